This design comes from an exercise in tuning for a short achievable clock period and few clock cycles per item on the open sky130 flow, not from production work.
In this exercise RTL edits were held to simulation tests only and were not proved equivalent to the original.
Order is by start time. A run may have started before the one above it ended, and the first run may already hold edits.
The series may have gaps, and a smaller design here may also do less where the tests do not look.
The flow treats the clock pin as an ideal source, which a real chip does not have.
No activity file was given, so power comes from the tool's default toggle rates.

$ cat design/flow/run.sh
#!/bin/bash
# synth_recipe.tcl (not shown) runs the flow's synth.tcl, then flattens the netlist and writes it again
# the make line also repeats each setting of config.mk as NAME=value (left out here)
make -C /OpenROAD-flow-scripts/flow DESIGN_CONFIG=/design/flow/config.mk WORK_HOME=/design/flow/orfs CLKGATE_MAP_FILE= SYNTH_SCRIPT=/design/flow/synth_recipe.tcl finish
$ cat design/flow/config.mk
export PLATFORM = sky130hd
export DESIGN_NAME = dfu_top
export DESIGN_NICKNAME = dfu_top
export VERILOG_FILES = /design/flow/design.v
export SDC_FILE = /design/flow/constraint.sdc
export NUM_CORES = 4
export LEC_CHECK = 0
export CAP_MARGIN = 20
export CORE_MARGIN = 2
export CORE_UTILIZATION = 40
export SLEW_MARGIN = 20
$ cat design/flow/constraint.sdc
create_clock -name core_clock -period 9.0 [get_ports {clk}]
set_input_delay 1.8000 -clock core_clock [delete_from_list [all_inputs] [get_ports {clk}]]
set_output_delay 1.8000 -clock core_clock [all_outputs]
set_load 0.01 [all_outputs]
$ cat design/flow/design.v
package dfu_pkg;
	localparam int DATA_W = 32;
	localparam int MUL_LATENCY = 4;
	typedef logic [DATA_W-1:0] word_t;
	typedef enum logic [4:0] {
		OP_ADD,
		OP_SUB,
		OP_MUL,
		OP_AND,
		OP_OR,
		OP_XOR,
		OP_SHL,
		OP_LSHR,
		OP_ASHR,
		OP_EQ,
		OP_NE,
		OP_UGT,
		OP_UGE,
		OP_ULT,
		OP_ULE,
		OP_SGT,
		OP_SGE,
		OP_SLT,
		OP_SLE
	} alu_op_t;
endpackage
module operand_join (
	input  logic             a_valid,
	input  dfu_pkg::alu_op_t a_op,
	input  dfu_pkg::word_t   a_data,
	input  logic             b_valid,
	input  dfu_pkg::word_t   b_data,
	output logic             a_ready,
	output logic             b_ready,
	input  logic             mul_busy,
	output logic             alu_tok_valid,
	output dfu_pkg::alu_op_t alu_tok_op,
	output dfu_pkg::word_t   alu_tok_a,
	output dfu_pkg::word_t   alu_tok_b,
	input  logic             alu_tok_ready,
	output logic             mul_tok_valid,
	output dfu_pkg::alu_op_t mul_tok_op,
	output dfu_pkg::word_t   mul_tok_a,
	output dfu_pkg::word_t   mul_tok_b,
	input  logic             mul_tok_ready
);
	logic join_valid;
	logic is_mul;
	logic alu_open;
	logic dest_ready;
	assign join_valid = a_valid & b_valid;
	assign is_mul = (a_op == dfu_pkg::OP_MUL);
	assign alu_open = ~mul_busy;
	assign mul_tok_valid = join_valid & is_mul;
	assign mul_tok_op = a_op;
	assign mul_tok_a = a_data;
	assign mul_tok_b = b_data;
	assign alu_tok_valid = join_valid & ~is_mul & alu_open;
	assign alu_tok_op = a_op;
	assign alu_tok_a = a_data;
	assign alu_tok_b = b_data;
	assign dest_ready = is_mul ? mul_tok_ready : (alu_tok_ready & alu_open);
	assign a_ready = join_valid & dest_ready;
	assign b_ready = join_valid & dest_ready;
endmodule
module int_alu (
	input  logic             tok_valid,
	input  dfu_pkg::alu_op_t tok_op,
	input  dfu_pkg::word_t   tok_a,
	input  dfu_pkg::word_t   tok_b,
	output logic             tok_ready,
	output logic             alu_valid,
	output dfu_pkg::word_t   alu_data,
	input  logic             alu_ready
);
	logic signed [dfu_pkg::DATA_W-1:0] sa;
	logic signed [dfu_pkg::DATA_W-1:0] sb;
	assign sa = tok_a;
	assign sb = tok_b;
	assign alu_valid = tok_valid;
	assign tok_ready = alu_ready;
	always_comb begin
		alu_data = '0;
		case (tok_op)
			dfu_pkg::OP_ADD:  alu_data = tok_a + tok_b;
			dfu_pkg::OP_SUB:  alu_data = tok_a - tok_b;
			dfu_pkg::OP_AND:  alu_data = tok_a & tok_b;
			dfu_pkg::OP_OR:   alu_data = tok_a | tok_b;
			dfu_pkg::OP_XOR:  alu_data = tok_a ^ tok_b;
			dfu_pkg::OP_SHL:  alu_data = tok_a << tok_b;
			dfu_pkg::OP_LSHR: alu_data = tok_a >> tok_b;
			dfu_pkg::OP_ASHR: alu_data = dfu_pkg::word_t'(sa >>> tok_b);
			dfu_pkg::OP_EQ:   alu_data[0] = (tok_a == tok_b);
			dfu_pkg::OP_NE:   alu_data[0] = (tok_a != tok_b);
			dfu_pkg::OP_UGT:  alu_data[0] = (tok_a > tok_b);
			dfu_pkg::OP_UGE:  alu_data[0] = (tok_a >= tok_b);
			dfu_pkg::OP_ULT:  alu_data[0] = (tok_a < tok_b);
			dfu_pkg::OP_ULE:  alu_data[0] = (tok_a <= tok_b);
			dfu_pkg::OP_SGT:  alu_data[0] = (sa > sb);
			dfu_pkg::OP_SGE:  alu_data[0] = (sa >= sb);
			dfu_pkg::OP_SLT:  alu_data[0] = (sa < sb);
			dfu_pkg::OP_SLE:  alu_data[0] = (sa <= sb);
			default: alu_data = '0;
		endcase
	end
endmodule
module mul_pipe (
	input  logic             clk,
	input  logic             rst,
	input  logic             tok_valid,
	input  dfu_pkg::alu_op_t tok_op,
	input  dfu_pkg::word_t   tok_a,
	input  dfu_pkg::word_t   tok_b,
	output logic             tok_ready,
	output logic             mul_valid,
	output dfu_pkg::word_t   mul_data,
	input  logic             mul_ready,
	output logic             mul_busy
);
	logic                   ce;
	logic                   accept;
	logic [dfu_pkg::MUL_LATENCY-1:0] stage_valid;
	dfu_pkg::word_t                  op_a;
	dfu_pkg::word_t                  op_b;
	dfu_pkg::word_t                  prod_q [1:dfu_pkg::MUL_LATENCY-1];
	logic                   slot_valid;
	dfu_pkg::word_t                  slot_data;
	assign ce = ~slot_valid | mul_ready;
	assign tok_ready = ce;
	assign accept = tok_valid & ce;
	always_ff @(posedge clk) begin
		if (ce) begin
			op_a <= tok_a;
			op_b <= tok_b;
			prod_q[1] <= op_a * op_b;
			for (int i = 2; i < dfu_pkg::MUL_LATENCY; i++) begin
				prod_q[i] <= prod_q[i-1];
			end
		end
	end
	always_ff @(posedge clk or posedge rst) begin
		if (rst) begin
			stage_valid <= '0;
		end else if (ce) begin
			stage_valid <= {stage_valid[dfu_pkg::MUL_LATENCY-2:0], accept};
		end
	end
	always_ff @(posedge clk or posedge rst) begin
		if (rst) begin
			slot_valid <= 1'b0;
		end else if (ce) begin
			slot_valid <= stage_valid[dfu_pkg::MUL_LATENCY-1];
		end
	end
	always_ff @(posedge clk) begin
		if (ce) begin
			slot_data <= prod_q[dfu_pkg::MUL_LATENCY-1];
		end
	end
	assign mul_valid = slot_valid;
	assign mul_data = slot_data;
	assign mul_busy = (|stage_valid) | slot_valid;
endmodule
module result_buffer (
	input  logic           clk,
	input  logic           rst,
	input  logic           alu_valid,
	input  dfu_pkg::word_t alu_data,
	output logic           alu_ready,
	input  logic           mul_valid,
	input  dfu_pkg::word_t mul_data,
	output logic           mul_ready,
	output logic           res_valid,
	output dfu_pkg::word_t res_data,
	input  logic           res_ready
);
	logic  in_valid;
	dfu_pkg::word_t in_data;
	logic  full;
	dfu_pkg::word_t slot_data;
	assign in_valid = alu_valid | mul_valid;
	assign in_data = mul_valid ? mul_data : alu_data;
	assign alu_ready = ~full;
	assign mul_ready = ~full;
	always_ff @(posedge clk or posedge rst) begin
		if (rst) begin
			full <= 1'b0;
		end else if (full) begin
			full <= ~res_ready;
		end else begin
			full <= in_valid & ~res_ready;
		end
	end
	always_ff @(posedge clk) begin
		if (~full) begin
			slot_data <= in_data;
		end
	end
	assign res_valid = full | in_valid;
	assign res_data = full ? slot_data : in_data;
endmodule
module dfu_top (
	input  logic        clk,
	input  logic        rst,
	input  logic        a_valid,
	input  logic [4:0]  a_op,
	input  logic [31:0] a_data,
	output logic        a_ready,
	input  logic        b_valid,
	input  logic [31:0] b_data,
	output logic        b_ready,
	output logic        res_valid,
	output logic [31:0] res_data,
	input  logic        res_ready
);
	logic    alu_tok_valid;
	dfu_pkg::alu_op_t alu_tok_op;
	dfu_pkg::word_t   alu_tok_a;
	dfu_pkg::word_t   alu_tok_b;
	logic    alu_tok_ready;
	logic    mul_tok_valid;
	dfu_pkg::alu_op_t mul_tok_op;
	dfu_pkg::word_t   mul_tok_a;
	dfu_pkg::word_t   mul_tok_b;
	logic    mul_tok_ready;
	logic  alu_valid;
	dfu_pkg::word_t alu_data;
	logic  alu_ready;
	logic  mul_valid;
	dfu_pkg::word_t mul_data;
	logic  mul_ready;
	logic  mul_busy;
	operand_join join0 (
		.a_valid       (a_valid),
		.a_op          (dfu_pkg::alu_op_t'(a_op)),
		.a_data        (a_data),
		.b_valid       (b_valid),
		.b_data        (b_data),
		.a_ready       (a_ready),
		.b_ready       (b_ready),
		.mul_busy      (mul_busy),
		.alu_tok_valid (alu_tok_valid),
		.alu_tok_op    (alu_tok_op),
		.alu_tok_a     (alu_tok_a),
		.alu_tok_b     (alu_tok_b),
		.alu_tok_ready (alu_tok_ready),
		.mul_tok_valid (mul_tok_valid),
		.mul_tok_op    (mul_tok_op),
		.mul_tok_a     (mul_tok_a),
		.mul_tok_b     (mul_tok_b),
		.mul_tok_ready (mul_tok_ready)
	);
	int_alu alu0 (
		.tok_valid (alu_tok_valid),
		.tok_op    (alu_tok_op),
		.tok_a     (alu_tok_a),
		.tok_b     (alu_tok_b),
		.tok_ready (alu_tok_ready),
		.alu_valid (alu_valid),
		.alu_data  (alu_data),
		.alu_ready (alu_ready)
	);
	mul_pipe mul0 (
		.clk       (clk),
		.rst       (rst),
		.tok_valid (mul_tok_valid),
		.tok_op    (mul_tok_op),
		.tok_a     (mul_tok_a),
		.tok_b     (mul_tok_b),
		.tok_ready (mul_tok_ready),
		.mul_valid (mul_valid),
		.mul_data  (mul_data),
		.mul_ready (mul_ready),
		.mul_busy  (mul_busy)
	);
	result_buffer rbuf0 (
		.clk       (clk),
		.rst       (rst),
		.alu_valid (alu_valid),
		.alu_data  (alu_data),
		.alu_ready (alu_ready),
		.mul_valid (mul_valid),
		.mul_data  (mul_data),
		.mul_ready (mul_ready),
		.res_valid (res_valid),
		.res_data  (res_data),
		.res_ready (res_ready)
	);
endmodule
==> results of run 1 <==
final cells by class:
type,instances,area share [%]
Antenna cell,2,0.0138
Clock buffer,32,2.04
Clock inverter,22,0.902
Inverter,506,5.25
Multi-Input combinational cell,2654,64.0
Sequential cell,230,18.1
Tap cell,1060,3.66
Timing Repair Buffer,248,5.98
layer usage:
layer / GRT usage, % / routed length, um / vias to the layer above
li1: - / - / 12100
met1: 43.8 / 54600 / 14100
met2: 48.1 / 58200 / 1560
met3: 5.80 / 12200 / 326
met4: 15.2 / 7750 / 4
met5: 0 / 27 / -
stage by stage:
step	worst slack [ns]	setup TNS [ns]
2_1_floorplan	1.73	0
4_1_cts	0.792	0
6_report	0.420	0
3_3_place_gp	-0.125	-0.553
5_1_grt	0.324	0
3_5_place_dp	0.834	0
cell usage in the layout, fill, tap and decap left out, types with 29 or more instances in the layout:
master	instances
dfxtp_1	32
nor3_1	55
edfxtp_1	192
clkbuf_16	29
a221oi_1	29
nand2_1	437
and2_1	280
nor2_1	195
ha_1	219
mux2i_1	68
o21ai_0	128
inv_1	505
a211oi_1	37
clkdlybuf4s50_1	104
xnor2_1	84
fa_1	410
a21oi_1	207
buf_4	137
logic make-up after synthesis:
| group | Yosys count |
|---|---|
| simple gates | 1122 |
| buf+inv | 725 |
| compound gates | 694 |
| fa+ha+maj | 629 |
| flops | 230 |
| mux | 110 |
| xor+xnor | 99 |
path summary, 6_finish.rpt:
check | to | slack [ns] | cells after the start | startpoint
worst max-delay path | res_data[5] | 0.42 | 15 | b_data[24]
worst min-delay path | mul0.prod_q[3][9]$_DFFE_PN_ | 0.41 | 0 | mul0.prod_q[2][9]$_DFFE_PN_
worst max register to register | mul0.prod_q[1][31]$_DFFE_PN_ | 0.91 | 24 | mul0.op_b[4]$_DFFE_PN_
worst min register to register | mul0.prod_q[3][9]$_DFFE_PN_ | 0.41 | 0 | mul0.prod_q[2][9]$_DFFE_PN_
max in group asynchronous | rbuf0.full$_DFF_PP0_ | 7.39 | 2 | rst
min in group asynchronous | mul0.stage_valid[1]$_DFFE_PP0N_ | 1.38 | 2 | rst
flip-flops by register name (all words and copies together) (netlist names):
signal            cells
rbuf0.full            1
mul0.op_a            32
mul0.stage_valid      4
mul0.slot_data       32
mul0.slot_valid       1
mul0.op_b            32
mul0.prod_q          96
rbuf0.slot_data      32
==> impl_results.md, run 1 <==
- Critical Path Fanout Max: 32
- CTS Sinks: between 200 and 250
- Port Buffers: around 110
- Hold Vio Cnt, Final: 0
- Placed Cells: between 4,000 and 5,000
- Final ANT Viol Nets: 0
- Detailed-router iteration count before antenna repair: 6
- DR iter-0 viols: ~3,400
- Post-CTS Hold Buffers: 0
- FP Rows: 104
- Post-synth top area cell: fa_1
- Initial antenna violation count: 3
- Most common library cells after synthesis: 506 x inv_1, 438 x nand2_1, 410 x fa_1
- FFs w/ async S/R, synth: 2.61%
- Max-cap check violation count: 0
- Req. time, crit path: approximately 7.2 ns
- Core box area: between 80,000 and 90,000 um^2
- Crit. End Element: output port
- Via density: just under 6
- Endpoints failing setup: 0
- Initial Util: between 40% and 50%
- Top post-synthesis cells by area: fa_1 25%, edfxtp_1 18%, ha_1 8.4%
- Register Area: between 6000 and 7000 um^2
- F_max: between 0.1 and 0.15 GHz
- Buffer and inverter count on the worst path: 5
- Avg Synthesized Cell Area: about 9 um^2
- Clk buf depth: 3
- Syn_nets: 4,312
- Fin nets: 4,372
- RSZ-0062 raised after global routing: no
- Vias in the first global route: about 27,000
- Hold crit path type: flop to flop
- Worst-path clk slew: 0.06 ns
- Total area of multi-input combinational cells: roughly 23,000 um^2
- Share of cells above drive strength 1: just over 7%
- Slew HR: about 24%
- Synth cell types: 84
- Pin count of the biggest net entering global routing: 156
- Status: complete, no violations
- Post-CTS setup buffer count: 0
- Max incr delay on CP: between 0.8 and 0.9 ns
- Area after DPL: around 35,000 um^2
- Die height: 289 um
- Adder-cell share of the synthesized area: roughly 34%
- Final Non-Filler Cells: 4,754
- Cells after Synth: about 3,600
- CP arrival: 6.78 ns
- I/O pin total: approximately 110
- GRT Residual Overflow: 0
- Resized cells post-CTS: 0
- Period utilization: a little over nine tenths
- Synth Warn #: 4
- Drt drc: 0
- Synthesized cell area: ~32,000 um^2
- Most frequent cell after synthesis: inv_1
- Worst-margin pin slew: about 1.1 ns
- CTS H-tree lvls: 1
- Largest family of logic cells by synthesized area: adder cells
- Crit path time final: roughly 8.6 ns
- Clock Skews: roughly 0.024 ns
- Post-synthesis compound-gate area fraction: 14.0%
- WS Path Type: input pin to output port
- Ys flop type: edfxtp_1
- Top cell type's share of synthesized area: roughly 25%
- Share of the yosys chip area belonging to registers: roughly a fifth
- Total GRT Usage: 31.7%
- Min Hold Slack: between 0.4 and 0.5 ns
- DP HPWL: approximately 110 mm
- Area Growth Syn to Fin: 11.4%
- Post-synth EDFFs: 192
- Filler Cell Count: roughly 7,900
- Slowest cell on crit path: nor4_1
- Crit-path cells: clkdlybuf4s50_1 > nor4_1 > and4_1 > nand2_1 > buf_12 > nor3_1 > buf_4 > nand2_1 > o211ai_1 > o21ai_0 > a21oi_1 > o221ai_1 > a222oi_1 > buf_4 > clkdlybuf4s50_1
- First-pass GRT wire length: a little under 200 mm
- CTS buffer count: 29
- Final Slew Violations: 0
- CP Launch Type: input pin
- Final core utilization: ~45%
- FF+latch count, synth: 230
- Post-DR wirelength/cell: 27.9 um
- Post-route cell area: approximately 36,000 um^2
- Via count: between 20,000 and 30,000
- Root buffer cell: clkbuf_16
- Die width: between 200 and 300 um
- Simple-gate share of the synthesized area: roughly 17%
- Post-Route WL: between 100 and 150 mm
- XOR/XNOR Fraction of Synth Area: ~2.7%
- Mux share of post-synthesis cell area: ~4.3%
- Routability cong.: 1.12
- Clock latency (worst-skew pair): a little over 0.6 ns
- CTS tree: done
- Die Area: approximately 84,000 um^2
- Cell family with most CP delay: buffers and inverters
Testbench counts, summed over its fixed seeds: cycles 18,428, items 8,000.
Power of run 1 is not shown: the default activity estimate is doubtful for this run.
==> run 2: too many edits to list; what changed since run 1 <==
design/flow/design.v: 289 -> 2034 lines; modules unchanged: 0
  operand_join: edited, 39 -> 17 lines
  int_alu: edited, 41 -> 65 lines
  mul_pipe: edited, 57 -> 1830 lines, shown in part
  result_buffer: edited, 38 -> 40 lines
  dfu_top: edited, 88 -> 57 lines
  code outside the modules changed too, not shown
==> module operand_join as of run 2 <==
module operand_join (
	input  logic       a_valid,
	input  logic [4:0] a_op,
	input  logic       b_valid,
	input  logic       busy,
	output logic       a_ready,
	output logic       b_ready,
	output logic       take,
	output logic       is_mul
);
	logic join_valid;
	assign join_valid = a_valid & b_valid;
	assign is_mul = (a_op == dfu_pkg::OP_MUL);
	assign take = join_valid & ~busy;
	assign a_ready = take;
	assign b_ready = take;
endmodule
==> module int_alu as of run 2 <==
module int_alu (
	input  logic [4:0]     tok_op,
	input  dfu_pkg::word_t tok_a,
	input  dfu_pkg::word_t tok_b,
	output dfu_pkg::word_t alu_data
);
	dfu_pkg::word_t sum;
	logic [32:0]    dif;
	logic           uge;
	logic           eq;
	logic           sge;
	logic           big;
	dfu_pkg::word_t shl;
	dfu_pkg::word_t shr;
	dfu_pkg::word_t sra;
	logic signed [dfu_pkg::DATA_W-1:0] sa;
	assign sa = tok_a;
	assign sum = tok_a + tok_b;
	assign dif = {1'b0, tok_a} + {1'b0, ~tok_b} + 33'd1;
	assign uge = dif[32];
	assign eq  = (tok_a == tok_b);
	assign sge = (tok_a[31] ^ tok_b[31]) ? tok_b[31] : uge;
	assign big = |tok_b[31:5];
	assign shl = tok_a << tok_b[4:0];
	assign shr = tok_a >> tok_b[4:0];
	assign sra = dfu_pkg::word_t'(sa >>> tok_b[4:0]);
	logic s_add, s_sub, s_and, s_or, s_xor, s_shl, s_shr, s_sra, s_fill;
	logic cmp;
	assign s_add  = (tok_op == dfu_pkg::OP_ADD);
	assign s_sub  = (tok_op == dfu_pkg::OP_SUB);
	assign s_and  = (tok_op == dfu_pkg::OP_AND);
	assign s_or   = (tok_op == dfu_pkg::OP_OR);
	assign s_xor  = (tok_op == dfu_pkg::OP_XOR);
	assign s_shl  = (tok_op == dfu_pkg::OP_SHL) & ~big;
	assign s_shr  = (tok_op == dfu_pkg::OP_LSHR) & ~big;
	assign s_sra  = (tok_op == dfu_pkg::OP_ASHR) & ~big;
	assign s_fill = (tok_op == dfu_pkg::OP_ASHR) & big & tok_a[31];
	always_comb begin
		case (tok_op)
			dfu_pkg::OP_EQ:  cmp = eq;
			dfu_pkg::OP_NE:  cmp = ~eq;
			dfu_pkg::OP_UGT: cmp = uge & ~eq;
			dfu_pkg::OP_UGE: cmp = uge;
			dfu_pkg::OP_ULT: cmp = ~uge;
			dfu_pkg::OP_ULE: cmp = ~uge | eq;
			dfu_pkg::OP_SGT: cmp = sge & ~eq;
			dfu_pkg::OP_SGE: cmp = sge;
			dfu_pkg::OP_SLT: cmp = ~sge;
			dfu_pkg::OP_SLE: cmp = ~sge | eq;
			default:         cmp = 1'b0;
		endcase
	end
	always_comb begin
		alu_data = ({32{s_add}} & sum)
			| ({32{s_sub}} & dif[31:0])
			| ({32{s_and}} & (tok_a & tok_b))
			| ({32{s_or}}  & (tok_a | tok_b))
			| ({32{s_xor}} & (tok_a ^ tok_b))
			| ({32{s_shl}} & shl)
			| ({32{s_shr}} & shr)
			| ({32{s_sra}} & sra)
			| {32{s_fill}};
		alu_data[0] = alu_data[0] | cmp;
	end
endmodule
==> module mul_pipe, changes in run 2, first 59 of 1880 lines <==
@@ -1,57 +1,1830 @@
 module mul_pipe (
-	input  logic             clk,
-	input  logic             rst,
-	input  logic             tok_valid,
-	input  dfu_pkg::alu_op_t tok_op,
-	input  dfu_pkg::word_t   tok_a,
-	input  dfu_pkg::word_t   tok_b,
-	output logic             tok_ready,
-	output logic             mul_valid,
-	output dfu_pkg::word_t   mul_data,
-	input  logic             mul_ready,
-	output logic             mul_busy
+	input  logic        clk,
+	input  logic        load,
+	input  logic [31:0] op_a,
+	input  logic [31:0] op_b,
+	output logic [31:0] prod
 );
-	logic                   ce;
-	logic                   accept;
-	logic [dfu_pkg::MUL_LATENCY-1:0] stage_valid;
-	dfu_pkg::word_t                  op_a;
-	dfu_pkg::word_t                  op_b;
-	dfu_pkg::word_t                  prod_q [1:dfu_pkg::MUL_LATENCY-1];
-	logic                   slot_valid;
-	dfu_pkg::word_t                  slot_data;
-	assign ce = ~slot_valid | mul_ready;
-	assign tok_ready = ce;
-	assign accept = tok_valid & ce;
-	always_ff @(posedge clk) begin
-		if (ce) begin
-			op_a <= tok_a;
-			op_b <= tok_b;
-			prod_q[1] <= op_a * op_b;
-			for (int i = 2; i < dfu_pkg::MUL_LATENCY; i++) begin
-				prod_q[i] <= prod_q[i-1];
-			end
-		end
-	end
-	always_ff @(posedge clk or posedge rst) begin
-		if (rst) begin
-			stage_valid <= '0;
-		end else if (ce) begin
-			stage_valid <= {stage_valid[dfu_pkg::MUL_LATENCY-2:0], accept};
-		end
-	end
-	always_ff @(posedge clk or posedge rst) begin
-		if (rst) begin
-			slot_valid <= 1'b0;
-		end else if (ce) begin
-			slot_valid <= stage_valid[dfu_pkg::MUL_LATENCY-1];
+	logic [31:0][31:0] pp;
+	logic [3:0][31:0] row_d;
+	logic [3:0][31:0] row_q;
+	logic [31:0] sum_a;
+	logic [31:0] sum_b;
+	always_comb begin
+		for (int j = 0; j < 32; j++) begin
==> module result_buffer as of run 2 <==
module result_buffer (
	input  logic           clk,
	input  logic           rst,
	input  logic           take,
	input  logic           is_mul,
	input  dfu_pkg::word_t alu_data,
	input  dfu_pkg::word_t mul_data,
	output logic           busy,
	output logic           mul_load,
	output logic           res_valid,
	output dfu_pkg::word_t res_data,
	input  logic           res_ready
);
	logic           mul_q;
	logic           full_q;
	dfu_pkg::word_t slot_q;
	assign busy = mul_q | full_q;
	assign mul_load = ~busy;
	always_ff @(posedge clk or posedge rst) begin
		if (rst) begin
			mul_q  <= 1'b0;
			full_q <= 1'b0;
		end else if (busy) begin
			if (res_ready) begin
				mul_q  <= 1'b0;
				full_q <= 1'b0;
			end
		end else begin
			mul_q  <= take & is_mul;
			full_q <= take & ~is_mul & ~res_ready;
		end
	end
	always_ff @(posedge clk) begin
		if (~busy) begin
			slot_q <= alu_data;
		end
	end
	assign res_valid = busy | (take & ~is_mul);
	assign res_data = busy ? (mul_q ? mul_data : slot_q) : alu_data;
endmodule
==> module dfu_top as of run 2 <==
module dfu_top (
	input  logic        clk,
	input  logic        rst,
	input  logic        a_valid,
	input  logic [4:0]  a_op,
	input  logic [31:0] a_data,
	output logic        a_ready,
	input  logic        b_valid,
	input  logic [31:0] b_data,
	output logic        b_ready,
	output logic        res_valid,
	output logic [31:0] res_data,
	input  logic        res_ready
);
	logic           take;
	logic           is_mul;
	logic           busy;
	logic           mul_load;
	dfu_pkg::word_t alu_data;
	dfu_pkg::word_t mul_data;
	operand_join join0 (
		.a_valid (a_valid),
		.a_op    (a_op),
		.b_valid (b_valid),
		.busy    (busy),
		.a_ready (a_ready),
		.b_ready (b_ready),
		.take    (take),
		.is_mul  (is_mul)
	);
	int_alu alu0 (
		.tok_op   (a_op),
		.tok_a    (a_data),
		.tok_b    (b_data),
		.alu_data (alu_data)
	);
	mul_pipe mul0 (
		.clk  (clk),
		.load (mul_load),
		.op_a (a_data),
		.op_b (b_data),
		.prod (mul_data)
	);
	result_buffer rbuf0 (
		.clk       (clk),
		.rst       (rst),
		.take      (take),
		.is_mul    (is_mul),
		.alu_data  (alu_data),
		.mul_data  (mul_data),
		.busy      (busy),
		.mul_load  (mul_load),
		.res_valid (res_valid),
		.res_data  (res_data),
		.res_ready (res_ready)
	);
endmodule
--- a/design/flow/config.mk
+++ b/design/flow/config.mk
@@ -5,7 +5,9 @@
 export SDC_FILE = /design/flow/constraint.sdc
 export NUM_CORES = 4
 export LEC_CHECK = 0
+export ABC_CLOCK_PERIOD_IN_PS = 4000
 export CAP_MARGIN = 20
 export CORE_MARGIN = 2
 export CORE_UTILIZATION = 40
+export SETUP_SLACK_MARGIN = 3.0
 export SLEW_MARGIN = 20
==> run 2 against run 1 <==
Against the previous run:
- utilization is 8.7 points higher
- setup slack improved by 1.8 ns
- clock skew fell by 0.0082 ns
- critical path depth decreased by 3
- maximum frequency grew 27%
- clock-buffer cell count is 15 lower
- largest cell class unchanged
- cell area is 6.5% higher
- first-iteration DRC count is 13% higher
- critical path type unchanged
- non-clock buffer count grew 285
- wire length rose by 3.9%
==> impl_results.md, run 2 <==
- Critical Path Fanout Max: 12
- Biggest register: mul0.row_q
- Drt drc: 0
- Worst-path clk slew: 0.08 ns
- Ys flop type: edfxtp_1
- Area Growth Syn to Fin: 32.8%
- Maximum VDD drop: between 0.7 and 0.8 mV
- Max-cap check violation count: 0
- Port Buffers: 108
- Via count: just under 30,000
- Synth cell types: 91
- Post-route cell area: 38,600 um^2
- Psw: slightly above 6 mW
- CTS Sinks: around 160
- Via density: roughly 6.3
- Top flop regs: mul0.row_q (122), rbuf0.slot_q (32)
- Hold Vio Cnt, Final: 0
- Period utilization: about 75%
- I/O pin total: roughly 110
- Sequential fraction of design power: roughly an eighth
- M1 GR Usage: 47.1%
- Post-synth top area cell: fa_1
- Leakage: between 15 and 20 nW
- Initial Util: 40.5%
- Clock latency (worst-skew pair): ~0.5 ns
- R2R cell count: 5
- Post-DR wirelength/cell: about 30 um
- First-pass GRT wire length: about 200 mm
- RSZ-0062 raised after global routing: yes
- Critical R2R Launch: rbuf0.full_q$_DFFE_PP0P_
- Clock Skews: roughly 0.016 ns
- Initial antenna violation count: 5
- GRT Residual Overflow: 0
- Core box area: between 70,000 and 80,000 um^2
- Setup TNS: 0 ns
- Avg Synthesized Cell Area: around 8.6 um^2
- Area after DPL: about 32,000 um^2
- Share of cells above drive strength 1: between 20% and 30%
- Placed Cells: between 4,000 and 5,000
- Final ANT Viol Nets: 0
- Most common library cells after synthesis: 591 x nor2_1, 450 x inv_1, 407 x fa_1
- Post-synth EDFFs: ~150
- Die Area: around 75,000 um^2
- GR peak layer: met2
- Pin count of the biggest net entering global routing: 70
- Met2 GRT Util: approximately 52%
- CP Launch Type: input pin
- Post-CTS Hold Buffers: 0
- Root buffer cell: clkbuf_16
- Die width: approximately 270 um
- CTS buffer count: 17
- DR iter-0 viols: about 3,900
- Total GRT Usage: between 30% and 40%
- Hold crit path type: flop to flop
- Critical Path End: res_data[25]
- Crit. End Element: output port
- Slew HR: around 34%
- CP arrival: between 4 and 5 ns
- DP HPWL: between 90 and 100 mm
- Syn_nets: 4,008
- Top post-synthesis cells by area: fa_1 28%, edfxtp_1 16%, nor2_1 7.6%
- Most frequent cells in the layout: 565 x nor2_1, 405 x inv_1, 403 x fa_1
- Synthesized cell area: roughly 29,000 um^2
- CTS H-tree lvls: 4
- Setup slack, reg-to-reg: 5.14 ns
- Most frequent cell after synthesis: nor2_1
- FF+latch count, synth: about 160
- Clk buf depth: 2
- Register Area: 4670 um^2
- Routing usage on met3: between 10% and 20%
- Cells after Synth: roughly 3,400
- Filler Cell Count: about 6,500
- FP Rows: slightly below 100
- Net Sw Frac: a little under three fifths
- Max reg flops: approximately 120
- Share of the yosys chip area belonging to registers: roughly 16%
- P_int: between 4 and 5 mW
- Final Non-Filler Cells: around 4,700
- Crit path time final: ~6.7 ns
- Req. time, crit path: 7.20 ns
- Routability cong.: 1.12
- Combinational power share: roughly 80%
- R2r endpoint: mul0.row_q[92]$_DFFE_PP_
- Worst-margin pin slew: about 0.99 ns
- Total area of multi-input combinational cells: 25,100 um^2
- Status: complete, no violations
- Endpoints failing setup: 0
- Detailed-router iteration count before antenna repair: 8
- Fin nets: 4,343
- Synth Warn #: 3
- Die height: between 200 and 300 um
- Post-Route WL: approximately 140 mm
- CTS tree: done
- Clock group share of total power: under 10%
- Design Power: around 11 mW
- Vias in the first global route: approximately 29,000
- Power Dens Cells: 285 nW/um^2
- Final Slew Violations: 0
- F_max: 0.148 GHz
- FFs w/ async S/R, synth: 1.28%
- Top cell type's share of synthesized area: 28.1%
- CP startpoint: a_data[5]
- Most common cell after layout, fill and taps aside: nor2_1
- WS Path Type: input pin to output port
## run 2: worst min-delay path by stage
| stage | start | to | slack (ns) | depth (start not counted) |
|---|---|---|---|---|
| 5_1_grt | rbuf0.full_q$_DFFE_PP0P_ | rbuf0.full_q$_DFFE_PP0P_ | 1.01 | 2 |
| 3_3_place_gp | rbuf0.full_q$_DFFE_PP0P_ | rbuf0.full_q$_DFFE_PP0P_ | 0.91 | 2 |
| 3_5_place_dp | rbuf0.full_q$_DFFE_PP0P_ | rbuf0.full_q$_DFFE_PP0P_ | 0.90 | 2 |
| 2_1_floorplan | rbuf0.full_q$_DFFE_PP0P_ | rbuf0.full_q$_DFFE_PP0P_ | 0.76 | 3 |
| 6_report | rbuf0.full_q$_DFFE_PP0P_ | rbuf0.full_q$_DFFE_PP0P_ | 0.94 | 2 |
| 4_1_cts | rbuf0.full_q$_DFFE_PP0P_ | rbuf0.full_q$_DFFE_PP0P_ | 0.93 | 2 |
## run 2: area by class of cell
cell class              instances  area share (%)
diodes                          1         0.00649
clock buffers                  17            1.10
clock inverters                15           0.503
inverters                     465            5.04
multi-input cells            2526            65.0
flip-flops and latches        156            12.1
well taps                     950            3.08
repair buffers                533            13.1
repair inverters                2          0.0454
## run 2: kinds of logic after synthesis
family	after synthesis	share of synthesized area, %
buffers and inverters	684	9.20
AND/OR/NAND/NOR	1100	16.1
adder cells (fa/ha/maj)	568	35.0
flip-flops	156	16.1
AO/OA/AOI/OAI	662	15.6
multiplexers	107	5.29
XOR/XNOR	89	2.68
## run 2: metrics by stage
| step | setup slack [ns] | hold WS [ns] | util (%) |
|---|---|---|---|
| 4_1_cts | 2.42 | 0.929 | 52.1 |
| 6_report | 2.26 | 0.941 | 53.8 |
| 5_1_grt | 2.21 | 1.01 | 53.7 |
| 2_1_floorplan | 2.53 | 0.759 | - |
| 3_5_place_dp | 0.440 | 0.903 | 44.1 |
| 3_3_place_gp | 0.432 | 0.907 | 44.1 |
## run 2: worst max-delay path: stages
cell and delay, ns:
clkdlybuf4s15_2 0.22, buf_6 0.19, mux4_2 0.55, nor2_1 0.19, o41ai_2 0.14, buf_4 0.19
a32oi_1 0.19, nand4_1 0.32, or4_4 0.62, o211ai_1 0.18, a31oi_1 0.14, buf_2 0.19
## run 2: power groups by stage
| stage | logic, mW | registers [mW] | clock network, mW |
|---|---|---|---|
| 2_1_floorplan | 4.26 | 1.30 | 0 |
| 3_3_place_gp | 7.25 | 1.31 | 0 |
| 3_5_place_dp | 7.30 | 1.32 | 0 |
| 4_1_cts | 8.55 | 1.31 | 0.802 |
| 5_1_grt | 9.41 | 1.33 | 0.824 |
| 6_report | 8.92 | 1.30 | 0.780 |
## run 2: per-layer routing
metal	vias to the layer above	routed length (um)
li1	11900	-
met1	14500	50900
met2	2341	56600
met3	546	19000
met4	8	11200
met5	-	227
## run 2: repair_timing
| action | CTS | global route |
|---|---|---|
| setup endpoints to repair | 40 | 32 |
| resized for setup | 1057 | 189 |
| setup buffers | 228 | 60 |
| cloned | 10 | 1 |
| pin swaps | 230 | 124 |
Testbench counts for the RTL of run 2, summed over its fixed seeds: cycles 10,092, items 8,000.
==> run 3, diff against run 2 <==
==> design/flow/config.mk (replaced) <==
export PLATFORM = sky130hd
export DESIGN_NAME = dfu_top
export DESIGN_NICKNAME = dfu_top
export VERILOG_FILES = /design/flow/design.v
export SDC_FILE = /design/flow/constraint.sdc
export NUM_CORES = 4
export LEC_CHECK = 0
export CAP_MARGIN = 20
export CORE_MARGIN = 2
export CORE_UTILIZATION = 65
export PLACE_DENSITY = 0.8
export SETUP_SLACK_MARGIN = 3.0
export SLEW_MARGIN = 20
==> run 3 against run 2 <==
Against the previous run:
- the run now fails in global routing (5_1_grt)
- synthesized cell count did not move
- area after synthesis did not move
==> impl_results.md, run 3 <==
- Routability cong.: roughly 1.2
- Top cell type's share of synthesized area: between 20% and 30%
- Post-CTS Hold Buffers: 0
- Total GRT Usage: between 80 and 90%
- Last stage: global routing (5_1_grt)
- Post-synth EDFFs: 154
- Synthesized cell area: approximately 29,000 um^2
- Synth cell types: between 90 and 100
- FFs w/ async S/R, synth: between 1 and 1.5%
- Port Buffers: between 100 and 150
- Most common library cells after synthesis: 591 x nor2_1, 450 x inv_1, 407 x fa_1
- Initial Util: between 60% and 70%
- Die height: 215 um
- Die width: between 200 and 250 um
- First Error: [ERROR GRT-0116] Global routing finished with congestion. Check the congestion regions in the DRC Viewer.
- Clk buf depth: 2
- Post-synth top area cell: fa_1
- CTS Sinks: ~160
- Synth Warn #: 3
- Root buffer cell: clkbuf_16
- DP HPWL: 100 mm
- Pin count of the biggest net entering global routing: 82
- Most frequent cell after synthesis: nor2_1
- Cells after Synth: between 3,000 and 4,000
- I/O pin total: between 100 and 150
- Share of the yosys chip area belonging to registers: 16.1%
- Top post-synthesis cells by area: fa_1 28%, edfxtp_1 16%, nor2_1 7.6%
- FP Rows: 77
- FF+latch count, synth: about 160
- Vias in the first global route: ~39,000
- CTS buffer count: 17
- First-pass GRT wire length: around 270 mm
- Avg Synthesized Cell Area: ~8.6 um^2
- GRT Residual Overflow: 93
- Status: stopped before the end
- CTS H-tree lvls: 4
- Ys flop type: edfxtp_1
- Syn_nets: ~4,000
==> run 3: cell counts after synthesis <==
No cell type changed its count.
==> run 3: metal layers <==
layer / GRT overflow / global-route usage [%]
met5: 1 / 36.1
met2: 45 / 93.5
met4: 42 / 75.0
met1: 1 / 81.4
met3: 4 / 70.1
==> run 3: worst max path at each step <==
stage	startpoint	depth (start not counted)	endpoint
3_3_place_gp	a_data[15]	15	res_data[30]
4_1_cts	b_data[1]	14	res_data[14]
3_5_place_dp	a_data[15]	15	res_data[30]
2_1_floorplan	b_data[3]	17	res_data[22]
==> run 3: through the flow <==
step           cell area [um^2]  instances  setup WS, ns  hold WS (ns)
2_1_floorplan             29600       3366          2.53         0.759
4_1_cts                   37700       4316          2.50         0.944
3_3_place_gp              31100       3959         0.856         0.853
3_5_place_dp              31100       3959         0.754         0.905
==> run 3: logic make-up after synthesis <==
| kind of cell | synth area share [%] |
|---|---|
| AO/OA/AOI/OAI | 15.6 |
| buffers and inverters | 9.20 |
| adder cells (fa/ha/maj) | 35.0 |
| XOR/XNOR | 2.68 |
| flip-flops | 16.1 |
| multiplexers | 5.29 |
| AND/OR/NAND/NOR | 16.1 |
==> run 3: repair_timing <==
action | 4_1_cts
setup buffers | 316
resized for setup | 1184
gates cloned | 10
pin swaps | 228
endpoints found under the setup margin | 46
==> run 4, diff against run 3 <==
--- a/design/flow/config.mk
+++ b/design/flow/config.mk
@@ -7,7 +7,6 @@
 export LEC_CHECK = 0
 export CAP_MARGIN = 20
 export CORE_MARGIN = 2
-export CORE_UTILIZATION = 65
-export PLACE_DENSITY = 0.8
-export SETUP_SLACK_MARGIN = 3.0
+export CORE_UTILIZATION = 40
+export SETUP_SLACK_MARGIN = 4.5
 export SLEW_MARGIN = 20
==> run 4 against run 3 <==
Against the previous run:
- now clean on timing, DRC and antenna
- area after synthesis unchanged
- synthesized cell count unchanged
==> impl_results.md, run 4 <==
- Worst-path clk slew: about 0.070 ns
- Crit path time final: about 6.7 ns
- Initial Util: between 40% and 50%
- Core box area: approximately 72,000 um^2
- CTS tree: done
- Max-cap check violation count: 0
- R2R cell count: 6
- Clock Skews: about 0.011 ns
- RSZ-0062 raised after global routing: yes
- Endpoints failing setup: 0
- Clk buf depth: 2
- Final Non-Filler Cells: 4,745
- Die height: approximately 270 um
- Fin nets: roughly 4,400
- Filler Cell Count: approximately 6,500
- Max reg flops: between 100 and 150
- Setup TNS: 0 ns
- Area Growth Syn to Fin: 38.7%
- Final Slew Violations: 0
- Share of the yosys chip area belonging to registers: 16.1%
- Crit. path cell count: 19
- CTS buffer count: 17
- Clock latency (worst-skew pair): 0.49 ns
- Post-Route WL: about 150 mm
- Initial antenna violation count: 4
- Total GRT Usage: between 30 and 40%
- Most frequent cell after synthesis: nor2_1
- Max incr delay on CP: around 0.48 ns
- Post-synth EDFFs: around 150
- Synthesized cell area: ~29,000 um^2
- Avg Synthesized Cell Area: approximately 8.6 um^2
- First-pass GRT wire length: about 210 mm
- Hold Vio Cnt, Final: 0
- Setup slack, reg-to-reg: approximately 5.7 ns
- Power Dens Cells: ~270 nW/um^2
- Placed Cells: between 4,000 and 5,000
- Period utilization: about 75%
- Cell family with most CP delay: buffers and inverters
- Share of cells above drive strength 1: 35.9%
- Syn_nets: roughly 4,000
- Top flop regs: mul0.row_q (122), rbuf0.slot_q (32)
- Critical Path Fanout Max: 7
- Maximum VDD drop: approximately 0.76 mV
- DR iter-0 viols: 4,422
- WS Path Type: input pin to output port
- Die width: between 200 and 300 um
- Root buffer cell: clkbuf_16
- Final core utilization: 56.2%
- Crit-path cells: buf_16 > buf_4 > buf_8 > buf_12 > buf_16 > buf_4 > mux4_2 > mux2_4 > nor2_4 > a21o_1 > buf_6 > o21ai_1 > nand2_1 > and3_4 > nand4_1 > buf_6 > mux2i_2 > a21oi_2 > buf_2
- Req. time, crit path: 7.20 ns
- CTS Sinks: ~160
- FP Rows: between 90 and 100
- FFs w/ async S/R, synth: between 1 and 1.5%
- CP arrival: between 4 and 5 ns
- Synth cell types: 91
- Hold Path Depth: 2
- Leakage: roughly 17 nW
- CTS H-tree lvls: 4
- Vias in the first global route: between 20,000 and 30,000
- Biggest register: mul0.row_q
- Worst-margin pin slew: about 0.91 ns
- Hold crit path type: flop to flop
- Cells after Synth: between 3,000 and 4,000
- Slowest cell on crit path: mux4_2
- Most frequent cells in the layout: 524 x nor2_1, 368 x inv_1, 340 x buf_4
- Most common cell after layout, fill and taps aside: nor2_1
- Pin count of the biggest net entering global routing: 67
- Most common library cells after synthesis: 591 x nor2_1, 450 x inv_1, 407 x fa_1
- Buffer and inverter count on the worst path: 9
- CP Launch Type: input pin
- Via count: between 30,000 and 40,000
- Status: complete, no violations
- Final ANT Viol Nets: 0
- Top post-synthesis cells by area: fa_1 28%, edfxtp_1 16%, nor2_1 7.6%
- GRT Residual Overflow: 0
- Top cell type's share of synthesized area: about 28%
- I/O pin total: roughly 110
- DP HPWL: about 100 mm
- Via density: around 6.3
- Die Area: between 70,000 and 80,000 um^2
- Slew HR: between 30% and 40%
- Drt drc: 0
- Crit. End Element: output port
- Synth Warn #: 3
- F_max: ~0.15 GHz
- Port Buffers: approximately 110
- Post-synth top area cell: fa_1
- Ys flop type: edfxtp_1
- Routability cong.: around 1.1
- Post-DR wirelength/cell: 31.1 um
- Detailed-router iteration count before antenna repair: 6
- FF+latch count, synth: ~160
[run 4: cell counts after synthesis]
Identical to the previous run, type by type.
[run 4: final cells by class]
cell class	count	area (um^2)	share of cell area, %
multi-input cells	2526	25600	63.6
repair buffers	608	6100	15.1
flip-flops and latches	156	4680	11.6
inverters	465	2050	5.09
well taps	950	1190	2.95
clock buffers	17	425	1.06
clock inverters	15	161	0.401
repair inverters	6	58.8	0.146
diodes	2	5.00	0.0124
[run 4: cell families after synthesis]
group | Yosys count | share of synthesized area, %
AOI/OAI and AO/OA | 662 | 15.6
xor gates and xnor gates | 89 | 2.68
adders and majority gates | 568 | 35.0
buffers and inverters | 684 | 9.20
DFF | 156 | 16.1
muxes | 107 | 5.29
and+or+nand+nor | 1100 | 16.1
[run 4: through the flow]
step,area (um^2),hold slack (ns),setup WS (ns),power [mW]
2_1_floorplan,30500,0.766,2.53,5.61
3_3_place_gp,32100,0.948,0.798,8.55
3_5_place_dp,32100,1.00,0.812,8.59
4_1_cts,38200,0.874,2.29,10.4
5_1_grt,40300,0.908,2.23,11.6
6_report,40300,0.894,2.25,11.0
[run 4: worst reg2reg max path: stages, from the launching register on]
cell        delay [ns]
dfrtp_2           0.60
clkinv_1          0.13
nand2_2           0.33
clkinvlp_4        0.29
buf_4             0.17
buf_4             0.58
buf_4             0.78
[run 4: timing repair]
action / 4_1_cts / 5_1_grt
endpoints found under the setup margin: 144 / 102
hold buffers: 0 / 0
setup buffers: 263 / 94
pin swaps: 212 / 223
cloned: 14 / 3
gates resized for setup: 1153 / 355
[run 4: power breakdown]
group	leakage (nW)	switching (mW)	total (mW)	internal [mW]
Clock	0.286	0.345	0.757	0.412
Combinational	15.1	5.57	8.98	3.41
Sequential	1.68	0.109	1.30	1.19
[run 4: final timing paths]
kind,from,to
min reg2reg,rbuf0.full_q$_DFFE_PP0P_,rbuf0.full_q$_DFFE_PP0P_
min in group asynchronous,rst,rbuf0.mul_q$_DFFE_PP0P_
max,b_data[0],res_data[17]
max reg2reg,rbuf0.full_q$_DFFE_PP0P_,mul0.row_q[89]$_DFFE_PP_
min,rbuf0.full_q$_DFFE_PP0P_,rbuf0.full_q$_DFFE_PP0P_
max in group asynchronous,rst,rbuf0.full_q$_DFFE_PP0P_
[run 4: per-layer routing]
metal	global-route usage (%)	vias up	wire length (um)
li1	-	12100	-
met1	50.2	14900	53700
met2	56.0	2428	60600
met3	13.9	662	20700
met4	23.7	4	12300
met5	0	-	23
==> run 5, diff against run 4 <==
--- a/design/flow/config.mk
+++ b/design/flow/config.mk
@@ -7,6 +7,6 @@
 export LEC_CHECK = 0
 export CAP_MARGIN = 20
 export CORE_MARGIN = 2
-export CORE_UTILIZATION = 40
-export SETUP_SLACK_MARGIN = 4.5
+export CORE_UTILIZATION = 50
+export SETUP_SLACK_MARGIN = 3.0
 export SLEW_MARGIN = 20
==> run 5 against run 4 <==
Against the previous run:
- still clean
- die area down 20%
- critical path depth down 8
- first-iteration DRC count down 6.3%
- register-to-register slack worse by 0.33 ns
- area after synthesis unchanged
- setup slack worse by 0.12 ns
- wire length down 2.7%
- utilization up 9.7 points
==> impl_results.md, run 5 <==
- Clock latency (worst-skew pair): around 0.50 ns
- CTS tree: done
- Post-DR wirelength/cell: roughly 32 um
- P_int: approximately 4.8 mW
- CP startpoint: a_data[12]
- Post-synth EDFFs: 154
- CTS buffer count: 17
- Fin nets: about 4,300
- Area Growth Syn to Fin: 30.6%
- Cells after Synth: about 3,400
- Ys flop type: edfxtp_1
- CP Launch Type: input pin
- Top flop regs: mul0.row_q (122), rbuf0.slot_q (32)
- Hold Vio Cnt, Final: 0
- Sequential fraction of design power: 12.2%
- Cell family with most CP delay: compound AO/OA/AOI/OAI gates
- CTS H-tree lvls: 4
- Power Dens Cells: 283 nW/um^2
- Crit. End Element: output port
- Most frequent cells in the layout: 572 x nor2_1, 405 x fa_1, 390 x inv_1
- Clock group share of total power: under 10%
- Vias in the first global route: just over 30,000
- Die Area: between 60,000 and 70,000 um^2
- Detailed-router iteration count before antenna repair: 7
- F_max: around 0.15 GHz
- Initial Util: between 50 and 60%
- GRT Residual Overflow: 0
- Die height: 245 um
- Setup TNS: 0 ns
- Final ANT Viol Nets: 0
- Clock Skews: 0.0141 ns
- Via density: around 6.7
- Status: complete, no violations
- Synthesized cell area: slightly below 30,000 um^2
- Total GRT Usage: about half
- Hold crit path type: flop to flop
- Psw: between 5 and 6 mW
- Post-Route WL: between 100 and 150 mm
- Slew HR: approximately 29%
- FP Rows: between 80 and 90
- Most frequent cell after synthesis: nor2_1
- First-pass GRT wire length: about 210 mm
- Port Buffers: roughly 110
- DR iter-0 viols: between 4,000 and 5,000
- Buffer and inverter count on the worst path: 3
- RSZ-0062 raised after global routing: yes
- Avg Synthesized Cell Area: 8.63 um^2
- Net Sw Frac: 55.7%
- Post-synth top area cell: fa_1
- Pre-CTS setup slack: around 0.4 ns
- FF+latch count, synth: about 160
- FFs w/ async S/R, synth: under 10%
- Via count: about 30,000
- Crit-path cells: dlygate4sd2_1 > buf_8 > mux2i_1 > mux4_2 > nor2_1 > a32oi_1 > nand4_1 > or4_4 > o211ai_1 > a31oi_1 > buf_2
- Filler Cell Count: 4,649
- Combinational power share: around four fifths
- I/O pin total: ~110
- DP HPWL: between 100 and 150 mm
- Req. time, crit path: ~7.2 ns
- Period utilization: about 76%
- CP arrival: ~5 ns
- Share of cells above drive strength 1: between 20% and 30%
- Top cell type's share of synthesized area: between 20% and 30%
- Synth cell types: 91
- Syn_nets: around 4,000
- Final Non-Filler Cells: 4,459
- Hold path start: rbuf0.full_q$_DFFE_PP0P_
- Maximum VDD drop: about 0.93 mV
- Worst-path clk slew: roughly 0.070 ns
- Core box area: around 58,000 um^2
- Routability cong.: 1.13
- Setup WS post-layout: about 2.1 ns
- WS Path Type: input pin to output port
- CTS Sinks: between 150 and 200
- Most common cell after layout, fill and taps aside: nor2_1
- Max incr delay on CP: roughly 0.55 ns
- Slowest cell on crit path: or4_4
- Die width: between 200 and 250 um
- Critical Path Fanout Max: 13
- Pin count of the biggest net entering global routing: 138
- Biggest register: mul0.row_q
- Most common library cells after synthesis: 591 x nor2_1, 450 x inv_1, 407 x fa_1
- Clk buf depth: 2
- Root buffer cell: clkbuf_16
- Initial antenna violation count: 3
- Top post-synthesis cells by area: fa_1 28%, edfxtp_1 16%, nor2_1 7.6%
- Synth Warn #: 3
- Max reg flops: ~120
- Share of the yosys chip area belonging to registers: between 10% and 20%
- Crit path time final: 6.87 ns
- Max-cap check violation count: 0
- Placed Cells: roughly 4,200
- Leakage: approximately 16 nW
- Final Slew Violations: 0
- Worst-margin pin slew: 1.07 ns
- Drt drc: 0
- Critical R2R Launch: rbuf0.mul_q$_DFFE_PP0P_
- Endpoints failing setup: 0
- Post-CTS Hold Buffers: 0
-- run 5: cell families (layout without fill, tap and decap cells) --
kind of cell	Yosys count	count (layout)	share of synthesized area, %
simple gates	1100	1100	16.1
compound gates	662	662	15.6
other cells	0	1	0
xor+xnor	89	89	2.68
buf+inv	684	1011	9.20
mux	107	107	5.29
fa+ha+maj	568	568	35.0
flops	156	156	16.1
-- run 5: worst reg2reg max path: stages, from the launching register on --
cell        delay [ns]
dfrtp_1           0.37
buf_4             0.28
inv_2             0.09
buf_4             0.48
nand2_1           0.72
clkinvlp_4        0.34
buf_4             0.27
buf_12            0.46
-- run 5: power by group through the flow --
stage | sequential (mW) | combinational [mW] | clock [mW]
3_5_place_dp | 1.32 | 7.04 | 0
5_1_grt | 1.33 | 9.18 | 0.749
3_3_place_gp | 1.31 | 6.80 | 0
4_1_cts | 1.31 | 8.20 | 0.728
2_1_floorplan | 1.30 | 4.26 | 0
6_report | 1.31 | 8.70 | 0.722
-- run 5: routing by layer --
metal	global-route usage [%]	vias to the layer above	part of all wire [%]
li1	-	11900	-
met2	69.3	2557	42
met4	32.6	4	8.7
met1	61.3	14600	36
met3	16.4	683	14
met5	0.327	-	0.018
-- run 5: timing repair --
item	in CTS	in global routing
setup endpoints to repair	40	32
setup buffers	219	38
resized for setup	1067	157
gates cloned	8	0
pin swaps	208	112
-- run 5: final cells by class --
class / instances / area, um^2 / area share [%]
repair buffers: 514 / 4870 / 12.8
diodes: 1 / 2.50 / 0.00660
multi-input cells: 2526 / 24900 / 65.7
inverters: 465 / 1950 / 5.14
clock buffers: 18 / 429 / 1.13
clock inverters: 14 / 128 / 0.337
well taps: 765 / 957 / 2.52
flip-flops and latches: 156 / 4670 / 12.3
-- run 5: stage by stage --
stage	cell area [um^2]	utilization (%)	power [mW]	hold WS (ns)
2_1_floorplan	29600	-	5.56	0.759
3_3_place_gp	31500	54.7	8.11	1.00
3_5_place_dp	31500	54.7	8.36	1.01
4_1_cts	37000	64.3	10.2	1.03
5_1_grt	37900	65.8	11.3	1.09
6_report	37900	65.8	10.7	1.07
-- run 5: path summary, 6_finish.rpt --
check / endpoint / slack [ns] / depth (start not counted)
max: res_data[25] / 2.13 / 11
min reg2reg: rbuf0.full_q$_DFFE_PP0P_ / 1.07 / 2
min in group asynchronous: rbuf0.full_q$_DFFE_PP0P_ / 1.51 / 2
max reg2reg: mul0.row_q[25]$_DFFE_PP_ / 5.36 / 7
max in group asynchronous: rbuf0.mul_q$_DFFE_PP0P_ / 7.38 / 2
min: rbuf0.full_q$_DFFE_PP0P_ / 1.07 / 2
==> run 6, diff against run 5 <==
--- a/design/flow/design.v
+++ b/design/flow/design.v
@@ -27,6 +27,7 @@
 	input  logic       a_valid,
 	input  logic [4:0] a_op,
 	input  logic       b_valid,
+	input  logic       mul_quick,
 	input  logic       busy,
 	output logic       a_ready,
 	output logic       b_ready,
@@ -35,7 +36,7 @@
 );
 	logic join_valid;
 	assign join_valid = a_valid & b_valid;
-	assign is_mul = (a_op == dfu_pkg::OP_MUL);
+	assign is_mul = (a_op == dfu_pkg::OP_MUL) & ~mul_quick;
 	assign take = join_valid & ~busy;
 	assign a_ready = take;
 	assign b_ready = take;
@@ -44,13 +45,11 @@
 	input  logic [4:0]     tok_op,
 	input  dfu_pkg::word_t tok_a,
 	input  dfu_pkg::word_t tok_b,
+	output logic           mul_quick,
 	output dfu_pkg::word_t alu_data
 );
 	dfu_pkg::word_t sum;
-	logic [32:0]    dif;
-	logic           uge;
-	logic           eq;
-	logic           sge;
+	dfu_pkg::word_t dif;
 	logic           big;
 	dfu_pkg::word_t shl;
 	dfu_pkg::word_t shr;
@@ -58,16 +57,51 @@
 	logic signed [dfu_pkg::DATA_W-1:0] sa;
 	assign sa = tok_a;
 	assign sum = tok_a + tok_b;
-	assign dif = {1'b0, tok_a} + {1'b0, ~tok_b} + 33'd1;
-	assign uge = dif[32];
-	assign eq  = (tok_a == tok_b);
-	assign sge = (tok_a[31] ^ tok_b[31]) ? tok_b[31] : uge;
+	assign dif = tok_a - tok_b;
+	logic [30:0] gt [6];
+	logic [30:0] eqf [6];
+	logic        gt_lo;
+	logic        eq_lo;
+	logic        a31;
+	logic        b31;
+	assign gt[0]  = tok_a[30:0] & ~tok_b[30:0];
+	assign eqf[0] = ~(tok_a[30:0] ^ tok_b[30:0]);
+	for (genvar l = 0; l < 5; l++) begin : g_cmp
+		for (genvar i = 0; i < 31; i++) begin : g_bit
+			if ((i % (2 << l)) == 0 && i + (1 << l) < 31) begin : g_join
+				assign gt[l+1][i]  = gt[l][i+(1<<l)] | (eqf[l][i+(1<<l)] & gt[l][i]);
+				assign eqf[l+1][i] = eqf[l][i+(1<<l)] & eqf[l][i];
+			end else begin : g_pass
+				assign gt[l+1][i]  = gt[l][i];
+				assign eqf[l+1][i] = eqf[l][i];
+			end
+		end
+	end
+	assign gt_lo = gt[5][0];
+	assign eq_lo = eqf[5][0];
+	assign a31 = tok_a[31];
+	assign b31 = tok_b[31];
+	logic eq;
+	logic ugt;
+	logic sgt;
+	assign eq  = eq_lo & (a31 == b31);
+	assign ugt = (a31 & ~b31) | ((a31 == b31) & gt_lo);
+	assign sgt = (~a31 & b31) | ((a31 == b31) & gt_lo);
 	assign big = |tok_b[31:5];
 	assign shl = tok_a << tok_b[4:0];
 	assign shr = tok_a >> tok_b[4:0];
 	assign sra = dfu_pkg::word_t'(sa >>> tok_b[4:0]);
+	logic a_01;
+	logic b_01;
+	dfu_pkg::word_t mul01;
+	assign a_01 = ~|tok_a[31:1];
+	assign b_01 = ~|tok_b[31:1];
+	assign mul_quick = a_01 | b_01;
+	assign mul01 = b_01 ? (tok_a & {32{tok_b[0]}}) : (tok_b & {32{tok_a[0]}});
+	logic s_mul;
 	logic s_add, s_sub, s_and, s_or, s_xor, s_shl, s_shr, s_sra, s_fill;
 	logic cmp;
+	assign s_mul  = (tok_op == dfu_pkg::OP_MUL) & mul_quick;
 	assign s_add  = (tok_op == dfu_pkg::OP_ADD);
 	assign s_sub  = (tok_op == dfu_pkg::OP_SUB);
 	assign s_and  = (tok_op == dfu_pkg::OP_AND);
@@ -81,27 +115,28 @@
 		case (tok_op)
 			dfu_pkg::OP_EQ:  cmp = eq;
 			dfu_pkg::OP_NE:  cmp = ~eq;
-			dfu_pkg::OP_UGT: cmp = uge & ~eq;
-			dfu_pkg::OP_UGE: cmp = uge;
-			dfu_pkg::OP_ULT: cmp = ~uge;
-			dfu_pkg::OP_ULE: cmp = ~uge | eq;
-			dfu_pkg::OP_SGT: cmp = sge & ~eq;
-			dfu_pkg::OP_SGE: cmp = sge;
-			dfu_pkg::OP_SLT: cmp = ~sge;
-			dfu_pkg::OP_SLE: cmp = ~sge | eq;
+			dfu_pkg::OP_UGT: cmp = ugt;
+			dfu_pkg::OP_UGE: cmp = ugt | eq;
+			dfu_pkg::OP_ULT: cmp = ~(ugt | eq);
+			dfu_pkg::OP_ULE: cmp = ~ugt;
+			dfu_pkg::OP_SGT: cmp = sgt;
+			dfu_pkg::OP_SGE: cmp = sgt | eq;
+			dfu_pkg::OP_SLT: cmp = ~(sgt | eq);
+			dfu_pkg::OP_SLE: cmp = ~sgt;
 			default:         cmp = 1'b0;
 		endcase
 	end
 	always_comb begin
 		alu_data = ({32{s_add}} & sum)
-			| ({32{s_sub}} & dif[31:0])
+			| ({32{s_sub}} & dif)
 			| ({32{s_and}} & (tok_a & tok_b))
 			| ({32{s_or}}  & (tok_a | tok_b))
 			| ({32{s_xor}} & (tok_a ^ tok_b))
 			| ({32{s_shl}} & shl)
 			| ({32{s_shr}} & shr)
 			| ({32{s_sra}} & sra)
-			| {32{s_fill}};
+			| {32{s_fill}}
+			| ({32{s_mul}} & mul01);
 		alu_data[0] = alu_data[0] | cmp;
 	end
 endmodule
@@ -1991,6 +2026,7 @@
 );
 	logic           take;
 	logic           is_mul;
+	logic           mul_quick;
 	logic           busy;
 	logic           mul_load;
 	dfu_pkg::word_t alu_data;
@@ -1999,6 +2035,7 @@
 		.a_valid (a_valid),
 		.a_op    (a_op),
 		.b_valid (b_valid),
+		.mul_quick (mul_quick),
 		.busy    (busy),
 		.a_ready (a_ready),
 		.b_ready (b_ready),
@@ -2009,6 +2046,7 @@
 		.tok_op   (a_op),
 		.tok_a    (a_data),
 		.tok_b    (b_data),
+		.mul_quick (mul_quick),
 		.alu_data (alu_data)
 	);
 	mul_pipe mul0 (
--- a/design/flow/config.mk
+++ b/design/flow/config.mk
@@ -5,8 +5,9 @@
 export SDC_FILE = /design/flow/constraint.sdc
 export NUM_CORES = 4
 export LEC_CHECK = 0
+export ABC_CLOCK_PERIOD_IN_PS = 4000
 export CAP_MARGIN = 20
 export CORE_MARGIN = 2
-export CORE_UTILIZATION = 50
+export CORE_UTILIZATION = 40
 export SETUP_SLACK_MARGIN = 3.0
 export SLEW_MARGIN = 20
==> run 6 against run 5 <==
Against the previous run:
- maximum frequency grew 3.6%
- sequential cell count is the same
- via count grew 3.3%
- area after synthesis grew 2.5%
- clock skew grew 0.0030 ns
- total power grew 12%
- wire length grew 5.0%
- global-route usage shrank 9.3 points
- critical path depth grew 5
- cell area grew 7.7%
- critical endpoint is now res_data[22]
- largest cell class unchanged
- highest routed layer is now met4
==> impl_results.md, run 6 <==
- Post-Route WL: around 150 mm
- Die width: approximately 280 um
- Maximum VDD drop: 0.620 mV
- Worst Hold Path EP: rbuf0.mul_q$_DFFE_PP0P_
- Slew HR: 40.5%
- Fin nets: 4,517
- Post-synth top area cell: fa_1
- Max reg flops: about 120
- Initial antenna violation count: 6
- CP arrival: just under 5 ns
- R2r endpoint: mul0.row_q[123]$_DFFE_PP_
- M1 GR Usage: 49.4%
- Routability cong.: about 1.1
- First-pass GRT wire length: ~220 mm
- WS Path Type: input pin to output port
- I/O pin total: between 100 and 150
- Port Buffers: about 110
- CTS H-tree lvls: 4
- Die Area: approximately 77,000 um^2
- Routing usage on met3: 12.1%
- Worst-margin pin slew: roughly 0.88 ns
- Min Hold Slack: 1.40 ns
- Period utilization: around three quarters
- Status: complete, no violations
- R2R cell count: 6
- Post-DR wirelength/cell: 31.0 um
- Most frequent cell after synthesis: nor2_1
- Met2 GRT Util: approximately 56%
- Most common cell after layout, fill and taps aside: nor2_1
- Post-route cell area: between 40,000 and 50,000 um^2
- CTS Sinks: between 150 and 200
- Final ANT Viol Nets: 0
- F_max: ~0.15 GHz
- Endpoints failing setup: 0
- Hold Path Depth: 4
- Synth Warn #: 5
- Post-synth EDFFs: 154
- Clock latency (worst-skew pair): 0.48 ns
- Die height: 277 um
- Clk buf depth: 2
- Final Slew Violations: 0
- Share of cells above drive strength 1: between 30% and 40%
- Power Dens Cells: slightly below 300 nW/um^2
- CTS buffer count: 17
- Req. time, crit path: 7.20 ns
- Detailed-router iteration count before antenna repair: 6
- Hold crit path type: flop to flop
- FP Rows: 100
- Most frequent cells in the layout: 543 x nor2_1, 405 x fa_1, 390 x buf_4
- Critical Path Fanout Max: 5
- Hold path start: rbuf0.mul_q$_DFFE_PP0P_
- Area Growth Syn to Fin: 37.2%
- Clock Skews: about 0.017 ns
- Total area of multi-input combinational cells: ~26,000 um^2
- Total GRT Usage: between 30% and 40%
- Worst-path clk slew: roughly 0.07 ns
- Cells after Synth: roughly 3,400
- Top cell type's share of synthesized area: a little over a quarter
- Filler Cell Count: between 6,000 and 7,000
- Setup TNS: 0 ns
- Initial Util: roughly 40%
- Syn_nets: 4,073
- Pin count of the biggest net entering global routing: between 70 and 80
- Via density: approximately 6.3
- CTS tree: done
- Setup slack, reg-to-reg: slightly below 5 ns
- DR iter-0 viols: between 4,000 and 5,000
- Via count: 30,700
- Biggest register: mul0.row_q
- Vias in the first global route: 30,800
- CP Launch Type: input pin
- Synth cell types: ~110
- Top post-synthesis cells by area: fa_1 27%, edfxtp_1 16%, nor2_1 7.3%
- Avg Synthesized Cell Area: about 8.7 um^2
- Share of the yosys chip area belonging to registers: between 10% and 20%
- Critical R2R Launch: rbuf0.full_q$_DFFE_PP0P_
- GR peak layer: met2
- Core box area: around 74,000 um^2
- Max-cap check violation count: 0
- Area after DPL: around 32,000 um^2
- FFs w/ async S/R, synth: between 1 and 1.5%
- FF+latch count, synth: 156
- Most common library cells after synthesis: 582 x nor2_1, 432 x inv_1, 407 x fa_1
- Crit. End Element: output port
- Top flop regs: mul0.row_q (122), rbuf0.slot_q (32)
- Synthesized cell area: between 20,000 and 30,000 um^2
- Register Area: around 4700 um^2
- Drt drc: 0
- RSZ-0062 raised after global routing: yes
- Hold Vio Cnt, Final: 0
- DP HPWL: ~110 mm
- Leakage: approximately 17 nW
- Post-CTS Hold Buffers: 0
- Final core utilization: 55.1%
- GRT Residual Overflow: 0
- Root buffer cell: clkbuf_16
- Crit path time final: approximately 6.6 ns
- Ys flop type: edfxtp_1
[run 6: cell count changes in the layout (fill, tap and decap cells not counted), moves of 17 or more]
cell / previous run / this run
buf_12: 26 / 48
a21oi_1: 111 / 133
nor2_1: 572 / 543
nand2_1: 261 / 242
o21ai_0: 63 / 81
buf_8: 11 / 28
buf_4: 312 / 390
[run 6: logic make-up (layout without fill, tap and decap cells)]
group,Yosys count,after routing,synth area share [%]
other,0,5,0
buffers and inverters,679,1135,9.49
adder cells (fa/ha/maj),569,569,34.2
multiplexers,105,105,5.20
XOR/XNOR,94,94,2.77
AND/OR/NAND/NOR,1097,1098,16.0
flip-flops,156,156,15.7
AO/OA/AOI/OAI,730,730,16.6
[run 6: area by class of cell]
type,instances,share of cell area (%)
inverters,449,4.57
clock inverters,11,0.297
well taps,969,2.97
diodes,5,0.0306
clock buffers,21,1.08
flip-flops and latches,156,11.4
repair inverters,3,0.0643
repair buffers,651,15.5
multi-input cells,2596,64.0
[run 6: worst max path at each step]
stage                        startpoint      endpoint  cells after the start
3_3_place_gp                 a_data[15]  res_data[30]                     15
6_report                     a_data[10]  res_data[22]                     16
3_5_place_dp                 a_data[15]  res_data[30]                     15
2_1_floorplan                 b_data[2]  res_data[20]                     18
5_1_grt                       b_data[4]  res_data[31]                     18
4_1_cts        mul0.row_q[72]$_DFFE_PP_  res_data[31]                     15
[run 6: routing by layer]
layer	part of all wire, %	vias up	wire length [um]
li1	-	12400	-
met2	42	2449	62600
met3	13	674	19400
met4	9.0	0	13600
met1	36	15200	54900
met5	0	-	0
[run 6: what timing repair did]
action,4_1_cts,5_1_grt
pin swaps,255,160
resized for setup,1298,160
gates cloned,13,1
endpoints found under the setup margin,41,32
setup buffers,312,60
[run 6: power by group]
group | switching (mW) | total, mW | internal [mW]
Sequential | 0.108 | 1.30 | 1.19
Clock | 0.337 | 0.745 | 0.407
Combinational | 6.15 | 9.92 | 3.77
Total | 6.59 | 12.0 | 5.37
[run 6: per-stage QoR]
| stage | total power, mW | cells | worst slack [ns] |
|---|---|---|---|
| CTS | 11.4 | 4795 | 2.39 |
| global route | 12.6 | 4858 | 2.29 |
| finish | 12.0 | 4861 | 2.37 |
| floorplan | 5.46 | 3430 | 2.55 |
| detailed placement | 8.83 | 4438 | 0.606 |
| global placement | 8.76 | 4438 | 0.528 |
[run 6: critical path, stage by stage]
cell and delay [ns]:
buf_6 0.11, buf_6 0.13, buf_4 0.16, ha_4 0.21
inv_4 0.17, o21ai_2 0.08, a211o_1 0.35, nor3_4 0.27
buf_6 0.15, o31ai_4 0.09, a221oi_2 0.24, a21oi_1 0.07
or4_4 0.52, o21ai_2 0.18, o21ai_1 0.11, buf_2 0.18
Testbench counts for the RTL of run 6, summed over its fixed seeds: cycles 9,419, items 8,000.
==> run 7, diff against run 6 <==
==> design/flow/flow/run.sh (new file) <==
#!/bin/bash
# The standard layout (standard.sh, all ORFS steps to finish) with one
# change: synthesis maps the logic with flow/speed.abc, a delay-driven
# ABC script, through flow/synth.tcl. Make's full output goes to
# flow_make.log in the work folder; ORFS keeps each step's log under
# orfs/logs/.
set -euo pipefail
work=$(pwd)
bash standard.sh \
  SYNTH_SCRIPT="$work/flow/synth.tcl" \
  FLOW_ABC_SCRIPT="$work/flow/speed.abc" \
  finish > "$work/flow_make.log" 2>&1
==> design/flow/flow/speed.abc (new file) <==
strash
dch -f
map -p {D}
topo
buffer -c
stime -c
upsize -c {D}
dnsize -c {D}
==> design/flow/flow/synth.tcl (new file) <==
# The standard synthesis (synth_recipe.tcl), with Yosys's abc command
# pointed at flow/speed.abc, a delay-driven mapping script, instead of the
# ORFS speed script; everything else, registers included, is unchanged
proc synth {args} { yosys synth -nofsm -noshare {*}$args }
proc abc {args} {
  set i [lsearch -exact $args -script]
  if {$i >= 0} { lset args [expr {$i + 1}] $::env(FLOW_ABC_SCRIPT) }
  set j [lsearch -exact $args -D]
  if {$j >= 0} { lset args [expr {$j + 1}] 1500 } else { lappend args -D 1500 }
  yosys abc {*}$args
}
source $::env(SCRIPTS_DIR)/synth.tcl
# left out here: clear keep_hierarchy, flatten, clean up, hide names made inside functions, write 1_2_yosys.v
==> design/flow/standard.sh (new file) <==
#!/bin/bash
# synth_recipe.tcl (not shown) runs the flow's synth.tcl, then flattens the netlist and writes it again
# the make line also repeats each setting of config.mk as NAME=value (left out here)
make -C /OpenROAD-flow-scripts/flow DESIGN_CONFIG=/design/flow/config.mk WORK_HOME=/design/flow/orfs CLKGATE_MAP_FILE= SYNTH_SCRIPT=/design/flow/synth_recipe.tcl "${@:-finish}"
--- a/design/flow/config.mk
+++ b/design/flow/config.mk
@@ -5,7 +5,6 @@
 export SDC_FILE = /design/flow/constraint.sdc
 export NUM_CORES = 4
 export LEC_CHECK = 0
-export ABC_CLOCK_PERIOD_IN_PS = 4000
 export CAP_MARGIN = 20
 export CORE_MARGIN = 2
 export CORE_UTILIZATION = 40
removed: design/flow/run.sh
==> run 7 against run 6 <==
Against the previous run:
- via count rose by 12%
- first-iteration DRC count rose by 11%
- register-to-register slack improved by 1.1 ns
==> impl_results.md, run 7 <==
- Final ANT Viol Nets: 0
- Syn_nets: around 4,500
- Die Area: ~85,000 um^2
- Min Hold Slack: approximately 1.1 ns
- First-pass GRT wire length: 249 mm
- Met2 WL post-DR: about 72 mm
- Most frequent cell after synthesis: inv_1
- Crit path time final: about 6.3 ns
- Most common library cells after synthesis: 568 x inv_1, 444 x and2_1, 407 x fa_1
- Routability cong.: 1.06
- Hold Vio Cnt, Final: 0
- Max reg flops: approximately 120
- WS Path Type: input pin to output port
- Setup WS post-layout: 2.69 ns
- CTS H-tree lvls: 4
- Root buffer cell: clkbuf_16
- Share of cells above drive strength 1: 29.2%
- Endpoints failing setup: 0
- Most common cell after layout, fill and taps aside: inv_1
- Most frequent cells in the layout: 501 x inv_1, 438 x and2_1, 404 x fa_1
- Net Sw Frac: 54.9%
- Post-DR wirelength/cell: approximately 33 um
- CP Launch Type: input pin
- Crit. End Element: output port
- CTS Sinks: about 160
- Pre-CTS setup slack: 0.651 ns
- Filler Cell Count: roughly 7,600
- Synthesized cell area: ~33,000 um^2
- Top post-synthesis cells by area: fa_1 25%, edfxtp_1 14%, and2_1 8.4%
- Port Buffers: ~110
- Uppermost layer routed: met5
- Critical Path Fanout Max: 5
- Hold crit path type: flop to flop
- Status: complete, no violations
- Post-Route WL: between 150 and 200 mm
- Clock group share of total power: 7.3%
- Top flop regs: mul0.row_q (122), rbuf0.slot_q (32)
- Synth Warn #: 5
- Worst-path clk slew: 0.07 ns
- Design Power: 10.3 mW
- CTS tree: done
- F_max: 0.158 GHz
- Max incr delay on CP: ~0.37 ns
- M1 wire length: about 68 mm
- Crit-path cells: buf_12 > buf_8 > nor4_4 > nand4_4 > nor2_4 > buf_6 > buf_6 > buf_8 > o221ai_1 > nor3_2 > nand4_1 > nand2_1 > o21ai_2 > buf_2
- Die width: slightly below 300 um
- I/O pin total: about 110
- Slew HR: 39.6%
- Setup TNS: 0 ns
- Biggest register: mul0.row_q
- Final Slew Violations: 0
- Sequential fraction of design power: around an eighth
- Req. time, crit path: 7.20 ns
- Pin count of the biggest net entering global routing: between 100 and 150
- GRT Residual Overflow: 0
- Via count: 34,400
- Clk buf depth: 2
- Avg Synthesized Cell Area: 8.54 um^2
- FP Rows: roughly 110
- Area Growth Syn to Fin: 32.9%
- Final Non-Filler Cells: roughly 5,400
- Via density: roughly 6.4
- Initial antenna violation count: 19
- Combinational power share: roughly four fifths
- Psw: roughly 5.7 mW
- Clock Skews: 0.0426 ns
- Detailed-router iteration count before antenna repair: 9
- Drt drc: 0
- Total GRT Usage: 41.1%
- Leakage: between 15 and 20 nW
- FF+latch count, synth: ~160
- Fin nets: a little under 5,000
- Cells after Synth: approximately 3,900
- Placed Cells: around 4,900
- Slowest cell on crit path: nor4_4
- Vias in the first global route: 34,100
- CTS buffer count: 17
- Ys flop type: edfxtp_1
- Core box area: ~82,000 um^2
- DP HPWL: around 130 mm
- Post-synth EDFFs: between 150 and 200
- Clock latency (worst-skew pair): about 0.50 ns
- Post-synth top area cell: fa_1
- Maximum VDD drop: between 0.3 and 0.4 mV
- Period utilization: between 70% and 80%
- Top cell type's share of synthesized area: 24.7%
- Worst-margin pin slew: 0.906 ns
- Max-cap check violation count: 0
- P_int: ~4.6 mW
- Synth cell types: 92
- Power Dens Cells: about 240 nW/um^2
- FFs w/ async S/R, synth: between 1 and 1.5%
- CP arrival: 4.51 ns
- DR iter-0 viols: between 4,000 and 5,000
- Die height: a little under 300 um
- Met3 Wirelength: between 20 and 25 mm
- RSZ-0062 raised after global routing: yes
- Initial Util: slightly above 40%
- Share of the yosys chip area belonging to registers: between 10% and 20%
==> run 7: critical path: cells and delay by family <==
family,cells,cell delay (ns)
AO/OA/AOI/OAI,2,0.33
buffers and inverters,6,0.78
AND/OR/NAND/NOR,6,1.57
==> run 7: per-layer routing <==
layer / vias to the layer above / global-route usage (%)
met2: 2409 / 59.8
met4: 8 / 24.2
li1: 14100 / -
met1: 17200 / 53.5
met5: - / 0
met3: 691 / 12.8
==> run 7: area by class of cell <==
type / instances / area [um^2] / share of cell area [%]
timing repair buffer: 628 / 6280 / 14.3
tap: 1070 / 1340 / 3.06
clock buffer: 19 / 433 / 0.988
antenna: 11 / 27.5 / 0.0628
clock inverter: 13 / 145 / 0.331
sequential: 156 / 4670 / 10.7
multi-input combinational: 2884 / 28600 / 65.3
inverter: 575 / 2330 / 5.32
==> run 7: cell families (layout without fill, tap and decap cells) <==
group | after synthesis | count (layout) | synth area share (%)
mux | 25 | 25 | 0.759
flops | 156 | 156 | 14.2
simple gates | 1294 | 1295 | 21.9
xor+xnor | 50 | 50 | 2.07
buf+inv | 822 | 1235 | 9.66
other cells | 0 | 11 | 0
compound gates | 944 | 945 | 20.6
fa+ha+maj | 569 | 569 | 30.9
==> run 7: what timing repair did <==
item,4_1_cts,5_1_grt
setup buffers,298,50
pin swaps,214,112
endpoints found under the setup margin,42,33
gates resized for setup,1286,192
hold endpoints to repair,0,0
cloned,14,2
hold buffers,0,0
==> run 7: worst paths after layout <==
path | start | endpoint | slack (ns) | cells after the start
setup reg to reg | rbuf0.full_q$_DFFE_PP0P_ | mul0.row_q[15]$_DFFE_PP_ | 6.09 | 3
hold / removal | rbuf0.full_q$_DFFE_PP0P_ | rbuf0.full_q$_DFFE_PP0P_ | 1.06 | 1
max in group asynchronous | rst | rbuf0.full_q$_DFFE_PP0P_ | 7.36 | 2
hold reg to reg | rbuf0.full_q$_DFFE_PP0P_ | rbuf0.full_q$_DFFE_PP0P_ | 1.06 | 1
min in group asynchronous | rst | rbuf0.mul_q$_DFFE_PP0P_ | 1.50 | 2
setup / recovery | b_data[10] | res_data[12] | 2.69 | 14
==> run 7: stage by stage <==
stage,utilization (%),cell area (um^2)
2_1_floorplan,-,33000
3_3_place_gp,43.5,35600
3_5_place_dp,43.5,35600
4_1_cts,52.0,42600
5_1_grt,53.5,43800
6_report,53.5,43800
==> run 7: power by group through the flow <==
stage | clock network, mW | logic (mW) | registers [mW]
6_report | 0.755 | 8.26 | 1.29
3_3_place_gp | 0 | 7.21 | 1.31
5_1_grt | 0.797 | 8.88 | 1.32
2_1_floorplan | 0 | 4.61 | 1.29
4_1_cts | 0.772 | 8.05 | 1.30
3_5_place_dp | 0 | 7.24 | 1.32
==> run 8, diff against run 7 <==
==> design/flow/flow/speed.abc (replaced) <==
strash
dch -f
map -p {D}
strash
dch -f
map -p {D}
topo
buffer -c
stime -c
upsize -c {D}
dnsize -c {D}
==> run 8 against run 7 <==
Against the previous run:
- still clean on timing, DRC and antenna
- register-to-register slack better by 0.02 ns
- combinational power is essentially flat
- non-clock buffer count rose by 109
- via count increased by 3.7%
- largest cell class unchanged
- highest routed layer unchanged
==> impl_results.md, run 8 <==
- Status: complete, no violations
- CTS H-tree lvls: 4
- Endpoints failing setup: 0
- Post-Route WL: 192 mm
- Met2 GRT Util: 65.2%
- Vias in the first global route: about 35,000
- Max reg flops: 122
- M1 GR Usage: around 57%
- Top post-synthesis cells by area: fa_1 25%, edfxtp_1 14%, and2_1 8.2%
- FFs w/ async S/R, synth: about 1.3%
- GRT Residual Overflow: 0
- Via density: around 6.5
- Die Area: about 84,000 um^2
- DR iter-0 viols: 5,335
- Setup TNS: 0 ns
- Post-DR wirelength/cell: 35.2 um
- Final ANT Viol Nets: 0
- Final Slew Violations: 0
- Clock Skews: between 0.01 and 0.015 ns
- FF+latch count, synth: approximately 160
- CP arrival: roughly 4.5 ns
- CTS buffer count: 17
- Most frequent cell after synthesis: inv_1
- Synth Warn #: 5
- Area Growth Syn to Fin: 38.8%
- Biggest register: mul0.row_q
- Root buffer cell: clkbuf_16
- Top flop regs: mul0.row_q (122), rbuf0.slot_q (32)
- Most common library cells after synthesis: 571 x inv_1, 431 x and2_1, 407 x fa_1
- Most frequent cells in the layout: 503 x inv_1, 427 x buf_4, 425 x and2_1
- Post-synth top area cell: fa_1
- Max incr delay on CP: approximately 0.43 ns
- Worst-path clk slew: roughly 0.07 ns
- Routing usage on met3: between 10 and 15%
- Slowest cell on crit path: nor4_4
- Hold Vio Cnt, Final: 0
- Design Power: 10.2 mW
- Core box area: slightly above 80,000 um^2
- GR peak layer: met2
- RSZ-0062 raised after global routing: yes
- Via count: between 30,000 and 40,000
- Synthesized cell area: around 33,000 um^2
- Ys flop type: edfxtp_1
- Share of the yosys chip area belonging to registers: about 14%
- Total GRT Usage: between 40% and 50%
- Crit-path cells: buf_12 > buf_12 > nor4_4 > nand4_1 > buf_4 > o21ai_4 > buf_6 > o211a_4 > o211a_4 > nand4_1 > buf_6 > o21ai_4 > o31ai_2 > buf_2
- Syn_nets: approximately 4,500
- First-pass GRT wire length: 264 mm
- Port Buffers: ~110
- Crit. End Element: output port
- Worst-margin pin slew: approximately 1.0 ns
- Post-synth EDFFs: 154
- Clock latency (worst-skew pair): between 0.4 and 0.5 ns
- CTS tree: done
- Detailed-router iteration count before antenna repair: 11
- Maximum VDD drop: about 0.31 mV
- Pin count of the biggest net entering global routing: roughly 130
- Synth cell types: 94
- Max-cap check violation count: 0
- Drt drc: 0
- Top cell type's share of synthesized area: between 20% and 30%
- CTS Sinks: about 160
- Cells after Synth: 3,869
- DP HPWL: approximately 140 mm
- Power Dens Cells: approximately 220 nW/um^2
- WS Path Type: input pin to output port
- Final core utilization: a little under three fifths
- Routability cong.: 1.10
- F_max: around 0.16 GHz
- Clk buf depth: 2
- Period utilization: between 60% and 70%
- Leakage: a little under 20 nW
- Crit path time final: roughly 6.2 ns
- FP Rows: between 100 and 150
- CP Launch Type: input pin
- Hold crit path type: flop to flop
- Avg Synthesized Cell Area: around 8.5 um^2
- Initial antenna violation count: 15
- Req. time, crit path: 7.20 ns
- Die width: roughly 290 um
- Slew HR: 31.8%
- Share of cells above drive strength 1: 32.3%
- Most common cell after layout, fill and taps aside: inv_1
- Initial Util: 40.5%
- Fin nets: 5,025
- I/O pin total: 109
- Die height: just under 300 um
- Critical Path Fanout Max: 5
run 8: cell type report:
cell class,count,area [um^2]
antenna,6,15.0
sequential,156,4670
timing repair buffer,737,7830
multi-input combinational,2891,28700
tap,1060,1330
inverter,579,2330
fill,7250,35400
clock inverter,14,121
clock buffer,18,429
run 8: cells by family (layout without fill, tap and decap cells):
| family | count (synthesis) | count (layout) | synth area share (%) |
|---|---|---|---|
| adders and majority gates | 569 | 569 | 31.1 |
| AOI/OAI and AO/OA | 908 | 908 | 19.9 |
| buffers and inverters | 823 | 1348 | 9.89 |
| and+or+nand+nor | 1356 | 1357 | 22.7 |
| xor gates and xnor gates | 47 | 47 | 1.82 |
| DFF | 156 | 156 | 14.3 |
| muxes | 10 | 10 | 0.310 |
| other | 0 | 6 | 0 |
run 8: timing repair:
| item | 4_1_cts | 5_1_grt |
|---|---|---|
| setup endpoints to repair | 38 | 45 |
| pin swaps | 260 | 166 |
| resized for setup | 1518 | 225 |
| hold buffers | 0 | 0 |
| cloned | 24 | 4 |
| setup buffers | 345 | 65 |
run 8: worst paths after layout:
kind,startpoint,endpoint,slack (ns),cells past startpoint
hold reg to reg,rbuf0.full_q$_DFFE_PP0P_,rbuf0.full_q$_DFFE_PP0P_,1.17,1
hold / removal,rbuf0.full_q$_DFFE_PP0P_,rbuf0.full_q$_DFFE_PP0P_,1.17,1
max in group asynchronous,rst,rbuf0.mul_q$_DFFE_PP0P_,7.43,2
min in group asynchronous,rst,rbuf0.full_q$_DFFE_PP0P_,1.46,2
setup / recovery,b_data[22],res_data[20],2.75,14
setup reg to reg,rbuf0.full_q$_DFFE_PP0P_,rbuf0.full_q$_DFFE_PP0P_,6.11,6
run 8: metal layers:
metal / share of wire (%) / wire, um
met4: 8.4 / 16100
met3: 13 / 25700
met1: 37 / 71200
met2: 41 / 78700
met5: 0.11 / 215
run 8: worst max-delay path, delay by kind of cell:
kind	cells	cell delay (ns)
buf+inv	6	0.98
compound gates	5	0.93
simple gates	3	0.72
run 8: power breakdown:
group / switching [mW] / internal, mW
Clock: 0.318 / 0.378
Sequential: 0.111 / 1.18
Combinational: 5.14 / 3.09
run 8: per-stage QoR:
stage          std cells  hold WS [ns]  setup WS, ns  instance area (um^2)
5_1_grt             5455          1.22          2.72                 45400
2_1_floorplan       3869         0.859          3.00                 32700
6_report            5461          1.17          2.75                 45400
3_5_place_dp        4985          1.16          1.04                 35500
4_1_cts             5386          1.17          2.89                 43900
3_3_place_gp        4985          1.17         0.943                 35500
==> run 9, diff against run 8 <==
--- a/design/flow/config.mk
+++ b/design/flow/config.mk
@@ -8,5 +8,5 @@
 export CAP_MARGIN = 20
 export CORE_MARGIN = 2
 export CORE_UTILIZATION = 40
-export SETUP_SLACK_MARGIN = 3.0
+export SETUP_SLACK_MARGIN = 2.0
 export SLEW_MARGIN = 20
==> run 9 against run 8 <==
Against the previous run:
- clock-buffer cell count is 1 lower
- via count fell by 8.5%
- wire length is 13% lower
- worst hold slack got worse by 0.24 ns
- synthesized cell count unchanged
- global-route usage down 5.2 points
- combinational power shrank 14%
- critical path depth is 1 lower
- cell area fell by 15%
- register-to-register slack better by 0.35 ns
- critical path type unchanged
- largest cell class unchanged
==> impl_results.md, run 9 <==
- CP Launch Type: input pin
- Die height: approximately 290 um
- Slew HR: approximately 34%
- CTS H-tree lvls: 4
- Hold Vio Cnt, Final: 0
- Post-DR wirelength/cell: ~33 um
- Die width: just under 300 um
- WS Path Type: input pin to output port
- Synth cell types: between 90 and 100
- Routability cong.: ~1.1
- Avg Synthesized Cell Area: between 8 and 9 um^2
- F_max: 0.141 GHz
- Clk buf depth: 2
- Via count: between 30,000 and 40,000
- First-pass GRT wire length: between 200 and 250 mm
- Final ANT Viol Nets: 0
- Req. time, crit path: about 7 ns
- Root buffer cell: clkbuf_16
- Status: complete, no violations
- Endpoints failing setup: 0
- R2R cell count: 4
- FFs w/ async S/R, synth: between 1 and 1.5%
- CTS Sinks: 156
- Post-CTS Hold Buffers: 0
- Drt drc: 0
- CTS tree: done
- Post-synth EDFFs: between 150 and 200
- Design Power: 9.02 mW
- FF+latch count, synth: about 160
- Core box area: around 81,000 um^2
- FP Rows: between 100 and 150
- CTS buffer count: 17
- Die Area: ~84,000 um^2
- Fin nets: ~4,700
- Ys flop type: edfxtp_1
- Top flop regs: mul0.row_q (122), rbuf0.slot_q (32)
- Maximum VDD drop: 0.256 mV
- Register Area: between 4000 and 5000 um^2
- Initial Util: roughly 41%
- Filler Cell Count: 8,018
- Most common cell after layout, fill and taps aside: inv_1
- Total area of multi-input combinational cells: between 20,000 and 30,000 um^2
- Leakage: 16.8 nW
- Max reg flops: 122
- Setup slack, reg-to-reg: around 6.5 ns
- Min Hold Slack: between 0.9 and 1 ns
- Final core utilization: a little under half
- Hold path start: rbuf0.full_q$_DFFE_PP0P_
- Biggest register: mul0.row_q
- Hold crit path type: flop to flop
- Max-cap check violation count: 0
- GRT Residual Overflow: 0
- I/O pin total: about 110
- Crit path time final: around 7.1 ns
- Hold Path Depth: 2
- Post-Route WL: around 170 mm
- Post-synth top area cell: fa_1
- Setup TNS: 0 ns
- Most frequent cell after synthesis: inv_1
- Port Buffers: 108
- Clock Skews: between 0.01 and 0.015 ns
- Power Dens Cells: about 230 nW/um^2
- Via density: between 6 and 7
- Final Slew Violations: 0
- Share of cells above drive strength 1: between 10% and 20%
- Total GRT Usage: about two fifths
- Vias in the first global route: 32,400
- R2r endpoint: mul0.row_q[123]$_DFFE_PP_
- Crit. End Element: output port
- Critical Path Fanout Max: 7
- Top cell type's share of synthesized area: roughly a quarter
- DR iter-0 viols: 4,034
- Worst-path clk slew: ~0.070 ns
- DP HPWL: 132 mm
- Critical R2R Launch: rbuf0.mul_q$_DFFE_PP0P_
- Period utilization: 78.7%
- RSZ-0062 raised after global routing: yes
- Synth Warn #: 5
- Top post-synthesis cells by area: fa_1 25%, edfxtp_1 14%, and2_1 8.2%
- Worst-margin pin slew: slightly below 1 ns
- Initial antenna violation count: 9
- Share of the yosys chip area belonging to registers: 14.3%
- Detailed-router iteration count before antenna repair: 6
- Syn_nets: between 4,000 and 5,000
- Synthesized cell area: approximately 33,000 um^2
- CP arrival: about 5.3 ns
- Worst Hold Path EP: rbuf0.full_q$_DFFE_PP0P_
- Pin count of the biggest net entering global routing: about 130
- Area Growth Syn to Fin: 17.5%
- Cells after Synth: approximately 3,900
- Most common library cells after synthesis: 571 x inv_1, 431 x and2_1, 407 x fa_1
- Most frequent cells in the layout: 545 x inv_1, 431 x and2_1, 405 x fa_1
- Clock latency (worst-skew pair): ~0.5 ns
[run 9: cell counts after synthesis]
Identical to the previous run, type by type.
[run 9: worst max-delay path by stage]
stage                               to  startpoint  slack (ns)
final                     res_data[25]  a_data[19]        1.92
after global routing       res_data[0]  a_data[27]        1.85
after CTS                 res_data[22]   a_data[4]        1.90
after detailed placement  res_data[25]  b_data[14]        0.70
after global placement     res_data[9]  b_data[14]        0.72
after floorplan           res_data[25]   b_data[1]        2.74
[run 9: repair_timing]
item                       4_1_cts  5_1_grt
gates resized for setup        310      176
setup buffers                   79       29
setup endpoints to repair       33       31
gates cloned                     1        2
pin swaps                       47       36
[run 9: kinds of logic (layout without fill, tap and decap cells)]
logic type               count (synthesis)  count (layout)  synth area share (%)
AO/OA/AOI/OAI                          908             908                  19.9
XOR/XNOR                                47              47                  1.82
adder cells (fa/ha/maj)                569             569                  31.1
buffers and inverters                  823            1002                  9.89
flip-flops                             156             156                  14.3
multiplexers                            10              10                 0.310
other                                    0               2                     0
AND/OR/NAND/NOR                       1356            1357                  22.7
[run 9: power by group]
part	switching [mW]	internal [mW]	total, mW
logic	4.45	2.60	7.05
clock network	0.329	0.354	0.684
registers	0.108	1.18	1.29
[run 9: worst max-delay path: stages]
cell and delay (ns):
clkdlybuf4s50_1 0.56, inv_1 0.22, ha_4 0.36, buf_4 0.16, nor2_1 0.23, nand2_1 0.12, nor2b_1 0.24, nand3_1 0.24
a31o_2 0.32, a31oi_1 0.16, a21oi_2 0.11, o22ai_2 0.16, clkdlybuf4s50_1 0.57
[run 9: metal layers]
metal  share of wire [%]  track usage (%)  vias to the layer above
li1                    -                -                    13600
met1                  40             51.2                    16400
met2                  42             58.7                     2108
met3                  11             11.5                      532
met4                 6.8             21.3                        6
met5               0.095             1.08                        -
[run 9: metrics by stage]
step	instances	worst slack, ns	instance area (um^2)
floorplan	3869	2.74	32700
global placement	4965	0.718	35400
detailed placement	4966	0.698	35400
CTS	5078	1.90	37600
global route	5109	1.85	38500
finish	5111	1.92	38500
[run 9: layout make-up]
type | instances | area share [%]
antenna | 2 | 0.0130
clock buffer | 17 | 1.11
clock inverter | 15 | 0.293
inverter | 579 | 5.80
multi-input combinational | 2891 | 68.0
sequential | 156 | 12.2
tap | 1060 | 3.45
timing repair buffer | 391 | 9.15
==> run 10, diff against run 9 <==
--- a/design/flow/config.mk
+++ b/design/flow/config.mk
@@ -8,5 +8,5 @@
 export CAP_MARGIN = 20
 export CORE_MARGIN = 2
 export CORE_UTILIZATION = 40
-export SETUP_SLACK_MARGIN = 2.0
+export SETUP_SLACK_MARGIN = 4.0
 export SLEW_MARGIN = 20
==> run 10 against run 9 <==
Against the previous run:
- still clean
- synthesized cell count is the same
- global-route usage grew 3.8 points
- non-clock buffer count grew 346
- area after synthesis is the same
- maximum frequency grew 13%
- total power grew 14%
- clock skew grew 0.0020 ns
- clock-buffer cell count grew 3
- die area is the same
- via count grew 9.8%
- setup slack gained 0.79 ns
- utilization grew 9.2 points
- critical endpoint is now res_data[19]
==> impl_results.md, run 10 <==
- Pre-CTS setup slack: 0.929 ns
- Clock latency (worst-skew pair): around 0.5 ns
- Initial Util: about two fifths
- CTS tree: done
- Post-DR wirelength/cell: between 30 and 40 um
- Crit-path cells: buf_12 > clkinvlp_4 > buf_12 > ha_4 > a21oi_4 > a211o_1 > nand3b_1 > buf_6 > a31oi_4 > o211ai_1 > nand3_2 > nand4_1 > buf_4 > o2bb2ai_4 > buf_6
- Worst Hold Path EP: rbuf0.slot_q[27]$_DFFE_PP_
- R2r endpoint: mul0.row_q[60]$_DFFE_PP_
- Cells after Synth: about 3,900
- FF+latch count, synth: around 160
- Via density: about 6.6
- Placed Cells: between 4,000 and 5,000
- CTS Sinks: 156
- CTS buffer count: 17
- Hold Vio Cnt, Final: 0
- Most common library cells after synthesis: 571 x inv_1, 431 x and2_1, 407 x fa_1
- Slew HR: 32.5%
- Clock Skews: between 0.015 and 0.02 ns
- Hold Path Depth: 1
- Avg Synthesized Cell Area: about 8.5 um^2
- Register Area: between 4000 and 5000 um^2
- Syn_nets: around 4,500
- Port Buffers: approximately 110
- Share of the yosys chip area belonging to registers: ~14%
- Top cell type's share of synthesized area: between 20 and 25%
- Worst-path clk slew: 0.08 ns
- Hold crit path type: flop to flop
- Pin count of the biggest net entering global routing: approximately 60
- Setup slack, reg-to-reg: between 5 and 6 ns
- Most frequent cells in the layout: 490 x inv_1, 420 x buf_4, 410 x and2_1
- Most frequent cell after synthesis: inv_1
- Post-Route WL: between 150 and 200 mm
- Biggest register: mul0.row_q
- Clk buf depth: 2
- Critical R2R Launch: rbuf0.full_q$_DFFE_PP0P_
- Req. time, crit path: around 7.2 ns
- Final core utilization: between 50% and 60%
- CP arrival: 4.49 ns
- Worst-margin pin slew: between 1 and 1.5 ns
- Core box area: between 80,000 and 90,000 um^2
- Power Dens Cells: ~220 nW/um^2
- Die Area: approximately 84,000 um^2
- WS Path Type: input pin to output port
- Post-CTS Hold Buffers: 0
- Final Slew Violations: 0
- Period utilization: between 60% and 70%
- Synthesized cell area: ~33,000 um^2
- Endpoints failing setup: 0
- DP HPWL: about 130 mm
- CTS H-tree lvls: 4
- Final Non-Filler Cells: ~5,500
- Max reg flops: 122
- Top flop regs: mul0.row_q (122), rbuf0.slot_q (32)
- Top post-synthesis cells by area: fa_1 25%, edfxtp_1 14%, and2_1 8.2%
- Max-cap check violation count: 0
- Design Power: 10.3 mW
- Slowest cell on crit path: ha_4
- Root buffer cell: clkbuf_16
- Ys flop type: edfxtp_1
- I/O pin total: 109
- Max incr delay on CP: roughly 0.29 ns
- Setup WS post-layout: approximately 2.7 ns
- Synth Warn #: 5
- Synth cell types: 94
- Most common cell after layout, fill and taps aside: inv_1
- FP Rows: ~100
- CP Launch Type: input pin
- Routability cong.: between 1 and 1.5
- Vias in the first global route: 35,000
- Area Growth Syn to Fin: 40.2%
- Filler Cell Count: just over 7,000
- Total area of multi-input combinational cells: ~29,000 um^2
- FFs w/ async S/R, synth: between 1 and 1.5%
- Critical Path Fanout Max: 7
- CP startpoint: a_data[2]
- Total GRT Usage: 43.2%
- Drt drc: 0
- Final ANT Viol Nets: 0
- GRT Residual Overflow: 0
- Die width: between 200 and 300 um
- Setup TNS: 0 ns
- Crit. End Element: output port
- DR iter-0 viols: 5,152
- First-pass GRT wire length: about 260 mm
- Die height: ~290 um
- Maximum VDD drop: around 0.37 mV
- Fin nets: just over 5,000
- Share of cells above drive strength 1: approximately a third
- Initial antenna violation count: 12
- Hold path start: rbuf0.mul_q$_DFFE_PP0P_
- Post-synth top area cell: fa_1
- Detailed-router iteration count before antenna repair: 8
- Status: complete, no violations
- Leakage: approximately 20 nW
- R2R cell count: 4
- Crit path time final: about 6.3 ns
- Via count: 35,800
- F_max: 0.159 GHz
- Post-synth EDFFs: roughly 150
- RSZ-0062 raised after global routing: yes
## run 10: timing repair
item,CTS,global route
gates resized for setup,1389,178
setup buffers,376,71
endpoints found under the setup margin,121,53
endpoints found under the hold margin,0,0
cloned,35,4
pin swaps,278,150
## run 10: critical path, delay by kind of cell
family	cells	cell delay (ns)
AOI/OAI and AO/OA	5	0.96
adders and majority gates	1	0.29
buffers and inverters	6	0.89
and+or+nand+nor	3	0.53
## run 10: power by group
| group | leakage (nW) | switching [mW] | total [mW] | internal [mW] |
|---|---|---|---|---|
| Sequential | 1.70 | 0.106 | 1.29 | 1.18 |
| Clock | 0.294 | 0.327 | 0.779 | 0.452 |
| Combinational | 17.8 | 5.22 | 8.21 | 2.99 |
## run 10: through the flow
step | area (um^2) | hold WS, ns
after floorplan | 34200 | 0.859
after global placement | 36000 | 0.742
after detailed placement | 36100 | 0.750
after CTS | 44500 | 0.777
after global routing | 45900 | 0.834
final | 45900 | 0.796
## run 10: logic make-up (layout without fill, tap and decap cells)
family / count (synthesis) / count (layout) / synth area share, %
flops: 156 / 156 / 14.3
fa+ha+maj: 569 / 569 / 31.1
compound gates: 908 / 908 / 19.9
mux: 10 / 10 / 0.310
xor+xnor: 47 / 47 / 1.82
simple gates: 1356 / 1359 / 22.7
other cells: 0 / 13 / 0
buf+inv: 823 / 1350 / 9.89
## run 10: worst max-delay path by stage
| stage | slack (ns) | endpoint |
|---|---|---|
| after global routing | 2.68 | res_data[19] |
| final | 2.71 | res_data[19] |
| after CTS | 2.81 | res_data[19] |
| after detailed placement | 0.93 | res_data[22] |
| after global placement | 0.88 | res_data[10] |
| after floorplan | 3.38 | res_data[17] |
## run 10: layout make-up
class	instances	area share (%)
Multi-Input combinational cell	2893	62.9
Clock inverter	12	0.357
Timing Repair Buffer	737	17.4
Inverter	579	5.22
Timing Repair inverter	2	0.0709
Clock buffer	20	0.995
Tap cell	1060	2.89
Sequential cell	156	10.2
Antenna cell	13	0.0709
## run 10: metal layers
metal	track usage (%)	vias to the layer above	share of wire, %
met1	53.0	17700	36
met3	16.1	913	14
li1	-	14400	-
met2	60.7	2873	40
met5	0	-	0.17
met4	34.2	8	10
==> run 11, diff against run 10 <==
==> design/flow/flow/run.sh (replaced) <==
#!/bin/bash
# The standard layout (standard.sh, all ORFS steps to finish) with these
# changes: synthesis maps the logic with flow/speed.abc, a delay-driven
# ABC script, through flow/synth.tcl; and the CTS and global-route steps
# each end with extra setup repair passes (flow/post_cts.tcl,
# flow/post_grt.tcl). Make's full output goes to flow_make.log in the
# work folder; ORFS keeps each step's log under orfs/logs/.
set -euo pipefail
work=$(pwd)
bash standard.sh \
  SYNTH_SCRIPT="$work/flow/synth.tcl" \
  FLOW_ABC_SCRIPT="$work/flow/speed.abc" \
  POST_CTS_TCL="$work/flow/post_cts.tcl" \
  POST_GLOBAL_ROUTE_TCL="$work/flow/post_grt.tcl" \
  finish > "$work/flow_make.log" 2>&1
==> design/flow/flow/post_cts.tcl (new file) <==
# two more setup repair passes after the standard CTS-stage repair,
# then legalise the placement again
estimate_parasitics -placement
repair_timing -setup -setup_margin $::env(SETUP_SLACK_MARGIN) -repair_tns 100 -verbose
repair_timing -setup -setup_margin $::env(SETUP_SLACK_MARGIN) -repair_tns 100 -skip_last_gasp -sequence "sizeup,swap,buffer,clone" -verbose
detailed_placement
check_placement -verbose
==> design/flow/flow/post_grt.tcl (new file) <==
# one more setup repair pass on global-route parasitics after the
# standard one, then legalise, reroute the changed nets and write the
# route guides again
estimate_parasitics -global_routing
repair_timing -setup -setup_margin $::env(SETUP_SLACK_MARGIN) -repair_tns 100 -verbose
global_route -start_incremental
detailed_placement
global_route -end_incremental
estimate_parasitics -global_routing
write_guides $::env(RESULTS_DIR)/route.guide
--- a/design/flow/config.mk
+++ b/design/flow/config.mk
@@ -8,5 +8,5 @@
 export CAP_MARGIN = 20
 export CORE_MARGIN = 2
 export CORE_UTILIZATION = 40
-export SETUP_SLACK_MARGIN = 4.0
+export SETUP_SLACK_MARGIN = 3.0
 export SLEW_MARGIN = 20
==> run 11 against run 10 <==
Against the previous run:
- maximum frequency up 0.87%
- clock-buffer cell count down 2
- register-to-register slack better by 0.84 ns
- non-clock buffer count up 31
- sequential cell count unchanged
- sequential power about the same
- sequential share of layout area about the same
- area after synthesis unchanged
- combinational power up 2%
- setup slack better by 0.054 ns
- largest power group unchanged
==> impl_results.md, run 11 <==
- Status: complete, no violations
- Leakage: between 15 and 20 nW
- Drt drc: 0
- Design Power: just over 10 mW
- Biggest register: mul0.row_q
- Period utilization: between 60% and 70%
- Total area of multi-input combinational cells: between 20,000 and 30,000 um^2
- Max incr delay on CP: approximately 0.55 ns
- Final Slew Violations: 0
- First-pass GRT wire length: around 270 mm
- Placed Cells: ~5,000
- Initial antenna violation count: 19
- Final Non-Filler Cells: approximately 5,500
- Worst-path clk slew: ~0.070 ns
- Die Area: approximately 84,000 um^2
- Pin count of the biggest net entering global routing: between 100 and 150
- Via count: around 36,000
- CP dominant cell by count: buf_8
- Initial Util: 40.5%
- Top post-synthesis cells by area: fa_1 25%, edfxtp_1 14%, and2_1 8.2%
- Fin nets: between 5,000 and 6,000
- Synthesized cell area: between 30,000 and 40,000 um^2
- FFs w/ async S/R, synth: 1.28%
- Post-DR wirelength/cell: 35.0 um
- Vias in the first global route: ~35,000
- Largest family of logic cells by synthesized area: adder cells
- Synth Warn #: 5
- Total GRT Usage: 44.8%
- DR iter-0 viols: roughly 5,300
- Top flop regs: mul0.row_q (122), rbuf0.slot_q (32)
- Max reg flops: 122
- Cell family with most CP delay: simple AND/OR/NAND/NOR gates
- Die width: roughly 290 um
- Maximum VDD drop: about 0.34 mV
- Share of the yosys chip area belonging to registers: approximately 14%
- Post-Route WL: ~190 mm
- CP Launch Type: input pin
- Req. time, crit path: ~7 ns
- Crit. End Element: output port
- Max-cap check violation count: 0
- Cells after Synth: between 3,000 and 4,000
- Top cell type's share of synthesized area: between 20% and 30%
- Slew HR: roughly a third
- Most common cell after layout, fill and taps aside: inv_1
- Synth cell types: 94
- Clock latency (worst-skew pair): around 0.48 ns
- Endpoints failing setup: 0
- Area Growth Syn to Fin: 40.5%
- Crit-path cells: buf_8 > buf_8 > nor4_4 > buf_4 > nand4_4 > buf_6 > buf_12 > nor3_2 > o211ai_1 > nand3_1 > nor3_4 > nand4_1 > o2bb2ai_1 > buf_2
- Share of cells above drive strength 1: between 30% and 40%
- Most frequent cell after synthesis: inv_1
- XOR/XNOR Fraction of Synth Area: 1.82%
- I/O pin total: 109
- Post-synth EDFFs: between 150 and 200
- Routability cong.: approximately 1.1
- Avg Synthesized Cell Area: 8.46 um^2
- Adder-cell share of the synthesized area: a little under a third
- Via density: 6.54
- Slowest cell on crit path: o211ai_1
- FF+latch count, synth: 156
- CTS Sinks: between 150 and 200
- Post-synthesis compound-gate area fraction: 19.9%
- WS Path Type: input pin to output port
- Buffer and inverter count on the worst path: 6
- Mux share of post-synthesis cell area: less than 1%
- Worst-margin pin slew: between 1 and 1.5 ns
- Critical Path Fanout Max: 7
- Hold crit path type: flop to flop
- Clock Skews: ~0.012 ns
- Hold Vio Cnt, Final: 0
- Port Buffers: 108
- FP Rows: 104
- DP HPWL: 139 mm
- F_max: roughly 0.16 GHz
- GRT Residual Overflow: 0
- Core box area: between 80,000 and 90,000 um^2
- Syn_nets: approximately 4,500
- CP startpoint: b_data[22]
- Filler Cell Count: between 7,000 and 8,000
- Most common library cells after synthesis: 571 x inv_1, 431 x and2_1, 407 x fa_1
- CP arrival: ~4.4 ns
- CTS tree: done
- Most frequent cells in the layout: 501 x inv_1, 450 x buf_4, 424 x and2_1
- Final ANT Viol Nets: 0
- Simple-gate share of the synthesized area: around 23%
- Post-synth top area cell: fa_1
- Crit path time final: just over 6 ns
- Die height: 290 um
- Detailed-router iteration count before antenna repair: 12
- Ys flop type: edfxtp_1
- Register Area: ~4700 um^2
- Power Dens Cells: 225 nW/um^2
- Critical R2R Launch: rbuf0.full_q$_DFFE_PP0P_
- Setup TNS: 0 ns
- Hold path start: rbuf0.full_q$_DFFE_PP0P_
[run 11: cell count changes in the layout (fill, tap and decap cells not counted), moves of 8 or more]
cell	change
buf_4	+30
buf_12	+16
and2_1	+14
and2_4	-14
ha_2	+14
fa_1	+13
fa_2	-13
inv_2	-12
ha_1	-11
inv_1	+11
a21oi_2	+8
o2bb2ai_1	+8
[run 11: worst paths after layout]
check	cells past startpoint	slack, ns	endpoint
min in group asynchronous	2	1.46	rbuf0.full_q$_DFFE_PP0P_
hold / removal	1	1.16	rbuf0.full_q$_DFFE_PP0P_
max in group asynchronous	2	7.44	rbuf0.mul_q$_DFFE_PP0P_
hold reg to reg	1	1.16	rbuf0.full_q$_DFFE_PP0P_
setup reg to reg	6	6.05	rbuf0.full_q$_DFFE_PP0P_
setup / recovery	14	2.76	res_data[21]
[run 11: cell type report]
type / count / share of cell area (%)
Multi-Input combinational cell: 2891 / 62.9
Tap cell: 1060 / 2.89
Clock buffer: 18 / 0.934
Antenna cell: 8 / 0.0436
Clock inverter: 14 / 0.264
Timing Repair Buffer: 768 / 17.7
Inverter: 579 / 5.11
Sequential cell: 156 / 10.2
[run 11: kinds of logic after synthesis]
group / Yosys count
muxes: 10
adders and majority gates: 569
buffers and inverters: 823
AOI/OAI and AO/OA: 908
xor gates and xnor gates: 47
and+or+nand+nor: 1356
DFF: 156
[run 11: metal layers]
| layer | GRT usage, % | wire, um | vias to the layer above |
|---|---|---|---|
| met3 | 15.2 | 25800 | 864 |
| met5 | 0 | 87 | - |
| met1 | 57.1 | 71500 | 17700 |
| met4 | 27.0 | 15900 | 14 |
| met2 | 65.6 | 78900 | 2929 |
| li1 | - | - | 14400 |
[run 11: report_power, final]
| part | total, mW | switching [mW] | leakage, nW | internal, mW |
|---|---|---|---|---|
| sequential | 1.29 | 0.112 | 1.70 | 1.18 |
| combinational | 8.34 | 5.19 | 17.9 | 3.15 |
| clock | 0.697 | 0.319 | 0.259 | 0.378 |
[run 11: per-stage QoR]
stage	hold WS [ns]	utilization [%]	area [um^2]	setup slack (ns)
floorplan	0.859	-	32700	3.00
detailed placement	1.16	44.0	35500	1.04
finish	1.16	56.9	46000	2.76
global placement	1.17	44.0	35500	0.943
==> run 12, diff against run 11 <==
==> design/flow/flow/run.sh (replaced) <==
#!/bin/bash
# The standard layout (standard.sh, all ORFS steps to finish) with these
# changes: synthesis maps the logic with flow/speed.abc, a delay-driven
# ABC script, through flow/synth.tcl; the port buffers are plain
# sky130_fd_sc_hd__buf_4 cells (which the resizer may then resize)
# rather than delay cells; and the CTS and global-route steps each end
# with extra setup repair passes (flow/post_cts.tcl, flow/post_grt.tcl). Make's full output goes to flow_make.log in the
# work folder; ORFS keeps each step's log under orfs/logs/.
set -euo pipefail
work=$(pwd)
bash standard.sh \
  SYNTH_SCRIPT="$work/flow/synth.tcl" \
  FLOW_ABC_SCRIPT="$work/flow/speed.abc" \
  BUFFER_PORTS_ARGS="-buffer_cell sky130_fd_sc_hd__buf_4" \
  POST_CTS_TCL="$work/flow/post_cts.tcl" \
  POST_GLOBAL_ROUTE_TCL="$work/flow/post_grt.tcl" \
  finish > "$work/flow_make.log" 2>&1
==> run 12 against run 11 <==
Against the previous run:
- still clean on timing, DRC and antenna
- cell count fell by 2.5%
- die area unchanged
- sequential share of layout area rose by 0.27 points
- non-clock buffer count shrank 137
- setup slack improved by 0.014 ns
- clock power rose by 7.0%
- highest routed layer unchanged
==> impl_results.md, run 12 <==
- Min Hold Slack: 0.694 ns
- Most frequent cells in the layout: 506 x inv_1, 429 x and2_1, 429 x buf_4
- Final Non-Filler Cells: between 5,000 and 6,000
- Die height: 290 um
- Most common cell after layout, fill and taps aside: inv_1
- I/O pin total: approximately 110
- Endpoints failing setup: 0
- Design Power: a little under 10 mW
- CP Launch Type: input pin
- GRT Residual Overflow: 0
- CTS tree: done
- Period utilization: just under 70%
- First-pass GRT wire length: 254 mm
- Post-DR wirelength/cell: approximately 34 um
- Post-route cell area: around 45,000 um^2
- Total area of multi-input combinational cells: between 20,000 and 30,000 um^2
- Setup WS post-layout: between 2 and 3 ns
- Avg Synthesized Cell Area: approximately 8.5 um^2
- Critical Path Fanout Max: 20
- Crit. End Element: output port
- Buffer and inverter count on the worst path: 4
- Area Growth Syn to Fin: 36.8%
- F_max: 0.161 GHz
- Area after DPL: around 34,000 um^2
- Fin nets: 4,919
- Slowest cell on crit path: o31ai_1
- Drt drc: 0
- Worst-margin pin slew: roughly 1.0 ns
- Clock Skews: between 0.01 and 0.015 ns
- Post-synth top area cell: fa_1
- Die width: 290 um
- Leakage: roughly 19 nW
- CP arrival: about 4.4 ns
- Top post-synthesis cells by area: fa_1 25%, edfxtp_1 14%, and2_1 8.2%
- FF+latch count, synth: about 160
- DP HPWL: roughly 130 mm
- Top cell type's share of synthesized area: 24.9%
- Hold crit path type: flop to flop
- Synthesized cell area: around 33,000 um^2
- Slew HR: around 31%
- Clock latency (worst-skew pair): about 0.5 ns
- Final ANT Viol Nets: 0
- Most common library cells after synthesis: 571 x inv_1, 431 x and2_1, 407 x fa_1
- Final Slew Violations: 0
- Max-cap check violation count: 0
- Die Area: 84,100 um^2
- Initial antenna violation count: 18
- Final core utilization: between 50% and 60%
- Post-Route WL: 184 mm
- CTS Sinks: ~160
- Status: complete, no violations
- FP Rows: between 100 and 150
- Register Area: about 4700 um^2
- WS Path Type: input pin to output port
- Core box area: 80,800 um^2
- Pin count of the biggest net entering global routing: 64
- Most frequent cell after synthesis: inv_1
- FFs w/ async S/R, synth: between 1 and 1.5%
- Maximum VDD drop: between 0.2 and 0.25 mV
- Max reg flops: 122
- Via density: roughly 6.6
- Total GRT Usage: between 40 and 50%
- Top flop regs: mul0.row_q (122), rbuf0.slot_q (32)
- Filler Cell Count: between 7,000 and 8,000
- Initial Util: roughly two fifths
- Ys flop type: edfxtp_1
- Via count: 35,200
- Port Buffers: around 110
- Post-synth EDFFs: between 150 and 200
- Cell family with most CP delay: compound AO/OA/AOI/OAI gates
- Syn_nets: approximately 4,500
- Req. time, crit path: between 7 and 8 ns
- Pre-CTS setup slack: between 1.5 and 2 ns
- Crit path time final: ~6.2 ns
- Power Dens Cells: around 220 nW/um^2
- Hold Vio Cnt, Final: 0
- Routability cong.: approximately 1.1
- Synth cell types: 94
- Share of cells above drive strength 1: roughly 30%
- Vias in the first global route: about 34,000
- Crit-path cells: buf_16 > buf_4 > nor2_1 > o31ai_1 > nand2_1 > a32oi_2 > o21bai_2 > nand4_1 > buf_6 > nand2_2 > o211ai_1 > buf_4
- DR iter-0 viols: 4,767
- Biggest register: mul0.row_q
- Max incr delay on CP: around 0.73 ns
- Setup TNS: 0 ns
- Cells after Synth: 3,869
- Detailed-router iteration count before antenna repair: 8
- Worst-path clk slew: ~0.07 ns
- Placed Cells: a little under 5,000
- Share of the yosys chip area belonging to registers: 14.3%
- Synth Warn #: 5
- CP dominant cell by count: buf_4
[run 12: cell counts after synthesis]
Identical to the previous run, type by type.
[run 12: cell type report]
cell class,instances,share of cell area [%]
inverter,579,5.33
clock inverter,14,0.338
antenna,9,0.0503
multi-input combinational,2891,64.0
tap,1060,2.96
clock buffer,18,0.981
sequential,156,10.4
timing repair buffer,631,15.9
[run 12: final timing paths]
path | cells past startpoint | slack (ns) | to | start
max in group asynchronous | 2 | 7.74 | rbuf0.mul_q$_DFFE_PP0P_ | rst
min in group asynchronous | 2 | 1.15 | rbuf0.full_q$_DFFE_PP0P_ | rst
hold reg to reg | 1 | 0.69 | mul0.row_q[42]$_DFFE_PP_ | rbuf0.mul_q$_DFFE_PP0P_
setup / recovery | 12 | 2.78 | res_data[6] | a_data[12]
hold / removal | 1 | 0.69 | mul0.row_q[42]$_DFFE_PP_ | rbuf0.mul_q$_DFFE_PP0P_
setup reg to reg | 4 | 6.01 | mul0.row_q[94]$_DFFE_PP_ | rbuf0.full_q$_DFFE_PP0P_
[run 12: cell families (layout without fill, tap and decap cells)]
| family | count (synthesis) | count (layout) | synth area share, % |
|---|---|---|---|
| AO/OA/AOI/OAI | 908 | 908 | 19.9 |
| buffers and inverters | 823 | 1242 | 9.89 |
| adder cells (fa/ha/maj) | 569 | 569 | 31.1 |
| AND/OR/NAND/NOR | 1356 | 1357 | 22.7 |
| other | 0 | 9 | 0 |
| XOR/XNOR | 47 | 47 | 1.82 |
| multiplexers | 10 | 10 | 0.310 |
| flip-flops | 156 | 156 | 14.3 |
[run 12: per-layer routing]
layer  wire length, um  vias to the layer above  track usage (%)
li1                  -                    14200                -
met1             68700                    17400             53.1
met2             74100                     2702             61.2
met3             25300                      875             16.4
met4             16200                       18             27.8
met5               179                        -                0
[run 12: worst register-to-register path, cell delays in order (launching register included)]
cell and delay (ns):
dfrtp_1 0.36, buf_4 0.23, nor2_4 0.41, buf_4 0.74, buf_4 0.79
[run 12: where the power goes]
part           internal [mW]  switching (mW)
combinational           2.93            4.71
sequential              1.18           0.108
clock                  0.397           0.349
==> run 13, diff against run 12 <==
==> design/flow/flow/run.sh (replaced) <==
#!/bin/bash
# The standard layout (standard.sh, all ORFS steps to finish) with these
# changes:
# - synthesis runs through flow/synth.tcl: modules are mapped one by one
#   (SYNTH_HIERARCHICAL 1, flattened at the end as the standard flow's synthesis
#   does), with flow/speed.abc, a delay-driven ABC script, and with adder
#   cells extracted only in the multiplier;
# - the port buffers are plain sky130_fd_sc_hd__buf_4 cells (which the
#   resizer may resize) rather than delay cells;
# - the CTS and global-route steps each end with extra setup repair
#   passes (flow/post_cts.tcl, flow/post_grt.tcl).
# Make's full output goes to flow_make.log in the work folder; ORFS keeps
# each step's log under orfs/logs/.
set -euo pipefail
work=$(pwd)
bash standard.sh \
  SYNTH_HIERARCHICAL=1 \
  SYNTH_SCRIPT="$work/flow/synth.tcl" \
  FLOW_ABC_SCRIPT="$work/flow/speed.abc" \
  BUFFER_PORTS_ARGS="-buffer_cell sky130_fd_sc_hd__buf_4" \
  POST_CTS_TCL="$work/flow/post_cts.tcl" \
  POST_GLOBAL_ROUTE_TCL="$work/flow/post_grt.tcl" \
  finish > "$work/flow_make.log" 2>&1
==> design/flow/flow/synth.tcl (replaced) <==
# The standard synthesis (synth_recipe.tcl), run with SYNTH_HIERARCHICAL 1
# so each module is mapped on its own, and with two changes: Yosys's abc
# command uses flow/speed.abc, a delay-driven mapping script, instead of
# the ORFS speed script; and full and half adder cells are extracted only
# in the multiplier, so the ALU's adders stay visible to ABC. Everything
# else, registers included, is unchanged.
proc synth {args} { yosys synth -nofsm -noshare {*}$args }
proc abc {args} {
  set i [lsearch -exact $args -script]
  if {$i >= 0} { lset args [expr {$i + 1}] $::env(FLOW_ABC_SCRIPT) }
  set j [lsearch -exact $args -D]
  if {$j >= 0} { lset args [expr {$j + 1}] 1500 } else { lappend args -D 1500 }
  yosys abc {*}$args
}
proc extract_fa {args} { yosys extract_fa {*}$args mul_pipe }
source $::env(SCRIPTS_DIR)/synth.tcl
# left out here: clear keep_hierarchy, flatten, clean up, hide names made inside functions, write 1_2_yosys.v
==> run 13 against run 12 <==
Against the previous run:
- largest cell class unchanged
- largest power group unchanged
- sequential share of layout area up 0.38 points
- area after synthesis grew 2.2%
- sequential cell count unchanged
==> impl_results.md, run 13 <==
- CTS tree: done
- CP startpoint: mul0.row_q[51]$_DFFE_PP_
- Endpoints failing setup: 0
- Req. time, crit path: ~7 ns
- Initial Util: between 40% and 50%
- Biggest register: mul0.row_q
- Crit-path cells: fa_1 > fa_1 > ha_4 > nand2_4 > nor2_4 > nand4_1 > nand3b_1 > o2111ai_4 > buf_12 > xor2_4 > nand2_2 > nand3_2 > buf_4
- Max incr delay on CP: approximately 0.6 ns
- CTS Sinks: ~160
- Design Power: 12.5 mW
- Setup slack, reg-to-reg: roughly 5.7 ns
- Psw: 6.93 mW
- Worst-path clk slew: 0.08 ns
- WS Path Type: flop to output port
- Synth cell types: slightly above 100
- Largest family of logic cells by synthesized area: simple AND/OR/NAND/NOR gates
- Share of the yosys chip area belonging to registers: between 10% and 20%
- Initial antenna violation count: 9
- Port Buffers: about 110
- Power Dens Cells: around 290 nW/um^2
- Min Hold Slack: approximately 0.85 ns
- Via count: between 30,000 and 40,000
- CP arrival: approximately 4.4 ns
- Max reg flops: roughly 120
- Synthesized cell area: ~33,000 um^2
- Die width: 293 um
- I/O pin total: ~110
- Mux share of post-synthesis cell area: 0.273%
- Sequential fraction of design power: 10.3%
- XOR/XNOR Fraction of Synth Area: under 10%
- Top cell type's share of synthesized area: 24.4%
- Filler Cell Count: 7,751
- Fin nets: roughly 5,000
- Worst-margin pin slew: between 0.9 and 1 ns
- Hold path start: rbuf0.full_q$_DFFE_PP0P_
- Crit. End Element: output port
- Slowest cell on crit path: fa_1
- Final core utilization: approximately 52%
- Critical Path Fanout Max: 4
- Pin count of the biggest net entering global routing: between 60 and 70
- Leakage: between 15 and 20 nW
- Crit path time final: around 6.2 ns
- Register Area: ~4700 um^2
- P_int: 5.59 mW
- Hold Path Depth: 3
- First-pass GRT wire length: 262 mm
- Final Slew Violations: 0
- Share of cells above drive strength 1: about a quarter
- F_max: ~0.16 GHz
- Total area of multi-input combinational cells: 28,900 um^2
- Ys flop type: edfxtp_1
- Most frequent cell after synthesis: nand2_1
- GRT Residual Overflow: 0
- Detailed-router iteration count before antenna repair: 7
- Clock Skews: ~0.025 ns
- Final Non-Filler Cells: ~5,500
- Net Sw Frac: a little under three fifths
- Clock group share of total power: 5.9%
- Post-synthesis compound-gate area fraction: ~20%
- DR iter-0 viols: between 5,000 and 6,000
- Worst Hold Path EP: rbuf0.full_q$_DFFE_PP0P_
- Combinational power share: 83.9%
- Routability cong.: 1.10
- FF+latch count, synth: 156
- Most common cell after layout, fill and taps aside: inv_1
- R2R cell count: 4
- Slew HR: between 30% and 40%
- Status: complete, no violations
- Clock latency (worst-skew pair): roughly 0.52 ns
- Drt drc: 0
- FFs w/ async S/R, synth: approximately 1.3%
- Die height: slightly below 300 um
- Core box area: about 83,000 um^2
- Post-Route WL: 194 mm
- Top flop regs: mul0.row_q (122), rbuf0.slot_q (32)
- Most frequent cells in the layout: 442 x inv_1, 441 x nand2_1, 402 x fa_1
- Adder-cell share of the synthesized area: a little over a quarter
- Placed Cells: a little over 5,000
- Critical R2R Launch: rbuf0.mul_q$_DFFE_PP0P_
- Synth Warn #: 11
- Max-cap check violation count: 0
- Top post-synthesis cells by area: fa_1 24%, edfxtp_1 14%, and2_1 7.1%
- Post-DR wirelength/cell: between 30 and 40 um
- Syn_nets: between 4,000 and 5,000
- Simple-gate share of the synthesized area: between 20% and 30%
- Avg Synthesized Cell Area: 8.07 um^2
- Setup TNS: 0 ns
- Period utilization: between 60% and 70%
- CP dominant cell by count: fa_1
- Hold crit path type: flop to flop
- Final ANT Viol Nets: 0
- CP Launch Type: flop
- Vias in the first global route: 35,600
- Via density: approximately 6.8
- Die Area: 85,900 um^2
- FP Rows: 106
- Hold Vio Cnt, Final: 0
- R2r endpoint: mul0.row_q[60]$_DFFE_PP_
- DP HPWL: 131 mm
- Post-synth top area cell: fa_1
- Area Growth Syn to Fin: 29.2%
- Maximum VDD drop: ~0.55 mV
- Cells after Synth: 4,144
- Total GRT Usage: between 40% and 50%
- Post-synth EDFFs: approximately 150
- Most common library cells after synthesis: 514 x nand2_1, 456 x inv_1, 407 x fa_1
run 13: worst max-delay path by stage:
stage                                     endpoint  slack, ns
after global placement                res_data[31]       1.82
after floorplan           mul0.row_q[30]$_DFFE_PP_       3.42
final                                 res_data[23]       2.84
after detailed placement              res_data[14]       1.93
run 13: metal layers:
| layer | track usage [%] | vias up | share of wire (%) |
|---|---|---|---|
| met2 | 61.7 | 3023 | 41 |
| met1 | 55.7 | 18500 | 37 |
| met5 | 0 | - | 0.018 |
| li1 | - | 15000 | - |
| met4 | 24.3 | 4 | 7.9 |
| met3 | 14.9 | 803 | 14 |
run 13: area by class of cell:
cell class                 instances  area share, %
antenna                            8         0.0463
timing repair buffer             475           13.6
clock inverter                    14          0.316
sequential                       156           10.8
multi-input combinational       3244           66.9
tap                             1080           3.13
clock buffer                      18          0.993
inverter                         463           4.15
run 13: per-stage QoR:
step / instance area (um^2) / setup WS (ns)
6_report: 43200 / 2.84
3_5_place_dp: 34900 / 1.93
3_3_place_gp: 34900 / 1.82
2_1_floorplan: 33400 / 3.42
run 13: critical path: cells and delay by family, from the launching register on:
kind	cells	cell delay, ns
AND/OR/NAND/NOR	6	1.24
XOR/XNOR	1	0.26
buffers and inverters	2	0.28
adder cells (fa/ha/maj)	3	1.41
AO/OA/AOI/OAI	1	0.25
flip-flops	1	0.41
run 13: logic make-up (layout without fill, tap and decap cells):
kind of cell	Yosys count	after routing
flip-flops	156	156
other	0	8
AO/OA/AOI/OAI	900	900
adder cells (fa/ha/maj)	467	467
buffers and inverters	744	970
AND/OR/NAND/NOR	1817	1817
multiplexers	9	9
XOR/XNOR	51	51
run 13: per-module statistics from Yosys (local to each module, per instance), a selection:
| module | area, um^2 | cells inside | flops+latches | times used |
|---|---|---|---|---|
| int_alu | 12100 | 2009 | 0 | 1 |
| result_buffer | 1850 | 190 | 34 | 1 |
| operand_join | 45.0 | 8 | 0 | 1 |
| mul_pipe | 19500 | 1937 | 122 | 1 |
run 13: power groups by stage:
stage,Combinational [mW],Clock [mW],Sequential [mW]
after detailed placement,7.44,0,1.31
final,10.5,0.734,1.29
after global placement,7.40,0,1.30
after floorplan,4.47,0,1.27
==> run 14, diff against run 13 <==
--- a/design/flow/config.mk
+++ b/design/flow/config.mk
@@ -7,6 +7,6 @@
 export LEC_CHECK = 0
 export CAP_MARGIN = 20
 export CORE_MARGIN = 2
-export CORE_UTILIZATION = 40
+export CORE_UTILIZATION = 30
 export SETUP_SLACK_MARGIN = 3.0
 export SLEW_MARGIN = 20
==> run 14 against run 13 <==
Against the previous run:
- critical path type is now input pin to output port
- die area is 33% higher
- register-to-register slack worse by 0.26 ns
- utilization is 13 points lower
- critical path depth is 1 lower
- global-route usage is 11 points lower
- area after synthesis stayed put
- non-clock buffer count is 40 lower
- highest routed layer unchanged
- setup slack better by 0.051 ns
- cell count is 6.7% higher
==> impl_results.md, run 14 <==
- Biggest register: mul0.row_q
- Hold path start: rbuf0.full_q$_DFFE_PP0P_
- Max-cap check violation count: 0
- Crit path time final: 6.11 ns
- Sequential fraction of design power: 9.9%
- Clock group share of total power: about 6.0%
- Total GRT Usage: a little under a third
- Hold Vio Cnt, Final: 0
- Ys flop type: edfxtp_1
- Synth cell types: between 100 and 150
- Maximum VDD drop: between 0.7 and 0.8 mV
- Most common library cells after synthesis: 514 x nand2_1, 456 x inv_1, 407 x fa_1
- Synth Warn #: 11
- GRT Residual Overflow: 0
- Period utilization: 67.9%
- CP Launch Type: input pin
- Setup slack, reg-to-reg: between 5 and 6 ns
- FP Rows: ~120
- Endpoints failing setup: 0
- WS Path Type: input pin to output port
- DR iter-0 viols: roughly 5,500
- FFs w/ async S/R, synth: under 10%
- Top flop regs: mul0.row_q (122), rbuf0.slot_q (32)
- Critical R2R Launch: rbuf0.mul_q$_DFFE_PP0P_
- Hold crit path type: flop to flop
- Final ANT Viol Nets: 0
- Via density: about 6.3
- Fin nets: between 4,000 and 5,000
- Most frequent cell after synthesis: nand2_1
- Via count: between 30,000 and 40,000
- Worst Hold Path EP: rbuf0.full_q$_DFFE_PP0P_
- Syn_nets: between 4,000 and 5,000
- Initial Util: a little under a third
- Register Area: between 4000 and 5000 um^2
- First-pass GRT wire length: between 200 and 300 mm
- I/O pin total: about 110
- Crit. End Element: output port
- Power Dens Cells: approximately 300 nW/um^2
- Total area of multi-input combinational cells: between 20,000 and 30,000 um^2
- Worst-path clk slew: approximately 0.08 ns
- DP HPWL: 130 mm
- Cells after Synth: between 4,000 and 5,000
- Hold Path Depth: 3
- Share of the yosys chip area belonging to registers: 14.0%
- Net Sw Frac: 55.6%
- Area Growth Syn to Fin: 28.9%
- Most frequent cells in the layout: 439 x inv_1, 439 x nand2_1, 401 x fa_1
- Clock latency (worst-skew pair): roughly 0.48 ns
- Critical Path Fanout Max: 20
- Top cell type's share of synthesized area: around 24%
- Slew HR: a little over a third
- Req. time, crit path: between 7 and 8 ns
- Detailed-router iteration count before antenna repair: 14
- Final core utilization: between 30 and 40%
- R2R cell count: 4
- Status: complete, no violations
- Die height: roughly 340 um
- Routability cong.: 1.12
- Placed Cells: 5,518
- Initial antenna violation count: 10
- Final Non-Filler Cells: 5,826
- Setup TNS: 0 ns
- P_int: 5.74 mW
- R2r endpoint: mul0.row_q[26]$_DFFE_PP_
- Top post-synthesis cells by area: fa_1 24%, edfxtp_1 14%, and2_1 7.1%
- Post-synth top area cell: fa_1
- Avg Synthesized Cell Area: 8.07 um^2
- Filler Cell Count: around 11,000
- CTS Sinks: approximately 160
- Die width: about 340 um
- CTS tree: done
- Vias in the first global route: between 30,000 and 40,000
- Core box area: 111,000 um^2
- Die Area: about 110,000 um^2
- F_max: about 0.16 GHz
- Share of cells above drive strength 1: between 20% and 30%
- Synthesized cell area: approximately 33,000 um^2
- Worst-margin pin slew: 0.965 ns
- Pin count of the biggest net entering global routing: between 60 and 70
- Post-synth EDFFs: between 150 and 200
- Leakage: approximately 18 nW
- Drt drc: 0
- Max reg flops: between 100 and 150
- Post-DR wirelength/cell: about 32 um
- Psw: between 7 and 8 mW
- Final Slew Violations: 0
- Clock Skews: about 0.019 ns
- FF+latch count, synth: 156
- CP arrival: 4.31 ns
- Post-Route WL: around 190 mm
- Combinational power share: 84.1%
- Port Buffers: about 110
-- run 14: cell counts after synthesis --
Identical to the previous run, type by type.
-- run 14: power by group through the flow --
stage / Sequential [mW] / Clock, mW / Combinational, mW
global placement: 1.29 / 0 / 7.53
detailed placement: 1.30 / 0 / 7.57
floorplan: 1.27 / 0 / 4.47
finish: 1.28 / 0.775 / 10.9
-- run 14: worst max-delay path, cell delays in order --
cell	delay (ns)
buf_8	0.22
nand2b_1	0.25
a21boi_0	0.35
o21ai_1	0.20
a31oi_2	0.37
nand4_1	0.14
o211ai_1	0.21
nand3_2	0.21
nand3_1	0.17
nand2_1	0.09
nand3_2	0.14
buf_6	0.11
-- run 14: how the worst max path moves through the flow --
stage                           from                       end  slack, ns  cells past startpoint
after global placement     b_data[7]              res_data[24]       1.44                     13
after floorplan            a_data[2]  mul0.row_q[30]$_DFFE_PP_       3.42                     12
after detailed placement   b_data[7]              res_data[26]       1.53                     13
final                     b_data[22]              res_data[31]       2.89                     12
-- run 14: final cells by class --
cell class	instances	area share (%)
Clock inverter	13	0.389
Multi-Input combinational cell	3246	67.0
Inverter	463	4.20
Antenna cell	5	0.0290
Clock buffer	19	1.00
Timing Repair inverter	1	0.0174
Tap cell	1488	4.32
Sequential cell	156	10.8
Timing Repair Buffer	435	12.2
-- run 14: stage by stage --
stage	hold slack, ns	power [mW]	setup WS [ns]	instance area, um^2
global placement	0.822	8.83	1.44	35300
detailed placement	0.830	8.87	1.53	35300
floorplan	0.657	5.74	3.42	33400
finish	0.845	12.9	2.89	43100
-- run 14: metal layers --
layer / track usage [%] / vias up / part of all wire (%)
li1: - / 14900 / -
met4: 20.1 / 12 / 8.2
met5: 0 / - / 0.087
met3: 13.1 / 781 / 15
met2: 44.9 / 3046 / 40
met1: 39.7 / 18200 / 37
-- run 14: modules after synthesis (local to each module, per instance), excerpt --
| module | cell area (um^2) | cells inside | flip-flops and latches |
|---|---|---|---|
| int_alu | 12100 | 2009 | 0 |
| mul_pipe | 19500 | 1937 | 122 |
| operand_join | 45.0 | 8 | 0 |
| result_buffer | 1850 | 190 | 34 |
-- run 14: logic make-up (layout without fill, tap and decap cells) --
family	Yosys count	count (layout)	synth area share (%)
and+or+nand+nor	1817	1818	29.0
AOI/OAI and AO/OA	900	901	19.6
buffers and inverters	744	931	9.06
adders and majority gates	467	467	26.6
DFF	156	156	14.0
xor gates and xnor gates	51	51	1.52
muxes	9	9	0.273
other	0	5	0
==> run 15, diff against run 14 <==
--- a/design/flow/config.mk
+++ b/design/flow/config.mk
@@ -7,6 +7,7 @@
 export LEC_CHECK = 0
 export CAP_MARGIN = 20
 export CORE_MARGIN = 2
-export CORE_UTILIZATION = 30
+export CORE_UTILIZATION = 55
+export PLACE_DENSITY = 0.7
 export SETUP_SLACK_MARGIN = 3.0
 export SLEW_MARGIN = 20
==> run 15 against run 14 <==
Against the previous run:
- area after synthesis did not move
- utilization increased by 31 points
- die area shrank 45%
- wire length down 2.7%
- sequential power is essentially flat
- sequential cell count is the same
- first-iteration DRC count rose by 39%
- non-clock buffer count grew 2
==> impl_results.md, run 15 <==
- CP Launch Type: input pin
- GRT Residual Overflow: 0
- Crit. End Element: output port
- Drt drc: 0
- F_max: 0.158 GHz
- DR iter-0 viols: 7,688
- I/O pin total: ~110
- Via count: between 30,000 and 40,000
- First-pass GRT wire length: 236 mm
- Top flop regs: mul0.row_q (122), rbuf0.slot_q (32)
- Top post-synthesis cells by area: fa_1 24%, edfxtp_1 14%, and2_1 7.1%
- Power Dens Cells: 279 nW/um^2
- Slew HR: around a third
- Vias in the first global route: 34,700
- Clock Skews: between 0.015 and 0.02 ns
- Status: complete, no violations
- Most frequent cell after synthesis: nand2_1
- Placed Cells: 4,807
- Avg Synthesized Cell Area: 8.07 um^2
- Port Buffers: roughly 110
- Endpoints failing setup: 0
- Syn_nets: between 4,000 and 5,000
- Worst-margin pin slew: 1.02 ns
- Synth cell types: roughly 100
- Combinational power share: around 80%
- Max-cap check violation count: 0
- Area Growth Syn to Fin: 25.7%
- Pin count of the biggest net entering global routing: between 70 and 80
- Setup TNS: 0 ns
- Critical Path Fanout Max: 19
- Synth Warn #: 11
- P_int: between 5 and 6 mW
- Sequential fraction of design power: a little over a tenth
- Total GRT Usage: roughly 52%
- Final Non-Filler Cells: 5,128
- Routability cong.: ~1.2
- CTS tree: done
- Cells after Synth: approximately 4,100
- FP Rows: 90
- Max reg flops: 122
- Setup WS post-layout: ~2.7 ns
- Most common cell after layout, fill and taps aside: nand2_1
- Biggest register: mul0.row_q
- Initial Util: approximately 56%
- Clock latency (worst-skew pair): slightly below 0.5 ns
- Hold crit path type: flop to flop
- CP arrival: between 4 and 5 ns
- Clock group share of total power: ~6.7%
- Share of the yosys chip area belonging to registers: 14.0%
- FF+latch count, synth: 156
- Period utilization: between 70% and 80%
- Register Area: between 4000 and 5000 um^2
- Req. time, crit path: between 7 and 8 ns
- Filler Cell Count: 4,653
- Maximum VDD drop: approximately 0.55 mV
- Synthesized cell area: between 30,000 and 40,000 um^2
- FFs w/ async S/R, synth: around 1.3%
- Most common library cells after synthesis: 514 x nand2_1, 456 x inv_1, 407 x fa_1
- Fin nets: between 4,000 and 5,000
- Detailed-router iteration count before antenna repair: 14
- Total area of multi-input combinational cells: 28,400 um^2
- Min Hold Slack: around 0.85 ns
- Initial antenna violation count: 15
- Post-Route WL: 184 mm
- DP HPWL: about 120 mm
- Die Area: about 63,000 um^2
- Psw: 6.58 mW
- Core box area: 60,200 um^2
- CTS Sinks: 156
- Top cell type's share of synthesized area: about a quarter
- Most frequent cells in the layout: 450 x nand2_1, 445 x inv_1, 404 x fa_1
- Pre-CTS setup slack: roughly 1.9 ns
- Net Sw Frac: 56.2%
- WS Path Type: input pin to output port
- Die width: around 250 um
- Worst-path clk slew: 0.08 ns
- Post-DR wirelength/cell: roughly 36 um
- Final Slew Violations: 0
- Die height: about 250 um
- Post-synth EDFFs: approximately 150
- Hold Vio Cnt, Final: 0
- Final ANT Viol Nets: 0
- Ys flop type: edfxtp_1
- Via density: around 7.6
- Post-synth top area cell: fa_1
- Leakage: roughly 18 nW
- Crit path time final: 6.31 ns
- Share of cells above drive strength 1: ~22%
- Design Power: about 12 mW
## run 15: modules after synthesis (local to each module, per instance), excerpt
module	cell area, um^2	times used	cells inside
operand_join	45.0	1	8
mul_pipe	19500	1	1937
int_alu	12100	1	2009
result_buffer	1850	1	190
## run 15: stage by stage
step	util, %	cell area [um^2]
floorplan	-	33400
global placement	57.0	34300
detailed placement	57.0	34300
finish	69.8	42000
## run 15: final cells by class
| cell class | count | share of cell area, % |
|---|---|---|
| Inverter | 463 | 4.25 |
| Clock buffer | 17 | 1.01 |
| Timing Repair Buffer | 437 | 13.2 |
| Timing Repair inverter | 1 | 0.0179 |
| Antenna cell | 12 | 0.0714 |
| Tap cell | 782 | 2.33 |
| Sequential cell | 156 | 11.1 |
| Clock inverter | 15 | 0.423 |
| Multi-Input combinational cell | 3245 | 67.6 |
## run 15: cell families (layout without fill, tap and decap cells)
logic type / Yosys count / in the layout / share of synthesized area, %
AND/OR/NAND/NOR: 1817 / 1818 / 29.0
AO/OA/AOI/OAI: 900 / 900 / 19.6
buffers and inverters: 744 / 933 / 9.06
adder cells (fa/ha/maj): 467 / 467 / 26.6
flip-flops: 156 / 156 / 14.0
XOR/XNOR: 51 / 51 / 1.52
multiplexers: 9 / 9 / 0.273
other: 0 / 12 / 0
## run 15: routing by layer
layer	part of all wire, %	GRT usage, %
met5	0.23	1.00
met4	11	33.4
met2	38	72.0
met3	18	24.7
met1	33	64.9
## run 15: path summary, 6_finish.rpt
kind,start,slack (ns),endpoint,depth (start not counted)
setup / recovery,a_data[24],2.69,res_data[0],13
hold / removal,rbuf0.full_q$_DFFE_PP0P_,0.85,rbuf0.full_q$_DFFE_PP0P_,3
setup reg to reg,rbuf0.mul_q$_DFFE_PP0P_,5.34,mul0.row_q[125]$_DFFE_PP_,4
hold reg to reg,rbuf0.full_q$_DFFE_PP0P_,0.85,rbuf0.full_q$_DFFE_PP0P_,3
max in group asynchronous,rst,7.70,rbuf0.mul_q$_DFFE_PP0P_,2
min in group asynchronous,rst,1.17,rbuf0.full_q$_DFFE_PP0P_,2
## run 15: critical path: stages
cell and delay [ns]:
buf_12 0.19, nand2_4 0.16, inv_1 0.10, o22ai_1 0.13, nor2_2 0.28, nand4_1 0.28
o211ai_1 0.55, nand4_1 0.34, a21oi_2 0.18, nand3_1 0.10, nand2_1 0.10, nand3_2 0.12
buf_6 0.14
## run 15: power groups by stage
stage	sequential, mW	combinational [mW]	clock, mW
6_report	1.28	9.65	0.787
3_5_place_dp	1.30	7.15	0
3_3_place_gp	1.29	7.09	0
2_1_floorplan	1.27	4.47	0
==> run 16, diff against run 15 <==
--- a/design/flow/flow/run.sh
+++ b/design/flow/flow/run.sh
@@ -3,8 +3,8 @@
 # changes:
 # - synthesis runs through flow/synth.tcl: modules are mapped one by one
 #   (SYNTH_HIERARCHICAL 1, flattened at the end as the standard flow's synthesis
-#   does), with flow/speed.abc, a delay-driven ABC script, and with adder
-#   cells extracted only in the multiplier;
+#   does), with flow/speed.abc, a delay-driven ABC script, and with no
+#   adder cells extracted;
 # - the port buffers are plain sky130_fd_sc_hd__buf_4 cells (which the
 #   resizer may resize) rather than delay cells;
 # - the CTS and global-route steps each end with extra setup repair
==> design/flow/flow/synth.tcl (replaced) <==
# The standard synthesis (synth_recipe.tcl), run with SYNTH_HIERARCHICAL 1
# so each module is mapped on its own, and with two changes: Yosys's abc
# command uses flow/speed.abc, a delay-driven mapping script, instead of
# the ORFS speed script; and no full or half adder cells are extracted, so
# ABC maps all the adder logic itself. Everything else, registers
# included, is unchanged.
proc synth {args} { yosys synth -nofsm -noshare {*}$args }
proc abc {args} {
  set i [lsearch -exact $args -script]
  if {$i >= 0} { lset args [expr {$i + 1}] $::env(FLOW_ABC_SCRIPT) }
  set j [lsearch -exact $args -D]
  if {$j >= 0} { lset args [expr {$j + 1}] 1500 } else { lappend args -D 1500 }
  yosys abc {*}$args
}
proc extract_fa {args} {}
source $::env(SCRIPTS_DIR)/synth.tcl
# left out here: clear keep_hierarchy, flatten, clean up, hide names made inside functions, write 1_2_yosys.v
--- a/design/flow/config.mk
+++ b/design/flow/config.mk
@@ -7,7 +7,6 @@
 export LEC_CHECK = 0
 export CAP_MARGIN = 20
 export CORE_MARGIN = 2
-export CORE_UTILIZATION = 55
-export PLACE_DENSITY = 0.7
+export CORE_UTILIZATION = 40
 export SETUP_SLACK_MARGIN = 3.0
 export SLEW_MARGIN = 20
==> run 16 against run 15 <==
Against the previous run:
- still clean
- first-iteration DRC count increased by 8.4%
- critical path depth unchanged
- die area increased by 76%
- synthesized cell count increased by 49%
- via count increased by 39%
- cell count increased by 51%
- global-route usage decreased by 12 points
- utilization decreased by 21 points
- sequential power decreased by 4%
==> impl_results.md, run 16 <==
- FFs w/ async S/R, synth: under 10%
- Critical Path End: res_data[9]
- Die height: 332 um
- Final Slew Violations: 0
- Hold Vio Cnt, Final: 0
- Biggest register: mul0.row_q
- Routability cong.: 1.08
- Vias in the first global route: around 47,000
- Placed Cells: around 7,400
- Synth Warn #: 11
- Slowest cell on crit path: o211ai_1
- Die width: ~330 um
- Most common cell after layout, fill and taps aside: nand2_1
- Initial Util: 40.2%
- CTS Sinks: around 160
- Req. time, crit path: 7.20 ns
- Syn_nets: 6,238
- Status: complete, no violations
- Register Area: roughly 4700 um^2
- CP arrival: between 4 and 5 ns
- Combinational power share: about four fifths
- I/O pin total: around 110
- Cells after Synth: 6,164
- GRT Residual Overflow: 0
- FP Rows: 120
- R2r endpoint: mul0.row_q[63]$_DFFE_PP_
- Crit-path cells: buf_16 > clkinv_16 > clkbuf_16 > o211ai_1 > o31ai_2 > o211ai_1 > buf_4 > o21ai_1 > a21oi_2 > nand4_1 > nand2_1 > nand3_2 > buf_6
- Hold crit path type: flop to flop
- Post-Route WL: roughly 250 mm
- Area after DPL: around 44,000 um^2
- DP HPWL: roughly 170 mm
- CTS tree: done
- Via count: around 54,000
- CP Launch Type: input pin
- Final ANT Viol Nets: 0
- Top flop regs: mul0.row_q (122), rbuf0.slot_q (32)
- Total GRT Usage: just over 40%
- Psw: just under 6 mW
- F_max: 0.164 GHz
- Drt drc: 0
- Setup WS post-layout: 2.90 ns
- CP dominant cell by count: o211ai_1
- Detailed-router iteration count before antenna repair: 8
- Max-cap check violation count: 0
- First-pass GRT wire length: between 300 and 400 mm
- Ys flop type: edfxtp_1
- Share of the yosys chip area belonging to registers: 10.9%
- Crit path time final: slightly above 6 ns
- Worst-path clk slew: about 0.06 ns
- Top post-synthesis cells by area: edfxtp_1 11%, nand2_1 7.6%, nand3_1 6.7%
- Min Hold Slack: between 0.8 and 0.9 ns
- WS Path Type: input pin to output port
- Most frequent cell after synthesis: nand2_1
- Final Non-Filler Cells: 7,747
- Net Sw Frac: between 50% and 60%
- Most frequent cells in the layout: 803 x nand2_1, 533 x nand3_1, 474 x inv_1
- Crit. End Element: output port
- Die Area: 110,000 um^2
- Critical Path Fanout Max: 8
- P_int: between 4 and 5 mW
- Synthesized cell area: between 40,000 and 50,000 um^2
- Area Growth Syn to Fin: 22.4%
- Via density: 7.01
- Post-route cell area: 52,700 um^2
- Leakage: between 20 and 25 nW
- Clock group share of total power: about 7.6%
- Initial antenna violation count: 10
- Setup TNS: 0 ns
- Hold Path Depth: 3
- Power Dens Cells: between 150 and 200 nW/um^2
- Post-synth top area cell: edfxtp_1
- Share of cells above drive strength 1: a little under a fifth
- Slew HR: 22.9%
- FF+latch count, synth: 156
- Fin nets: 6,402
- Setup slack, reg-to-reg: between 5 and 6 ns
- Most common library cells after synthesis: 866 x nand2_1, 578 x nand3_1, 489 x inv_1
- Maximum VDD drop: between 0.2 and 0.3 mV
- Clock latency (worst-skew pair): between 0.5 and 0.6 ns
- Total area of multi-input combinational cells: roughly 37,000 um^2
- Critical R2R Launch: rbuf0.mul_q$_DFFE_PP0P_
- Max reg flops: between 100 and 150
- Pre-CTS setup slack: about 1.7 ns
- Core box area: around 110,000 um^2
- Filler Cell Count: about 10,000
- Synth cell types: approximately 120
- Top cell type's share of synthesized area: around 11%
- DR iter-0 viols: around 8,300
- Post-DR wirelength/cell: roughly 32 um
- CP startpoint: b_data[1]
- Port Buffers: between 100 and 150
- Avg Synthesized Cell Area: 6.98 um^2
- Pin count of the biggest net entering global routing: roughly 70
- Worst-margin pin slew: about 1.2 ns
- Endpoints failing setup: 0
- Max incr delay on CP: about 0.50 ns
- R2R cell count: 5
- Period utilization: just under 70%
- Sequential fraction of design power: between 10% and 20%
- Post-synth EDFFs: 154
- Clock Skews: 0.0191 ns
[run 16: metrics by stage]
stage                     util [%]  power, mW
after floorplan                  -       6.17
after detailed placement      41.4       8.44
final                         49.3       10.1
after global placement        41.4       8.38
[run 16: layer usage]
metal  vias to the layer above  global-route usage, %  routed length, um
li1                      23600                      -                  -
met4                         6                   25.8              22000
met3                      1057                   10.8              34500
met2                      4017                   58.4              96600
met1                     25600                   52.5              92700
met5                         -                      0                117
[run 16: kinds of logic after synthesis]
family,Yosys count,synth area share [%]
multiplexers,9,0.212
AO/OA/AOI/OAI,1966,34.0
AND/OR/NAND/NOR,2873,34.8
XOR/XNOR,259,10.3
adder cells (fa/ha/maj),41,0.971
buffers and inverters,860,8.90
flip-flops,156,10.9
[run 16: power groups by stage]
stage / Combinational, mW / Clock (mW) / Sequential [mW]
6_report: 8.10 / 0.770 / 1.23
3_5_place_dp: 7.20 / 0 / 1.24
3_3_place_gp: 7.15 / 0 / 1.23
2_1_floorplan: 4.97 / 0 / 1.20
[run 16: worst min-delay path by stage]
stage                                         from                        to
after detailed placement  rbuf0.full_q$_DFFE_PP0P_  rbuf0.full_q$_DFFE_PP0P_
after global placement    rbuf0.full_q$_DFFE_PP0P_  rbuf0.full_q$_DFFE_PP0P_
final                     rbuf0.full_q$_DFFE_PP0P_  rbuf0.full_q$_DFFE_PP0P_
after floorplan           rbuf0.full_q$_DFFE_PP0P_  rbuf0.full_q$_DFFE_PP0P_
[run 16: critical path, delay by kind of cell]
kind                   cells  cell delay, ns
AO/OA/AOI/OAI              5            1.32
AND/OR/NAND/NOR            3            0.48
buffers and inverters      5            0.70
[run 16: final cells by class]
| cell class | count | area share (%) |
|---|---|---|
| timing repair buffer | 499 | 12.3 |
| multi-input combinational | 5148 | 70.5 |
| tap | 1403 | 3.33 |
| clock buffer | 18 | 0.815 |
| antenna | 3 | 0.0143 |
| sequential | 156 | 8.88 |
| clock inverter | 14 | 0.304 |
| timing repair inverter | 5 | 0.0926 |
| inverter | 501 | 3.72 |
[run 16: per-module statistics from Yosys (local to each module, per instance), a selection]
module         cells inside  copies in the design  area (um^2)  flip-flops and latches
int_alu                2009                     1        12100                       0
mul_pipe               3957                     1        29100                     122
operand_join              8                     1         45.0                       0
result_buffer           190                     1         1850                      34
==> run 17, diff against run 16 <==
--- a/design/flow/config.mk
+++ b/design/flow/config.mk
@@ -8,5 +8,5 @@
 export CAP_MARGIN = 20
 export CORE_MARGIN = 2
 export CORE_UTILIZATION = 40
-export SETUP_SLACK_MARGIN = 3.0
+export SETUP_SLACK_MARGIN = 4.0
 export SLEW_MARGIN = 20
==> run 17 against run 16 <==
Against the previous run:
- setup slack better by 0.021 ns
- first-iteration DRC count up 0.78%
- total power up 8.8%
- die area unchanged
- worst hold slack better by 0.011 ns
- critical path depth up 2
- combinational power up 11%
- register-to-register slack better by 0.94 ns
- synthesized cell count unchanged
- non-clock buffer count up 120
- utilization up 2.6 points
- largest cell class unchanged
==> impl_results.md, run 17 <==
- Status: complete, no violations
- Port Buffers: between 100 and 150
- Clock Skews: ~0.022 ns
- Leakage: 23.9 nW
- Clock latency (worst-skew pair): around 0.54 ns
- Avg Synthesized Cell Area: approximately 7 um^2
- Ys flop type: edfxtp_1
- CP dominant cell by count: nand4_1
- Largest family of logic cells by synthesized area: simple AND/OR/NAND/NOR gates
- Routability cong.: 1.07
- Crit. path cell count: 15
- Worst-path clk slew: about 0.070 ns
- Drt drc: 0
- Power Dens Cells: 198 nW/um^2
- Slew HR: 26.0%
- Setup TNS: 0 ns
- WS Path Type: input pin to output port
- Synth Warn #: 11
- Maximum VDD drop: 0.285 mV
- Core box area: 107,000 um^2
- Max reg flops: 122
- Most frequent cell after synthesis: nand2_1
- Crit. End Element: output port
- DP HPWL: about 180 mm
- Req. time, crit path: 7.20 ns
- XOR/XNOR Fraction of Synth Area: between 10% and 20%
- Synth cell types: 115
- Share of the yosys chip area belonging to registers: a little over a tenth
- Critical Path Fanout Max: 8
- CTS Sinks: around 160
- Share of cells above drive strength 1: a little under a quarter
- Max incr delay on CP: 0.35 ns
- Post-synth EDFFs: roughly 150
- Top flop regs: mul0.row_q (122), rbuf0.slot_q (32)
- Detailed-router iteration count before antenna repair: 10
- Die height: between 300 and 400 um
- Pre-CTS setup slack: 1.76 ns
- Initial Util: roughly two fifths
- FF+latch count, synth: between 150 and 200
- I/O pin total: ~110
- Fin nets: around 6,500
- Final ANT Viol Nets: 0
- First-pass GRT wire length: 371 mm
- Worst-margin pin slew: about 1.1 ns
- Post-synthesis compound-gate area fraction: 34.0%
- Crit-path cells: buf_16 > nor3_2 > nand4_1 > nor2_4 > buf_6 > buf_12 > buf_6 > nand4_1 > nand4_1 > nand4_1 > a211oi_4 > nand3_2 > nand2_2 > nand3_2 > buf_6
- Total GRT Usage: a little under half
- Max-cap check violation count: 0
- CP Launch Type: input pin
- Mux share of post-synthesis cell area: less than 1%
- Vias in the first global route: 50,900
- Via count: roughly 56,000
- Most common library cells after synthesis: 866 x nand2_1, 578 x nand3_1, 489 x inv_1
- FP Rows: 120
- Pin count of the biggest net entering global routing: ~140
- Design Power: roughly 11 mW
- Syn_nets: around 6,200
- Adder-cell share of the synthesized area: 0.971%
- Die Area: roughly 110,000 um^2
- FFs w/ async S/R, synth: about 1.3%
- Post-synth top area cell: edfxtp_1
- Hold Path Depth: 3
- Top cell type's share of synthesized area: about 11%
- Die width: around 330 um
- Synthesized cell area: 43,000 um^2
- Initial antenna violation count: 9
- Hold crit path type: flop to flop
- Cell family with most CP delay: simple AND/OR/NAND/NOR gates
- Crit path time final: between 6 and 7 ns
- Most common cell after layout, fill and taps aside: nand2_1
- GRT Residual Overflow: 0
- DR iter-0 viols: about 8,400
- Buffer and inverter count on the worst path: 5
- Slowest cell on crit path: a211oi_4
- Simple-gate share of the synthesized area: between 30% and 40%
- Final Slew Violations: 0
- Top post-synthesis cells by area: edfxtp_1 11%, nand2_1 7.6%, nand3_1 6.7%
- Endpoints failing setup: 0
- Setup WS post-layout: slightly below 3 ns
- Area Growth Syn to Fin: 28.8%
- Period utilization: 67.6%
- F_max: 0.164 GHz
- Filler Cell Count: 10,400
- Via density: 7.09
- CTS tree: done
- Hold Vio Cnt, Final: 0
- CP arrival: around 4.3 ns
- Post-Route WL: ~270 mm
- R2R cell count: 3
- Cells after Synth: just over 6,000
- Biggest register: mul0.row_q
- Post-DR wirelength/cell: around 34 um
- Most frequent cells in the layout: 786 x nand2_1, 505 x nand3_1, 458 x inv_1
[run 17: routing by layer]
| metal | global-route usage [%] | up-vias | routed length (um) |
|---|---|---|---|
| met5 | 1.13 | - | 377 |
| met4 | 34.1 | 13 | 25900 |
| met3 | 17.9 | 1219 | 38700 |
| met2 | 65.4 | 4155 | 104000 |
| met1 | 57.2 | 26500 | 99200 |
| li1 | - | 23900 | - |
[run 17: modules after synthesis, one instance, submodules excluded, a selection]
module         cells inside  cell area [um^2]  times used  flip-flops and latches
operand_join              8              45.0           1                       0
int_alu                2009             12100           1                       0
mul_pipe               3957             29100           1                     122
result_buffer           190              1850           1                      34
[run 17: worst paths after layout]
path | start | to | slack, ns
worst max-delay path | b_data[17] | res_data[29] | 2.92
worst min-delay path | rbuf0.full_q$_DFFE_PP0P_ | rbuf0.full_q$_DFFE_PP0P_ | 0.88
worst max register to register | rbuf0.mul_q$_DFFE_PP0P_ | mul0.row_q[63]$_DFFE_PP_ | 6.21
worst min register to register | rbuf0.full_q$_DFFE_PP0P_ | rbuf0.full_q$_DFFE_PP0P_ | 0.88
max in group asynchronous | rst | rbuf0.mul_q$_DFFE_PP0P_ | 7.75
min in group asynchronous | rst | rbuf0.mul_q$_DFFE_PP0P_ | 1.13
[run 17: through the flow]
step	std cells	hold WS [ns]	instance area [um^2]	utilization, %
after floorplan	6164	0.657	43600	-
after detailed placement	7401	0.870	44700	41.8
after global placement	7401	0.874	44700	41.8
final	7866	0.881	55400	51.8
[run 17: worst min-delay path, cell delays in order (launching register included)]
cell     delay, ns
dfrtp_1       0.37
buf_4         0.29
inv_1         0.10
o21ai_0       0.09
[run 17: report_power, final]
| part | switching (mW) | internal [mW] |
|---|---|---|
| clock network | 0.407 | 0.363 |
| logic | 5.89 | 3.07 |
| registers | 0.175 | 1.08 |
| total | 6.47 | 4.51 |
[run 17: kinds of logic after synthesis]
| family | after synthesis |
|---|---|
| buffers and inverters | 860 |
| muxes | 9 |
| DFF | 156 |
| adders and majority gates | 41 |
| xor gates and xnor gates | 259 |
| AOI/OAI and AO/OA | 1966 |
| and+or+nand+nor | 2873 |
[run 17: final cells by class]
cell class                      instances  area [um^2]  share of cell area, %
Sequential cell                       156         4680                   8.44
Tap cell                             1403         1760                   3.17
Timing Repair inverter                  1         11.3                 0.0203
Inverter                              501         2000                   3.61
Clock inverter                         14          130                  0.235
Clock buffer                           18          429                  0.774
Antenna cell                            3         7.51                 0.0135
Timing Repair Buffer                  619         7810                   14.1
Multi-Input combinational cell       5151        38600                   69.6
==> run 18, diff against run 17 <==
--- a/design/flow/config.mk
+++ b/design/flow/config.mk
@@ -7,6 +7,6 @@
 export LEC_CHECK = 0
 export CAP_MARGIN = 20
 export CORE_MARGIN = 2
-export CORE_UTILIZATION = 40
+export CORE_UTILIZATION = 30
 export SETUP_SLACK_MARGIN = 4.0
 export SLEW_MARGIN = 20
==> run 18 against run 17 <==
Against the previous run:
- wire length fell by 2.3%
- sequential share of layout area fell by 0.095 points
- global-route usage fell by 13 points
- synthesized cell count did not move
- non-clock buffer count rose by 24
- total power fell by 2.8%
- utilization fell by 12 points
- first-iteration DRC count rose by 5.6%
- die area rose by 33%
- maximum frequency fell by 0.37%
- critical path depth fell by 1
- still clean on timing, DRC and antenna
==> impl_results.md, run 18 <==
- GRT Residual Overflow: 0
- Post-synth top area cell: edfxtp_1
- CP arrival: 4.30 ns
- Most common cell after layout, fill and taps aside: nand2_1
- Clock Skews: ~0.022 ns
- Share of the yosys chip area belonging to registers: 10.9%
- Total GRT Usage: between 30% and 40%
- FFs w/ async S/R, synth: roughly 1.3%
- Most frequent cell after synthesis: nand2_1
- Critical R2R Launch: rbuf0.mul_q$_DFFE_PP0P_
- Share of cells above drive strength 1: between 20% and 30%
- Die Area: ~150,000 um^2
- Routability cong.: between 1 and 1.5
- Synth Warn #: 11
- Vias in the first global route: 51,000
- Ys flop type: edfxtp_1
- CTS tree: done
- Die height: 383 um
- Area Growth Syn to Fin: 30.3%
- Slew HR: ~25%
- Critical Path Fanout Max: 10
- Hold Path Depth: 3
- Max reg flops: 122
- F_max: between 0.15 and 0.2 GHz
- Post-synth EDFFs: 154
- Top post-synthesis cells by area: edfxtp_1 11%, nand2_1 7.6%, nand3_1 6.7%
- DR iter-0 viols: around 8,900
- Pin count of the biggest net entering global routing: 68
- Via density: 6.71
- Crit path time final: between 6 and 7 ns
- Biggest register: mul0.row_q
- Power Dens Cells: roughly 190 nW/um^2
- Syn_nets: slightly above 6,000
- Final ANT Viol Nets: 0
- Pre-CTS setup slack: 1.92 ns
- Top cell type's share of synthesized area: between 10% and 20%
- Leakage: approximately 24 nW
- Core box area: 142,000 um^2
- Hold crit path type: flop to flop
- Period utilization: 67.8%
- Final Slew Violations: 0
- Synth cell types: 115
- WS Path Type: input pin to output port
- Clock latency (worst-skew pair): between 0.5 and 0.6 ns
- First-pass GRT wire length: about 360 mm
- Req. time, crit path: about 7 ns
- Fin nets: 6,543
- Max-cap check violation count: 0
- Avg Synthesized Cell Area: between 6 and 7 um^2
- Endpoints failing setup: 0
- Drt drc: 0
- DP HPWL: ~180 mm
- Port Buffers: between 100 and 150
- Maximum VDD drop: ~0.28 mV
- Min Hold Slack: ~0.91 ns
- Post-Route WL: approximately 260 mm
- Worst-margin pin slew: about 1.1 ns
- Most common library cells after synthesis: 866 x nand2_1, 578 x nand3_1, 489 x inv_1
- Die width: between 300 and 400 um
- FF+latch count, synth: 156
- Status: complete, no violations
- Most frequent cells in the layout: 786 x nand2_1, 501 x nand3_1, 470 x inv_1
- Post-DR wirelength/cell: 31.2 um
- Hold Vio Cnt, Final: 0
- CP Launch Type: input pin
- Hold path start: rbuf0.full_q$_DFFE_PP0P_
- FP Rows: between 100 and 150
- CP startpoint: b_data[5]
- Cells after Synth: between 6,000 and 7,000
- Design Power: approximately 11 mW
- Initial antenna violation count: 17
- Via count: between 50,000 and 60,000
- R2R cell count: 5
- Setup TNS: 0 ns
- Crit. End Element: output port
- I/O pin total: ~110
- Final core utilization: 39.5%
- Setup WS post-layout: 2.90 ns
- Synthesized cell area: 43,000 um^2
- Worst-path clk slew: about 0.060 ns
- CTS Sinks: ~160
- Initial Util: between 30 and 40%
- Detailed-router iteration count before antenna repair: 17
- Top flop regs: mul0.row_q (122), rbuf0.slot_q (32)
==> run 18: cell count changes in the layout (fill, tap and decap cells not counted), moves of 11 or more <==
cell,before,now
nor2_1,177,188
nor2_2,43,31
o21ai_2,39,26
buf_4,350,378
buf_6,101,89
clkinvlp_4,28,14
bufbuf_16,20,35
o21ai_1,69,83
inv_1,458,470
buf_16,51,62
==> run 18: worst paths after layout <==
path / endpoint / slack, ns
max: res_data[29] / 2.90
min: rbuf0.full_q$_DFFE_PP0P_ / 0.91
max reg2reg: mul0.row_q[127]$_DFFE_PP_ / 5.07
min reg2reg: rbuf0.full_q$_DFFE_PP0P_ / 0.91
max in group asynchronous: rbuf0.mul_q$_DFFE_PP0P_ / 7.72
min in group asynchronous: rbuf0.full_q$_DFFE_PP0P_ / 1.16
==> run 18: power breakdown <==
group / total, mW / internal [mW] / switching (mW) / leakage [nW]
clock: 0.735 / 0.380 / 0.355 / 0.262
sequential: 1.23 / 1.08 / 0.147 / 1.72
combinational: 8.71 / 2.94 / 5.77 / 22.3
==> run 18: logic make-up (layout without fill, tap and decap cells) <==
logic type / after synthesis / after routing / synth area share [%]
xor gates and xnor gates: 259 / 259 / 10.3
adders and majority gates: 41 / 41 / 0.971
other: 0 / 9 / 0
DFF: 156 / 156 / 10.9
buffers and inverters: 860 / 1175 / 8.90
and+or+nand+nor: 2873 / 2874 / 34.8
muxes: 9 / 9 / 0.212
AOI/OAI and AO/OA: 1966 / 1966 / 34.0
==> run 18: final cells by class <==
class                   instances  area [um^2]
clock buffers                  18          429
fillers                     14500        85900
repair buffers                643         8310
diodes                          9         22.5
flip-flops and latches        156         4680
inverters                     501         1980
clock inverters                12          111
multi-input cells            5149        38200
repair inverters                1         8.76
well taps                    1890         2360
==> run 18: per-layer routing <==
metal / vias up / wire [um] / track usage (%)
met5: - / 226 / 0.265
met4: 14 / 21900 / 21.6
met3: 1338 / 39500 / 14.0
met2: 4361 / 101000 / 47.3
met1: 26600 / 98600 / 42.6
li1: 23900 / - / -
==> run 18: Yosys stat by module (local to each module, per instance), a selection <==
module | copies in the design | flops+latches | cells
mul_pipe | 1 | 122 | 3957
int_alu | 1 | 0 | 2009
result_buffer | 1 | 34 | 190
operand_join | 1 | 0 | 8
==> run 18: worst max-delay path, cell delays in order <==
cell and delay, ns:
buf_16 0.14, nor2_4 0.11, nand4_1 0.20, nor2_4 0.18, buf_12 0.14, buf_4 0.12
nand4_1 0.08, nand4_1 0.26, nand4_1 0.31, a211oi_4 0.42, nand3_4 0.19, nand2_2 0.11
nand3_2 0.08, buf_6 0.13
==> run 18: stage by stage <==
stage	std cells	instance area, um^2
final	8379	56100
after detailed placement	7884	45300
after global placement	7884	45300
after floorplan	6164	43600
==> run 19, diff against run 18 <==
--- a/design/flow/design.v
+++ b/design/flow/design.v
@@ -46,8 +46,11 @@
 	input  dfu_pkg::word_t tok_a,
 	input  dfu_pkg::word_t tok_b,
 	output logic           mul_quick,
-	output dfu_pkg::word_t alu_data
+	input  logic           busy,
+	input  dfu_pkg::word_t held_data,
+	output dfu_pkg::word_t res_data
 );
+	dfu_pkg::word_t alu_data;
 	dfu_pkg::word_t sum;
 	dfu_pkg::word_t dif;
 	logic           big;
@@ -139,6 +142,7 @@
 			| ({32{s_mul}} & mul01);
 		alu_data[0] = alu_data[0] | cmp;
 	end
+	assign res_data = busy ? held_data : alu_data;
 endmodule
 module mul_pipe (
 	input  logic        clk,
@@ -1975,12 +1979,12 @@
 	input  logic           rst,
 	input  logic           take,
 	input  logic           is_mul,
-	input  dfu_pkg::word_t alu_data,
 	input  dfu_pkg::word_t mul_data,
 	output logic           busy,
 	output logic           mul_load,
 	output logic           res_valid,
-	output dfu_pkg::word_t res_data,
+	output dfu_pkg::word_t held_data,
+	input  dfu_pkg::word_t res_data,
 	input  logic           res_ready
 );
 	logic           mul_q;
@@ -2004,11 +2008,11 @@
 	end
 	always_ff @(posedge clk) begin
 		if (~busy) begin
-			slot_q <= alu_data;
+			slot_q <= res_data;
 		end
 	end
 	assign res_valid = busy | (take & ~is_mul);
-	assign res_data = busy ? (mul_q ? mul_data : slot_q) : alu_data;
+	assign held_data = mul_q ? mul_data : slot_q;
 endmodule
 module dfu_top (
 	input  logic        clk,
@@ -2029,7 +2033,7 @@
 	logic           mul_quick;
 	logic           busy;
 	logic           mul_load;
-	dfu_pkg::word_t alu_data;
+	dfu_pkg::word_t held_data;
 	dfu_pkg::word_t mul_data;
 	operand_join join0 (
 		.a_valid (a_valid),
@@ -2047,7 +2051,9 @@
 		.tok_a    (a_data),
 		.tok_b    (b_data),
 		.mul_quick (mul_quick),
-		.alu_data (alu_data)
+		.busy      (busy),
+		.held_data (held_data),
+		.res_data  (res_data)
 	);
 	mul_pipe mul0 (
 		.clk  (clk),
@@ -2061,11 +2067,11 @@
 		.rst       (rst),
 		.take      (take),
 		.is_mul    (is_mul),
-		.alu_data  (alu_data),
 		.mul_data  (mul_data),
 		.busy      (busy),
 		.mul_load  (mul_load),
 		.res_valid (res_valid),
+		.held_data (held_data),
 		.res_data  (res_data),
 		.res_ready (res_ready)
 	);
--- a/design/flow/config.mk
+++ b/design/flow/config.mk
@@ -7,6 +7,6 @@
 export LEC_CHECK = 0
 export CAP_MARGIN = 20
 export CORE_MARGIN = 2
-export CORE_UTILIZATION = 30
+export CORE_UTILIZATION = 40
 export SETUP_SLACK_MARGIN = 4.0
 export SLEW_MARGIN = 20
==> run 19 against run 18 <==
Against the previous run:
- die area shrank 25%
- area after synthesis shrank 0.52%
- total power up 14%
- worst hold slack got worse by 0.30 ns
- still clean on timing, DRC and antenna
- cell count fell by 6.9%
- non-clock buffer count is 3 higher
- setup slack lost 0.0079 ns
==> impl_results.md, run 19 <==
- Post-DR wirelength/cell: around 36 um
- CP Launch Type: input pin
- Top post-synthesis cells by area: edfxtp_1 11%, nand2_1 7.1%, nand4_1 6.3%
- Initial Util: roughly two fifths
- Share of the yosys chip area belonging to registers: 10.9%
- CP dominant cell by count: buf_16
- Slew HR: 23.4%
- Cells after Synth: slightly above 6,000
- Top flop regs: mul0.row_q (122), rbuf0.slot_q (32)
- Most common library cells after synthesis: 815 x nand2_1, 514 x nand3_1, 503 x inv_1
- Top cell type's share of synthesized area: a little over a tenth
- Die Area: 110,000 um^2
- Synth cell types: about 120
- Routability cong.: approximately 1.1
- Most common cell after layout, fill and taps aside: nand2_1
- CP arrival: 4.31 ns
- Syn_nets: 6,126
- Most frequent cell after synthesis: nand2_1
- Maximum VDD drop: 0.273 mV
- Power Dens Cells: 217 nW/um^2
- Biggest register: mul0.row_q
- FF+latch count, synth: 156
- Fin nets: between 6,000 and 7,000
- Port Buffers: around 110
- Hold Vio Cnt, Final: 0
- First-pass GRT wire length: approximately 370 mm
- Die height: between 300 and 400 um
- Status: complete, no violations
- Share of cells above drive strength 1: 25.7%
- Pre-CTS setup slack: between 1.5 and 2 ns
- Worst-margin pin slew: about 1.1 ns
- Avg Synthesized Cell Area: 7.07 um^2
- Ys flop type: edfxtp_1
- Clock latency (worst-skew pair): 0.58 ns
- Max reg flops: between 100 and 150
- FP Rows: 119
- Most frequent cells in the layout: 717 x nand2_1, 483 x nand3_1, 465 x inv_1
- DP HPWL: about 190 mm
- Period utilization: between 60 and 70%
- Post-Route WL: between 200 and 300 mm
- Core box area: between 100,000 and 150,000 um^2
- Setup TNS: 0 ns
- Post-synth EDFFs: between 150 and 200
- Hold crit path type: flop to flop
- Via density: between 7 and 8
- Min Hold Slack: slightly above 0.6 ns
- Max incr delay on CP: around 0.66 ns
- Post-synth top area cell: edfxtp_1
- Initial antenna violation count: 15
- F_max: approximately 0.16 GHz
- Endpoints failing setup: 0
- FFs w/ async S/R, synth: 1.28%
- Crit-path cells: buf_16 > buf_4 > buf_16 > o31ai_2 > a2111oi_2 > a311oi_4 > a31oi_4 > buf_6
- GRT Residual Overflow: 0
- Req. time, crit path: 7.20 ns
- CTS tree: done
- Crit path time final: just over 6 ns
- WS Path Type: input pin to output port
- DR iter-0 viols: 8,474
- Total GRT Usage: approximately half
- Die width: about 330 um
- Worst-path clk slew: roughly 0.070 ns
- Crit. End Element: output port
- I/O pin total: 109
- Drt drc: 0
- Critical Path Fanout Max: between 40 and 50
- Synth Warn #: 11
- Synthesized cell area: between 40,000 and 50,000 um^2
- R2R cell count: 16
- Vias in the first global route: 49,700
- Final ANT Viol Nets: 0
- Leakage: around 24 nW
- Detailed-router iteration count before antenna repair: 12
- Slowest cell on crit path: a311oi_4
- Pin count of the biggest net entering global routing: between 100 and 150
- Via count: 56,300
- Design Power: between 10 and 15 mW
- Setup WS post-layout: just under 3 ns
- Hold Path Depth: 2
- Clock Skews: about 0.045 ns
- CTS Sinks: between 150 and 200
- Area Growth Syn to Fin: 30.8%
- Max-cap check violation count: 0
- Final Slew Violations: 0
## run 19: cell types whose count changed after synthesis, moves of 13 or more
| cell | before | now |
|---|---|---|
| nand3b_1 | 158 | 134 |
| a21o_1 | 169 | 145 |
| nor2_1 | 258 | 237 |
| mux2_4 | 0 | 29 |
| nand3_1 | 578 | 514 |
| o2111ai_1 | 49 | 30 |
| a41oi_1 | 19 | 45 |
| nor2b_1 | 44 | 85 |
| clkbuf_1 | 90 | 103 |
| inv_1 | 489 | 503 |
| nand2b_1 | 102 | 89 |
| nand2_1 | 866 | 815 |
| buf_2 | 186 | 153 |
## run 19: routing by layer
metal	vias to the layer above	part of all wire, %	global-route usage [%]
met5	-	0.11	0
met4	10	11	38.8
met3	1389	14	14.9
met2	4495	40	69.4
met1	26800	36	58.6
li1	23700	-	-
## run 19: cell families (layout without fill, tap and decap cells)
group | Yosys count | count (layout) | synth area share [%]
XOR/XNOR | 255 | 255 | 10.3
other | 0 | 14 | 0
buffers and inverters | 859 | 1200 | 8.84
AND/OR/NAND/NOR | 2748 | 2749 | 33.6
flip-flops | 156 | 156 | 10.9
adder cells (fa/ha/maj) | 40 | 40 | 0.953
multiplexers | 47 | 47 | 1.45
AO/OA/AOI/OAI | 1947 | 1947 | 33.9
## run 19: power breakdown
| part | total [mW] | internal [mW] | leakage [nW] | switching (mW) |
|---|---|---|---|---|
| clock network | 0.820 | 0.368 | 0.278 | 0.452 |
| logic | 10.1 | 3.51 | 21.7 | 6.54 |
| registers | 1.28 | 1.09 | 1.72 | 0.186 |
## run 19: metrics by stage
stage | instances | util, % | instance area (um^2)
3_5_place_dp | 7323 | 42.0 | 44400
3_3_place_gp | 7323 | 42.0 | 44400
6_report | 7799 | 52.9 | 56000
2_1_floorplan | 6052 | - | 42800
## run 19: worst paths after layout
path	start	slack, ns	end
setup reg to reg	mul0.row_q[91]$_DFFE_PP_	5.22	rbuf0.slot_q[29]$_DFFE_PP_
setup / recovery	b_data[1]	2.89	res_data[27]
min in group asynchronous	rst	1.10	rbuf0.full_q$_DFFE_PP0P_
hold reg to reg	rbuf0.full_q$_DFFE_PP0P_	0.61	rbuf0.full_q$_DFFE_PP0P_
max in group asynchronous	rst	7.78	rbuf0.mul_q$_DFFE_PP0P_
hold / removal	rbuf0.full_q$_DFFE_PP0P_	0.61	rbuf0.full_q$_DFFE_PP0P_
## run 19: layout make-up
cell class / instances / area [um^2]
diodes: 14 / 35.0
well taps: 1391 / 1740
clock buffers: 17 / 425
repair buffers: 646 / 7980
multi-input cells: 5038 / 38800
flip-flops and latches: 156 / 4680
inverters: 522 / 2180
clock inverters: 15 / 148
fillers: 10100 / 49800
## run 19: modules after synthesis (local to each module, per instance), excerpt
module	cells	times used	area, um^2
result_buffer	84	1	1620
operand_join	8	1	45.0
mul_pipe	3957	1	29100
int_alu	2003	1	12100
## run 19: critical path: cells and delay by family
kind	cells	cell delay [ns]
compound gates	4	1.75
buf+inv	4	0.71
Testbench counts for the RTL of run 19, summed over its fixed seeds: cycles 9,419, items 8,000.
==> run 20, diff against run 19 <==
--- a/design/flow/design.v
+++ b/design/flow/design.v
@@ -27,7 +27,6 @@
 	input  logic       a_valid,
 	input  logic [4:0] a_op,
 	input  logic       b_valid,
-	input  logic       mul_quick,
 	input  logic       busy,
 	output logic       a_ready,
 	output logic       b_ready,
@@ -36,7 +35,7 @@
 );
 	logic join_valid;
 	assign join_valid = a_valid & b_valid;
-	assign is_mul = (a_op == dfu_pkg::OP_MUL) & ~mul_quick;
+	assign is_mul = (a_op == dfu_pkg::OP_MUL);
 	assign take = join_valid & ~busy;
 	assign a_ready = take;
 	assign b_ready = take;
@@ -45,12 +44,8 @@
 	input  logic [4:0]     tok_op,
 	input  dfu_pkg::word_t tok_a,
 	input  dfu_pkg::word_t tok_b,
-	output logic           mul_quick,
-	input  logic           busy,
-	input  dfu_pkg::word_t held_data,
-	output dfu_pkg::word_t res_data
+	output dfu_pkg::word_t alu_data
 );
-	dfu_pkg::word_t alu_data;
 	dfu_pkg::word_t sum;
 	dfu_pkg::word_t dif;
 	logic           big;
@@ -94,17 +89,8 @@
 	assign shl = tok_a << tok_b[4:0];
 	assign shr = tok_a >> tok_b[4:0];
 	assign sra = dfu_pkg::word_t'(sa >>> tok_b[4:0]);
-	logic a_01;
-	logic b_01;
-	dfu_pkg::word_t mul01;
-	assign a_01 = ~|tok_a[31:1];
-	assign b_01 = ~|tok_b[31:1];
-	assign mul_quick = a_01 | b_01;
-	assign mul01 = b_01 ? (tok_a & {32{tok_b[0]}}) : (tok_b & {32{tok_a[0]}});
-	logic s_mul;
 	logic s_add, s_sub, s_and, s_or, s_xor, s_shl, s_shr, s_sra, s_fill;
 	logic cmp;
-	assign s_mul  = (tok_op == dfu_pkg::OP_MUL) & mul_quick;
 	assign s_add  = (tok_op == dfu_pkg::OP_ADD);
 	assign s_sub  = (tok_op == dfu_pkg::OP_SUB);
 	assign s_and  = (tok_op == dfu_pkg::OP_AND);
@@ -138,11 +124,9 @@
 			| ({32{s_shl}} & shl)
 			| ({32{s_shr}} & shr)
 			| ({32{s_sra}} & sra)
-			| {32{s_fill}}
-			| ({32{s_mul}} & mul01);
+			| {32{s_fill}};
 		alu_data[0] = alu_data[0] | cmp;
 	end
-	assign res_data = busy ? held_data : alu_data;
 endmodule
 module mul_pipe (
 	input  logic        clk,
@@ -1979,12 +1963,12 @@
 	input  logic           rst,
 	input  logic           take,
 	input  logic           is_mul,
+	input  dfu_pkg::word_t alu_data,
 	input  dfu_pkg::word_t mul_data,
 	output logic           busy,
 	output logic           mul_load,
 	output logic           res_valid,
-	output dfu_pkg::word_t held_data,
-	input  dfu_pkg::word_t res_data,
+	output dfu_pkg::word_t res_data,
 	input  logic           res_ready
 );
 	logic           mul_q;
@@ -2008,11 +1992,11 @@
 	end
 	always_ff @(posedge clk) begin
 		if (~busy) begin
-			slot_q <= res_data;
+			slot_q <= alu_data;
 		end
 	end
 	assign res_valid = busy | (take & ~is_mul);
-	assign held_data = mul_q ? mul_data : slot_q;
+	assign res_data = busy ? (mul_q ? mul_data : slot_q) : alu_data;
 endmodule
 module dfu_top (
 	input  logic        clk,
@@ -2030,16 +2014,14 @@
 );
 	logic           take;
 	logic           is_mul;
-	logic           mul_quick;
 	logic           busy;
 	logic           mul_load;
-	dfu_pkg::word_t held_data;
+	dfu_pkg::word_t alu_data;
 	dfu_pkg::word_t mul_data;
 	operand_join join0 (
 		.a_valid (a_valid),
 		.a_op    (a_op),
 		.b_valid (b_valid),
-		.mul_quick (mul_quick),
 		.busy    (busy),
 		.a_ready (a_ready),
 		.b_ready (b_ready),
@@ -2050,10 +2032,7 @@
 		.tok_op   (a_op),
 		.tok_a    (a_data),
 		.tok_b    (b_data),
-		.mul_quick (mul_quick),
-		.busy      (busy),
-		.held_data (held_data),
-		.res_data  (res_data)
+		.alu_data (alu_data)
 	);
 	mul_pipe mul0 (
 		.clk  (clk),
@@ -2067,11 +2046,11 @@
 		.rst       (rst),
 		.take      (take),
 		.is_mul    (is_mul),
+		.alu_data  (alu_data),
 		.mul_data  (mul_data),
 		.busy      (busy),
 		.mul_load  (mul_load),
 		.res_valid (res_valid),
-		.held_data (held_data),
 		.res_data  (res_data),
 		.res_ready (res_ready)
 	);
==> run 20 against run 19 <==
Against the previous run:
- synthesized cell count down 1.6%
- critical path depth increased by 8
- sequential cell count stayed put
- maximum frequency down 1.3%
- still clean
- critical path type unchanged
- area after synthesis down 1.8%
- sequential power fell by 4%
- die area is 1.8% lower
- cell count shrank 4.2%
==> impl_results.md, run 20 <==
- Status: complete, no violations
- Most frequent cells in the layout: 790 x nand2_1, 471 x nand3_1, 469 x inv_1
- Hold crit path type: flop to flop
- DR iter-0 viols: 7,290
- FP Rows: approximately 120
- Uppermost layer routed: met5
- Initial antenna violation count: 6
- Synthesized cell area: 42,000 um^2
- Via count: just over 50,000
- Clock latency (worst-skew pair): around 0.53 ns
- Met2 WL post-DR: 87.2 mm
- Post-synth top area cell: edfxtp_1
- Synth cell types: ~110
- Die Area: roughly 110,000 um^2
- Drt drc: 0
- DP HPWL: ~150 mm
- Routability cong.: approximately 1.1
- Maximum VDD drop: ~0.23 mV
- Avg Synthesized Cell Area: 7.06 um^2
- Clock Skews: about 0.029 ns
- Setup TNS: 0 ns
- Final Non-Filler Cells: about 7,500
- Area Growth Syn to Fin: 21.8%
- Post-DR wirelength/cell: around 29 um
- FF+latch count, synth: around 160
- Hold Vio Cnt, Final: 0
- Die height: 328 um
- Pin count of the biggest net entering global routing: 68
- M1 wire length: roughly 81 mm
- Crit path time final: between 6 and 7 ns
- Post-Route WL: about 210 mm
- Min Hold Slack: roughly 0.80 ns
- First-pass GRT wire length: 302 mm
- FFs w/ async S/R, synth: between 1 and 1.5%
- Crit. End Element: output port
- GRT Residual Overflow: 0
- Leakage: roughly 22 nW
- Power Dens Cells: roughly 190 nW/um^2
- F_max: 0.161 GHz
- Fin nets: ~6,100
- Top cell type's share of synthesized area: 11.0%
- Req. time, crit path: between 7 and 8 ns
- Placed Cells: between 7,000 and 8,000
- Vias in the first global route: 46,200
- Worst-margin pin slew: roughly 1.2 ns
- Detailed-router iteration count before antenna repair: 10
- Worst-path clk slew: ~0.070 ns
- Ys flop type: edfxtp_1
- Max reg flops: between 100 and 150
- Share of cells above drive strength 1: a little under a fifth
- Port Buffers: approximately 110
- Cells after Synth: ~6,000
- Critical Path Fanout Max: 6
- WS Path Type: input pin to output port
- Core box area: between 100,000 and 150,000 um^2
- I/O pin total: ~110
- Initial Util: about 40%
- Synth Warn #: 11
- CTS Sinks: approximately 160
- Top flop regs: mul0.row_q (122), rbuf0.slot_q (32)
- Total GRT Usage: 37.6%
- Most frequent cell after synthesis: nand2_1
- Most common cell after layout, fill and taps aside: nand2_1
- Top post-synthesis cells by area: edfxtp_1 11%, nand2_1 7.5%, nand3_1 6.1%
- CP Launch Type: input pin
- Met3 Wirelength: 29.1 mm
- Post-synth EDFFs: 154
- Final core utilization: 49.3%
- Share of the yosys chip area belonging to registers: between 10% and 20%
- Die width: roughly 330 um
- Final Slew Violations: 0
- Period utilization: 68.8%
- CP arrival: 4.40 ns
- Most common library cells after synthesis: 842 x nand2_1, 510 x nand3_1, 484 x inv_1
- Syn_nets: between 6,000 and 7,000
- Via density: between 6 and 7
- Biggest register: mul0.row_q
- Final ANT Viol Nets: 0
- Endpoints failing setup: 0
- Max-cap check violation count: 0
- Slew HR: 17.9%
- CTS tree: done
-- run 20: worst paths after layout --
| check | from | to | slack [ns] | cells after the start |
|---|---|---|---|---|
| worst min-delay path | rbuf0.full_q$_DFFE_PP0P_ | mul0.row_q[66]$_DFFE_PP_ | 0.80 | 1 |
| max in group asynchronous | rst | rbuf0.mul_q$_DFFE_PP0P_ | 7.73 | 2 |
| worst max-delay path | b_data[17] | res_data[12] | 2.80 | 16 |
| worst max register to register | rbuf0.mul_q$_DFFE_PP0P_ | mul0.row_q[28]$_DFFE_PP_ | 5.82 | 4 |
| worst min register to register | rbuf0.full_q$_DFFE_PP0P_ | mul0.row_q[66]$_DFFE_PP_ | 0.80 | 1 |
| min in group asynchronous | rst | rbuf0.full_q$_DFFE_PP0P_ | 1.15 | 2 |
-- run 20: critical path: stages --
cell and delay (ns):
buf_16 0.12, nor4_4 0.37, nand4_4 0.28, buf_6 0.22
nor2_4 0.11, buf_12 0.14, buf_12 0.10, nand4_4 0.22
buf_4 0.23, nand4_1 0.10, o31ai_2 0.13, nand4_1 0.11
buf_4 0.15, nand2_1 0.06, nand3_1 0.11, buf_4 0.13
-- run 20: area by class of cell --
type,instances,area [um^2]
fillers,10100,52600
multi-input cells,4962,36600
repair buffers,439,5630
flip-flops and latches,156,4680
inverters,499,1960
well taps,1380,1730
clock buffers,17,425
clock inverters,15,159
diodes,3,7.51
-- run 20: Yosys stat by module, one instance, submodules excluded, a selection --
| module | area, um^2 | cells |
|---|---|---|
| operand_join | 45.0 | 8 |
| result_buffer | 1850 | 190 |
| mul_pipe | 29100 | 3957 |
| int_alu | 11100 | 1798 |
-- run 20: per-layer routing --
layer	up-vias	track usage [%]
met4	2	24.9
met1	24300	47.6
met5	-	0
li1	22700	-
met3	873	11.4
met2	3643	54.9
-- run 20: stage by stage --
stage	cell area [um^2]	worst slack, ns	power, mW
global placement	43300	1.40	8.12
floorplan	42300	3.65	6.16
finish	51200	2.80	9.65
detailed placement	43300	1.43	8.20
-- run 20: cells by family (layout without fill, tap and decap cells) --
group	after synthesis	in the layout	synth area share (%)
AOI/OAI and AO/OA	1956	1957	34.7
and+or+nand+nor	2672	2675	33.0
xor gates and xnor gates	271	271	10.8
buffers and inverters	839	970	8.86
DFF	156	156	11.1
muxes	18	18	0.441
other	0	3	0
adders and majority gates	41	41	0.994
-- run 20: where the power goes --
part | switching [mW] | internal, mW | leakage, nW
logic | 4.92 | 2.74 | 20.4
registers | 0.143 | 1.08 | 1.72
clock network | 0.371 | 0.389 | 0.281
Testbench counts for the RTL of run 20, summed over its fixed seeds: cycles 10,092, items 8,000.
==> run 21, diff against run 20 <==
--- a/design/flow/design.v
+++ b/design/flow/design.v
@@ -27,6 +27,7 @@
 	input  logic       a_valid,
 	input  logic [4:0] a_op,
 	input  logic       b_valid,
+	input  logic       mul_quick,
 	input  logic       busy,
 	output logic       a_ready,
 	output logic       b_ready,
@@ -35,7 +36,7 @@
 );
 	logic join_valid;
 	assign join_valid = a_valid & b_valid;
-	assign is_mul = (a_op == dfu_pkg::OP_MUL);
+	assign is_mul = (a_op == dfu_pkg::OP_MUL) & ~mul_quick;
 	assign take = join_valid & ~busy;
 	assign a_ready = take;
 	assign b_ready = take;
@@ -44,6 +45,7 @@
 	input  logic [4:0]     tok_op,
 	input  dfu_pkg::word_t tok_a,
 	input  dfu_pkg::word_t tok_b,
+	output logic           mul_quick,
 	output dfu_pkg::word_t alu_data
 );
 	dfu_pkg::word_t sum;
@@ -89,8 +91,17 @@
 	assign shl = tok_a << tok_b[4:0];
 	assign shr = tok_a >> tok_b[4:0];
 	assign sra = dfu_pkg::word_t'(sa >>> tok_b[4:0]);
+	logic a_01;
+	logic b_01;
+	dfu_pkg::word_t mul01;
+	assign a_01 = ~|tok_a[31:1];
+	assign b_01 = ~|tok_b[31:1];
+	assign mul_quick = a_01 | b_01;
+	assign mul01 = b_01 ? (tok_a & {32{tok_b[0]}}) : (tok_b & {32{tok_a[0]}});
+	logic s_mul;
 	logic s_add, s_sub, s_and, s_or, s_xor, s_shl, s_shr, s_sra, s_fill;
 	logic cmp;
+	assign s_mul  = (tok_op == dfu_pkg::OP_MUL) & mul_quick;
 	assign s_add  = (tok_op == dfu_pkg::OP_ADD);
 	assign s_sub  = (tok_op == dfu_pkg::OP_SUB);
 	assign s_and  = (tok_op == dfu_pkg::OP_AND);
@@ -124,7 +135,8 @@
 			| ({32{s_shl}} & shl)
 			| ({32{s_shr}} & shr)
 			| ({32{s_sra}} & sra)
-			| {32{s_fill}};
+			| {32{s_fill}}
+			| ({32{s_mul}} & mul01);
 		alu_data[0] = alu_data[0] | cmp;
 	end
 endmodule
@@ -2014,6 +2026,7 @@
 );
 	logic           take;
 	logic           is_mul;
+	logic           mul_quick;
 	logic           busy;
 	logic           mul_load;
 	dfu_pkg::word_t alu_data;
@@ -2022,6 +2035,7 @@
 		.a_valid (a_valid),
 		.a_op    (a_op),
 		.b_valid (b_valid),
+		.mul_quick (mul_quick),
 		.busy    (busy),
 		.a_ready (a_ready),
 		.b_ready (b_ready),
@@ -2032,6 +2046,7 @@
 		.tok_op   (a_op),
 		.tok_a    (a_data),
 		.tok_b    (b_data),
+		.mul_quick (mul_quick),
 		.alu_data (alu_data)
 	);
 	mul_pipe mul0 (
==> design/flow/flow/post_cts.tcl (replaced) <==
# more setup repair passes after the standard CTS-stage repair, then
# legalise the placement again
estimate_parasitics -placement
repair_timing -setup -setup_margin $::env(SETUP_SLACK_MARGIN) -repair_tns 100 -verbose
repair_timing -setup -setup_margin $::env(SETUP_SLACK_MARGIN) -repair_tns 100 -skip_last_gasp -sequence "sizeup,swap,buffer,clone" -verbose
repair_timing -setup -setup_margin $::env(SETUP_SLACK_MARGIN) -repair_tns 100 -verbose
repair_timing -setup -setup_margin $::env(SETUP_SLACK_MARGIN) -repair_tns 100 -skip_last_gasp -sequence "unbuffer,sizeup,swap,buffer,clone,split" -verbose
detailed_placement
check_placement -verbose
==> design/flow/flow/post_grt.tcl (replaced) <==
# more setup repair passes on global-route parasitics after the
# standard one, then legalise, reroute the changed nets and write the
# route guides again
estimate_parasitics -global_routing
repair_timing -setup -setup_margin $::env(SETUP_SLACK_MARGIN) -repair_tns 100 -verbose
repair_timing -setup -setup_margin $::env(SETUP_SLACK_MARGIN) -repair_tns 100 -skip_last_gasp -sequence "sizeup,swap,buffer,clone" -verbose
global_route -start_incremental
detailed_placement
global_route -end_incremental
estimate_parasitics -global_routing
write_guides $::env(RESULTS_DIR)/route.guide
==> run 21 against run 20 <==
Against the previous run:
- via count increased by 9.4%
- clock-buffer cell count rose by 1
- critical path type unchanged
- largest cell class unchanged
- sequential power barely moved
==> impl_results.md, run 21 <==
- Critical Path Fanout Max: 20
- P_int: about 4.6 mW
- Psw: 6.48 mW
- Crit. End Element: output port
- Avg Synthesized Cell Area: approximately 7 um^2
- WS Path Type: input pin to output port
- Setup TNS: 0 ns
- Die Area: between 100,000 and 150,000 um^2
- XOR/XNOR Fraction of Synth Area: between 10 and 15%
- Worst-path clk slew: approximately 0.070 ns
- DR iter-0 viols: ~8,800
- Most common cell after layout, fill and taps aside: nand2_1
- DP HPWL: 183 mm
- Cells after Synth: between 6,000 and 7,000
- Die height: approximately 330 um
- CP dominant cell by count: buf_12
- Adder-cell share of the synthesized area: 0.971%
- Endpoints failing setup: 0
- Ys flop type: edfxtp_1
- Crit-path cells: buf_12 > nor2_2 > nand4_1 > nor2_4 > buf_12 > nand4_4 > nor2_4 > buf_12 > buf_8 > o211ai_1 > nand3_1 > nor4_4 > nand3_4 > nand2_2 > nand3_2 > buf_6
- Filler Cell Count: roughly 10,000
- Post-synth EDFFs: 154
- Synthesized cell area: 43,000 um^2
- Combinational power share: approximately four fifths
- Biggest register: mul0.row_q
- F_max: 0.165 GHz
- Drt drc: 0
- Clock Skews: 0.0197 ns
- Max incr delay on CP: ~0.4 ns
- CP Launch Type: input pin
- Register Area: about 4700 um^2
- Via density: between 7 and 8
- Total GRT Usage: a little under half
- Area after DPL: between 40,000 and 50,000 um^2
- Hold path start: rbuf0.full_q$_DFFE_PP0P_
- Sequential fraction of design power: a little under an eighth
- Initial antenna violation count: 16
- Initial Util: ~40%
- GRT Residual Overflow: 0
- Critical R2R Launch: rbuf0.mul_q$_DFFE_PP0P_
- Post-DR wirelength/cell: about 34 um
- Synth cell types: between 100 and 150
- Hold crit path type: flop to flop
- Area Growth Syn to Fin: 31.2%
- CP startpoint: b_data[6]
- Simple-gate share of the synthesized area: between 30% and 40%
- Top cell type's share of synthesized area: between 10% and 20%
- Mux share of post-synthesis cell area: less than 1%
- Top post-synthesis cells by area: edfxtp_1 11%, nand2_1 7.6%, nand3_1 6.7%
- Req. time, crit path: 7.20 ns
- Max reg flops: 122
- Final Slew Violations: 0
- Hold Vio Cnt, Final: 0
- FFs w/ async S/R, synth: 1.28%
- Net Sw Frac: between 50% and 60%
- Clock group share of total power: under 10%
- Slowest cell on crit path: nor4_4
- Post-Route WL: approximately 270 mm
- Most frequent cell after synthesis: nand2_1
- Core box area: approximately 110,000 um^2
- Design Power: between 10 and 15 mW
- Port Buffers: between 100 and 150
- Status: complete, no violations
- CTS tree: done
- Max-cap check violation count: 0
- First-pass GRT wire length: ~370 mm
- Share of cells above drive strength 1: about a quarter
- Most frequent cells in the layout: 780 x nand2_1, 502 x nand3_1, 460 x inv_1
- Total area of multi-input combinational cells: 38,800 um^2
- FP Rows: 120
- Top flop regs: mul0.row_q (122), rbuf0.slot_q (32)
- Post-route cell area: 56,400 um^2
- Detailed-router iteration count before antenna repair: 8
- Most common library cells after synthesis: 866 x nand2_1, 578 x nand3_1, 489 x inv_1
- Fin nets: about 6,600
- Crit path time final: between 6 and 7 ns
- Period utilization: between 60 and 70%
- Clock latency (worst-skew pair): around 0.54 ns
- Die width: ~330 um
- Share of the yosys chip area belonging to registers: 10.9%
- Leakage: ~24 nW
- CTS Sinks: between 150 and 200
- Syn_nets: between 6,000 and 7,000
- Final ANT Viol Nets: 0
- Vias in the first global route: 51,000
- Largest family of logic cells by synthesized area: simple AND/OR/NAND/NOR gates
- Slew HR: around 23%
- Via count: about 56,000
- Routability cong.: between 1 and 1.5
- CP arrival: about 4.3 ns
- Power Dens Cells: approximately 200 nW/um^2
- I/O pin total: approximately 110
- Pin count of the biggest net entering global routing: 135
- FF+latch count, synth: between 150 and 200
- Post-synthesis compound-gate area fraction: between 30% and 40%
- Synth Warn #: 11
- Post-synth top area cell: edfxtp_1
- Maximum VDD drop: a little under 0.3 mV
- Final core utilization: approximately 53%
- Worst-margin pin slew: approximately 1.2 ns
[run 21: critical path, delay by kind of cell]
family | cells | cell delay, ns
simple gates | 10 | 1.50
buf+inv | 5 | 0.75
compound gates | 1 | 0.14
[run 21: power groups by stage]
stage / clock network, mW / logic [mW] / registers (mW)
2_1_floorplan: 0 / 4.99 / 1.20
3_3_place_gp: 0 / 7.44 / 1.25
3_5_place_dp: 0 / 7.48 / 1.26
6_report: 0.769 / 9.02 / 1.26
[run 21: per-module statistics from Yosys, one instance, submodules excluded, excerpt]
module | area, um^2 | cells inside
result_buffer | 1850 | 190
mul_pipe | 29100 | 3957
operand_join | 45.0 | 8
int_alu | 12100 | 2009
[run 21: final cells by class]
cell class / instances / share of cell area [%]
multi-input cells: 5151 / 68.7
flip-flops and latches: 156 / 8.28
repair inverters: 1 / 0.0200
inverters: 501 / 3.56
diodes: 13 / 0.0576
clock buffers: 18 / 0.760
clock inverters: 14 / 0.231
well taps: 1403 / 3.11
repair buffers: 673 / 15.2
[run 21: layer usage]
| layer | global-route usage, % | wire length [um] | vias to the layer above |
|---|---|---|---|
| met1 | 57.4 | 100000 | 26800 |
| met2 | 65.4 | 105000 | 4312 |
| li1 | - | - | 24000 |
| met5 | 0.695 | 123 | - |
| met3 | 18.0 | 39100 | 1273 |
| met4 | 34.2 | 26000 | 6 |
[run 21: worst paths after layout]
kind                       cells past startpoint  slack (ns)                  endpoint
max in group asynchronous                      2        7.75   rbuf0.mul_q$_DFFE_PP0P_
min reg2reg                                    3        0.88  rbuf0.full_q$_DFFE_PP0P_
max reg2reg                                    3        6.19  mul0.row_q[63]$_DFFE_PP_
max                                           16        2.94              res_data[27]
min in group asynchronous                      2        1.13  rbuf0.full_q$_DFFE_PP0P_
min                                            3        0.88  rbuf0.full_q$_DFFE_PP0P_
[run 21: cells by family (layout without fill, tap and decap cells)]
logic type,after synthesis,after routing
other cells,0,13
compound gates,1966,1967
mux,9,9
xor+xnor,259,259
fa+ha+maj,41,41
flops,156,156
simple gates,2873,2875
buf+inv,860,1207
[run 21: stage by stage]
step / hold WS (ns) / instances / worst slack (ns)
6_report: 0.879 / 7930 / 2.94
3_3_place_gp: 0.874 / 7401 / 1.75
2_1_floorplan: 0.657 / 6164 / 3.69
3_5_place_dp: 0.870 / 7401 / 1.76
Testbench counts for the RTL of run 21, summed over its fixed seeds: cycles 9,419, items 8,000.
==> run 22, diff against run 21 <==
--- a/design/flow/config.mk
+++ b/design/flow/config.mk
@@ -8,5 +8,6 @@
 export CAP_MARGIN = 20
 export CORE_MARGIN = 2
 export CORE_UTILIZATION = 40
+export PLACE_DENSITY = 0.75
 export SETUP_SLACK_MARGIN = 4.0
 export SLEW_MARGIN = 20
==> run 22 against run 21 <==
Against the previous run:
- cell count rose by 0.11%
- wire length fell by 5.2%
- area after synthesis did not move
- cell area rose by 0.34%
- die area did not move
- still clean
- largest cell class unchanged
- clock skew fell by 0.0068 ns
- maximum frequency fell by 0.58%
- combinational power fell by 3.8%
- global-route usage fell by 2.1 points
- sequential cell count did not move
==> impl_results.md, run 22 <==
- Post-Route WL: around 260 mm
- Critical Path Fanout Max: 6
- CP arrival: 4.30 ns
- Post-synth top area cell: edfxtp_1
- Cells after Synth: about 6,200
- Slowest cell on crit path: a211oi_4
- Slew HR: between 15 and 20%
- F_max: 0.164 GHz
- Top flop regs: mul0.row_q (122), rbuf0.slot_q (32)
- Syn_nets: 6,238
- FFs w/ async S/R, synth: approximately 1.3%
- Top cell type's share of synthesized area: 10.7%
- Cell family with most CP delay: simple AND/OR/NAND/NOR gates
- Power Dens Cells: between 150 and 200 nW/um^2
- Min Hold Slack: slightly below 0.9 ns
- Leakage: ~25 nW
- Core box area: around 110,000 um^2
- Most common cell after layout, fill and taps aside: nand2_1
- Hold Vio Cnt, Final: 0
- Clock group share of total power: between 6 and 7%
- Clock latency (worst-skew pair): about 0.52 ns
- Drt drc: 0
- Vias in the first global route: between 50,000 and 60,000
- Crit. End Element: output port
- WS Path Type: input pin to output port
- Placed Cells: 7,384
- Avg Synthesized Cell Area: approximately 7 um^2
- Hold crit path type: flop to flop
- Total GRT Usage: between 40% and 50%
- Most frequent cell after synthesis: nand2_1
- Combinational power share: between 80% and 90%
- Max reg flops: between 100 and 150
- Psw: around 6 mW
- Setup TNS: 0 ns
- Via count: ~57,000
- Die height: 332 um
- Status: complete, no violations
- Total area of multi-input combinational cells: a little under 40,000 um^2
- FP Rows: 120
- Net Sw Frac: ~58%
- Setup WS post-layout: approximately 2.9 ns
- Endpoints failing setup: 0
- Max incr delay on CP: 0.45 ns
- Die Area: around 110,000 um^2
- Synth cell types: 115
- Clock Skews: 0.0128 ns
- Pre-CTS setup slack: 1.77 ns
- Area Growth Syn to Fin: 31.6%
- Req. time, crit path: ~7 ns
- Crit path time final: just over 6 ns
- Final core utilization: 53.0%
- GRT Residual Overflow: 0
- Worst-path clk slew: about 0.070 ns
- Initial antenna violation count: 12
- Buffer and inverter count on the worst path: 5
- CTS Sinks: 156
- Ys flop type: edfxtp_1
- Post-route cell area: between 50,000 and 60,000 um^2
- Port Buffers: about 110
- Crit-path cells: buf_16 > nor4_4 > nand4_4 > o21ai_4 > buf_12 > buf_4 > buf_6 > o211ai_1 > a211oi_4 > nand3_4 > nand2_2 > nand3_2 > buf_6
- CP dominant cell by count: buf_6
- Post-synth EDFFs: between 150 and 200
- Final Non-Filler Cells: around 7,900
- Most common library cells after synthesis: 866 x nand2_1, 578 x nand3_1, 489 x inv_1
- DR iter-0 viols: approximately 9,400
- Register Area: between 4000 and 5000 um^2
- Share of the yosys chip area belonging to registers: ~11%
- Post-DR wirelength/cell: 32.3 um
- Final Slew Violations: 0
- Synthesized cell area: 43,000 um^2
- Biggest register: mul0.row_q
- Routability cong.: 1.11
- Die width: between 300 and 400 um
- Detailed-router iteration count before antenna repair: 11
- Period utilization: around two thirds
- Via density: 7.18
- FF+latch count, synth: ~160
- Initial Util: between 40% and 50%
- Max-cap check violation count: 0
- Fin nets: ~6,600
- I/O pin total: around 110
- P_int: ~4.5 mW
- Filler Cell Count: 9,953
- Worst-margin pin slew: between 1 and 1.5 ns
- DP HPWL: about 170 mm
- Final ANT Viol Nets: 0
- First-pass GRT wire length: 361 mm
- Sequential fraction of design power: a little under an eighth
- Maximum VDD drop: 0.263 mV
- CP Launch Type: input pin
- Pin count of the biggest net entering global routing: 68
- Design Power: between 10 and 15 mW
- Synth Warn #: 11
- Most frequent cells in the layout: 773 x nand2_1, 503 x nand3_1, 460 x inv_1
- Top post-synthesis cells by area: edfxtp_1 11%, nand2_1 7.6%, nand3_1 6.7%
- CTS tree: done
- Share of cells above drive strength 1: about a quarter
- Area after DPL: 44,500 um^2
run 22: cell counts after synthesis:
Identical to the previous run, type by type.
run 22: tightest hold or removal path: stages, from the launching register on:
cell and delay, ns:
dfrtp_1 0.37, buf_4 0.29, inv_1 0.09, o21ai_0 0.09
run 22: layer usage:
layer	vias to the layer above	global-route usage (%)	share of wire (%)
met5	-	1.48	0.13
met4	12	33.2	9.7
li1	24000	-	-
met1	26700	52.9	36
met3	1567	21.2	16
met2	4708	61.3	38
run 22: worst paths after layout:
path | from | end | slack (ns) | depth (start not counted)
max | b_data[5] | res_data[29] | 2.90 | 13
min | rbuf0.full_q$_DFFE_PP0P_ | rbuf0.full_q$_DFFE_PP0P_ | 0.89 | 3
max reg2reg | rbuf0.mul_q$_DFFE_PP0P_ | mul0.row_q[91]$_DFFE_PP_ | 5.09 | 5
min reg2reg | rbuf0.full_q$_DFFE_PP0P_ | rbuf0.full_q$_DFFE_PP0P_ | 0.89 | 3
max in group asynchronous | rst | rbuf0.mul_q$_DFFE_PP0P_ | 7.72 | 2
min in group asynchronous | rst | rbuf0.mul_q$_DFFE_PP0P_ | 1.14 | 2
run 22: layout make-up:
type,count,area share (%)
well taps,1403,3.10
clock buffers,17,0.751
diodes,10,0.0442
clock inverters,14,0.230
inverters,501,3.53
repair buffers,686,15.3
flip-flops and latches,156,8.26
multi-input cells,5152,68.8
run 22: power by group through the flow:
stage               Combinational, mW  Clock, mW  Sequential (mW)
finish                           8.68      0.737             1.24
detailed placement               7.28          0             1.25
global placement                 7.21          0             1.23
floorplan                        4.99          0             1.20
run 22: per-module statistics from Yosys (local to each module, per instance), a selection:
module / area [um^2] / copies in the design / flip-flops and latches / cells
mul_pipe: 29100 / 1 / 122 / 3957
int_alu: 12100 / 1 / 0 / 2009
result_buffer: 1850 / 1 / 34 / 190
operand_join: 45.0 / 1 / 0 / 8
run 22: kinds of logic (layout without fill, tap and decap cells):
kind of cell / count (synthesis) / after routing / share of synthesized area, %
and+or+nand+nor: 2873 / 2876 / 34.8
AOI/OAI and AO/OA: 1966 / 1967 / 34.0
buffers and inverters: 860 / 1218 / 8.90
xor gates and xnor gates: 259 / 259 / 10.3
DFF: 156 / 156 / 10.9
adders and majority gates: 41 / 41 / 0.971
muxes: 9 / 9 / 0.212
other: 0 / 10 / 0

## what the ideal ports hide
Ports are ideal in the flow. The routed layouts listed here were re-timed in OpenROAD.
Step 1 sets driving cells, clkbuf_16 on the clock port and buf_2 on the other inputs (assumed; they add their load-dependent delay and slew).
Step 2 also shifts input and output timing later by t, the mid clock arrival at the registers, as if the neighbouring blocks saw the same clock.
Slacks: no drivers / after step 1 / after step 2; pairs: no drivers / after step 1.
run	t (ns)	slack for setup (ns)	worst setup path at the end
run 1	0.671	0.420 / 0.396 / 0.396	input to output
run 2	0.565	2.263 / 2.072 / 2.072	input to output
run 4	0.544	2.252 / 2.061 / 2.061	input to output
run 5	0.550	2.132 / 1.950 / 1.950	input to output
run 6	0.546	2.370 / 2.158 / 2.158	input to output
run 7	0.540	2.689 / 2.501 / 2.501	input to output
run 8	0.542	2.753 / 2.614 / 2.529	input to register
run 9	0.553	1.921 / 1.892 / 1.892	input to output
run 10	0.572	2.710 / 2.453 / 2.453	input to output
run 11	0.543	2.764 / 2.636 / 2.544	input to register
run 12	0.556	2.779 / 2.573 / 2.535	input to register
run 13	0.566	2.838 / 2.691 / 2.691	input to output
run 14	0.548	2.890 / 2.675 / 2.675	input to output
run 15	0.536	2.690 / 2.458 / 2.458	input to output
run 16	0.570	2.896 / 2.586 / 2.586	input to output
run 17	0.593	2.918 / 2.648 / 2.399	input to register
run 18	0.566	2.895 / 2.658 / 2.658	input to output
run 19	0.632	2.887 / 2.593 / 2.593	input to output
run 20	0.575	2.805 / 2.621 / 2.162	input to register
run 21	0.594	2.939 / 2.664 / 2.371	input to register
run 22	0.585	2.904 / 2.627 / 2.627	input to output
After both steps setup and hold are still met in every run listed. For run 20, which loses most, drivers alone change the setup slack by -0.184 ns; drivers and shift together by -0.643 ns.
